This design comes from an exercise in tuning for small area and few clock cycles per item on the open sky130 flow, not from production work. At most, simulation tests tie the RTL to the original design; equivalence was not proved. Order is by start time. A run may have started before the one above it ended, and the first run may already hold edits. The series may have gaps, and a smaller design here may also do less where the tests do not look. For runs 1, 2, 4, 5, 12 and 21, only the layout was checked, not whether the RTL still works. Power is estimated from default activity; no workload was simulated.

File: design/flow/constraint.sdc
create_clock -name core_clock -period 6.0 [get_ports {clk}]
set_input_delay 1.2000 -clock core_clock [delete_from_list [all_inputs] [get_ports {clk}]]
set_output_delay 1.2000 -clock core_clock [all_outputs]
set_load 0.01 [all_outputs]
File: design/flow/config.mk
export PLATFORM = sky130hd
export DESIGN_NAME = yuv420_crop_rotate_mirror_address
export DESIGN_NICKNAME = yuv420_crop_rotate_mirror_address
export VERILOG_FILES = /design/flow/design.v
export SDC_FILE = /design/flow/constraint.sdc
export NUM_CORES = 4
export LEC_CHECK = 0
export CAP_MARGIN = 20
export CORE_MARGIN = 2
export CORE_UTILIZATION = 40
export SLEW_MARGIN = 20
File: design/flow/run.sh
#!/bin/bash
# synth_recipe.tcl (not shown) runs the flow's synth.tcl, then flattens the netlist and writes it again
# the make line also repeats each setting of config.mk as NAME=value (left out here)
make -C /OpenROAD-flow-scripts/flow DESIGN_CONFIG=/design/flow/config.mk WORK_HOME=/design/flow/orfs CLKGATE_MAP_FILE= SYNTH_SCRIPT=/design/flow/synth_recipe.tcl finish
File: design/flow/design.v
package yuvcrm_pkg;
  localparam int DIM_W    = 13;
  localparam int POS_W    = 12;
  localparam int SAMPLE_W = 8;
  localparam int ADDR_W   = 24;
  localparam int PLANE_W  = 2;
  localparam int CFG_DATA_W = 32;
  localparam int CFG_ADDR_W = 5;
  localparam logic [DIM_W-1:0] RST_INPUT_WIDTH  = DIM_W'(640);
  localparam logic [DIM_W-1:0] RST_INPUT_HEIGHT = DIM_W'(480);
  localparam logic [DIM_W-1:0] RST_CROP_WIDTH   = DIM_W'(480);
  localparam logic [DIM_W-1:0] RST_CROP_HEIGHT  = DIM_W'(480);
endpackage
module yuv420_crop_rotate_mirror_address (
  input  logic                                 clk,
  input  logic                                 rst_n,
  input  logic                                 cfg_psel,
  input  logic                                 cfg_penable,
  input  logic                                 cfg_pwrite,
  input  logic [yuvcrm_pkg::CFG_ADDR_W-1:0]    cfg_paddr,
  input  logic [yuvcrm_pkg::CFG_DATA_W-1:0]    cfg_pwdata,
  output logic [yuvcrm_pkg::CFG_DATA_W-1:0]    cfg_prdata,
  output logic                                 cfg_pready,
  input  logic                                 in_tvalid,
  output logic                                 in_tready,
  input  logic [31:0]                          in_tdata,   
  input  logic [yuvcrm_pkg::PLANE_W-1:0]       in_tuser,   
  output logic                                 out_tvalid,
  input  logic                                 out_tready,
  output logic [31:0]                          out_tdata,  
  output logic [yuvcrm_pkg::PLANE_W-1:0]       out_tuser   
);
  localparam int DIM_W    = yuvcrm_pkg::DIM_W;
  localparam int POS_W    = yuvcrm_pkg::POS_W;
  localparam int SAMPLE_W = yuvcrm_pkg::SAMPLE_W;
  localparam int ADDR_W   = yuvcrm_pkg::ADDR_W;
  logic [1:0]       mode_r;
  logic [DIM_W-1:0] in_w_r, in_h_r, crop_w_r, crop_h_r;
  logic             cfg_wr;
  assign cfg_pready = 1'b1;
  assign cfg_wr     = cfg_psel && cfg_penable && cfg_pwrite;
  always_ff @(posedge clk) begin
    if (!rst_n) begin
      mode_r   <= 2'd0;
      in_w_r   <= yuvcrm_pkg::RST_INPUT_WIDTH;
      in_h_r   <= yuvcrm_pkg::RST_INPUT_HEIGHT;
      crop_w_r <= yuvcrm_pkg::RST_CROP_WIDTH;
      crop_h_r <= yuvcrm_pkg::RST_CROP_HEIGHT;
    end else if (cfg_wr) begin
      case (cfg_paddr[4:2])
        3'd0: mode_r   <= cfg_pwdata[1:0];
        3'd1: in_w_r   <= cfg_pwdata[DIM_W-1:0];
        3'd2: in_h_r   <= cfg_pwdata[DIM_W-1:0];
        3'd3: crop_w_r <= cfg_pwdata[DIM_W-1:0];
        3'd4: crop_h_r <= cfg_pwdata[DIM_W-1:0];
        default: ;
      endcase
    end
  end
  always_comb begin
    case (cfg_paddr[4:2])
      3'd0:    cfg_prdata = 32'(mode_r);
      3'd1:    cfg_prdata = 32'(in_w_r);
      3'd2:    cfg_prdata = 32'(in_h_r);
      3'd3:    cfg_prdata = 32'(crop_w_r);
      3'd4:    cfg_prdata = 32'(crop_h_r);
      default: cfg_prdata = '0;
    endcase
  end
  function automatic logic [DIM_W:0] rsub(input logic [DIM_W-1:0] a, input logic [DIM_W-1:0] b);
    logic c;
    logic [DIM_W-1:0] nb;
    nb = ~b;
    c  = 1'b1;
    for (int i = 0; i < DIM_W; i++) begin
      rsub[i] = a[i] ^ nb[i] ^ c;
      c       = (a[i] & nb[i]) | (a[i] & c) | (nb[i] & c);
    end
    rsub[DIM_W] = !c;
  endfunction
  logic             mode_rot, mode_mir;
  logic [DIM_W-1:0] lim_y, lim_z;
  logic [DIM_W:0]   w_diff, h_diff;
  logic             cfg_ok_r;
  logic [DIM_W-1:0] lo_r;
  assign mode_mir = (mode_r == 2'd2);
  assign mode_rot = (mode_r == 2'd1);
  assign lim_y    = mode_mir ? crop_w_r : crop_h_r;
  assign lim_z    = mode_mir ? crop_h_r : crop_w_r;
  assign w_diff   = rsub(in_w_r, crop_w_r);
  assign h_diff   = rsub(in_h_r, crop_h_r);
  always_ff @(posedge clk) begin
    lo_r     <= mode_mir ? w_diff[DIM_W-1:0] : h_diff[DIM_W-1:0];
    cfg_ok_r <= (mode_r != 2'd3) && !w_diff[DIM_W] && !h_diff[DIM_W] &&
                !(in_w_r[12] && |in_w_r[11:0]) && !(in_h_r[12] && |in_h_r[11:0]);
  end
  logic [POS_W-1:0] in_row, in_col, u, v;
  logic             chroma;
  logic [DIM_W-1:0] lo, yp, lv;
  logic [DIM_W:0]   d_lo, d_hi, d_lv;
  logic             keep;
  logic [POS_W-1:0] mul_a, addend;
  assign in_row = in_tdata[11:0];
  assign in_col = in_tdata[23:12];
  assign chroma = |in_tuser;
  assign u      = mode_mir ? in_col : in_row;
  assign v      = mode_mir ? in_row : in_col;
  assign lo     = chroma ? {1'b0, lo_r[DIM_W-1:1]}  : lo_r;
  assign yp     = chroma ? {1'b0, lim_y[DIM_W-1:1]} : lim_y;
  assign lv     = chroma ? {1'b0, lim_z[DIM_W-1:1]} : lim_z;
  assign d_lo   = {2'b00, u} - {1'b0, lo};
  assign d_hi   = d_lo - {1'b0, yp};
  assign d_lv   = {2'b00, v} - {1'b0, lv};
  assign keep   = cfg_ok_r && (in_tuser != 2'd3) && !d_lo[DIM_W] && d_hi[DIM_W] && d_lv[DIM_W];
  always_comb begin
    if (mode_mir) begin
      mul_a  = ~d_hi[POS_W-1:0];
      addend = ~d_lv[POS_W-1:0];
    end else if (mode_rot) begin
      mul_a  = v;
      addend = ~d_hi[POS_W-1:0];
    end else begin
      mul_a  = d_lo[POS_W-1:0];
      addend = v;
    end
  end
  logic                v_r;
  logic [1:0]          oplane_r;
  logic [SAMPLE_W-1:0] sample_r;
  logic [5:0]          sel1, sel2, sel3;
  logic [POS_W-1:0]    naddend_r;
  logic                go;
  assign go        = !v_r || out_tready;
  assign in_tready = go;
  always_ff @(posedge clk) begin
    if (!rst_n) begin
      v_r <= 1'b0;
    end else if (go) begin
      v_r <= in_tvalid && keep;
    end
  end
  always_ff @(posedge clk) begin
    if (go) begin
      oplane_r <= {in_tuser[0], in_tuser[1]};   
      sample_r <= in_tdata[31:24];
      for (int j = 0; j < 6; j++) begin
        sel1[j] <= mul_a[2*j] & ~mul_a[2*j+1];
        sel2[j] <= ~mul_a[2*j] & mul_a[2*j+1];
        sel3[j] <= mul_a[2*j] & mul_a[2*j+1];
      end
      naddend_r <= ~addend;
    end
  end
  logic [DIM_W-1:0] mb;
  logic [DIM_W:0]   mb3;
  logic [DIM_W-1:0] nxs;
  logic [ADDR_W:0]  sum;
  logic             chroma_r;
  always_ff @(posedge clk) begin
    mb  <= (mode_r == 2'd0) ? crop_w_r : crop_h_r;
    mb3 <= {1'b0, mb} + {mb, 1'b0};
  end
  assign chroma_r = |oplane_r;
  assign nxs      = chroma_r ? {naddend_r, 1'b1} : {1'b1, naddend_r};
  logic pp0_0;
  assign pp0_0 = ~((sel1[0] & mb[0]) | (sel3[0] & mb3[0]));
  logic pp0_1;
  assign pp0_1 = ~((sel1[0] & mb[1]) | (sel2[0] & mb[0]) | (sel3[0] & mb3[1]));
  logic pp0_2;
  assign pp0_2 = ~((sel1[0] & mb[2]) | (sel2[0] & mb[1]) | (sel3[0] & mb3[2]));
  logic pp0_3;
  assign pp0_3 = ~((sel1[0] & mb[3]) | (sel2[0] & mb[2]) | (sel3[0] & mb3[3]));
  logic pp0_4;
  assign pp0_4 = ~((sel1[0] & mb[4]) | (sel2[0] & mb[3]) | (sel3[0] & mb3[4]));
  logic pp0_5;
  assign pp0_5 = ~((sel1[0] & mb[5]) | (sel2[0] & mb[4]) | (sel3[0] & mb3[5]));
  logic pp0_6;
  assign pp0_6 = ~((sel1[0] & mb[6]) | (sel2[0] & mb[5]) | (sel3[0] & mb3[6]));
  logic pp0_7;
  assign pp0_7 = ~((sel1[0] & mb[7]) | (sel2[0] & mb[6]) | (sel3[0] & mb3[7]));
  logic pp0_8;
  assign pp0_8 = ~((sel1[0] & mb[8]) | (sel2[0] & mb[7]) | (sel3[0] & mb3[8]));
  logic pp0_9;
  assign pp0_9 = ~((sel1[0] & mb[9]) | (sel2[0] & mb[8]) | (sel3[0] & mb3[9]));
  logic pp0_10;
  assign pp0_10 = ~((sel1[0] & mb[10]) | (sel2[0] & mb[9]) | (sel3[0] & mb3[10]));
  logic pp0_11;
  assign pp0_11 = ~((sel1[0] & mb[11]) | (sel2[0] & mb[10]) | (sel3[0] & mb3[11]));
  logic pp0_12;
  assign pp0_12 = ~((sel1[0] & mb[12]) | (sel2[0] & mb[11]) | (sel3[0] & mb3[12]));
  logic pp0_13;
  assign pp0_13 = ~((sel2[0] & mb[12]) | (sel3[0] & mb3[13]));
  logic pp1_0;
  assign pp1_0 = ~((sel1[1] & mb[0]) | (sel3[1] & mb3[0]));
  logic pp1_1;
  assign pp1_1 = ~((sel1[1] & mb[1]) | (sel2[1] & mb[0]) | (sel3[1] & mb3[1]));
  logic pp1_2;
  assign pp1_2 = ~((sel1[1] & mb[2]) | (sel2[1] & mb[1]) | (sel3[1] & mb3[2]));
  logic pp1_3;
  assign pp1_3 = ~((sel1[1] & mb[3]) | (sel2[1] & mb[2]) | (sel3[1] & mb3[3]));
  logic pp1_4;
  assign pp1_4 = ~((sel1[1] & mb[4]) | (sel2[1] & mb[3]) | (sel3[1] & mb3[4]));
  logic pp1_5;
  assign pp1_5 = ~((sel1[1] & mb[5]) | (sel2[1] & mb[4]) | (sel3[1] & mb3[5]));
  logic pp1_6;
  assign pp1_6 = ~((sel1[1] & mb[6]) | (sel2[1] & mb[5]) | (sel3[1] & mb3[6]));
  logic pp1_7;
  assign pp1_7 = ~((sel1[1] & mb[7]) | (sel2[1] & mb[6]) | (sel3[1] & mb3[7]));
  logic pp1_8;
  assign pp1_8 = ~((sel1[1] & mb[8]) | (sel2[1] & mb[7]) | (sel3[1] & mb3[8]));
  logic pp1_9;
  assign pp1_9 = ~((sel1[1] & mb[9]) | (sel2[1] & mb[8]) | (sel3[1] & mb3[9]));
  logic pp1_10;
  assign pp1_10 = ~((sel1[1] & mb[10]) | (sel2[1] & mb[9]) | (sel3[1] & mb3[10]));
  logic pp1_11;
  assign pp1_11 = ~((sel1[1] & mb[11]) | (sel2[1] & mb[10]) | (sel3[1] & mb3[11]));
  logic pp1_12;
  assign pp1_12 = ~((sel1[1] & mb[12]) | (sel2[1] & mb[11]) | (sel3[1] & mb3[12]));
  logic pp1_13;
  assign pp1_13 = ~((sel2[1] & mb[12]) | (sel3[1] & mb3[13]));
  logic pp2_0;
  assign pp2_0 = ~((sel1[2] & mb[0]) | (sel3[2] & mb3[0]));
  logic pp2_1;
  assign pp2_1 = ~((sel1[2] & mb[1]) | (sel2[2] & mb[0]) | (sel3[2] & mb3[1]));
  logic pp2_2;
  assign pp2_2 = ~((sel1[2] & mb[2]) | (sel2[2] & mb[1]) | (sel3[2] & mb3[2]));
  logic pp2_3;
  assign pp2_3 = ~((sel1[2] & mb[3]) | (sel2[2] & mb[2]) | (sel3[2] & mb3[3]));
  logic pp2_4;
  assign pp2_4 = ~((sel1[2] & mb[4]) | (sel2[2] & mb[3]) | (sel3[2] & mb3[4]));
  logic pp2_5;
  assign pp2_5 = ~((sel1[2] & mb[5]) | (sel2[2] & mb[4]) | (sel3[2] & mb3[5]));
  logic pp2_6;
  assign pp2_6 = ~((sel1[2] & mb[6]) | (sel2[2] & mb[5]) | (sel3[2] & mb3[6]));
  logic pp2_7;
  assign pp2_7 = ~((sel1[2] & mb[7]) | (sel2[2] & mb[6]) | (sel3[2] & mb3[7]));
  logic pp2_8;
  assign pp2_8 = ~((sel1[2] & mb[8]) | (sel2[2] & mb[7]) | (sel3[2] & mb3[8]));
  logic pp2_9;
  assign pp2_9 = ~((sel1[2] & mb[9]) | (sel2[2] & mb[8]) | (sel3[2] & mb3[9]));
  logic pp2_10;
  assign pp2_10 = ~((sel1[2] & mb[10]) | (sel2[2] & mb[9]) | (sel3[2] & mb3[10]));
  logic pp2_11;
  assign pp2_11 = ~((sel1[2] & mb[11]) | (sel2[2] & mb[10]) | (sel3[2] & mb3[11]));
  logic pp2_12;
  assign pp2_12 = ~((sel1[2] & mb[12]) | (sel2[2] & mb[11]) | (sel3[2] & mb3[12]));
  logic pp2_13;
  assign pp2_13 = ~((sel2[2] & mb[12]) | (sel3[2] & mb3[13]));
  logic pp3_0;
  assign pp3_0 = ~((sel1[3] & mb[0]) | (sel3[3] & mb3[0]));
  logic pp3_1;
  assign pp3_1 = ~((sel1[3] & mb[1]) | (sel2[3] & mb[0]) | (sel3[3] & mb3[1]));
  logic pp3_2;
  assign pp3_2 = ~((sel1[3] & mb[2]) | (sel2[3] & mb[1]) | (sel3[3] & mb3[2]));
  logic pp3_3;
  assign pp3_3 = ~((sel1[3] & mb[3]) | (sel2[3] & mb[2]) | (sel3[3] & mb3[3]));
  logic pp3_4;
  assign pp3_4 = ~((sel1[3] & mb[4]) | (sel2[3] & mb[3]) | (sel3[3] & mb3[4]));
  logic pp3_5;
  assign pp3_5 = ~((sel1[3] & mb[5]) | (sel2[3] & mb[4]) | (sel3[3] & mb3[5]));
  logic pp3_6;
  assign pp3_6 = ~((sel1[3] & mb[6]) | (sel2[3] & mb[5]) | (sel3[3] & mb3[6]));
  logic pp3_7;
  assign pp3_7 = ~((sel1[3] & mb[7]) | (sel2[3] & mb[6]) | (sel3[3] & mb3[7]));
  logic pp3_8;
  assign pp3_8 = ~((sel1[3] & mb[8]) | (sel2[3] & mb[7]) | (sel3[3] & mb3[8]));
  logic pp3_9;
  assign pp3_9 = ~((sel1[3] & mb[9]) | (sel2[3] & mb[8]) | (sel3[3] & mb3[9]));
  logic pp3_10;
  assign pp3_10 = ~((sel1[3] & mb[10]) | (sel2[3] & mb[9]) | (sel3[3] & mb3[10]));
  logic pp3_11;
  assign pp3_11 = ~((sel1[3] & mb[11]) | (sel2[3] & mb[10]) | (sel3[3] & mb3[11]));
  logic pp3_12;
  assign pp3_12 = ~((sel1[3] & mb[12]) | (sel2[3] & mb[11]) | (sel3[3] & mb3[12]));
  logic pp3_13;
  assign pp3_13 = ~((sel2[3] & mb[12]) | (sel3[3] & mb3[13]));
  logic pp4_0;
  assign pp4_0 = ~((sel1[4] & mb[0]) | (sel3[4] & mb3[0]));
  logic pp4_1;
  assign pp4_1 = ~((sel1[4] & mb[1]) | (sel2[4] & mb[0]) | (sel3[4] & mb3[1]));
  logic pp4_2;
  assign pp4_2 = ~((sel1[4] & mb[2]) | (sel2[4] & mb[1]) | (sel3[4] & mb3[2]));
  logic pp4_3;
  assign pp4_3 = ~((sel1[4] & mb[3]) | (sel2[4] & mb[2]) | (sel3[4] & mb3[3]));
  logic pp4_4;
  assign pp4_4 = ~((sel1[4] & mb[4]) | (sel2[4] & mb[3]) | (sel3[4] & mb3[4]));
  logic pp4_5;
  assign pp4_5 = ~((sel1[4] & mb[5]) | (sel2[4] & mb[4]) | (sel3[4] & mb3[5]));
  logic pp4_6;
  assign pp4_6 = ~((sel1[4] & mb[6]) | (sel2[4] & mb[5]) | (sel3[4] & mb3[6]));
  logic pp4_7;
  assign pp4_7 = ~((sel1[4] & mb[7]) | (sel2[4] & mb[6]) | (sel3[4] & mb3[7]));
  logic pp4_8;
  assign pp4_8 = ~((sel1[4] & mb[8]) | (sel2[4] & mb[7]) | (sel3[4] & mb3[8]));
  logic pp4_9;
  assign pp4_9 = ~((sel1[4] & mb[9]) | (sel2[4] & mb[8]) | (sel3[4] & mb3[9]));
  logic pp4_10;
  assign pp4_10 = ~((sel1[4] & mb[10]) | (sel2[4] & mb[9]) | (sel3[4] & mb3[10]));
  logic pp4_11;
  assign pp4_11 = ~((sel1[4] & mb[11]) | (sel2[4] & mb[10]) | (sel3[4] & mb3[11]));
  logic pp4_12;
  assign pp4_12 = ~((sel1[4] & mb[12]) | (sel2[4] & mb[11]) | (sel3[4] & mb3[12]));
  logic pp4_13;
  assign pp4_13 = ~((sel2[4] & mb[12]) | (sel3[4] & mb3[13]));
  logic pp5_0;
  assign pp5_0 = ~((sel1[5] & mb[0]) | (sel3[5] & mb3[0]));
  logic pp5_1;
  assign pp5_1 = ~((sel1[5] & mb[1]) | (sel2[5] & mb[0]) | (sel3[5] & mb3[1]));
  logic pp5_2;
  assign pp5_2 = ~((sel1[5] & mb[2]) | (sel2[5] & mb[1]) | (sel3[5] & mb3[2]));
  logic pp5_3;
  assign pp5_3 = ~((sel1[5] & mb[3]) | (sel2[5] & mb[2]) | (sel3[5] & mb3[3]));
  logic pp5_4;
  assign pp5_4 = ~((sel1[5] & mb[4]) | (sel2[5] & mb[3]) | (sel3[5] & mb3[4]));
  logic pp5_5;
  assign pp5_5 = ~((sel1[5] & mb[5]) | (sel2[5] & mb[4]) | (sel3[5] & mb3[5]));
  logic pp5_6;
  assign pp5_6 = ~((sel1[5] & mb[6]) | (sel2[5] & mb[5]) | (sel3[5] & mb3[6]));
  logic pp5_7;
  assign pp5_7 = ~((sel1[5] & mb[7]) | (sel2[5] & mb[6]) | (sel3[5] & mb3[7]));
  logic pp5_8;
  assign pp5_8 = ~((sel1[5] & mb[8]) | (sel2[5] & mb[7]) | (sel3[5] & mb3[8]));
  logic pp5_9;
  assign pp5_9 = ~((sel1[5] & mb[9]) | (sel2[5] & mb[8]) | (sel3[5] & mb3[9]));
  logic pp5_10;
  assign pp5_10 = ~((sel1[5] & mb[10]) | (sel2[5] & mb[9]) | (sel3[5] & mb3[10]));
  logic pp5_11;
  assign pp5_11 = ~((sel1[5] & mb[11]) | (sel2[5] & mb[10]) | (sel3[5] & mb3[11]));
  logic pp5_12;
  assign pp5_12 = ~((sel1[5] & mb[12]) | (sel2[5] & mb[11]) | (sel3[5] & mb3[12]));
  logic pp5_13;
  assign pp5_13 = ~((sel2[5] & mb[12]) | (sel3[5] & mb3[13]));
  logic fs0;
  logic fc0;
  assign fs0 = nxs[2] ^ pp0_2 ^ pp1_0;
  assign fc0 = (nxs[2] & pp0_2) | (nxs[2] & pp1_0) | (pp0_2 & pp1_0);
  logic fs1;
  logic fc1;
  assign fs1 = nxs[3] ^ pp0_3 ^ pp1_1;
  assign fc1 = (nxs[3] & pp0_3) | (nxs[3] & pp1_1) | (pp0_3 & pp1_1);
  logic fs2;
  logic fc2;
  assign fs2 = nxs[4] ^ pp0_4 ^ pp1_2;
  assign fc2 = (nxs[4] & pp0_4) | (nxs[4] & pp1_2) | (pp0_4 & pp1_2);
  logic fs3;
  logic fc3;
  assign fs3 = pp2_0 ^ fc1 ^ fs2;
  assign fc3 = (pp2_0 & fc1) | (pp2_0 & fs2) | (fc1 & fs2);
  logic fs4;
  logic fc4;
  assign fs4 = nxs[5] ^ pp0_5 ^ pp1_3;
  assign fc4 = (nxs[5] & pp0_5) | (nxs[5] & pp1_3) | (pp0_5 & pp1_3);
  logic fs5;
  logic fc5;
  assign fs5 = pp2_1 ^ fc2 ^ fs4;
  assign fc5 = (pp2_1 & fc2) | (pp2_1 & fs4) | (fc2 & fs4);
  logic fs6;
  logic fc6;
  assign fs6 = nxs[6] ^ pp0_6 ^ pp1_4;
  assign fc6 = (nxs[6] & pp0_6) | (nxs[6] & pp1_4) | (pp0_6 & pp1_4);
  logic fs7;
  logic fc7;
  assign fs7 = pp2_2 ^ pp3_0 ^ fc4;
  assign fc7 = (pp2_2 & pp3_0) | (pp2_2 & fc4) | (pp3_0 & fc4);
  logic fs8;
  logic fc8;
  assign fs8 = fs6 ^ fc5 ^ fs7;
  assign fc8 = (fs6 & fc5) | (fs6 & fs7) | (fc5 & fs7);
  logic fs9;
  logic fc9;
  assign fs9 = nxs[7] ^ pp0_7 ^ pp1_5;
  assign fc9 = (nxs[7] & pp0_7) | (nxs[7] & pp1_5) | (pp0_7 & pp1_5);
  logic fs10;
  logic fc10;
  assign fs10 = pp2_3 ^ pp3_1 ^ fc6;
  assign fc10 = (pp2_3 & pp3_1) | (pp2_3 & fc6) | (pp3_1 & fc6);
  logic fs11;
  logic fc11;
  assign fs11 = fs9 ^ fc7 ^ fs10;
  assign fc11 = (fs9 & fc7) | (fs9 & fs10) | (fc7 & fs10);
  logic fs12;
  logic fc12;
  assign fs12 = nxs[8] ^ pp0_8 ^ pp1_6;
  assign fc12 = (nxs[8] & pp0_8) | (nxs[8] & pp1_6) | (pp0_8 & pp1_6);
  logic fs13;
  logic fc13;
  assign fs13 = pp2_4 ^ pp3_2 ^ pp4_0;
  assign fc13 = (pp2_4 & pp3_2) | (pp2_4 & pp4_0) | (pp3_2 & pp4_0);
  logic fs14;
  logic fc14;
  assign fs14 = fc9 ^ fs12 ^ fs13;
  assign fc14 = (fc9 & fs12) | (fc9 & fs13) | (fs12 & fs13);
  logic fs15;
  logic fc15;
  assign fs15 = fc10 ^ fs14 ^ fc11;
  assign fc15 = (fc10 & fs14) | (fc10 & fc11) | (fs14 & fc11);
  logic fs16;
  logic fc16;
  assign fs16 = nxs[9] ^ pp0_9 ^ pp1_7;
  assign fc16 = (nxs[9] & pp0_9) | (nxs[9] & pp1_7) | (pp0_9 & pp1_7);
  logic fs17;
  logic fc17;
  assign fs17 = pp2_5 ^ pp3_3 ^ pp4_1;
  assign fc17 = (pp2_5 & pp3_3) | (pp2_5 & pp4_1) | (pp3_3 & pp4_1);
  logic fs18;
  logic fc18;
  assign fs18 = fc12 ^ fc13 ^ fs16;
  assign fc18 = (fc12 & fc13) | (fc12 & fs16) | (fc13 & fs16);
  logic fs19;
  logic fc19;
  assign fs19 = fs17 ^ fc14 ^ fs18;
  assign fc19 = (fs17 & fc14) | (fs17 & fs18) | (fc14 & fs18);
  logic fs20;
  logic fc20;
  assign fs20 = nxs[10] ^ pp0_10 ^ pp1_8;
  assign fc20 = (nxs[10] & pp0_10) | (nxs[10] & pp1_8) | (pp0_10 & pp1_8);
  logic fs21;
  logic fc21;
  assign fs21 = pp2_6 ^ pp3_4 ^ pp4_2;
  assign fc21 = (pp2_6 & pp3_4) | (pp2_6 & pp4_2) | (pp3_4 & pp4_2);
  logic fs22;
  logic fc22;
  assign fs22 = pp5_0 ^ fc16 ^ fc17;
  assign fc22 = (pp5_0 & fc16) | (pp5_0 & fc17) | (fc16 & fc17);
  logic fs23;
  logic fc23;
  assign fs23 = fs20 ^ fs21 ^ fc18;
  assign fc23 = (fs20 & fs21) | (fs20 & fc18) | (fs21 & fc18);
  logic fs24;
  logic fc24;
  assign fs24 = fs22 ^ fc19 ^ fs23;
  assign fc24 = (fs22 & fc19) | (fs22 & fs23) | (fc19 & fs23);
  logic fs25;
  logic fc25;
  assign fs25 = nxs[11] ^ pp0_11 ^ pp1_9;
  assign fc25 = (nxs[11] & pp0_11) | (nxs[11] & pp1_9) | (pp0_11 & pp1_9);
  logic fs26;
  logic fc26;
  assign fs26 = pp2_7 ^ pp3_5 ^ pp4_3;
  assign fc26 = (pp2_7 & pp3_5) | (pp2_7 & pp4_3) | (pp3_5 & pp4_3);
  logic fs27;
  logic fc27;
  assign fs27 = pp5_1 ^ fc20 ^ fc21;
  assign fc27 = (pp5_1 & fc20) | (pp5_1 & fc21) | (fc20 & fc21);
  logic fs28;
  logic fc28;
  assign fs28 = fs25 ^ fs26 ^ fc22;
  assign fc28 = (fs25 & fs26) | (fs25 & fc22) | (fs26 & fc22);
  logic fs29;
  logic fc29;
  assign fs29 = fs27 ^ fc23 ^ fs28;
  assign fc29 = (fs27 & fc23) | (fs27 & fs28) | (fc23 & fs28);
  logic fs30;
  logic fc30;
  assign fs30 = nxs[12] ^ pp0_12 ^ pp1_10;
  assign fc30 = (nxs[12] & pp0_12) | (nxs[12] & pp1_10) | (pp0_12 & pp1_10);
  logic fs31;
  logic fc31;
  assign fs31 = pp2_8 ^ pp3_6 ^ pp4_4;
  assign fc31 = (pp2_8 & pp3_6) | (pp2_8 & pp4_4) | (pp3_6 & pp4_4);
  logic fs32;
  logic fc32;
  assign fs32 = pp5_2 ^ fc25 ^ fc26;
  assign fc32 = (pp5_2 & fc25) | (pp5_2 & fc26) | (fc25 & fc26);
  logic fs33;
  logic fc33;
  assign fs33 = fs30 ^ fs31 ^ fc27;
  assign fc33 = (fs30 & fs31) | (fs30 & fc27) | (fs31 & fc27);
  logic fs34;
  logic fc34;
  assign fs34 = fs32 ^ fc28 ^ fs33;
  assign fc34 = (fs32 & fc28) | (fs32 & fs33) | (fc28 & fs33);
  logic fs35;
  logic fc35;
  assign fs35 = pp0_13 ^ pp1_11 ^ pp2_9;
  assign fc35 = (pp0_13 & pp1_11) | (pp0_13 & pp2_9) | (pp1_11 & pp2_9);
  logic fs36;
  logic fc36;
  assign fs36 = pp3_7 ^ pp4_5 ^ pp5_3;
  assign fc36 = (pp3_7 & pp4_5) | (pp3_7 & pp5_3) | (pp4_5 & pp5_3);
  logic fs37;
  logic fc37;
  assign fs37 = fc30 ^ fc31 ^ fs35;
  assign fc37 = (fc30 & fc31) | (fc30 & fs35) | (fc31 & fs35);
  logic fs38;
  logic fc38;
  assign fs38 = fs36 ^ fc32 ^ fs37;
  assign fc38 = (fs36 & fc32) | (fs36 & fs37) | (fc32 & fs37);
  logic fs39;
  logic fc39;
  assign fs39 = fc33 ^ fs38 ^ fc34;
  assign fc39 = (fc33 & fs38) | (fc33 & fc34) | (fs38 & fc34);
  logic fs40;
  logic fc40;
  assign fs40 = pp1_12 ^ pp2_10 ^ pp3_8;
  assign fc40 = (pp1_12 & pp2_10) | (pp1_12 & pp3_8) | (pp2_10 & pp3_8);
  logic fs41;
  logic fc41;
  assign fs41 = pp4_6 ^ pp5_4 ^ fc35;
  assign fc41 = (pp4_6 & pp5_4) | (pp4_6 & fc35) | (pp5_4 & fc35);
  logic fs42;
  logic fc42;
  assign fs42 = fc36 ^ fs40 ^ fc37;
  assign fc42 = (fc36 & fs40) | (fc36 & fc37) | (fs40 & fc37);
  logic fs43;
  logic fc43;
  assign fs43 = fs41 ^ fc38 ^ fs42;
  assign fc43 = (fs41 & fc38) | (fs41 & fs42) | (fc38 & fs42);
  logic fs44;
  logic fc44;
  assign fs44 = pp1_13 ^ pp2_11 ^ pp3_9;
  assign fc44 = (pp1_13 & pp2_11) | (pp1_13 & pp3_9) | (pp2_11 & pp3_9);
  logic fs45;
  logic fc45;
  assign fs45 = pp4_7 ^ pp5_5 ^ fc40;
  assign fc45 = (pp4_7 & pp5_5) | (pp4_7 & fc40) | (pp5_5 & fc40);
  logic fs46;
  logic fc46;
  assign fs46 = fs44 ^ fc41 ^ fs45;
  assign fc46 = (fs44 & fc41) | (fs44 & fs45) | (fc41 & fs45);
  logic fs47;
  logic fc47;
  assign fs47 = fc42 ^ fs46 ^ fc43;
  assign fc47 = (fc42 & fs46) | (fc42 & fc43) | (fs46 & fc43);
  logic fs48;
  logic fc48;
  assign fs48 = pp2_12 ^ pp3_10 ^ pp4_8;
  assign fc48 = (pp2_12 & pp3_10) | (pp2_12 & pp4_8) | (pp3_10 & pp4_8);
  logic fs49;
  logic fc49;
  assign fs49 = pp5_6 ^ fc44 ^ fs48;
  assign fc49 = (pp5_6 & fc44) | (pp5_6 & fs48) | (fc44 & fs48);
  logic fs50;
  logic fc50;
  assign fs50 = fc45 ^ fs49 ^ fc46;
  assign fc50 = (fc45 & fs49) | (fc45 & fc46) | (fs49 & fc46);
  logic fs51;
  logic fc51;
  assign fs51 = pp2_13 ^ pp3_11 ^ pp4_9;
  assign fc51 = (pp2_13 & pp3_11) | (pp2_13 & pp4_9) | (pp3_11 & pp4_9);
  logic fs52;
  logic fc52;
  assign fs52 = pp5_7 ^ fc48 ^ fs51;
  assign fc52 = (pp5_7 & fc48) | (pp5_7 & fs51) | (fc48 & fs51);
  logic fs53;
  logic fc53;
  assign fs53 = fc49 ^ fs52 ^ fc50;
  assign fc53 = (fc49 & fs52) | (fc49 & fc50) | (fs52 & fc50);
  logic fs54;
  logic fc54;
  assign fs54 = pp3_12 ^ pp4_10 ^ pp5_8;
  assign fc54 = (pp3_12 & pp4_10) | (pp3_12 & pp5_8) | (pp4_10 & pp5_8);
  logic fs55;
  logic fc55;
  assign fs55 = fc51 ^ fs54 ^ fc52;
  assign fc55 = (fc51 & fs54) | (fc51 & fc52) | (fs54 & fc52);
  logic fs56;
  logic fc56;
  assign fs56 = pp3_13 ^ pp4_11 ^ pp5_9;
  assign fc56 = (pp3_13 & pp4_11) | (pp3_13 & pp5_9) | (pp4_11 & pp5_9);
  logic fs57;
  logic fc57;
  assign fs57 = fc54 ^ fs56 ^ fc55;
  assign fc57 = (fc54 & fs56) | (fc54 & fc55) | (fs56 & fc55);
  logic fs58;
  logic fc58;
  assign fs58 = pp4_12 ^ pp5_10 ^ fc56;
  assign fc58 = (pp4_12 & pp5_10) | (pp4_12 & fc56) | (pp5_10 & fc56);
  logic fs59;
  logic fc59;
  assign fs59 = pp4_13 ^ pp5_11 ^ fc58;
  assign fc59 = (pp4_13 & pp5_11) | (pp4_13 & fc58) | (pp5_11 & fc58);
  logic [24:0] ra, rb;
  assign ra = {1'b1, pp5_13, pp5_12, fs59, fs58, fs57, fs55, fs53, fs50, fs47, fs43, fs39, fc29, fc24, fs24, fs19, fs15, fc8, fs8, fc3, fs3, fc0, fs0, nxs[1], nxs[0]};
  assign rb = {1'b1, 1'b1, fc59, 1'b1, fc57, 1'b1, fc53, 1'b1, fc47, 1'b1, fc39, 1'b1, fs34, fs29, 1'b1, fc15, 1'b1, fs11, 1'b1, fs5, 1'b1, fs1, 1'b1, pp0_1, pp0_0};
  assign sum = ~(ra + rb + 25'd1);
  assign out_tvalid = v_r;
  assign out_tuser  = oplane_r;
  assign out_tdata  = {sample_r, chroma_r ? sum[ADDR_W:1] : sum[ADDR_W-1:0]};
endmodule
==> results of run 1 <==
## cell families after synthesis
family                     Yosys count
muxes                              101
AOI/OAI and AO/OA                  360
xor gates and xnor gates            53
DFF                                136
and+or+nand+nor                    524
buffers and inverters              261
other                                2
adders and majority gates          153
## per-layer routing
| layer | global-route usage [%] | share of wire (%) | vias to the layer above |
|---|---|---|---|
| met5 | 0 | 0 | - |
| met4 | 5.73 | 1.6 | 0 |
| met3 | 3.38 | 6.5 | 47 |
| met2 | 42.3 | 47 | 482 |
| met1 | 33.4 | 45 | 6032 |
| li1 | - | - | 6046 |
## final cells by class
cell class	count	area, µm²	share of cell area [%]
clock inverters	12	138	0.804
multi-input cells	1211	9510	55.6
repair buffers	323	2730	16.0
flip-flops and latches	136	3120	18.3
clock buffers	20	478	2.79
well taps	442	553	3.23
inverters	153	574	3.36
## state kept, by name, summed over array words and instances, names as in the netlist
| signal | count |
|---|---|
| cfg_ok_r | 1 |
| crop_h_r | 13 |
| crop_w_r | 13 |
| in_h_r | 13 |
| in_w_r | 13 |
| lo_r | 13 |
| mb | 13 |
| mb3 | 14 |
| mode_r | 2 |
| naddend_r | 12 |
| oplane_r | 2 |
| sample_r | 8 |
| sel1 | 6 |
| sel2 | 6 |
| sel3 | 6 |
| v_r | 1 |
## timing repair
action / CTS / global route
endpoints found under the setup margin: 19 / 19
resized for setup: 147 / 65
setup buffers: 19 / 13
pin swaps: 74 / 53
## metrics by stage
stage          utilization [%]  TNS [ns]
2_1_floorplan                -   -0.0327
3_3_place_gp              48.7     -5.35
3_5_place_dp              48.7     -5.53
4_1_cts                   52.0    -0.747
5_1_grt                   52.7     -3.78
6_report                  52.7     -1.27
## Yosys cell counts, types with 3 or more instances
master / count / area share [%]
o21bai_1: 3 / 0.17
o2111ai_1: 4 / 0.27
o31ai_1: 5 / 0.28
nand2_1: 314 / 8.9
a22oi_1: 17 / 0.97
buf_4: 20 / 1.1
inv_1: 152 / 4.3
nor3_1: 20 / 0.76
ha_1: 64 / 6.1
buf_1: 13 / 0.37
a31oi_1: 11 / 0.52
nand2b_1: 12 / 0.57
fa_1: 89 / 14
nand4_1: 4 / 0.19
nand3_1: 22 / 0.84
o21ai_0: 74 / 2.8
or2_2: 3 / 0.14
mux2i_1: 82 / 6.2
a222oi_1: 72 / 5.5
dfxtp_1: 96 / 15
xor2_1: 17 / 1.1
a211o_1: 3 / 0.20
mux2_2: 18 / 1.5
a211oi_1: 13 / 0.74
clkbuf_1: 69 / 2.0
a21oi_1: 81 / 3.1
o21a_1: 10 / 0.57
nor2b_1: 20 / 0.95
buf_2: 5 / 0.19
o211ai_1: 13 / 0.74
and2_1: 5 / 0.24
xnor2_1: 34 / 2.3
or3_1: 5 / 0.24
edfxtp_1: 40 / 9.1
a21boi_0: 6 / 0.34
a22o_1: 6 / 0.40
nor2_1: 94 / 2.7
nor4_1: 6 / 0.28
a21o_1: 6 / 0.34
## cells in the final DEF (no fill, tap or decap), drive strengths merged, types with 40 or more instances in the layout
cell type and instances:
nor2 94, a21oi 83, mux2i 82, a222oi 72, clkdlybuf4s50 87, inv 155, nand2 314, edfxtp 40
buf 232, fa 89, dfxtp 96, ha 64, o21ai 78
## how the worst max path moves through the flow
stage                      startpoint            end  slack, ns
floorplan           sel3[2]$_DFFE_PP_  out_tdata[22]      -0.03
global placement    sel2[2]$_DFFE_PP_  out_tdata[23]      -0.53
detailed placement  sel2[2]$_DFFE_PP_  out_tdata[20]      -0.54
CTS                 sel2[3]$_DFFE_PP_  out_tdata[20]      -0.17
global route        sel2[1]$_DFFE_PP_  out_tdata[22]      -0.47
finish              sel2[0]$_DFFE_PP_  out_tdata[23]      -0.25
## critical path: cells and delay by family, from the launching register on
family / cells / cell delay [ns]
adders and majority gates: 4 / 1.65
AOI/OAI and AO/OA: 7 / 1.59
buffers and inverters: 6 / 0.74
DFF: 1 / 0.43
and+or+nand+nor: 1 / 0.21
## power by group through the flow
stage | Clock [mW] | Combinational, mW | Sequential [mW]
final | 1.09 | 9.09 | 1.07
after CTS | 1.10 | 8.40 | 1.07
after floorplan | 0 | 3.95 | 1.07
after global routing | 1.14 | 9.87 | 1.08
after global placement | 0 | 7.24 | 1.09
after detailed placement | 0 | 7.32 | 1.09
==> flow_summary.json, run 1 <==
{
  "fp.coreArea_um2": 32500,
  "end_kind": "output port",
  "synthArstFlopShare_pct": 0,
  "synth_edf_count": 40,
  "power_switching_mw": 4.84,
  "synthMuxAreaShare_pct": 7.94,
  "report.final.slew_viol_count": 0,
  "drtIter0Drc": 1390,
  "clkTransAtPathRegs_ns": 0.06,
  "h-tree-depth": 4,
  "diodes": 0,
  "finalWirelength_mm": 42.5,
  "crit_slowest_cell": "fa_2",
  "ys_seq_area_share_pct": 23.7,
  "r2r_end": "cfg_ok_r$_DFF_P_",
  "viasPerCell": 5.49,
  "p_int_mw": 6.40,
  "fillers": 3026,
  "synth_comb_area_leader": "compound AO/OA/AOI/OAI gates",
  "grt_max_degree": 53,
  "swShare_pct": 43.0,
  "cp-start-kind": "flip-flop",
  "dieHeight_um": 186,
  "synth_seq_cells": 136,
  "min_path_cells": 2,
  "hold_viol": 0,
  "drc": 0,
  "failed_checks": "negative setup slack",
  "seqPwrFrac_pct": 9.5,
  "power_frac_comb_pct": 80.8,
  "rsz0062_at_grt": "true",
  "worstSetupPathType": "reg -> out",
  "antenna_left": 0,
  "antenna_found_initial": 0,
  "grt_pass1_vias": 12000,
  "clockPowerShare_pct": 9.7,
  "whs_ns": 0.455,
  "yosys_warnings": 1,
  "ir_drop_mv": 1.44,
  "grtUsageTotal_pct": 24.8,
  "rr_worst_depth": 16,
  "cts_sinks": 136,
  "vias": 12600,
  "synth_cell_type_count": 84,
  "gp_congestion": 0.922,
  "max_freq_ghz": 0.160,
  "holdCritPathClass": "reg -> reg",
  "netlist_instances": 1590,
  "critPathArrivalTime_ns": 5.05,
  "cts_max_path_buffers": 2,
  "drv_cap": 0,
  "final.setup_skew_ns": 0.0165,
  "cts_tree": "done",
  "rows": 66,
  "setup_ws_ns": -0.250,
  "clock-root-buffer": "clkbuf_16",
  "critPathRequiredTime_ns": 4.80,
  "crit_path_max_fanout": 4,
  "ctsHoldBuffers": 0,
  "synthSimpleGateAreaFrac_pct": 17.0,
  "synth_xor_area_share_pct": 3.64,
  "drive_above_1_share_pct": 22.3,
  "dpl_cell_area_um2": 15800,
  "stdcell_area_um2": 17100,
  "min-delay-start": "in_w_r[12]$_SDFFE_PN0P_",
  "crit_chain": "buf_6, buf_6, a222oi_1, inv_1, fa_2, fa_1, inv_2, fa_2, ha_4, buf_4, o21ai_1, a21oi_2, a21oi_2, a311oi_4, a21o_1, and4b_1, o32ai_2, buf_2",
  "dp_slack_ns": -0.544,
  "die_area_um2": 34400,
  "p_leak_nw": 7.33,
  "synthAdderAreaFrac_pct": 19.6,
  "dp_hpwl_mm": 33.1,
  "io_buffers": 105,
  "ios": 147,
  "insertion_delay_ns": 0.43,
  "setup_viol": 8,
  "first_pass_iters": 11,
  "synth_top_flop_cell": "dfxtp_1",
  "area_growth_syn_to_layout_pct": 29.8,
  "min_period_over_period_pct": 104,
  "slew_headroom_pct": 51.9,
  "r2r_start": "in_w_r[0]$_SDFFE_PN0P_",
  "tightest_slew_ns": 0.719,
  "grt_pass1_wl_mm": 65.5,
  "fp.dieW_um": 186,
  "numCtsBuffers": 17,
  "final_nets": 2073,
  "status": "complete, but fails checks",
  "finalNonFillerCells": 2297,
  "rrSetupSlack_ns": 0.14,
  "syn_area_um2": 13200,
  "cpPeakStageDelay_ns": 0.54,
  "avgSynthCellArea_um2": 8.29,
  "synth_compound_area_share_pct": 19.9,
  "initial_utilization_pct": 40.6,
  "hold_end": "in_w_r[12]$_SDFFE_PN0P_",
  "min_period_ns": 6.25,
  "cellPowerDensity_nw_per_um2": 657,
  "dp.cells": 2236,
  "grt_overflow": 0,
  "wire_per_inst_um": 18.5,
  "finalPower_mw": 11.2
}
==> inputs of run 2 (changes only) <==
--- a/design/flow/design.v
+++ b/design/flow/design.v
@@ -131,5 +131,7 @@
   logic [POS_W-1:0]    naddend_r;
   logic                go;
-  assign go        = !v_r || out_tready;
+  logic go2, o_v_r;
+  assign go2       = !o_v_r || out_tready;
+  assign go        = !v_r || go2;
   assign in_tready = go;
   always_ff @(posedge clk) begin
@@ -574,7 +576,195 @@
   assign ra = {1'b1, pp5_13, pp5_12, fs59, fs58, fs57, fs55, fs53, fs50, fs47, fs43, fs39, fc29, fc24, fs24, fs19, fs15, fc8, fs8, fc3, fs3, fc0, fs0, nxs[1], nxs[0]};
   assign rb = {1'b1, 1'b1, fc59, 1'b1, fc57, 1'b1, fc53, 1'b1, fc47, 1'b1, fc39, 1'b1, fs34, fs29, 1'b1, fc15, 1'b1, fs11, 1'b1, fs5, 1'b1, fs1, 1'b1, pp0_1, pp0_0};
-  assign sum = ~(ra + rb + 25'd1);
-  assign out_tvalid = v_r;
-  assign out_tuser  = oplane_r;
-  assign out_tdata  = {sample_r, chroma_r ? sum[ADDR_W:1] : sum[ADDR_W-1:0]};
+  logic [24:0] cp, cg;
+  assign cp = ra ^ rb;
+  assign cg = ra & rb;
+  logic pg0;
+  assign pg0 = cg[1] | (cp[1] & cg[0]);
+  logic pp0x;
+  assign pp0x = cp[1] & cp[0];
+  logic pg1;
+  assign pg1 = cg[3] | (cp[3] & cg[2]);
+  logic pp1x;
+  assign pp1x = cp[3] & cp[2];
+  logic pg2;
+  assign pg2 = cg[5] | (cp[5] & cg[4]);
+  logic pp2x;
+  assign pp2x = cp[5] & cp[4];
+  logic pg3;
+  assign pg3 = cg[7] | (cp[7] & cg[6]);
+  logic pp3x;
+  assign pp3x = cp[7] & cp[6];
+  logic pg4;
+  assign pg4 = cg[9] | (cp[9] & cg[8]);
+  logic pp4x;
+  assign pp4x = cp[9] & cp[8];
+  logic pg5;
+  assign pg5 = cg[11] | (cp[11] & cg[10]);
+  logic pp5x;
+  assign pp5x = cp[11] & cp[10];
+  logic pg6;
+  assign pg6 = cg[13] | (cp[13] & cg[12]);
+  logic pp6x;
+  assign pp6x = cp[13] & cp[12];
+  logic pg7;
+  assign pg7 = cg[15] | (cp[15] & cg[14]);
+  logic pp7x;
+  assign pp7x = cp[15] & cp[14];
+  logic pg8;
+  assign pg8 = cg[17] | (cp[17] & cg[16]);
+  logic pp8x;
+  assign pp8x = cp[17] & cp[16];
+  logic pg9;
+  assign pg9 = cg[19] | (cp[19] & cg[18]);
+  logic pp9x;
+  assign pp9x = cp[19] & cp[18];
+  logic pg10;
+  assign pg10 = cg[21] | (cp[21] & cg[20]);
+  logic pp10x;
+  assign pp10x = cp[21] & cp[20];
+  logic pg11;
+  assign pg11 = cg[23] | (cp[23] & cg[22]);
+  logic pp11x;
+  assign pp11x = cp[23] & cp[22];
+  logic pg12;
+  assign pg12 = pg1 | (pp1x & pg0);
+  logic pp12x;
+  assign pp12x = pp1x & pp0x;
+  logic pg13;
+  assign pg13 = pg3 | (pp3x & pg2);
+  logic pp13x;
+  assign pp13x = pp3x & pp2x;
+  logic pg14;
+  assign pg14 = pg5 | (pp5x & pg4);
+  logic pp14x;
+  assign pp14x = pp5x & pp4x;
+  logic pg15;
+  assign pg15 = pg7 | (pp7x & pg6);
+  logic pp15x;
+  assign pp15x = pp7x & pp6x;
+  logic pg16;
+  assign pg16 = pg9 | (pp9x & pg8);
+  logic pp16x;
+  assign pp16x = pp9x & pp8x;
+  logic pg17;
+  assign pg17 = pg11 | (pp11x & pg10);
+  logic pp17x;
+  assign pp17x = pp11x & pp10x;
+  logic pg18;
+  assign pg18 = pg13 | (pp13x & pg12);
+  logic pp18x;
+  assign pp18x = pp13x & pp12x;
+  logic pg19;
+  assign pg19 = pg15 | (pp15x & pg14);
+  logic pp19x;
+  assign pp19x = pp15x & pp14x;
+  logic pg20;
+  assign pg20 = pg17 | (pp17x & pg16);
+  logic pp20x;
+  assign pp20x = pp17x & pp16x;
+  logic pg21;
+  assign pg21 = pg19 | (pp19x & pg18);
+  logic pp21x;
+  assign pp21x = pp19x & pp18x;
+  logic pg22;
+  assign pg22 = pg20 | (pp20x & pg21);
+  logic pp22x;
+  assign pp22x = pp20x & pp21x;
+  logic pg23;
+  assign pg23 = pg14 | (pp14x & pg18);
+  logic pp23x;
+  assign pp23x = pp14x & pp18x;
+  logic pg24;
+  assign pg24 = pg16 | (pp16x & pg21);
+  logic pp24x;
+  assign pp24x = pp16x & pp21x;
+  logic pg25;
+  assign pg25 = pg2 | (pp2x & pg12);
+  logic pp25x;
+  assign pp25x = pp2x & pp12x;
+  logic pg26;
+  assign pg26 = pg4 | (pp4x & pg18);
+  logic pp26x;
+  assign pp26x = pp4x & pp18x;
+  logic pg27;
+  assign pg27 = pg6 | (pp6x & pg23);
+  logic pp27x;
+  assign pp27x = pp6x & pp23x;
+  logic pg28;
+  assign pg28 = pg8 | (pp8x & pg21);
+  logic pp28x;
+  assign pp28x = pp8x & pp21x;
+  logic pg29;
+  assign pg29 = pg10 | (pp10x & pg24);
+  logic pp29x;
+  assign pp29x = pp10x & pp24x;
+  logic pg30;
+  assign pg30 = cg[2] | (cp[2] & pg0);
+  logic pp30x;
+  assign pp30x = cp[2] & pp0x;
+  logic pg31;
+  assign pg31 = cg[4] | (cp[4] & pg12);
+  logic pp31x;
+  assign pp31x = cp[4] & pp12x;
+  logic pg32;
+  assign pg32 = cg[6] | (cp[6] & pg25);
+  logic pp32x;
+  assign pp32x = cp[6] & pp25x;
+  logic pg33;
+  assign pg33 = cg[8] | (cp[8] & pg18);
+  logic pp33x;
+  assign pp33x = cp[8] & pp18x;
+  logic pg34;
+  assign pg34 = cg[10] | (cp[10] & pg26);
+  logic pp34x;
+  assign pp34x = cp[10] & pp26x;
+  logic pg35;
+  assign pg35 = cg[12] | (cp[12] & pg23);
+  logic pp35x;
+  assign pp35x = cp[12] & pp23x;
+  logic pg36;
+  assign pg36 = cg[14] | (cp[14] & pg27);
+  logic pp36x;
+  assign pp36x = cp[14] & pp27x;
+  logic pg37;
+  assign pg37 = cg[16] | (cp[16] & pg21);
+  logic pp37x;
+  assign pp37x = cp[16] & pp21x;
+  logic pg38;
+  assign pg38 = cg[18] | (cp[18] & pg28);
+  logic pp38x;
+  assign pp38x = cp[18] & pp28x;
+  logic pg39;
+  assign pg39 = cg[20] | (cp[20] & pg24);
+  logic pp39x;
+  assign pp39x = cp[20] & pp24x;
+  logic pg40;
+  assign pg40 = cg[22] | (cp[22] & pg29);
+  logic pp40x;
+  assign pp40x = cp[22] & pp29x;
+  logic pg41;
+  assign pg41 = cg[24] | (cp[24] & pg22);
+  logic pp41x;
+  assign pp41x = cp[24] & pp22x;
+  assign sum = {cp[24] ^ pg22, cp[23] ^ pg40, cp[22] ^ pg29, cp[21] ^ pg39, cp[20] ^ pg24, cp[19] ^ pg38, cp[18] ^ pg28, cp[17] ^ pg37, cp[16] ^ pg21, cp[15] ^ pg36, cp[14] ^ pg27, cp[13] ^ pg35, cp[12] ^ pg23, cp[11] ^ pg34, cp[10] ^ pg26, cp[9] ^ pg33, cp[8] ^ pg18, cp[7] ^ pg32, cp[6] ^ pg25, cp[5] ^ pg31, cp[4] ^ pg12, cp[3] ^ pg30, cp[2] ^ pg0, cp[1] ^ cg[0], cp[0]};
+  logic [1:0]          o_oplane_r;
+  logic [SAMPLE_W-1:0] o_sample_r;
+  logic [ADDR_W-1:0]   o_addr_r;
+  always_ff @(posedge clk) begin
+    if (!rst_n) begin
+      o_v_r <= 1'b0;
+    end else if (go2) begin
+      o_v_r <= v_r;
+    end
+  end
+  always_ff @(posedge clk) begin
+    if (go2) begin
+      o_oplane_r <= oplane_r;
+      o_sample_r <= sample_r;
+      o_addr_r   <= chroma_r ? sum[ADDR_W:1] : sum[ADDR_W-1:0];
+    end
+  end
+  assign out_tvalid = o_v_r;
+  assign out_tuser  = o_oplane_r;
+  assign out_tdata  = {o_sample_r, o_addr_r};
 endmodule
==> run 2 against run 1 <==
Net effect:
- the run now finishes clean
- combinational power fell by 62%
- sequential cell count rose by 35
- clock power grew 7%
- register-to-register slack about the same
- setup slack gained 0.40 ns
- non-clock buffer count shrank 123
- clock-buffer cell count decreased by 3
- via count down 4.9%
- final area is 1.5% lower
- critical path type is now reg -> reg
==> flow_summary.json, run 2 <==
{
  "cts_tree": "done",
  "numCtsBuffers": 17,
  "ys_seq_area_share_pct": 29.3,
  "final.setup_skew_ns": 0.0190,
  "ios": 147,
  "synth.top_cell.area_share_pct": 15.7,
  "rsz0062_at_grt": "false",
  "avgSynthCellArea_um2": 9.10,
  "grt_overflow": 0,
  "stdcell_area_um2": 16800,
  "drc": 0,
  "status": "no timing/DRC/antenna violations",
  "antenna_left": 0,
  "crit_slowest_cell": "fa_1",
  "critical_path.most_common_cell": "fa_1",
  "first_pass_iters": 13,
  "min-delay-start": "sample_r[7]$_DFFE_PP_",
  "synth_edf_count": 74,
  "report.final.slew_viol_count": 0,
  "h-tree-depth": 4,
  "yosys.area.top_type": "edfxtp_1",
  "grt_pass1_vias": 11600,
  "critical_path_depth": 16,
  "area_growth_syn_to_layout_pct": 18.7,
  "antenna_found_initial": 1,
  "cpPeakStageDelay_ns": 0.41,
  "rrSetupSlack_ns": 0.15,
  "rows": 68,
  "fp.dieW_um": 192,
  "p_leak_nw": 7.16,
  "io_buffers": 105,
  "r2r_end": "cfg_ok_r$_DFF_P_",
  "initial_utilization_pct": 40.9,
  "ir_drop_mv": 0.609,
  "final_common_cell": "nand2_1",
  "critPathArrivalTime_ns": 6.22,
  "regMostFlops": "o_addr_r",
  "insertion_delay_ns": 0.45,
  "cellPowerDensity_nw_per_um2": 367,
  "ys_top_cells_by_area": "edfxtp_1 16%, dfxtp_1 14%, fa_1 13%",
  "min_path_cells": 0,
  "dp_hpwl_mm": 31.8,
  "fp.coreArea_um2": 34700,
  "vias": 12000,
  "min_period_ns": 5.85,
  "grt_pass1_wl_mm": 64.5,
  "dp_slack_ns": -0.274,
  "gp_congestion": 0.926,
  "synthArstFlopShare_pct": 0,
  "final_nets": 1930,
  "viasPerCell": 5.56,
  "critPathRequiredTime_ns": 6.37,
  "cp_top_family": "adder cells",
  "hold_end": "o_sample_r[7]$_DFFE_PP_",
  "worstPathBufferInverterCount": 1,
  "finalWirelength_mm": 41.5,
  "setup_viol": 0,
  "holdCritPathClass": "reg -> reg",
  "netlist_instances": 1559,
  "max_freq_ghz": 0.171,
  "syn_area_um2": 14200,
  "worstSetupPathType": "reg -> reg",
  "reg_top3": "o_addr_r: 24 flops, mb3: 14 flops",
  "wire_per_inst_um": 19.2,
  "synth_seq_cells": 171,
  "cts_sinks": 171,
  "setup_ws_ns": 0.146,
  "end_kind": "flip-flop",
  "cp-start-kind": "flip-flop",
  "synth_cell_type_count": 77,
  "die_area_um2": 37000,
  "drtIter0Drc": 1454,
  "yosys_warnings": 1,
  "crit_chain": "inv_1, ha_1, fa_1, fa_1, fa_1, fa_1, fa_2, fa_2, fa_1, fa_1, fa_1, fa_2, fa_1, fa_1, or3_1, nor3_2",
  "dieHeight_um": 192,
  "clkTransAtPathRegs_ns": 0.09,
  "cts_max_path_buffers": 2,
  "final_core_util_pct": 48.5,
  "min_period_over_period_pct": 97.6,
  "crit_path_max_fanout": 4,
  "largest_reg_flops": 24,
  "synth_top_cells_by_count": "263 x nand2_1, 159 x inv_1, 97 x dfxtp_1, 95 x fa_1, 74 x edfxtp_1",
  "grtUsageTotal_pct": 22.9,
  "tightest_slew_ns": 0.832,
  "slew_headroom_pct": 44.4,
  "dpl_cell_area_um2": 16100,
  "r2r_start": "in_h_r[0]$_SDFFE_PN0P_",
  "diodes": 0,
  "grt_max_degree": 58,
  "final_cell_mix": "261 x nand2_1, 159 x inv_1, 105 x clkdlybuf4s50_1",
  "synth_top_flop_cell": "dfxtp_1",
  "drive_above_1_share_pct": 12.9,
  "drv_cap": 0,
  "rr_worst_depth": 16,
  "finalPower_mw": 6.18,
  "clock-root-buffer": "clkbuf_16",
  "yosysMostFrequentCell": "nand2_1",
  "hold_viol": 0
}
run 2: cell types whose count changed after synthesis, moves of 19 or more:
cell      delta
a21boi_0    +35
a21oi_1     -19
edfxtp_1    +34
mux2_2      +21
nand2_1     -51
nor2_1      -29
run 2: worst max-delay path by stage:
stage	startpoint	to	slack (ns)
after floorplan	sel2[4]$_DFFE_PP_	o_addr_r[23]$_DFFE_PP_	0.003
final	in_h_r[0]$_SDFFE_PN0P_	cfg_ok_r$_DFF_P_	0.15
after global routing	sel3[0]$_DFFE_PP_	o_addr_r[23]$_DFFE_PP_	0.002
after detailed placement	sel2[2]$_DFFE_PP_	o_addr_r[23]$_DFFE_PP_	-0.27
after global placement	sel2[2]$_DFFE_PP_	o_addr_r[23]$_DFFE_PP_	-0.21
after CTS	sel3[2]$_DFFE_PP_	o_addr_r[23]$_DFFE_PP_	0.006
run 2: cells by family after synthesis:
group                      after synthesis  synth area share, %
xor gates and xnor gates                41                 2.66
muxes                                  111                 8.26
other                                    2               0.0529
AOI/OAI and AO/OA                      372                 19.3
buffers and inverters                  268                 7.67
adders and majority gates              163                 19.4
DFF                                    171                 29.3
and+or+nand+nor                        431                 13.3
run 2: power by group:
group	total [mW]	switching (mW)	internal, mW
combinational	3.48	1.81	1.68
clock	1.17	0.562	0.605
sequential	1.53	0.0603	1.47
run 2: through the flow:
stage          TNS [ns]  cells  hold slack [ns]
2_1_floorplan         0   1577            0.378
3_3_place_gp     -0.349   2116            0.401
3_5_place_dp     -0.494   2116            0.405
4_1_cts               0   2153            0.420
5_1_grt               0   2157            0.423
6_report              0   2157            0.420
run 2: layer usage:
layer,track usage (%),wire length [µm]
met5,0,8
met1,30.1,17900
met3,3.15,2340
met4,6.81,987
met2,39.0,20300
run 2: area by class of cell:
cell class / instances / area [µm²]
clock buffer: 17 / 425
clock inverter: 15 / 200
fill: 3322 / 17900
inverter: 161 / 604
multi-input combinational: 1138 / 9120
sequential: 171 / 4170
tap: 455 / 569
timing repair buffer: 200 / 1760
run 2: timing repair:
action / CTS / global route
pin swaps: 5 / 14
cloned: 0 / 0
setup buffers: 5 / 3
endpoints found under the setup margin: 3 / 6
hold buffers: 0 / 0
resized for setup: 11 / 15
==> inputs of run 3 (changes only) <==
--- a/design/flow/design.v
+++ b/design/flow/design.v
@@ -79,4 +79,14 @@
     rsub[DIM_W] = !c;
   endfunction
+  function automatic logic [DIM_W:0] radd(input logic [DIM_W-1:0] a, input logic [DIM_W-1:0] b,
+                                          input logic btop);
+    logic c;
+    c = 1'b0;
+    for (int i = 0; i < DIM_W; i++) begin
+      radd[i] = a[i] ^ b[i] ^ c;
+      c       = (a[i] & b[i]) | (a[i] & c) | (b[i] & c);
+    end
+    radd[DIM_W] = btop ^ c;
+  endfunction
   logic             mode_rot, mode_mir;
   logic [DIM_W-1:0] lim_y, lim_z;
@@ -161,5 +171,5 @@
   always_ff @(posedge clk) begin
     mb  <= (mode_r == 2'd0) ? crop_w_r : crop_h_r;
-    mb3 <= {1'b0, mb} + {mb, 1'b0};
+    mb3 <= radd(mb, {mb[DIM_W-2:0], 1'b0}, mb[DIM_W-1]);
   end
   assign chroma_r = |oplane_r;
@@ -579,6 +589,8 @@
   assign cp = ra ^ rb;
   assign cg = ra & rb;
+  logic cg0c;
+  assign cg0c = cg[0] | cp[0];
   logic pg0;
-  assign pg0 = cg[1] | (cp[1] & cg[0]);
+  assign pg0 = cg[1] | (cp[1] & cg0c);
   logic pp0x;
   assign pp0x = cp[1] & cp[0];
@@ -747,5 +759,5 @@
   logic pp41x;
   assign pp41x = cp[24] & pp22x;
-  assign sum = {cp[24] ^ pg22, cp[23] ^ pg40, cp[22] ^ pg29, cp[21] ^ pg39, cp[20] ^ pg24, cp[19] ^ pg38, cp[18] ^ pg28, cp[17] ^ pg37, cp[16] ^ pg21, cp[15] ^ pg36, cp[14] ^ pg27, cp[13] ^ pg35, cp[12] ^ pg23, cp[11] ^ pg34, cp[10] ^ pg26, cp[9] ^ pg33, cp[8] ^ pg18, cp[7] ^ pg32, cp[6] ^ pg25, cp[5] ^ pg31, cp[4] ^ pg12, cp[3] ^ pg30, cp[2] ^ pg0, cp[1] ^ cg[0], cp[0]};
+  assign sum = {~(cp[24] ^ pg22), ~(cp[23] ^ pg40), ~(cp[22] ^ pg29), ~(cp[21] ^ pg39), ~(cp[20] ^ pg24), ~(cp[19] ^ pg38), ~(cp[18] ^ pg28), ~(cp[17] ^ pg37), ~(cp[16] ^ pg21), ~(cp[15] ^ pg36), ~(cp[14] ^ pg27), ~(cp[13] ^ pg35), ~(cp[12] ^ pg23), ~(cp[11] ^ pg34), ~(cp[10] ^ pg26), ~(cp[9] ^ pg33), ~(cp[8] ^ pg18), ~(cp[7] ^ pg32), ~(cp[6] ^ pg25), ~(cp[5] ^ pg31), ~(cp[4] ^ pg12), ~(cp[3] ^ pg30), ~(cp[2] ^ pg0), ~(cp[1] ^ cg0c), cp[0]};
   logic [1:0]          o_oplane_r;
   logic [SAMPLE_W-1:0] o_sample_r;
==> run 3 against run 2 <==
Net effect:
- still clean on timing, DRC and antenna
- final area decreased by 1.7%
- hold slack improved by 0.0019 ns
- sequential power about the same
- utilization fell by 0.73 points
- critical endpoint unchanged
==> flow_summary.json, run 3 <==
{
  "status": "no timing/DRC/antenna violations",
  "grt_max_degree": 57,
  "gp_congestion": 0.929,
  "rows": 68,
  "drtIter0Drc": 1648,
  "clock-root-buffer": "clkbuf_16",
  "setup_ws_ns": 0.218,
  "whs_ns": 0.422,
  "dp_slack_ns": 0.106,
  "setup_tns_ns": 0,
  "crit_slowest_cell": "fa_1",
  "vias": 11900,
  "avgSynthCellArea_um2": 8.91,
  "cts_tree": "done",
  "numCtsBuffers": 17,
  "reg_top3": "o_addr_r: 24 flops, mb3: 14 flops",
  "max_freq_ghz": 0.173,
  "crit_path_max_fanout": 4,
  "yosysMostFrequentCell": "nand2_1",
  "p_leak_nw": 6.97,
  "first_pass_iters": 17,
  "synth_top_flop_cell": "dfxtp_1",
  "synth_seq_cells": 171,
  "ys_seq_area_share_pct": 29.5,
  "diodes": 0,
  "synth_top_cells_by_count": "315 x nand2_1, 157 x inv_1, 104 x fa_1, 97 x dfxtp_1, 78 x clkbuf_1",
  "hold_viol": 0,
  "slew_headroom_pct": 36.6,
  "critPathArrivalTime_ns": 6.15,
  "cellPowerDensity_nw_per_um2": 383,
  "synth_edf_count": 74,
  "cp-start-kind": "flip-flop",
  "yosys_warnings": 1,
  "drc": 0,
  "synthArstFlopShare_pct": 0,
  "grt_pass1_vias": 11500,
  "viasPerCell": 5.51,
  "drive_above_1_share_pct": 9.93,
  "final_common_cell": "nand2_1",
  "ios": 147,
  "critPathRequiredTime_ns": 6.36,
  "synth.top_cell.area_share_pct": 15.8,
  "dieHeight_um": 192,
  "fp.coreArea_um2": 34600,
  "cts_max_path_buffers": 2,
  "finalNonFillerCells": 2167,
  "antenna_found_initial": 0,
  "final_core_util_pct": 47.8,
  "final.setup_skew_ns": 0.0150,
  "worstSetupPathType": "reg -> reg",
  "fp.dieW_um": 192,
  "min_period_ns": 5.78,
  "report.final.slew_viol_count": 0,
  "ctsHoldBuffers": 0,
  "crit_chain": "inv_1, ha_1, fa_1, fa_1, fa_1, fa_1, fa_1, fa_1, fa_1, fa_1, fa_1, fa_1, fa_1, fa_1, nor4_2",
  "tightest_slew_ns": 0.948,
  "largest_reg_flops": 24,
  "holdCritPathClass": "reg -> reg",
  "ys_top_cells_by_area": "edfxtp_1 16%, fa_1 15%, dfxtp_1 14%",
  "insertion_delay_ns": 0.46,
  "h-tree-depth": 4,
  "clkTransAtPathRegs_ns": 0.07,
  "die_area_um2": 36800,
  "netlist_instances": 1583,
  "grtUsageTotal_pct": 22.8,
  "io_buffers": 105,
  "grt_pass1_wl_mm": 63.8,
  "grt_overflow": 0,
  "ir_drop_mv": 0.490,
  "dp_hpwl_mm": 31.5,
  "final_nets": 1939,
  "syn_area_um2": 14100,
  "area_growth_syn_to_layout_pct": 17.4,
  "initial_utilization_pct": 40.7,
  "critical_path.most_common_cell": "fa_1",
  "setup_viol": 0,
  "cts_sinks": 171,
  "finalWirelength_mm": 40.6,
  "dp.cells": 2128,
  "drv_cap": 0,
  "end_kind": "flip-flop",
  "yosys.area.top_type": "edfxtp_1",
  "antenna_left": 0,
  "synth_cell_type_count": 80,
  "min_period_over_period_pct": 96.4,
  "wire_per_inst_um": 18.8,
  "final_cell_mix": "313 x nand2_1, 157 x inv_1, 105 x clkdlybuf4s50_1",
  "regMostFlops": "o_addr_r",
  "cpPeakStageDelay_ns": 0.43
}
[run 3: cell types whose count changed after synthesis, moves of 9 or more]
cell      before  now
nand2_1      263  315
a21o_1        17    7
fa_1          95  104
clkbuf_1      67   78
ha_1          68   58
a21oi_1       62   49
mux2_2        39   18
[run 3: final timing paths]
kind,start,end,slack [ns],cells after the start
worst min-delay path,sample_r[4]$_DFFE_PP_,o_sample_r[4]$_DFFE_PP_,0.42,0
worst max-delay path,in_h_r[0]$_SDFFE_PN0P_,cfg_ok_r$_DFF_P_,0.22,15
worst max register to register,in_h_r[0]$_SDFFE_PN0P_,cfg_ok_r$_DFF_P_,0.22,15
worst min register to register,sample_r[4]$_DFFE_PP_,o_sample_r[4]$_DFFE_PP_,0.42,0
[run 3: final cells by class]
cell class,count,area (µm²)
Clock buffer,22,495
Clock inverter,10,100
Sequential cell,171,4170
Tap cell,455,569
Multi-Input combinational cell,1160,8930
Timing Repair Buffer,191,1690
Fill cell,3322,18100
Inverter,158,593
[run 3: routing by layer]
layer  routed length [µm]  up-vias  GRT usage (%)
li1                     -     5738              -
met1                17500     5652           30.2
met2                19100      472           37.7
met3                 2740       77           3.86
met4                 1240        0           7.84
met5                    0        -              0
[run 3: worst max-delay path, delay by kind of cell, from the launching register on]
| family | cells | cell delay (ns) |
|---|---|---|
| and+or+nand+nor | 1 | 0.26 |
| buffers and inverters | 1 | 0.05 |
| DFF | 1 | 0.36 |
| adders and majority gates | 13 | 5.03 |
[run 3: stage by stage]
step	instance area, µm²	total power [mW]
after floorplan	14200	4.20
after global placement	15900	5.09
after detailed placement	15900	5.21
after CTS	16500	6.37
after global routing	16600	6.96
final	16600	6.34
[run 3: kinds of logic after synthesis]
kind of cell	share of synthesized area, %
xor gates and xnor gates	1.86
muxes	6.27
and+or+nand+nor	15.7
AOI/OAI and AO/OA	18.8
DFF	29.5
other	0.0533
adders and majority gates	19.9
buffers and inverters	7.86
[run 3: repair_timing]
action | CTS | global route
setup buffers | 0 | 7
resized for setup | 0 | 7
endpoints found under the setup margin | 0 | 2
hold endpoints to repair | 0 | 0
[run 3: report_power, final]
group | switching, mW | internal (mW)
Sequential | 0.0688 | 1.49
Combinational | 2.03 | 1.62
Clock | 0.502 | 0.635
Testbench counts for the RTL of run 3, summed over its fixed seeds: cycles 58,814, items 58,788.
==> inputs of run 4 (changes only) <==
--- a/design/flow/design.v
+++ b/design/flow/design.v
@@ -40,21 +40,21 @@
   assign cfg_pready = 1'b1;
   assign cfg_wr     = cfg_psel && cfg_penable && cfg_pwrite;
+  logic [4:0]       wen;
+  logic [1:0]       wd_m;
+  logic [DIM_W-1:0] wd_w, wd_h, wd_cw, wd_ch;
+  always_comb begin
+    for (int k = 0; k < 5; k++) wen[k] = !rst_n || (cfg_wr && cfg_paddr[4:2] == 3'(k));
+    wd_m  = rst_n ? cfg_pwdata[1:0] : 2'd0;
+    wd_w  = rst_n ? cfg_pwdata[DIM_W-1:0] : yuvcrm_pkg::RST_INPUT_WIDTH;
+    wd_h  = rst_n ? cfg_pwdata[DIM_W-1:0] : yuvcrm_pkg::RST_INPUT_HEIGHT;
+    wd_cw = rst_n ? cfg_pwdata[DIM_W-1:0] : yuvcrm_pkg::RST_CROP_WIDTH;
+    wd_ch = rst_n ? cfg_pwdata[DIM_W-1:0] : yuvcrm_pkg::RST_CROP_HEIGHT;
+  end
   always_ff @(posedge clk) begin
-    if (!rst_n) begin
-      mode_r   <= 2'd0;
-      in_w_r   <= yuvcrm_pkg::RST_INPUT_WIDTH;
-      in_h_r   <= yuvcrm_pkg::RST_INPUT_HEIGHT;
-      crop_w_r <= yuvcrm_pkg::RST_CROP_WIDTH;
-      crop_h_r <= yuvcrm_pkg::RST_CROP_HEIGHT;
-    end else if (cfg_wr) begin
-      case (cfg_paddr[4:2])
-        3'd0: mode_r   <= cfg_pwdata[1:0];
-        3'd1: in_w_r   <= cfg_pwdata[DIM_W-1:0];
-        3'd2: in_h_r   <= cfg_pwdata[DIM_W-1:0];
-        3'd3: crop_w_r <= cfg_pwdata[DIM_W-1:0];
-        3'd4: crop_h_r <= cfg_pwdata[DIM_W-1:0];
-        default: ;
-      endcase
-    end
+    if (wen[0]) mode_r   <= wd_m;
+    if (wen[1]) in_w_r   <= wd_w;
+    if (wen[2]) in_h_r   <= wd_h;
+    if (wen[3]) crop_w_r <= wd_cw;
+    if (wen[4]) crop_h_r <= wd_ch;
   end
   always_comb begin
@@ -119,7 +119,14 @@
   assign yp     = chroma ? {1'b0, lim_y[DIM_W-1:1]} : lim_y;
   assign lv     = chroma ? {1'b0, lim_z[DIM_W-1:1]} : lim_z;
-  assign d_lo   = {2'b00, u} - {1'b0, lo};
-  assign d_hi   = d_lo - {1'b0, yp};
-  assign d_lv   = {2'b00, v} - {1'b0, lv};
+  logic [DIM_W+1:0] s_lo, s_hi, s_lv;
+  yuvcrm_padd #(.N(DIM_W+1), .KIND(1)) u_sub_lo (
+    .a({2'b00, u}), .b(~{1'b0, lo}), .ci(1'b1), .s(s_lo));
+  yuvcrm_padd #(.N(DIM_W+1), .KIND(0)) u_sub_hi (
+    .a(d_lo), .b(~{1'b0, yp}), .ci(1'b1), .s(s_hi));
+  yuvcrm_padd #(.N(DIM_W+1), .KIND(0)) u_sub_lv (
+    .a({2'b00, v}), .b(~{1'b0, lv}), .ci(1'b1), .s(s_lv));
+  assign d_lo = s_lo[DIM_W:0];
+  assign d_hi = s_hi[DIM_W:0];
+  assign d_lv = s_lv[DIM_W:0];
   assign keep   = cfg_ok_r && (in_tuser != 2'd3) && !d_lo[DIM_W] && d_hi[DIM_W] && d_lv[DIM_W];
   always_comb begin
@@ -781,2 +788,71 @@
   assign out_tdata  = {o_sample_r, o_addr_r};
 endmodule
+module yuvcrm_padd #(parameter int N = 14, parameter int KIND = 1) (
+  input  logic [N-1:0] a,
+  input  logic [N-1:0] b,
+  input  logic         ci,
+  output logic [N:0]   s
+);
+  localparam int L = $clog2(N);
+  logic [N-1:0] g [0:2*L+1];
+  logic [N-1:0] p [0:2*L+1];
+  logic [N-1:0] pb, gb;
+  assign pb = a ^ b;
+  assign gb = a & b;
+  always_comb begin
+    g[0] = gb;
+    p[0] = pb;
+    g[0][0] = gb[0] | (pb[0] & ci);
+    for (int l = 0; l < 2*L+1; l++) begin
+      g[l+1] = g[l];
+      p[l+1] = p[l];
+    end
+    if (KIND == 0) begin
+      for (int l = 0; l < L; l++) begin
+        g[l+1] = g[l];
+        p[l+1] = p[l];
+        for (int i = 0; i < N; i++)
+          if ((i >> l) & 1) begin
+            g[l+1][i] = g[l][i] | (p[l][i] & g[l][((i >> l) << l) - 1]);
+            p[l+1][i] = p[l][i] & p[l][((i >> l) << l) - 1];
+          end
+      end
+      for (int l = L; l < 2*L+1; l++) begin
+        g[l+1] = g[l];
+        p[l+1] = p[l];
+      end
+    end else if (KIND == 1) begin
+      for (int l = 0; l < L; l++) begin
+        g[l+1] = g[l];
+        p[l+1] = p[l];
+        for (int i = (2 << l) - 1; i < N; i += (2 << l)) begin
+          g[l+1][i] = g[l][i] | (p[l][i] & g[l][i - (1 << l)]);
+          p[l+1][i] = p[l][i] & p[l][i - (1 << l)];
+        end
+      end
+      for (int l = L - 1; l >= 0; l--) begin
+        g[2*L-l] = g[2*L-l-1];
+        p[2*L-l] = p[2*L-l-1];
+        for (int i = (3 << l) - 1; i < N; i += (2 << l)) begin
+          g[2*L-l][i] = g[2*L-l-1][i] | (p[2*L-l-1][i] & g[2*L-l-1][i - (1 << l)]);
+          p[2*L-l][i] = p[2*L-l-1][i] & p[2*L-l-1][i - (1 << l)];
+        end
+      end
+      g[2*L+1] = g[2*L];
+      p[2*L+1] = p[2*L];
+    end else begin
+      for (int i = 1; i < N; i++) begin
+        g[1][i] = g[1][i] | (p[1][i] & g[1][i-1]);
+      end
+      for (int l = 1; l < 2*L+1; l++) begin
+        g[l+1] = g[l];
+        p[l+1] = p[l];
+      end
+    end
+  end
+  always_comb begin
+    s[0] = pb[0] ^ ci;
+    for (int i = 1; i < N; i++) s[i] = pb[i] ^ g[2*L+1][i-1];
+    s[N] = g[2*L+1][N-1];
+  end
+endmodule
==> run 4 against run 3 <==
Net effect:
- setup slack improved by 0.044 ns
- sequential cell count did not move
- hold slack got worse by 0.0048 ns
- register-to-register slack improved by 0.04 ns
- wire length fell by 17%
- synthesized cell count fell by 16%
- fmax rose by 0.76%
- die area fell by 4.0%
- final cell count fell by 13%
- non-clock buffer count fell by 21
- synthesized area fell by 4.1%
==> flow_summary.json, run 4 <==
{
  "io_buffers": 105,
  "critPathArrivalTime_ns": 6.11,
  "synth_seq_cells": 171,
  "viasPerCell": 5.42,
  "yosysMostFrequentCell": "inv_1",
  "setup_tns_ns": 0,
  "cts_tree": "done",
  "critPathRequiredTime_ns": 6.37,
  "drv_cap": 0,
  "vias": 10300,
  "netlist_instances": 1322,
  "min-delay-start": "sample_r[4]$_DFFE_PP_",
  "cts_max_path_buffers": 2,
  "report.final.slew_viol_count": 0,
  "synth_cell_type_count": 60,
  "final.setup_skew_ns": 0.0195,
  "synthArstFlopShare_pct": 0,
  "holdCritPathClass": "reg -> reg",
  "final_common_cell": "inv_1",
  "avgSynthCellArea_um2": 10.2,
  "reg_top3": "o_addr_r: 24 flops, mb3: 14 flops",
  "rr_worst_depth": 17,
  "synth.top_cell.area_share_pct": 28.4,
  "grt_max_degree": 56,
  "grt_pass1_wl_mm": 55.3,
  "rrSetupSlack_ns": 0.26,
  "status": "no timing/DRC/antenna violations",
  "grt_pass1_vias": 10400,
  "numCtsBuffers": 17,
  "first_pass_iters": 12,
  "setup_viol": 0,
  "regMostFlops": "o_addr_r",
  "dp_hpwl_mm": 26.8,
  "yosys_warnings": 7,
  "use_met2_pct": 33.2,
  "end_kind": "flip-flop",
  "clock-root-buffer": "clkbuf_16",
  "slew_headroom_pct": 50.9,
  "synth_top_cells_by_count": "170 x inv_1, 157 x nand2_1, 128 x edfxtp_1, 115 x fa_1, 72 x a222oi_1",
  "busiest_layer": "met2",
  "worstSetupPathType": "reg -> reg",
  "antenna_left": 0,
  "hold_viol": 0,
  "finalWirelength_mm": 33.7,
  "startpoint": "in_h_r[0]$_DFFE_PP_",
  "grt_overflow": 0,
  "fp.coreArea_um2": 33400,
  "cp-start-kind": "flip-flop",
  "final_nets": 1683,
  "crit_path_max_fanout": 2,
  "syn_area_um2": 13500,
  "grt_use_met3_pct": 3.71,
  "crit_path_end": "cfg_ok_r$_DFF_P_",
  "ys_top_cells_by_area": "edfxtp_1 28%, fa_1 17%, dfxtp_1 6.4%",
  "min_period_ns": 5.74,
  "final_cell_mix": "170 x inv_1, 156 x nand2_1, 128 x edfxtp_1",
  "drtIter0Drc": 1313,
  "drive_above_1_share_pct": 10.3,
  "ctsHoldBuffers": 0,
  "ys_seq_area_share_pct": 34.8,
  "synth_edf_count": 128,
  "area_growth_syn_to_layout_pct": 17.3,
  "ios": 147,
  "yosys.area.top_type": "edfxtp_1",
  "antenna_found_initial": 1,
  "cts_sinks": 171,
  "dieHeight_um": 188,
  "initial_utilization_pct": 40.4,
  "gp_congestion": 0.959,
  "wire_per_inst_um": 17.8,
  "grtUsageTotal_pct": 20.1,
  "r2r_start": "in_h_r[0]$_DFFE_PP_",
  "fp.dieW_um": 188,
  "largest_reg_flops": 24,
  "insertion_delay_ns": 0.46,
  "gr-usage-met1_pct": 25.6,
  "diodes": 0,
  "max_freq_ghz": 0.174,
  "synth_top_flop_cell": "edfxtp_1",
  "r2r_end": "cfg_ok_r$_DFF_P_",
  "drc": 0,
  "min_path_cells": 0,
  "rows": 67,
  "min_period_over_period_pct": 95.6,
  "die_area_um2": 35300,
  "clkTransAtPathRegs_ns": 0.08,
  "h-tree-depth": 4,
  "fillers": 3091,
  "tightest_slew_ns": 0.736
}
-- run 4: worst min path at each step --
stage	end	slack [ns]
floorplan	mb3[0]$_DFF_P_	0.38
global placement	o_sample_r[7]$_DFFE_PP_	0.40
detailed placement	o_sample_r[4]$_DFFE_PP_	0.40
CTS	o_sample_r[4]$_DFFE_PP_	0.42
global route	o_sample_r[4]$_DFFE_PP_	0.42
finish	o_sample_r[4]$_DFFE_PP_	0.42
-- run 4: final cells by class --
cell class              count  area [µm²]  share of cell area, %
well taps                 448         561                   3.53
clock buffers              17         425                   2.68
repair buffers            170        1540                   9.70
flip-flops and latches    171        4700                   29.7
multi-input cells         903        7830                   49.4
inverters                 171         642                   4.05
clock inverters            15         158                  0.994
-- run 4: timing repair --
action                                  in CTS  in global routing
setup buffers                                0                  1
resized for setup                            0                  3
endpoints found under the setup margin       0                  3
-- run 4: worst max-delay path: stages, from the launching register on --
cell      delay, ns
edfxtp_1       0.36
inv_1          0.05
ha_1           0.20
fa_1           0.39
fa_1           0.39
fa_1           0.40
fa_1           0.40
fa_1           0.40
fa_1           0.40
fa_1           0.40
fa_1           0.39
fa_1           0.40
fa_1           0.39
fa_1           0.39
fa_1           0.36
nor2_1         0.12
nand2_1        0.08
nor3_2         0.14
-- run 4: cell families after synthesis --
kind of cell | after synthesis | share of synthesized area [%]
other | 2 | 0.0555
AOI/OAI and AO/OA | 270 | 14.6
DFF | 171 | 34.8
buffers and inverters | 266 | 8.06
and+or+nand+nor | 306 | 10.1
xor gates and xnor gates | 28 | 1.81
muxes | 108 | 8.34
adders and majority gates | 171 | 22.2
-- run 4: metal layers --
layer | wire length (µm) | up-vias
met2 | 16000 | 428
li1 | - | 4845
met3 | 2300 | 79
met1 | 14100 | 4919
met4 | 1240 | 2
met5 | 13 | -
-- run 4: metrics by stage --
stage	cell area (µm²)	worst slack (ns)	hold slack [ns]	utilization [%]	instances
2_1_floorplan	13600	0.306	0.378	-	1340
3_5_place_dp	15300	-0.00374	0.405	45.6	1862
4_1_cts	15800	0.0419	0.419	47.3	1894
3_3_place_gp	15300	0.0411	0.401	45.6	1862
6_report	15900	0.262	0.417	47.4	1895
5_1_grt	15900	-0.00975	0.419	47.4	1895
Power of run 4 is not shown: default switching activity piles up to over one toggle a cycle in this logic, so the estimate is an artifact.
==> inputs of run 5 (changes only) <==
--- a/design/flow/config.mk
+++ b/design/flow/config.mk
@@ -9,3 +9,4 @@
 export CORE_MARGIN = 2
 export CORE_UTILIZATION = 40
+export CTS_BUF_LIST = sky130_fd_sc_hd__clkbuf_8
 export SLEW_MARGIN = 20
==> run 5 against run 4 <==
Net effect:
- die area unchanged
- hold slack better by 0.0041 ns
- critical endpoint unchanged
- clock-buffer cell count did not move
- still clean on timing, DRC and antenna
- sequential cell count unchanged
- clock skew grew 0.0058 ns
- global-route usage about the same
- synthesized area did not move
- synthesized cell count is the same
- setup slack better by 0.0016 ns
==> flow_summary.json, run 5 <==
{
  "synth_top_flop_cell": "edfxtp_1",
  "min_period_ns": 5.74,
  "cts_tree": "done",
  "clock-root-buffer": "clkbuf_8",
  "grt_max_degree": 56,
  "final-seq-area_um2": 4700,
  "synthArstFlopShare_pct": 0,
  "crit_path_max_fanout": 2,
  "finalWirelength_mm": 33.7,
  "gp_congestion": 0.959,
  "stdcell_area_um2": 15700,
  "drv_cap": 0,
  "ys_top_cells_by_area": "edfxtp_1 28%, fa_1 17%, dfxtp_1 6.4%",
  "clkTransAtPathRegs_ns": 0.10,
  "fp.dieW_um": 188,
  "fillers": 3118,
  "synth_compound_area_share_pct": 14.6,
  "r2r_end": "cfg_ok_r$_DFF_P_",
  "final.setup_skew_ns": 0.0253,
  "antenna_left": 0,
  "dieHeight_um": 188,
  "synthMuxAreaShare_pct": 8.34,
  "finalNonFillerCells": 1895,
  "route.top_layer_used": "met5",
  "numCtsBuffers": 17,
  "antenna_found_initial": 1,
  "reg_top3": "o_addr_r: 24 flops, mb3: 14 flops",
  "tightest_slew_ns": 0.728,
  "vias": 10300,
  "worstSetupPathType": "reg -> reg",
  "first_pass_iters": 14,
  "final_common_cell": "inv_1",
  "status": "no timing/DRC/antenna violations",
  "synthAdderAreaFrac_pct": 22.2,
  "yosysMostFrequentCell": "inv_1",
  "cts_sinks": 171,
  "drive_above_1_share_pct": 10.3,
  "crit_path_end": "cfg_ok_r$_DFF_P_",
  "critPathRequiredTime_ns": 6.42,
  "synthSimpleGateAreaFrac_pct": 10.1,
  "grt_overflow": 0,
  "initial_utilization_pct": 40.4,
  "area_growth_syn_to_layout_pct": 15.9,
  "grt_pass1_wl_mm": 55.5,
  "die_area_um2": 35300,
  "multiInputGateArea_um2": 7830,
  "synth_edf_count": 128,
  "avgSynthCellArea_um2": 10.2,
  "cp-start-kind": "flip-flop",
  "max_freq_ghz": 0.174,
  "setup_viol": 0,
  "insertion_delay_ns": 0.52,
  "ios": 147,
  "dp_hpwl_mm": 26.8,
  "regMostFlops": "o_addr_r",
  "end_kind": "flip-flop",
  "report.final.slew_viol_count": 0,
  "synth_top_cells_by_count": "170 x inv_1, 157 x nand2_1, 128 x edfxtp_1, 115 x fa_1, 72 x a222oi_1",
  "io_buffers": 105,
  "largest_reg_flops": 24,
  "final_cell_mix": "170 x inv_1, 156 x nand2_1, 128 x edfxtp_1",
  "drc": 0,
  "ys_seq_area_share_pct": 34.8,
  "grtUsageTotal_pct": 20.1,
  "drtIter0Drc": 1356,
  "netlist_instances": 1322,
  "grt_pass1_vias": 10500,
  "synth_seq_cells": 171,
  "holdCritPathClass": "reg -> reg",
  "rr_worst_depth": 17,
  "rows": 67,
  "wl_met3_mm": 2.17,
  "synth_xor_area_share_pct": 1.81,
  "slew_headroom_pct": 51.5,
  "yosys_warnings": 7,
  "viasPerCell": 5.44,
  "synth_comb_area_leader": "adder cells",
  "rrSetupSlack_ns": 0.26,
  "synth_cell_type_count": 60,
  "startpoint": "in_h_r[0]$_DFFE_PP_",
  "dp.cells": 1862,
  "synth.top_cell.area_share_pct": 28.4,
  "wire_per_inst_um": 17.8,
  "final_nets": 1683,
  "syn_area_um2": 13500,
  "cts_max_path_buffers": 2,
  "min_period_over_period_pct": 95.6,
  "dpl_cell_area_um2": 15300,
  "wl_met1_mm": 14.3,
  "fp.coreArea_um2": 33400,
  "r2r_start": "in_h_r[0]$_DFFE_PP_",
  "critPathArrivalTime_ns": 6.16,
  "yosys.area.top_type": "edfxtp_1",
  "h-tree-depth": 4,
  "dr_wl_met2_mm": 16.1,
  "diodes": 0,
  "hold_viol": 0
}
[run 5: cell type report]
cell class                 instances  area share [%]
clock inverter                    15            1.01
timing repair buffer             170            9.82
clock buffer                      17            1.49
inverter                         171            4.10
multi-input combinational        903            50.0
sequential                       171            30.0
tap                              448            3.58
[run 5: worst max-delay path, cell delays in order, from the launching register on]
cell	delay, ns
edfxtp_1	0.36
inv_1	0.05
ha_1	0.20
fa_1	0.39
fa_1	0.39
fa_1	0.40
fa_1	0.40
fa_1	0.40
fa_1	0.40
fa_1	0.40
fa_1	0.39
fa_1	0.40
fa_1	0.39
fa_1	0.39
fa_1	0.36
nor2_1	0.12
nand2_1	0.08
nor3_2	0.14
[run 5: worst min path at each step]
stage,from,end,depth (start not counted)
2_1_floorplan,mb[0]$_DFF_P_,mb3[0]$_DFF_P_,0
3_3_place_gp,sample_r[7]$_DFFE_PP_,o_sample_r[7]$_DFFE_PP_,0
3_5_place_dp,sample_r[4]$_DFFE_PP_,o_sample_r[4]$_DFFE_PP_,0
4_1_cts,sample_r[4]$_DFFE_PP_,o_sample_r[4]$_DFFE_PP_,0
5_1_grt,sample_r[4]$_DFFE_PP_,o_sample_r[4]$_DFFE_PP_,0
6_report,sample_r[4]$_DFFE_PP_,o_sample_r[4]$_DFFE_PP_,0
[run 5: per-stage QoR]
stage          utilization (%)  hold WS, ns  worst slack, ns  setup TNS (ns)
4_1_cts                   46.8        0.425           0.0340               0
3_5_place_dp              45.6        0.405         -0.00374        -0.00644
6_report                  46.8        0.421            0.264               0
5_1_grt                   46.8        0.422          -0.0100         -0.0100
2_1_floorplan                -        0.378            0.306               0
3_3_place_gp              45.6        0.401           0.0411               0
[run 5: per-layer routing]
| metal | vias to the layer above | global-route usage (%) |
|---|---|---|
| met1 | 4944 | 25.6 |
| met5 | - | 0 |
| li1 | 4851 | - |
| met2 | 429 | 33.4 |
| met3 | 76 | 3.87 |
| met4 | 2 | 8.51 |
[run 5: what timing repair did]
item | CTS | global route
setup endpoints to repair | 0 | 3
hold buffers | 0 | 0
setup buffers | 0 | 1
gates resized for setup | 0 | 3
[run 5: cell families (layout without fill, tap and decap cells)]
logic type,count (synthesis),after routing
xor gates and xnor gates,28,28
and+or+nand+nor,306,306
muxes,108,108
adders and majority gates,171,171
AOI/OAI and AO/OA,270,270
DFF,171,171
other,2,20
buffers and inverters,266,373
Power of run 5 is left out for the same reason.
==> inputs of run 6 (changes only) <==
--- a/design/flow/design.v
+++ b/design/flow/design.v
@@ -794,5 +794,5 @@
   output logic [N:0]   s
 );
-  localparam int L = $clog2(N);
+  localparam int L = (N <= 2) ? 1 : (N <= 4) ? 2 : (N <= 8) ? 3 : (N <= 16) ? 4 : 5;
   logic [N-1:0] g [0:2*L+1];
   logic [N-1:0] p [0:2*L+1];
==> run 6 against run 5 <==
Net effect:
- clock-buffer cell count unchanged
- wire length stayed put
- setup slack stayed put
- via count unchanged
- clock skew stayed put
- still clean on timing, DRC and antenna
- utilization unchanged
- critical path depth unchanged
- highest routed layer unchanged
==> flow_summary.json, run 6 <==
{
  "finalWirelength_mm": 33.7,
  "cts_sinks": 171,
  "end_kind": "flip-flop",
  "holdCritPathClass": "reg -> reg",
  "drtIter0Drc": 1356,
  "fp.coreArea_um2": 33400,
  "crit_slowest_cell": "fa_1",
  "cts_max_path_buffers": 2,
  "synthSimpleGateAreaFrac_pct": 10.1,
  "worstSetupPathType": "reg -> reg",
  "worstPathBufferInverterCount": 1,
  "report.final.slew_viol_count": 0,
  "synth_edf_count": 128,
  "die_area_um2": 35300,
  "setup_ws_ns": 0.264,
  "slew_headroom_pct": 51.5,
  "h-tree-depth": 4,
  "cpPeakStageDelay_ns": 0.40,
  "dp_hpwl_mm": 26.8,
  "min_period_ns": 5.74,
  "setup_viol": 0,
  "final_cell_mix": "170 x inv_1, 156 x nand2_1, 128 x edfxtp_1",
  "area_growth_syn_to_layout_pct": 15.9,
  "grt_overflow": 0,
  "numCtsBuffers": 17,
  "cts_tree": "done",
  "fp.dieW_um": 188,
  "ys_seq_area_share_pct": 34.8,
  "initial_utilization_pct": 40.4,
  "grt_max_degree": 56,
  "yosys_warnings": 7,
  "dp_slack_ns": -0.00374,
  "yosysMostFrequentCell": "inv_1",
  "max_freq_ghz": 0.174,
  "drc": 0,
  "clkTransAtPathRegs_ns": 0.10,
  "grtUsageTotal_pct": 20.1,
  "avgSynthCellArea_um2": 10.2,
  "ios": 147,
  "crit_path_max_fanout": 2,
  "synth_comb_area_leader": "adder cells",
  "wire_per_inst_um": 17.8,
  "drv_cap": 0,
  "critical_path.most_common_cell": "fa_1",
  "drive_above_1_share_pct": 10.3,
  "io_buffers": 105,
  "reg_top3": "o_addr_r: 24 flops, mb3: 14 flops",
  "syn_area_um2": 13500,
  "antenna_found_initial": 1,
  "antenna_left": 0,
  "rows": 67,
  "synth_cell_type_count": 60,
  "synth_compound_area_share_pct": 14.6,
  "hold_viol": 0,
  "clock-root-buffer": "clkbuf_8",
  "min_period_over_period_pct": 95.6,
  "cp_top_family": "adder cells",
  "grt_pass1_wl_mm": 55.5,
  "yosys.area.top_type": "edfxtp_1",
  "netlist_instances": 1322,
  "fillers": 3118,
  "synth_top_flop_cell": "edfxtp_1",
  "final-seq-area_um2": 4700,
  "final_common_cell": "inv_1",
  "regMostFlops": "o_addr_r",
  "crit_chain": "inv_1, ha_1, fa_1, fa_1, fa_1, fa_1, fa_1, fa_1, fa_1, fa_1, fa_1, fa_1, fa_1, fa_1, nor2_1, nand2_1, nor3_2",
  "synth_top_cells_by_count": "170 x inv_1, 157 x nand2_1, 128 x edfxtp_1, 115 x fa_1, 72 x a222oi_1",
  "multiInputGateArea_um2": 7830,
  "insertion_delay_ns": 0.52,
  "ys_top_cells_by_area": "edfxtp_1 28%, fa_1 17%, dfxtp_1 6.4%",
  "vias": 10300,
  "status": "no timing/DRC/antenna violations",
  "rrSetupSlack_ns": 0.26,
  "synth_seq_cells": 171,
  "cp-start-kind": "flip-flop",
  "synthAdderAreaFrac_pct": 22.2,
  "ctsHoldBuffers": 0,
  "diodes": 0,
  "final.setup_skew_ns": 0.0253,
  "largest_reg_flops": 24,
  "gp_congestion": 0.959,
  "synthMuxAreaShare_pct": 8.34,
  "critPathArrivalTime_ns": 6.16,
  "final_nets": 1683,
  "synth_xor_area_share_pct": 1.81,
  "critPathRequiredTime_ns": 6.42,
  "viasPerCell": 5.44,
  "synthArstFlopShare_pct": 0,
  "synth.top_cell.area_share_pct": 28.4,
  "first_pass_iters": 14,
  "dieHeight_um": 188,
  "grt_pass1_vias": 10500,
  "tightest_slew_ns": 0.728
}
==> run 6: cell counts in the layout (fill, tap and decap cells not counted) <==
Identical to the previous run, type by type.
==> run 6: kinds of logic after synthesis <==
group / Yosys count
buffers and inverters: 266
adders and majority gates: 171
AOI/OAI and AO/OA: 270
xor gates and xnor gates: 28
DFF: 171
other: 2
muxes: 108
and+or+nand+nor: 306
==> run 6: layout make-up <==
type | count | area share (%)
tap | 448 | 3.58
inverter | 171 | 4.10
clock inverter | 15 | 1.01
sequential | 171 | 30.0
clock buffer | 17 | 1.49
multi-input combinational | 903 | 50.0
timing repair buffer | 170 | 9.82
==> run 6: path summary, 6_finish.rpt <==
check | end | start | cells past startpoint
hold reg to reg | o_sample_r[4]$_DFFE_PP_ | sample_r[4]$_DFFE_PP_ | 0
setup / recovery | cfg_ok_r$_DFF_P_ | in_h_r[0]$_DFFE_PP_ | 17
setup reg to reg | cfg_ok_r$_DFF_P_ | in_h_r[0]$_DFFE_PP_ | 17
hold / removal | o_sample_r[4]$_DFFE_PP_ | sample_r[4]$_DFFE_PP_ | 0
==> run 6: metal layers <==
layer | routed length, µm | up-vias | GRT usage, %
met5 | 18 | - | 0
met4 | 1140 | 2 | 8.51
met3 | 2170 | 76 | 3.87
met2 | 16100 | 429 | 33.4
met1 | 14300 | 4944 | 25.6
li1 | - | 4851 | -
==> run 6: repair_timing <==
item / 4_1_cts / 5_1_grt
setup buffers: 0 / 1
setup endpoints to repair: 0 / 3
resized for setup: 0 / 3
==> run 6: stage by stage <==
stage | util, % | std cells | hold WS (ns) | TNS (ns) | area [µm²]
6_report | 46.8 | 1895 | 0.421 | 0 | 15700
5_1_grt | 46.8 | 1895 | 0.422 | -0.0100 | 15700
4_1_cts | 46.8 | 1894 | 0.425 | 0 | 15600
3_5_place_dp | 45.6 | 1862 | 0.405 | -0.00644 | 15300
3_3_place_gp | 45.6 | 1862 | 0.401 | 0 | 15300
2_1_floorplan | - | 1340 | 0.378 | 0 | 13600
Testbench counts for the RTL of run 6, summed over its fixed seeds: cycles 58,814, items 58,788.
Power of run 6 is left out for the same reason.
==> inputs of run 7 (changes only) <==
==> design/flow/flow/run.sh (new file) <==
#!/bin/bash
# The standard layout (standard.sh: ORFS synthesis through finish), with one
# change: the buffers that placement puts on every input and output port are the
# platform's smallest plain buffer instead of the cell buffer_ports picks by itself.
set -euo pipefail
export BUFFER_PORTS_ARGS="-buffer_cell sky130_fd_sc_hd__buf_1"
bash standard.sh > standard.log 2>&1
==> design/flow/standard.sh (new file) <==
#!/bin/bash
# synth_recipe.tcl (not shown) runs the flow's synth.tcl, then flattens the netlist and writes it again
# the make line also repeats each setting of config.mk as NAME=value (left out here)
make -C /OpenROAD-flow-scripts/flow DESIGN_CONFIG=/design/flow/config.mk WORK_HOME=/design/flow/orfs CLKGATE_MAP_FILE= SYNTH_SCRIPT=/design/flow/synth_recipe.tcl "${@:-finish}"
removed: design/flow/run.sh
==> run 7 against run 6 <==
Net effect:
- sequential cell count unchanged
- hold slack better by 0.0051 ns
- die area did not move
- via count fell by 2.3%
- highest routed layer unchanged
==> flow_summary.json, run 7 <==
{
  "ctsHoldBuffers": 0,
  "initial_utilization_pct": 40.4,
  "rows": 67,
  "slew_headroom_pct": 24.7,
  "fp.dieW_um": 188,
  "yosys.area.top_type": "edfxtp_1",
  "reg_top3": "o_addr_r: 24 flops, mb3: 14 flops",
  "final_common_cell": "inv_1",
  "rrSetupSlack_ns": 0.28,
  "grt_max_degree": 56,
  "synth_edf_count": 128,
  "syn_area_um2": 13500,
  "grt_pass1_vias": 10100,
  "drc": 0,
  "viasPerCell": 5.35,
  "dpl_cell_area_um2": 14500,
  "synth_cell_type_count": 60,
  "dieHeight_um": 188,
  "stdcell_area_um2": 14900,
  "grtUsageTotal_pct": 19.5,
  "regMostFlops": "o_addr_r",
  "drtIter0Drc": 1156,
  "setup_viol": 0,
  "rsz0062_at_grt": "false",
  "hold_end": "o_sample_r[5]$_DFFE_PP_",
  "ios": 147,
  "holdCritPathClass": "reg -> reg",
  "critPathRequiredTime_ns": 6.43,
  "crit_slowest_cell": "fa_1",
  "vias": 10100,
  "setup_tns_ns": 0,
  "insertion_delay_ns": 0.50,
  "worstSetupPathType": "reg -> reg",
  "gp_congestion": 0.916,
  "rr_worst_depth": 17,
  "cts_sinks": 171,
  "ys_top_cells_by_area": "edfxtp_1 28%, fa_1 17%, dfxtp_1 6.4%",
  "grt_overflow": 0,
  "max_freq_ghz": 0.175,
  "synth_top_flop_cell": "edfxtp_1",
  "synth_seq_cells": 171,
  "cts_max_path_buffers": 2,
  "dp_hpwl_mm": 26.4,
  "final_cell_mix": "171 x inv_1, 156 x nand2_1, 128 x edfxtp_1",
  "antenna_left": 0,
  "clkTransAtPathRegs_ns": 0.10,
  "final_nets": 1670,
  "yosysMostFrequentCell": "inv_1",
  "end_kind": "flip-flop",
  "io_buffers": 105,
  "critical_path.most_common_cell": "fa_1",
  "drive_above_1_share_pct": 9.83,
  "yosys_warnings": 7,
  "r2r_end": "cfg_ok_r$_DFF_P_",
  "synth.top_cell.area_share_pct": 28.4,
  "die_area_um2": 35300,
  "h-tree-depth": 4,
  "min-delay-start": "sample_r[5]$_DFFE_PP_",
  "status": "no timing/DRC/antenna violations",
  "r2r_start": "in_w_r[0]$_SDFFCE_PN0P_",
  "cts_tree": "done",
  "worstPathBufferInverterCount": 1,
  "netlist_instances": 1322,
  "clock-root-buffer": "clkbuf_8",
  "drv_cap": 0,
  "fp.coreArea_um2": 33400,
  "min_period_ns": 5.72,
  "grt_pass1_wl_mm": 53.9,
  "cpPeakStageDelay_ns": 0.40,
  "area_growth_syn_to_layout_pct": 10.2,
  "avgSynthCellArea_um2": 10.2,
  "largest_reg_flops": 24,
  "cp_top_family": "adder cells",
  "critPathArrivalTime_ns": 6.15,
  "tightest_slew_ns": 1.13,
  "finalWirelength_mm": 33.2,
  "min_path_cells": 0,
  "first_pass_iters": 15,
  "numCtsBuffers": 17,
  "report.final.slew_viol_count": 0,
  "crit_path_max_fanout": 3,
  "final.setup_skew_ns": 0.0193,
  "wire_per_inst_um": 17.7,
  "crit_chain": "inv_1, ha_1, fa_1, fa_1, fa_2, fa_1, fa_2, fa_1, fa_2, fa_1, fa_1, fa_1, fa_1, fa_1, nor2_2, nand2_1, nor3_2",
  "ys_seq_area_share_pct": 34.8,
  "synth_top_cells_by_count": "170 x inv_1, 157 x nand2_1, 128 x edfxtp_1, 115 x fa_1, 72 x a222oi_1",
  "antenna_found_initial": 3,
  "hold_viol": 0,
  "synthArstFlopShare_pct": 0,
  "cp-start-kind": "flip-flop",
  "min_period_over_period_pct": 95.4
}
## run 7: metal layers
layer,GRT usage (%),routed length (µm)
met1,24.8,14100
met2,32.7,15900
met3,4.55,2400
met4,6.87,827
met5,0,27
## run 7: cell type report
cell class / count / area (µm²)
fillers: 3264 / 18600
multi-input cells: 903 / 7840
flip-flops and latches: 171 / 4700
repair buffers: 157 / 785
inverters: 171 / 642
well taps: 448 / 561
clock buffers: 18 / 248
clock inverters: 14 / 113
diodes: 1 / 2.50
## run 7: cell families after synthesis
| group | Yosys count | synth area share (%) |
|---|---|---|
| AO/OA/AOI/OAI | 270 | 14.6 |
| other | 2 | 0.0555 |
| buffers and inverters | 266 | 8.06 |
| adder cells (fa/ha/maj) | 171 | 22.2 |
| flip-flops | 171 | 34.8 |
| AND/OR/NAND/NOR | 306 | 10.1 |
| multiplexers | 108 | 8.34 |
| XOR/XNOR | 28 | 1.81 |
## run 7: worst max-delay path by stage
stage | from | to | slack [ns] | depth (start not counted)
detailed placement | in_w_r[0]$_SDFFCE_PN0P_ | cfg_ok_r$_DFF_P_ | 0.08 | 17
finish | in_w_r[0]$_SDFFCE_PN0P_ | cfg_ok_r$_DFF_P_ | 0.28 | 17
floorplan | in_tuser[1] | sel1[4]$_DFFE_PP_ | 0.31 | 22
global placement | in_w_r[0]$_SDFFCE_PN0P_ | cfg_ok_r$_DFF_P_ | 0.16 | 17
global route | sel1[2]$_DFFE_PP_ | o_addr_r[23]$_DFFE_PP_ | 0.05 | 19
CTS | in_w_r[0]$_SDFFCE_PN0P_ | cfg_ok_r$_DFF_P_ | 0.05 | 17
## run 7: metrics by stage
step / cells / hold WS (ns) / worst slack (ns) / util (%)
6_report: 1883 / 0.426 / 0.278 / 44.5
3_5_place_dp: 1848 / 0.407 / 0.0828 / 43.3
2_1_floorplan: 1340 / 0.378 / 0.306 / -
5_1_grt: 1882 / 0.447 / 0.0498 / 44.5
4_1_cts: 1880 / 0.428 / 0.0540 / 44.4
3_3_place_gp: 1848 / 0.400 / 0.155 / 43.3
## run 7: repair_timing
action                     4_1_cts  5_1_grt
resized for setup                0        8
setup buffers                    0        2
setup endpoints to repair        0        3
## run 7: worst reg2reg max path, delay by kind of cell, from the launching register on
family	cells	cell delay, ns
buf+inv	1	0.06
flops	1	0.39
fa+ha+maj	13	4.83
simple gates	3	0.38
Power of run 7 is left out for the same reason.
==> inputs of run 8 (changes only) <==
--- a/design/flow/config.mk
+++ b/design/flow/config.mk
@@ -10,3 +10,4 @@
 export CORE_UTILIZATION = 40
 export CTS_BUF_LIST = sky130_fd_sc_hd__clkbuf_8
+export GPL_TIMING_DRIVEN = 0
 export SLEW_MARGIN = 20
==> run 8 against run 7 <==
Net effect:
- global-route usage rose by 2.9 points
- still clean on timing, DRC and antenna
- setup slack got worse by 0.028 ns
- non-clock buffer count rose by 54
- critical endpoint unchanged
- final area rose by 2.1%
==> flow_summary.json, run 8 <==
{
  "yosys_warnings": 7,
  "ios": 147,
  "synth_top_flop_cell": "edfxtp_1",
  "insertion_delay_ns": 0.50,
  "end_kind": "flip-flop",
  "syn_area_um2": 13500,
  "cp-start-kind": "flip-flop",
  "grt_pass1_wl_mm": 60.7,
  "grtUsageTotal_pct": 22.5,
  "grt_pass1_vias": 10600,
  "final_nets": 1724,
  "ys_top_cells_by_area": "edfxtp_1 28%, fa_1 17%, dfxtp_1 6.4%",
  "finalWirelength_mm": 38.5,
  "gp_congestion": 0.928,
  "synth_seq_cells": 171,
  "status": "no timing/DRC/antenna violations",
  "synth.top_cell.area_share_pct": 28.4,
  "cts_tree": "done",
  "regMostFlops": "o_addr_r",
  "reg_top3": "o_addr_r: 24 flops, mb3: 14 flops",
  "io_buffers": 104,
  "final_common_cell": "inv_1",
  "worstSetupPathType": "reg -> reg",
  "holdCritPathClass": "reg -> reg",
  "drc": 0,
  "rr_worst_depth": 16,
  "final.setup_skew_ns": 0.0191,
  "dp_hpwl_mm": 31.5,
  "cts_sinks": 171,
  "synth_edf_count": 128,
  "first_pass_iters": 10,
  "antenna_found_initial": 3,
  "numCtsBuffers": 17,
  "initial_utilization_pct": 40.4,
  "fp.dieW_um": 188,
  "h-tree-depth": 4,
  "synthArstFlopShare_pct": 0,
  "rows": 67,
  "netlist_instances": 1322,
  "min_path_cells": 0,
  "dieHeight_um": 188,
  "crit_path_max_fanout": 3,
  "wire_per_inst_um": 19.9,
  "drive_above_1_share_pct": 11.0,
  "avgSynthCellArea_um2": 10.2,
  "die_area_um2": 35300,
  "area_growth_syn_to_layout_pct": 12.4,
  "tightest_slew_ns": 0.785,
  "critPathRequiredTime_ns": 6.43,
  "vias": 10500,
  "drv_cap": 0,
  "min_period_over_period_pct": 95.8,
  "clkTransAtPathRegs_ns": 0.10,
  "slew_headroom_pct": 47.6,
  "setup_ws_ns": 0.250,
  "yosysMostFrequentCell": "inv_1",
  "report.final.slew_viol_count": 0,
  "grt_max_degree": 35,
  "fp.coreArea_um2": 33400,
  "grt_overflow": 0,
  "drtIter0Drc": 1316,
  "synth_cell_type_count": 60,
  "clock-root-buffer": "clkbuf_8",
  "setup_viol": 0,
  "dp_slack_ns": -0.648,
  "cts_max_path_buffers": 2,
  "final_cell_mix": "169 x inv_1, 156 x nand2_1, 128 x edfxtp_1",
  "yosys.area.top_type": "edfxtp_1",
  "critPathArrivalTime_ns": 6.18,
  "largest_reg_flops": 24,
  "min_period_ns": 5.75,
  "antenna_left": 0,
  "ys_seq_area_share_pct": 34.8,
  "viasPerCell": 5.44,
  "hold_viol": 0,
  "max_freq_ghz": 0.174,
  "final_core_util_pct": 45.4,
  "synth_top_cells_by_count": "170 x inv_1, 157 x nand2_1, 128 x edfxtp_1, 115 x fa_1, 72 x a222oi_1"
}
## run 8: changes by cell type in the layout (fill, tap and decap cells not counted), moves of 2 or more
cell and delta:
buf_12 +2, buf_2 +8, buf_4 -15, buf_6 +5, clkbuf_1 +43, clkbuf_2 +8
clkbuf_4 +2, diode_2 +2, inv_1 -2, inv_4 +2, o21ai_0 -5, o21ai_2 +5
## run 8: routing by layer
layer / up-vias / track usage [%] / share of wire (%)
met5: - / 0 / 0
met2: 406 / 38.8 / 49
met1: 5133 / 28.1 / 42
met3: 65 / 3.31 / 5.4
met4: 0 / 9.42 / 3.3
li1: 4938 / - / -
## run 8: through the flow
| step | TNS [ns] | hold slack (ns) | area (µm²) | std cells |
|---|---|---|---|---|
| 5_1_grt | -0.0239 | 0.444 | 15200 | 1937 |
| 3_5_place_dp | -6.82 | 0.406 | 14600 | 1895 |
| 4_1_cts | 0 | 0.428 | 15000 | 1926 |
| 6_report | 0 | 0.425 | 15200 | 1939 |
| 2_1_floorplan | 0 | 0.378 | 13600 | 1340 |
| 3_3_place_gp | -5.75 | 0.401 | 14500 | 1892 |
## run 8: final timing paths
kind | startpoint | endpoint | slack (ns)
worst min register to register | sample_r[1]$_DFFE_PP_ | o_sample_r[1]$_DFFE_PP_ | 0.42
worst min-delay path | sample_r[1]$_DFFE_PP_ | o_sample_r[1]$_DFFE_PP_ | 0.42
worst max register to register | crop_w_r[0]$_DFFE_PP_ | cfg_ok_r$_DFF_P_ | 0.25
worst max-delay path | crop_w_r[0]$_DFFE_PP_ | cfg_ok_r$_DFF_P_ | 0.25
## run 8: critical path, cell delays in order, from the launching register on
cell,delay [ns]
edfxtp_1,0.44
ha_1,0.22
fa_1,0.41
fa_1,0.40
fa_1,0.40
fa_1,0.40
fa_2,0.36
fa_2,0.36
fa_1,0.39
fa_1,0.40
fa_1,0.39
fa_1,0.40
fa_1,0.39
fa_1,0.36
nor2_1,0.11
nand2_1,0.06
nor3_1,0.17
## run 8: cells by family (layout without fill, tap and decap cells)
group                      count (synthesis)  in the layout  share of synthesized area (%)
and+or+nand+nor                          306            306                           10.1
AOI/OAI and AO/OA                        270            270                           14.6
buffers and inverters                    266            414                           8.06
adders and majority gates                171            171                           22.2
DFF                                      171            171                           34.8
muxes                                    108            108                           8.34
xor gates and xnor gates                  28             28                           1.81
other                                      2             23                         0.0555
## run 8: what timing repair did
action                                  CTS  global route
setup buffers                             0            15
endpoints found under the hold margin     0             0
endpoints found under the setup margin   10            19
hold buffers                              0             0
resized for setup                         7            51
pin swaps                                 0             4
## run 8: layout make-up
cell class,count,area [µm²]
diodes,3,7.51
well taps,448,561
fillers,3199,18200
repair buffers,122,561
flip-flops and latches,171,4700
inverters,171,642
clock inverters,14,128
plain buffers,89,468
multi-input cells,903,7880
clock buffers,18,248
Power of run 8 is left out for the same reason.
==> inputs of run 9 (changes only) <==
--- a/design/flow/config.mk
+++ b/design/flow/config.mk
@@ -8,6 +8,5 @@
 export CAP_MARGIN = 20
 export CORE_MARGIN = 2
-export CORE_UTILIZATION = 40
+export CORE_UTILIZATION = 55
 export CTS_BUF_LIST = sky130_fd_sc_hd__clkbuf_8
-export GPL_TIMING_DRIVEN = 0
 export SLEW_MARGIN = 20
==> run 9 against run 8 <==
Net effect:
- sequential cell count unchanged
- critical path type unchanged
- wire length fell by 10%
- register-to-register slack worse by 0.03 ns
- setup slack worse by 0.028 ns
==> flow_summary.json, run 9 <==
{
  "yosysMostFrequentCell": "inv_1",
  "final_cell_mix": "171 x inv_1, 156 x nand2_1, 128 x edfxtp_1",
  "cts_max_path_buffers": 2,
  "drtIter0Drc": 1121,
  "yosys.area.top_type": "edfxtp_1",
  "r2r_start": "crop_w_r[0]$_DFFE_PP_",
  "drc": 0,
  "area_growth_syn_to_layout_pct": 9.13,
  "ctsHoldBuffers": 0,
  "ios": 147,
  "finalWirelength_mm": 34.5,
  "final_nets": 1666,
  "startpoint": "crop_w_r[0]$_DFFE_PP_",
  "cpPeakStageDelay_ns": 0.45,
  "netlist_instances": 1322,
  "largest_reg_flops": 24,
  "numCtsBuffers": 17,
  "cts_tree": "done",
  "viasPerCell": 5.79,
  "syn_area_um2": 13500,
  "rows": 57,
  "first_pass_iters": 13,
  "rr_worst_depth": 16,
  "worstPathBufferInverterCount": 0,
  "setup_viol": 0,
  "synthArstFlopShare_pct": 0,
  "multiInputGateArea_um2": 7820,
  "avgSynthCellArea_um2": 10.2,
  "wl_met3_mm": 2.04,
  "end_kind": "flip-flop",
  "final_common_cell": "inv_1",
  "dieHeight_um": 161,
  "critical_path_depth": 16,
  "insertion_delay_ns": 0.47,
  "synth_seq_cells": 171,
  "gp_congestion": 0.912,
  "h-tree-depth": 4,
  "cts_sinks": 171,
  "crit_chain": "ha_1, fa_1, fa_2, fa_1, fa_1, fa_1, fa_1, fa_2, fa_1, fa_1, fa_1, fa_1, fa_1, nor2_1, nand2_1, nor3_1",
  "synth.top_cell.area_share_pct": 28.4,
  "ys_top_cells_by_area": "edfxtp_1 28%, fa_1 17%, dfxtp_1 6.4%",
  "crit_path_max_fanout": 4,
  "fp.dieW_um": 161,
  "synth_cell_type_count": 60,
  "vias": 10200,
  "fillers": 2150,
  "min_period_ns": 5.78,
  "synth_top_flop_cell": "edfxtp_1",
  "clkTransAtPathRegs_ns": 0.11,
  "holdCritPathClass": "reg -> reg",
  "antenna_left": 0,
  "fp.coreArea_um2": 24200,
  "grt_max_degree": 55,
  "regMostFlops": "o_addr_r",
  "status": "no timing/DRC/antenna violations",
  "grt_pass1_vias": 10200,
  "wire_per_inst_um": 19.7,
  "tightest_slew_ns": 0.909,
  "crit_slowest_cell": "edfxtp_1",
  "critPathRequiredTime_ns": 6.39,
  "clock-root-buffer": "clkbuf_8",
  "synth_top_cells_by_count": "170 x inv_1, 157 x nand2_1, 128 x edfxtp_1, 115 x fa_1, 72 x a222oi_1",
  "final.setup_skew_ns": 0.0186,
  "antenna_found_initial": 0,
  "cp_top_family": "adder cells",
  "drive_above_1_share_pct": 9.30,
  "dp_hpwl_mm": 27.0,
  "grt_overflow": 0,
  "wl_met1_mm": 14.3,
  "min_path_cells": 0,
  "drv_cap": 0,
  "die_area_um2": 25900,
  "critPathArrivalTime_ns": 6.17,
  "setup_tns_ns": 0,
  "min_period_over_period_pct": 96.3,
  "worstSetupPathType": "reg -> reg",
  "diodes": 0,
  "grt_pass1_wl_mm": 55.3,
  "grtUsageTotal_pct": 27.7,
  "report.final.slew_viol_count": 0,
  "route.top_layer_used": "met4",
  "hold_viol": 0,
  "io_buffers": 105,
  "cp-start-kind": "flip-flop",
  "min-delay-start": "sample_r[1]$_DFFE_PP_",
  "rsz0062_at_grt": "false",
  "slew_headroom_pct": 39.2,
  "initial_utilization_pct": 55.8,
  "yosys_warnings": 7,
  "synth_edf_count": 128,
  "final-seq-area_um2": 4700,
  "ys_seq_area_share_pct": 34.8,
  "dr_wl_met2_mm": 17.2,
  "max_freq_ghz": 0.173,
  "reg_top3": "o_addr_r: 24 flops, mb3: 14 flops",
  "critical_path.most_common_cell": "fa_1"
}
run 9: cell counts after synthesis:
Identical to the previous run, type by type.
run 9: area by class of cell:
cell class / instances / share of cell area (%)
well taps: 324 / 2.75
repair buffers: 153 / 5.11
flip-flops and latches: 171 / 31.9
clock inverters: 15 / 1.30
clock buffers: 17 / 1.59
inverters: 171 / 4.35
multi-input cells: 903 / 53.0
run 9: worst paths after layout:
check / endpoint / slack [ns]
max reg2reg: cfg_ok_r$_DFF_P_ / 0.22
min reg2reg: o_sample_r[1]$_DFFE_PP_ / 0.42
max: cfg_ok_r$_DFF_P_ / 0.22
min: o_sample_r[1]$_DFFE_PP_ / 0.42
run 9: per-stage QoR:
step                setup WS [ns]  utilization (%)  instance area [µm²]  hold slack [ns]  cells
floorplan                   0.306                -                13600            0.378   1340
global placement            0.162             59.0                14300            0.402   1719
CTS                         0.111             60.7                14700            0.420   1751
global route              0.00590             60.9                14800            0.423   1754
detailed placement          0.154             59.0                14300            0.405   1719
finish                      0.222             60.9                14800            0.419   1754
run 9: cell families after synthesis:
group,Yosys count,synth area share [%]
compound gates,270,14.6
xor+xnor,28,1.81
fa+ha+maj,171,22.2
buf+inv,266,8.06
flops,171,34.8
mux,108,8.34
other cells,2,0.0555
simple gates,306,10.1
run 9: worst reg2reg max path, delay by kind of cell (launching register included):
kind | cells | cell delay [ns]
fa+ha+maj | 13 | 4.90
flops | 1 | 0.45
simple gates | 3 | 0.35
run 9: metal layers:
metal	global-route usage (%)	up-vias
met1	35.4	4836
met5	0	-
met2	49.0	421
li1	-	4821
met4	9.17	0
met3	3.54	75
run 9: what timing repair did:
item,4_1_cts,5_1_grt
hold endpoints to repair,0,0
setup buffers,0,3
setup endpoints to repair,0,1
gates resized for setup,0,4
Power of run 9 is left out for the same reason.
==> inputs of run 10 (changes only) <==
--- a/design/flow/config.mk
+++ b/design/flow/config.mk
@@ -6,7 +6,8 @@
 export NUM_CORES = 4
 export LEC_CHECK = 0
+export ABC_AREA = 1
 export CAP_MARGIN = 20
 export CORE_MARGIN = 2
-export CORE_UTILIZATION = 55
+export CORE_UTILIZATION = 40
 export CTS_BUF_LIST = sky130_fd_sc_hd__clkbuf_8
 export SLEW_MARGIN = 20
==> run 10 against run 9 <==
Net effect:
- critical path depth up 1
- register-to-register slack worse by 0.03 ns
- synthesized area is 0.53% higher
- still clean
- wire length increased by 2.2%
- clock skew grew 0.0042 ns
- via count increased by 4.6%
- critical path type unchanged
==> flow_summary.json, run 10 <==
{
  "cpPeakStageDelay_ns": 0.40,
  "syn_area_um2": 13600,
  "clock-root-buffer": "clkbuf_8",
  "gp_congestion": 0.933,
  "tightest_slew_ns": 0.819,
  "setup_tns_ns": 0,
  "synth_top_flop_cell": "edfxtp_1",
  "rsz0062_at_grt": "false",
  "grt_pass1_wl_mm": 56.4,
  "report.final.slew_viol_count": 0,
  "crit_slowest_cell": "fa_1",
  "finalNonFillerCells": 2119,
  "grt_overflow": 0,
  "grtUsageTotal_pct": 20.7,
  "cp_top_family": "adder cells",
  "insertion_delay_ns": 0.50,
  "initial_utilization_pct": 40.5,
  "rrSetupSlack_ns": 0.19,
  "wire_per_inst_um": 16.6,
  "drv_cap": 0,
  "antenna_left": 0,
  "whs_ns": 0.428,
  "die_area_um2": 35500,
  "netlist_instances": 1580,
  "synthArstFlopShare_pct": 0,
  "final_cell_mix": "368 x nand2_1, 278 x inv_1, 128 x edfxtp_1",
  "first_pass_iters": 5,
  "finalWirelength_mm": 35.3,
  "antenna_found_initial": 2,
  "clkTransAtPathRegs_ns": 0.10,
  "dpl_cell_area_um2": 14300,
  "ys_seq_area_share_pct": 34.6,
  "ys_top_cells_by_area": "edfxtp_1 28%, fa_1 17%, nand2_1 10%",
  "h-tree-depth": 4,
  "max_freq_ghz": 0.172,
  "status": "no timing/DRC/antenna violations",
  "drive_above_1_share_pct": 4.67,
  "yosysMostFrequentCell": "nand2_1",
  "r2r_end": "cfg_ok_r$_DFF_P_",
  "cts_sinks": 171,
  "stdcell_area_um2": 14800,
  "grt_pass1_vias": 10300,
  "setup_viol": 0,
  "synth.top_cell.area_share_pct": 28.3,
  "critical_path.most_common_cell": "fa_1",
  "fillers": 3277,
  "cts_tree": "done",
  "synth_seq_cells": 171,
  "dp.cells": 2083,
  "min_path_cells": 0,
  "yosys_warnings": 7,
  "vias": 10600,
  "final_nets": 1906,
  "cp-start-kind": "flip-flop",
  "numCtsBuffers": 17,
  "largest_reg_flops": 24,
  "viasPerCell": 5.01,
  "synth_cell_type_count": 46,
  "drc": 0,
  "fp.coreArea_um2": 33500,
  "final_common_cell": "nand2_1",
  "io_buffers": 105,
  "drtIter0Drc": 795,
  "worstPathBufferInverterCount": 1,
  "min_period_over_period_pct": 96.8,
  "holdCritPathClass": "reg -> reg",
  "crit_chain": "inv_1, ha_1, fa_1, fa_1, fa_1, fa_1, fa_1, fa_1, fa_1, fa_1, fa_1, fa_1, fa_1, fa_1, nor2_1, o21ai_0, nor3_1",
  "reg_top3": "o_addr_r: 24 flops, mb3: 14 flops",
  "rr_worst_depth": 17,
  "final.setup_skew_ns": 0.0228,
  "startpoint": "in_h_r[0]$_DFFE_PP_",
  "critPathArrivalTime_ns": 6.23,
  "dieHeight_um": 188,
  "worstSetupPathType": "reg -> reg",
  "critPathRequiredTime_ns": 6.42,
  "yosys.area.top_type": "edfxtp_1",
  "critical_path_depth": 17,
  "r2r_start": "in_h_r[0]$_DFFE_PP_",
  "dp_hpwl_mm": 28.3,
  "multiInputGateArea_um2": 7490,
  "synth_top_cells_by_count": "368 x nand2_1, 277 x inv_1, 128 x edfxtp_1, 127 x o21ai_0, 115 x fa_1",
  "grt_max_degree": 73,
  "area_growth_syn_to_layout_pct": 8.72,
  "fp.dieW_um": 188,
  "synth_edf_count": 128,
  "crit_path_end": "cfg_ok_r$_DFF_P_",
  "slew_headroom_pct": 45.4,
  "min_period_ns": 5.81,
  "crit_path_max_fanout": 2,
  "regMostFlops": "o_addr_r",
  "final-seq-area_um2": 4700,
  "rows": 67,
  "hold_viol": 0,
  "avgSynthCellArea_um2": 8.60,
  "cts_max_path_buffers": 2,
  "end_kind": "flip-flop",
  "ios": 147
}
## run 10: cell count changes after synthesis, moves of 12 or more
cell      previous run  this run
o21ai_1              1        13
a22oi_1             17         0
a22o_1               6        25
a21oi_1             45        57
inv_1              170       277
o21ai_0             69       127
o22ai_1              0        22
nor2b_1             14         0
nand2_1            157       368
nand3_1              7        64
a222oi_1            72         0
mux2i_1             71        28
mux2_2              37         0
and2_1              25         1
## run 10: worst min path at each step
stage | start | end | slack (ns)
2_1_floorplan | mb[0]$_DFF_P_ | mb3[0]$_DFF_P_ | 0.35
3_3_place_gp | sample_r[1]$_DFFE_PP_ | o_sample_r[1]$_DFFE_PP_ | 0.40
3_5_place_dp | sample_r[4]$_DFFE_PP_ | o_sample_r[4]$_DFFE_PP_ | 0.40
4_1_cts | sample_r[4]$_DFFE_PP_ | o_sample_r[4]$_DFFE_PP_ | 0.43
5_1_grt | sample_r[1]$_DFFE_PP_ | o_sample_r[1]$_DFFE_PP_ | 0.44
6_report | sample_r[4]$_DFFE_PP_ | o_sample_r[4]$_DFFE_PP_ | 0.43
## run 10: routing by layer
metal,GRT usage [%],part of all wire [%],up-vias
li1,-,-,5245
met1,29.1,46,4972
met2,32.6,45,357
met3,3.45,6.5,48
met4,6.70,2.5,0
met5,0,0,-
## run 10: kinds of logic after synthesis
kind of cell    synth area share (%)
other cells                   0.0553
simple gates                    15.5
flops                           34.6
mux                             2.06
xor+xnor                        1.35
compound gates                  13.2
fa+ha+maj                       22.1
buf+inv                         11.0
## run 10: final cells by class
cell class | count | area share [%]
clock inverters | 15 | 1.08
multi-input cells | 1058 | 50.7
well taps | 448 | 3.79
repair buffers | 130 | 3.94
clock buffers | 17 | 1.58
diodes | 1 | 0.0169
flip-flops and latches | 171 | 31.8
inverters | 279 | 7.09
## run 10: worst register-to-register path: stages, from the launching register on
cell	delay [ns]
edfxtp_1	0.37
inv_1	0.05
ha_1	0.20
fa_1	0.38
fa_1	0.39
fa_1	0.39
fa_1	0.40
fa_1	0.40
fa_1	0.40
fa_1	0.40
fa_1	0.40
fa_1	0.39
fa_1	0.40
fa_1	0.39
fa_1	0.36
nor2_1	0.13
o21ai_0	0.10
nor3_1	0.18
## run 10: through the flow
step	utilization (%)	worst slack (ns)
after global placement	42.8	0.168
after floorplan	-	0.501
after CTS	43.9	0.121
after global routing	44.1	0.00152
final	44.1	0.192
after detailed placement	42.8	0.148
## run 10: what timing repair did
action | 4_1_cts | 5_1_grt
setup buffers | 0 | 3
hold buffers | 0 | 0
hold endpoints to repair | 0 | 0
setup endpoints to repair | 0 | 1
resized for setup | 0 | 2
Power of run 10 is left out for the same reason.
==> inputs of run 11 (changes only) <==
==> design/flow/flow/run.sh (replaced) <==
#!/bin/bash
# The standard layout (standard.sh: ORFS synthesis through finish), with two
# changes: the buffers that placement puts on every input and output port are the
# platform's smallest plain buffer instead of the cell buffer_ports picks by itself, and
# after global routing ORFS's power recovery resizes gates off the critical paths down.
set -euo pipefail
export BUFFER_PORTS_ARGS="-buffer_cell sky130_fd_sc_hd__buf_1"
export RECOVER_POWER=100
bash standard.sh > standard.log 2>&1
==> run 11 against run 10 <==
Net effect:
- the layout now fails its checks (max-capacitance violations, max-slew violations)
- wire length grew 0.13%
- critical path type unchanged
- global-route usage is the same
- final area shrank 0.40%
- setup slack is essentially flat
- fmax is essentially flat
==> flow_summary.json, run 11 <==
{
  "synth_seq_cells": 171,
  "initial_utilization_pct": 40.5,
  "worstSetupPathType": "reg -> reg",
  "h-tree-depth": 4,
  "ctsHoldBuffers": 0,
  "critPathRequiredTime_ns": 6.42,
  "crit_path_max_fanout": 2,
  "largest_reg_flops": 24,
  "max_freq_ghz": 0.172,
  "first_pass_iters": 5,
  "report.final.slew_viol_count": 93,
  "wire_per_inst_um": 16.7,
  "avgSynthCellArea_um2": 8.60,
  "r2r_end": "cfg_ok_r$_DFF_P_",
  "dp_hpwl_mm": 28.3,
  "cts_sinks": 171,
  "cts_max_path_buffers": 2,
  "min_period_ns": 5.81,
  "netlist_instances": 1580,
  "hold_end": "o_sample_r[4]$_DFFE_PP_",
  "grt_pass1_wl_mm": 56.4,
  "yosys_warnings": 7,
  "synth_edf_count": 128,
  "rows": 67,
  "holdCritPathClass": "reg -> reg",
  "synth.top_cell.area_share_pct": 28.3,
  "viasPerCell": 5.05,
  "cts_tree": "done",
  "drv_cap": 3,
  "final_common_cell": "nand2_1",
  "synthArstFlopShare_pct": 0,
  "slew_headroom_pct": -35.1,
  "dpl_cell_area_um2": 14300,
  "setup_tns_ns": 0,
  "ys_top_cells_by_area": "edfxtp_1 28%, fa_1 17%, nand2_1 10%",
  "cp-start-kind": "flip-flop",
  "ios": 147,
  "grt_max_degree": 73,
  "gp_congestion": 0.933,
  "rrSetupSlack_ns": 0.19,
  "drc": 0,
  "grt_pass1_vias": 10300,
  "area_growth_syn_to_layout_pct": 8.29,
  "rr_worst_depth": 17,
  "insertion_delay_ns": 0.50,
  "ys_seq_area_share_pct": 34.6,
  "end_kind": "flip-flop",
  "synth_top_cells_by_count": "368 x nand2_1, 277 x inv_1, 128 x edfxtp_1, 127 x o21ai_0, 115 x fa_1",
  "synth_cell_type_count": 46,
  "final.setup_skew_ns": 0.0219,
  "antenna_left": 0,
  "numCtsBuffers": 17,
  "hold_viol": 0,
  "grtUsageTotal_pct": 20.7,
  "grt_overflow": 0,
  "stdcell_area_um2": 14700,
  "r2r_start": "in_h_r[0]$_DFFE_PP_",
  "antenna_found_initial": 2,
  "synth_top_flop_cell": "edfxtp_1",
  "final_cell_mix": "368 x nand2_1, 278 x inv_1, 128 x edfxtp_1",
  "rsz0062_at_grt": "false",
  "die_area_um2": 35500,
  "vias": 10700,
  "fp.dieW_um": 188,
  "drtIter0Drc": 764,
  "yosys.area.top_type": "edfxtp_1",
  "finalWirelength_mm": 35.3,
  "syn_area_um2": 13600,
  "status": "complete, but fails checks",
  "tightest_slew_ns": 2.02,
  "fp.coreArea_um2": 33500,
  "regMostFlops": "o_addr_r",
  "reg_top3": "o_addr_r: 24 flops, mb3: 14 flops",
  "final_nets": 1906,
  "yosysMostFrequentCell": "nand2_1",
  "failed_checks": "max-capacitance violations, max-slew violations",
  "dieHeight_um": 188,
  "clkTransAtPathRegs_ns": 0.10,
  "setup_viol": 0,
  "min_period_over_period_pct": 96.8,
  "critPathArrivalTime_ns": 6.23,
  "io_buffers": 105,
  "min-delay-start": "sample_r[4]$_DFFE_PP_",
  "min_path_cells": 0,
  "clock-root-buffer": "clkbuf_8",
  "drive_above_1_share_pct": 3.95
}
-- run 11: cell families (layout without fill, tap and decap cells) --
family	count (synthesis)	in the layout	synth area share, %
flops	171	171	34.6
buf+inv	369	441	11.0
mux	28	28	2.06
simple gates	522	522	15.5
compound gates	296	296	13.2
fa+ha+maj	171	171	22.1
other cells	2	21	0.0553
xor+xnor	21	21	1.35
-- run 11: timing repair --
item | 4_1_cts | 5_1_grt
setup buffers | 0 | 3
resized for setup | 0 | 2
setup endpoints to repair | 0 | 1
-- run 11: worst max-delay path, cell delays in order, from the launching register on --
cell and delay, ns:
edfxtp_1 0.36, inv_1 0.05, ha_1 0.20, fa_1 0.38
fa_1 0.39, fa_1 0.39, fa_1 0.40, fa_1 0.40
fa_1 0.40, fa_1 0.40, fa_1 0.40, fa_1 0.39
fa_1 0.39, fa_1 0.39, fa_1 0.36, nor2_1 0.13
o21ai_0 0.10, nor3_1 0.18
-- run 11: metal layers --
metal / wire length, µm / up-vias / GRT usage [%]
met1: 16300 / 5043 / 29.1
met5: 0 / - / 0
li1: - / 5245 / -
met4: 907 / 0 / 6.70
met2: 15900 / 355 / 32.6
met3: 2200 / 52 / 3.45
-- run 11: layout make-up --
type	instances	area, µm²
clock buffer	17	234
fill	3287	18800
multi-input combinational	1058	7450
antenna	1	2.50
clock inverter	15	159
timing repair buffer	130	556
sequential	171	4700
tap	448	561
inverter	279	1050
-- run 11: worst max-delay path by stage --
stage,start,end,slack [ns],cells after the start
final,in_h_r[0]$_DFFE_PP_,cfg_ok_r$_DFF_P_,0.19,17
after global routing,crop_h_r[0]$_DFFE_PP_,cfg_ok_r$_DFF_P_,0.002,16
after CTS,crop_w_r[0]$_DFFE_PP_,cfg_ok_r$_DFF_P_,0.12,16
after detailed placement,crop_w_r[0]$_DFFE_PP_,cfg_ok_r$_DFF_P_,0.15,16
after global placement,in_h_r[0]$_DFFE_PP_,cfg_ok_r$_DFF_P_,0.17,17
after floorplan,crop_w_r[0]$_DFFE_PP_,cfg_ok_r$_DFF_P_,0.50,16
-- run 11: stage by stage --
step	util, %	hold WS (ns)	std cells	setup slack, ns
2_1_floorplan	-	0.354	1598	0.501
3_3_place_gp	42.8	0.401	2083	0.168
3_5_place_dp	42.8	0.405	2083	0.148
4_1_cts	43.9	0.429	2115	0.121
5_1_grt	43.9	0.441	2118	0.00152
6_report	43.9	0.428	2119	0.193
Power of run 11 is left out for the same reason.
==> inputs of run 12 (changes only) <==
--- a/design/flow/design.v
+++ b/design/flow/design.v
@@ -79,13 +79,12 @@
     rsub[DIM_W] = !c;
   endfunction
-  function automatic logic [DIM_W:0] radd(input logic [DIM_W-1:0] a, input logic [DIM_W-1:0] b,
-                                          input logic btop);
+  function automatic logic [7:0] radd7(input logic [6:0] a, input logic [6:0] b, input logic ci);
     logic c;
-    c = 1'b0;
-    for (int i = 0; i < DIM_W; i++) begin
-      radd[i] = a[i] ^ b[i] ^ c;
-      c       = (a[i] & b[i]) | (a[i] & c) | (b[i] & c);
+    c = ci;
+    for (int i = 0; i < 7; i++) begin
+      radd7[i] = a[i] ^ b[i] ^ c;
+      c        = (a[i] & b[i]) | (a[i] & c) | (b[i] & c);
     end
-    radd[DIM_W] = btop ^ c;
+    radd7[7] = c;
   endfunction
   logic             mode_rot, mode_mir;
@@ -176,7 +175,14 @@
   logic [ADDR_W:0]  sum;
   logic             chroma_r;
+  logic [DIM_W:0] b1, b2;
+  logic [7:0]     mb3_hi;
+  logic           mb3_c;
+  assign mb = (mode_r == 2'd0) ? crop_w_r : crop_h_r;
+  assign b1 = {1'b0, mb};
+  assign b2 = {mb, 1'b0};
+  assign mb3_hi = radd7(b1[DIM_W:7], b2[DIM_W:7], mb3_c);
   always_ff @(posedge clk) begin
-    mb  <= (mode_r == 2'd0) ? crop_w_r : crop_h_r;
-    mb3 <= radd(mb, {mb[DIM_W-2:0], 1'b0}, mb[DIM_W-1]);
+    {mb3_c, mb3[6:0]} <= radd7(b1[6:0], b2[6:0], 1'b0);
+    mb3[DIM_W:7]      <= mb3_hi[6:0];
   end
   assign chroma_r = |oplane_r;
==> design/flow/flow/run.sh (replaced) <==
#!/bin/bash
# The standard layout (standard.sh: ORFS synthesis through finish), with one
# change: the buffers that placement puts on every input and output port are the
# platform's smallest plain buffer instead of the cell buffer_ports picks by itself.
set -euo pipefail
export BUFFER_PORTS_ARGS="-buffer_cell sky130_fd_sc_hd__buf_1"
bash standard.sh > standard.log 2>&1
==> run 12 against run 11 <==
Net effect:
- now clean on timing, DRC and antenna
- sequential share of layout area down 2.1 points
- highest routed layer unchanged
- clock-buffer cell count unchanged
- synthesized area shrank 2.5%
- via count fell by 0.56%
- largest cell class unchanged
- sequential cell count down 12
==> flow_summary.json, run 12 <==
{
  "yosysMostFrequentCell": "inv_1",
  "fillers": 3208,
  "insertion_delay_ns": 0.51,
  "h-tree-depth": 4,
  "hold_end": "o_sample_r[6]$_DFFE_PP_",
  "min_period_ns": 5.77,
  "min_path_cells": 0,
  "synth_seq_cells": 159,
  "ctsHoldBuffers": 0,
  "syn_area_um2": 13200,
  "clkTransAtPathRegs_ns": 0.10,
  "antenna_found_initial": 0,
  "r2r_start": "in_w_r[0]$_SDFFCE_PN0P_",
  "ys_seq_area_share_pct": 33.7,
  "worstSetupPathType": "reg -> reg",
  "final_nets": 1876,
  "setup_viol": 0,
  "cp-start-kind": "flip-flop",
  "cts_sinks": 159,
  "rr_worst_depth": 17,
  "synth_edf_count": 128,
  "grt_overflow": 0,
  "report.final.slew_viol_count": 0,
  "grtUsageTotal_pct": 22.1,
  "drive_above_1_share_pct": 9.22,
  "synth_top_flop_cell": "edfxtp_1",
  "critical_path.most_common_cell": "fa_1",
  "gr-usage-met1_pct": 30.3,
  "busiest_layer": "met2",
  "max_freq_ghz": 0.173,
  "drv_cap": 0,
  "critPathRequiredTime_ns": 6.43,
  "clock-root-buffer": "clkbuf_8",
  "holdCritPathClass": "reg -> reg",
  "synth_cell_type_count": 45,
  "viasPerCell": 5.11,
  "vias": 10600,
  "dieHeight_um": 186,
  "r2r_end": "cfg_ok_r$_DFF_P_",
  "tightest_slew_ns": 0.837,
  "setup_tns_ns": 0,
  "slew_headroom_pct": 43.8,
  "yosys_warnings": 7,
  "wire_per_inst_um": 17.6,
  "grt_max_degree": 66,
  "min_period_over_period_pct": 96.2,
  "rows": 66,
  "crit_path_max_fanout": 3,
  "avgSynthCellArea_um2": 8.84,
  "regMostFlops": "o_addr_r",
  "critPathArrivalTime_ns": 6.20,
  "first_pass_iters": 5,
  "end_kind": "flip-flop",
  "io_buffers": 105,
  "finalWirelength_mm": 36.7,
  "largest_reg_flops": 24,
  "final_cell_mix": "296 x inv_1, 271 x nand2_1, 128 x edfxtp_1",
  "fp.coreArea_um2": 32500,
  "synth_top_cells_by_count": "297 x inv_1, 272 x nand2_1, 128 x edfxtp_1, 116 x o21ai_0, 114 x fa_1",
  "dp.cells": 2030,
  "synthArstFlopShare_pct": 0,
  "grt_pass1_wl_mm": 56.8,
  "cts_max_path_buffers": 2,
  "cts_tree": "done",
  "reg_top3": "o_addr_r: 24 flops, mb3: 14 flops",
  "status": "no timing/DRC/antenna violations",
  "min-delay-start": "sample_r[6]$_DFFE_PP_",
  "netlist_instances": 1498,
  "area_growth_syn_to_layout_pct": 12.7,
  "crit_slowest_cell": "fa_1",
  "numCtsBuffers": 17,
  "ios": 147,
  "grt_use_met3_pct": 4.19,
  "finalNonFillerCells": 2080,
  "dp_hpwl_mm": 29.5,
  "die_area_um2": 34600,
  "initial_utilization_pct": 40.7,
  "yosys.area.top_type": "edfxtp_1",
  "ys_top_cells_by_area": "edfxtp_1 29%, fa_1 17%, inv_1 8.4%",
  "grt_pass1_vias": 10100,
  "use_met2_pct": 33.8,
  "rrSetupSlack_ns": 0.23,
  "diodes": 0,
  "antenna_left": 0,
  "drc": 0,
  "crit_chain": "inv_1, ha_1, fa_1, fa_1, fa_1, fa_1, fa_1, fa_1, fa_2, fa_1, fa_1, fa_1, fa_1, fa_1, nor2_1, o21ai_0, nor3_1",
  "drtIter0Drc": 980,
  "final.setup_skew_ns": 0.0198,
  "final_common_cell": "inv_1",
  "fp.dieW_um": 186,
  "synth.top_cell.area_share_pct": 29.0,
  "cpPeakStageDelay_ns": 0.40,
  "hold_viol": 0,
  "gp_congestion": 0.960
}
## run 12: cells by family (layout without fill, tap and decap cells)
family / count (synthesis) / count (layout) / share of synthesized area [%]
mux: 30 / 30 / 2.27
simple gates: 379 / 379 / 11.5
xor+xnor: 24 / 24 / 1.59
compound gates: 342 / 342 / 16.1
flops: 159 / 159 / 33.7
buf+inv: 389 / 511 / 12.0
other cells: 2 / 20 / 0.0567
fa+ha+maj: 173 / 173 / 22.8
## run 12: worst max-delay path, delay by kind of cell (launching register included)
kind,cells,cell delay [ns]
fa+ha+maj,13,4.84
flops,1,0.39
simple gates,2,0.29
compound gates,1,0.10
buf+inv,1,0.06
## run 12: how the worst max path moves through the flow
stage | startpoint | depth (start not counted) | endpoint | slack (ns)
6_report | in_w_r[0]$_SDFFCE_PN0P_ | 17 | cfg_ok_r$_DFF_P_ | 0.23
5_1_grt | mode_r[0]$_SDFFCE_PN0P_ | 25 | o_addr_r[23]$_DFFE_PP_ | -0.01
4_1_cts | in_h_r[0]$_DFFE_PP_ | 17 | cfg_ok_r$_DFF_P_ | 0.09
3_5_place_dp | in_h_r[0]$_DFFE_PP_ | 17 | cfg_ok_r$_DFF_P_ | 0.12
3_3_place_gp | in_h_r[0]$_DFFE_PP_ | 17 | cfg_ok_r$_DFF_P_ | 0.19
2_1_floorplan | crop_h_r[0]$_DFFE_PP_ | 16 | cfg_ok_r$_DFF_P_ | 0.46
## run 12: per-stage QoR
| step | setup WS [ns] | cell area [µm²] | hold slack, ns | util [%] |
|---|---|---|---|---|
| 5_1_grt | -0.0114 | 14900 | 0.432 | 45.9 |
| 3_3_place_gp | 0.193 | 14200 | 0.400 | 43.7 |
| 2_1_floorplan | 0.464 | 13300 | 0.400 | - |
| 6_report | 0.228 | 14900 | 0.423 | 45.9 |
| 4_1_cts | 0.0895 | 14600 | 0.425 | 44.9 |
| 3_5_place_dp | 0.120 | 14200 | 0.405 | 43.7 |
## run 12: routing by layer
metal	vias up	wire, µm
met5	-	0
met2	402	16200
met4	0	1400
met3	76	2310
met1	4978	16700
li1	5179	-
## run 12: layout make-up
cell class | instances | area (µm²) | area share, %
repair buffers | 168 | 926 | 6.20
inverters | 311 | 1170 | 7.84
clock buffers | 17 | 234 | 1.57
clock inverters | 15 | 163 | 1.09
well taps | 442 | 553 | 3.70
flip-flops and latches | 159 | 4460 | 29.9
multi-input cells | 968 | 7420 | 49.7
## run 12: timing repair
action	4_1_cts	5_1_grt
endpoints found under the hold margin	0	0
resized for setup	0	36
setup buffers	0	16
setup endpoints to repair	0	4
Power of run 12 is left out for the same reason.
==> inputs of run 13 (changes only) <==
--- a/design/flow/design.v
+++ b/design/flow/design.v
@@ -68,15 +68,4 @@
     endcase
   end
-  function automatic logic [DIM_W:0] rsub(input logic [DIM_W-1:0] a, input logic [DIM_W-1:0] b);
-    logic c;
-    logic [DIM_W-1:0] nb;
-    nb = ~b;
-    c  = 1'b1;
-    for (int i = 0; i < DIM_W; i++) begin
-      rsub[i] = a[i] ^ nb[i] ^ c;
-      c       = (a[i] & nb[i]) | (a[i] & c) | (nb[i] & c);
-    end
-    rsub[DIM_W] = !c;
-  endfunction
   function automatic logic [7:0] radd7(input logic [6:0] a, input logic [6:0] b, input logic ci);
     logic c;
@@ -90,5 +79,6 @@
   logic             mode_rot, mode_mir;
   logic [DIM_W-1:0] lim_y, lim_z;
-  logic [DIM_W:0]   w_diff, h_diff;
+  logic [7:0]       w_lo, h_lo, w_hi, h_hi;
+  logic             w_c_r, h_c_r;
   logic             cfg_ok_r;
   logic [DIM_W-1:0] lo_r;
@@ -97,9 +87,14 @@
   assign lim_y    = mode_mir ? crop_w_r : crop_h_r;
   assign lim_z    = mode_mir ? crop_h_r : crop_w_r;
-  assign w_diff   = rsub(in_w_r, crop_w_r);
-  assign h_diff   = rsub(in_h_r, crop_h_r);
+  assign w_lo = radd7(in_w_r[6:0], ~crop_w_r[6:0], 1'b1);
+  assign h_lo = radd7(in_h_r[6:0], ~crop_h_r[6:0], 1'b1);
+  assign w_hi = radd7({1'b0, in_w_r[DIM_W-1:7]}, {1'b1, ~crop_w_r[DIM_W-1:7]}, w_c_r);
+  assign h_hi = radd7({1'b0, in_h_r[DIM_W-1:7]}, {1'b1, ~crop_h_r[DIM_W-1:7]}, h_c_r);
   always_ff @(posedge clk) begin
-    lo_r     <= mode_mir ? w_diff[DIM_W-1:0] : h_diff[DIM_W-1:0];
-    cfg_ok_r <= (mode_r != 2'd3) && !w_diff[DIM_W] && !h_diff[DIM_W] &&
+    w_c_r             <= w_lo[7];
+    h_c_r             <= h_lo[7];
+    lo_r[6:0]         <= mode_mir ? w_lo[6:0] : h_lo[6:0];
+    lo_r[DIM_W-1:7]   <= mode_mir ? w_hi[5:0] : h_hi[5:0];
+    cfg_ok_r <= (mode_r != 2'd3) && !w_hi[6] && !h_hi[6] &&
                 !(in_w_r[12] && |in_w_r[11:0]) && !(in_h_r[12] && |in_h_r[11:0]);
   end
@@ -775,5 +770,5 @@
   logic [1:0]          o_oplane_r;
   logic [SAMPLE_W-1:0] o_sample_r;
-  logic [ADDR_W-1:0]   o_addr_r;
+  logic [ADDR_W:0]     o_sum_r;
   always_ff @(posedge clk) begin
     if (!rst_n) begin
@@ -787,10 +782,10 @@
       o_oplane_r <= oplane_r;
       o_sample_r <= sample_r;
-      o_addr_r   <= chroma_r ? sum[ADDR_W:1] : sum[ADDR_W-1:0];
+      o_sum_r    <= sum;
     end
   end
   assign out_tvalid = o_v_r;
   assign out_tuser  = o_oplane_r;
-  assign out_tdata  = {o_sample_r, o_addr_r};
+  assign out_tdata  = {o_sample_r, |o_oplane_r ? o_sum_r[ADDR_W:1] : o_sum_r[ADDR_W-1:0]};
 endmodule
 module yuvcrm_padd #(parameter int N = 14, parameter int KIND = 1) (
==> run 13 against run 12 <==
Net effect:
- final cell count is 2.6% lower
- first-iteration DRC count fell by 27%
- critical endpoint is now o_sum_r[18]$_DFFE_PP_
- register-to-register slack better by 0.25 ns
- global-route usage shrank 0.98 points
==> flow_summary.json, run 13 <==
{
  "status": "no timing/DRC/antenna violations",
  "cts_tree": "done",
  "whs_ns": 0.426,
  "critical_path.most_common_cell": "fa_1",
  "postCtsSetupRepairBufs": 0,
  "vias": 10300,
  "final_common_cell": "inv_1",
  "finalWirelength_mm": 35.2,
  "die_area_um2": 34700,
  "final_cell_mix": "285 x inv_1, 224 x nand2_1, 129 x edfxtp_1",
  "report.final.slew_viol_count": 0,
  "postCtsResizedCells": 0,
  "cts_sinks": 162,
  "synthSimpleGateAreaFrac_pct": 10.8,
  "cpPeakStageDelay_ns": 0.54,
  "viasPerCell": 5.10,
  "slew_headroom_pct": 31.8,
  "setup_ws_ns": 0.478,
  "dp_slack_ns": 0.443,
  "drtIter0Drc": 716,
  "final_core_util_pct": 44.9,
  "grt_pass1_vias": 10200,
  "antenna_left": 0,
  "synth.top_cell.area_share_pct": 29.2,
  "cp_top_family": "adder cells",
  "avgSynthCellArea_um2": 9.15,
  "rows": 66,
  "yosysMostFrequentCell": "inv_1",
  "synthArstFlopShare_pct": 0,
  "yosys.area.top_type": "edfxtp_1",
  "grtUsageTotal_pct": 21.1,
  "final_nets": 1820,
  "min_period_over_period_pct": 92.0,
  "netlist_instances": 1452,
  "synth_comb_area_leader": "adder cells",
  "setup_tns_ns": 0,
  "numCtsBuffers": 17,
  "area_growth_syn_to_layout_pct": 10.2,
  "grt_overflow": 0,
  "min_period_ns": 5.52,
  "syn_area_um2": 13300,
  "critPathRequiredTime_ns": 6.24,
  "gp_congestion": 0.909,
  "final.setup_skew_ns": 0.0213,
  "grt_pass1_wl_mm": 55.1,
  "dp_hpwl_mm": 28.7,
  "clock-root-buffer": "clkbuf_8",
  "rsz0062_at_grt": "false",
  "critPathArrivalTime_ns": 5.76,
  "wire_per_inst_um": 17.4,
  "max_freq_ghz": 0.181,
  "initial_utilization_pct": 40.7,
  "grt_max_degree": 84,
  "diodes": 0,
  "h-tree-depth": 4,
  "dieHeight_um": 186,
  "cts_max_path_buffers": 2,
  "regMostFlops": "o_sum_r",
  "ios": 147,
  "synth_top_cells_by_count": "285 x inv_1, 225 x nand2_1, 129 x edfxtp_1, 115 x fa_1, 68 x o22ai_1",
  "synthAdderAreaFrac_pct": 22.7,
  "crit_path_max_fanout": 9,
  "synth_seq_cells": 162,
  "tightest_slew_ns": 1.01,
  "ctsHoldBuffers": 0,
  "antenna_found_initial": 1,
  "insertion_delay_ns": 0.50,
  "worstPathBufferInverterCount": 4,
  "reg_top3": "o_sum_r: 25 flops, mb3: 14 flops",
  "setup_viol": 0,
  "hold_viol": 0,
  "drc": 0,
  "clkTransAtPathRegs_ns": 0.09,
  "crit_slowest_cell": "fa_1",
  "holdCritPathClass": "reg -> reg",
  "synth_top_flop_cell": "edfxtp_1",
  "fp.coreArea_um2": 32600,
  "drv_cap": 0,
  "crit_chain": "nor2_4, buf_4, nand2_1, o21ai_2, inv_2, nand2_1, o221ai_1, fa_1, fa_1, inv_1, fa_1, fa_1, fa_1, a211o_1, a21oi_1, nand2_1, buf_4, a21oi_1, fa_1",
  "synth_xor_area_share_pct": 1.38,
  "largest_reg_flops": 25,
  "synth_cell_type_count": 48,
  "ys_seq_area_share_pct": 34.1,
  "synth_edf_count": 129,
  "end_kind": "flip-flop",
  "worstSetupPathType": "reg -> reg",
  "cp-start-kind": "flip-flop",
  "first_pass_iters": 5,
  "yosys_warnings": 7,
  "ys_top_cells_by_area": "edfxtp_1 29%, fa_1 17%, inv_1 8.1%",
  "drive_above_1_share_pct": 9.41,
  "rrSetupSlack_ns": 0.48,
  "fp.dieW_um": 186,
  "synth_compound_area_share_pct": 15.5,
  "io_buffers": 105,
  "synthMuxAreaShare_pct": 3.93
}
## run 13: cell types whose count changed after synthesis, sizes merged, moves of 7 or more
cell	delta
clkbuf	-9
mux2	+25
o21ai	-31
o22ai	+8
o211ai	-7
nand2	-46
nor2	+14
## run 13: cell families after synthesis
family	after synthesis
buf+inv	373
mux	49
other cells	2
compound gates	323
simple gates	350
flops	162
xor+xnor	21
fa+ha+maj	172
## run 13: worst register-to-register path, delay by kind of cell, from the launching register on
family                   cells  cell delay [ns]
adder cells (fa/ha/maj)      6             2.77
AO/OA/AOI/OAI                5             0.91
buffers and inverters        4             0.58
AND/OR/NAND/NOR              4             0.53
flip-flops                   1             0.47
## run 13: per-layer routing
| metal | track usage (%) | vias up | share of wire [%] |
|---|---|---|---|
| met2 | 36.5 | 324 | 49 |
| li1 | - | 5058 | - |
| met1 | 26.7 | 4905 | 44 |
| met5 | 0 | - | 0 |
| met3 | 3.45 | 43 | 5.0 |
| met4 | 7.53 | 0 | 2.6 |
## run 13: final cells by class
type                       instances  area [µm²]
tap                              442         553
fill                            3219       18000
inverter                         304        1140
multi-input combinational        935        7310
clock buffer                      20         275
sequential                       162        4530
timing repair buffer             150         732
clock inverter                    12        96.3
## run 13: worst paths after layout
path / start / end / cells after the start
worst min-delay path: sample_r[5]$_DFFE_PP_ / o_sample_r[5]$_DFFE_PP_ / 0
worst min register to register: sample_r[5]$_DFFE_PP_ / o_sample_r[5]$_DFFE_PP_ / 0
worst max register to register: mode_r[0]$_SDFFCE_PN0P_ / o_sum_r[18]$_DFFE_PP_ / 19
worst max-delay path: mode_r[0]$_SDFFCE_PN0P_ / o_sum_r[18]$_DFFE_PP_ / 19
## run 13: stage by stage
step | instances | cell area [µm²]
detailed placement | 1993 | 14300
global route | 2025 | 14600
finish | 2025 | 14600
floorplan | 1470 | 13300
CTS | 2025 | 14600
global placement | 1993 | 14300
Testbench counts for the RTL of run 13, summed over its fixed seeds: cycles 58,814, items 58,788.
Power of run 13 is left out for the same reason.
==> inputs of run 14 (changes only) <==
==> design/flow/flow/run.sh (replaced) <==
#!/bin/bash
# The standard layout (standard.sh: ORFS synthesis through finish), with two
# changes: the buffers that placement puts on every input and output port are the
# platform's smallest plain buffer instead of the cell buffer_ports picks by itself, and
# clock tree synthesis adds no dummy loads to balance the tree.
set -euo pipefail
export BUFFER_PORTS_ARGS="-buffer_cell sky130_fd_sc_hd__buf_1"
export CTS_ARGS="-sink_clustering_enable -repair_clock_nets -buf_list sky130_fd_sc_hd__clkbuf_8 -dont_use_dummy_load"
bash standard.sh > standard.log 2>&1
==> run 14 against run 13 <==
Net effect:
- still clean on timing, DRC and antenna
- utilization fell by 0.42 points
- synthesized cell count unchanged
- first-iteration DRC count is 10% lower
- final cell count fell by 0.74%
- die area unchanged
- sequential share of layout area increased by 0.29 points
- fmax increased by 0.16%
- wire length decreased by 0.30%
==> flow_summary.json, run 14 <==
{
  "netlist_instances": 1452,
  "cts_tree": "done",
  "fp.dieW_um": 186,
  "slew_headroom_pct": 32.9,
  "ys_top_cells_by_area": "edfxtp_1 29%, fa_1 17%, inv_1 8.1%",
  "yosys.area.top_type": "edfxtp_1",
  "worstSetupPathType": "reg -> reg",
  "synthArstFlopShare_pct": 0,
  "yosysMostFrequentCell": "inv_1",
  "min_period_over_period_pct": 91.9,
  "synth_top_cells_by_count": "285 x inv_1, 225 x nand2_1, 129 x edfxtp_1, 115 x fa_1, 68 x o22ai_1",
  "syn_area_um2": 13300,
  "avgSynthCellArea_um2": 9.15,
  "initial_utilization_pct": 40.7,
  "clock-root-buffer": "clkbuf_8",
  "h-tree-depth": 4,
  "worstPathBufferInverterCount": 3,
  "hold_viol": 0,
  "end_kind": "flip-flop",
  "drtIter0Drc": 642,
  "synth_edf_count": 129,
  "yosys_warnings": 7,
  "drc": 0,
  "drv_cap": 0,
  "synth_seq_cells": 162,
  "io_buffers": 105,
  "die_area_um2": 34700,
  "ys_seq_area_share_pct": 34.1,
  "crit_path_max_fanout": 9,
  "wire_per_inst_um": 17.4,
  "vias": 10300,
  "finalWirelength_mm": 35.1,
  "fp.coreArea_um2": 32600,
  "grt_max_degree": 84,
  "tightest_slew_ns": 0.996,
  "gp_congestion": 0.909,
  "cpPeakStageDelay_ns": 0.54,
  "critical_path.most_common_cell": "nand2_1",
  "largest_reg_flops": 25,
  "synth_cell_type_count": 48,
  "critPathArrivalTime_ns": 5.73,
  "final.setup_skew_ns": 0.0303,
  "postCtsSetupRepairBufs": 0,
  "cp_top_family": "adder cells",
  "fillers": 3231,
  "dp_hpwl_mm": 28.7,
  "viasPerCell": 5.12,
  "postCtsResizedCells": 0,
  "grt_pass1_vias": 10200,
  "final_common_cell": "inv_1",
  "report.final.slew_viol_count": 0,
  "rows": 66,
  "dieHeight_um": 186,
  "holdCritPathClass": "reg -> reg",
  "crit_slowest_cell": "fa_1",
  "final_cell_mix": "285 x inv_1, 224 x nand2_1, 129 x edfxtp_1",
  "antenna_found_initial": 1,
  "critPathRequiredTime_ns": 6.22,
  "regMostFlops": "o_sum_r",
  "cp-start-kind": "flip-flop",
  "cts_max_path_buffers": 2,
  "clkTransAtPathRegs_ns": 0.08,
  "diodes": 0,
  "ios": 147,
  "max_freq_ghz": 0.181,
  "drive_above_1_share_pct": 8.55,
  "rsz0062_at_grt": "false",
  "min_period_ns": 5.51,
  "status": "no timing/DRC/antenna violations",
  "reg_top3": "o_sum_r: 25 flops, mb3: 14 flops",
  "crit_chain": "nor2_4, buf_4, nand2_1, o21ai_2, inv_2, nand2_1, o221ai_1, fa_1, fa_1, inv_1, fa_1, fa_1, fa_1, a211o_1, a21oi_1, nand2_1, nand2_1, nand2_1, nand2_1, nand2_1, fa_1, xnor2_1",
  "ctsHoldBuffers": 0,
  "first_pass_iters": 6,
  "final_nets": 1820,
  "grt_pass1_wl_mm": 54.9,
  "antenna_left": 0,
  "cts_sinks": 162,
  "setup_tns_ns": 0,
  "area_growth_syn_to_layout_pct": 9.19,
  "synth_top_flop_cell": "edfxtp_1",
  "setup_viol": 0,
  "grt_overflow": 0,
  "numCtsBuffers": 17,
  "grtUsageTotal_pct": 21.0,
  "insertion_delay_ns": 0.49,
  "synth.top_cell.area_share_pct": 29.2
}
## run 14: changes by cell type in the layout (fill, tap and decap cells not counted)
cell        previous run  this run
clkbuf_8              20        17
clkinv_2               2         0
clkinv_4               3         0
clkinvlp_4             3         0
inv_6                  3         0
inv_8                  1         0
## run 14: cells by family (layout without fill, tap and decap cells)
family	Yosys count	in the layout	synth area share, %
buffers and inverters	373	471	11.5
AND/OR/NAND/NOR	350	350	10.8
AO/OA/AOI/OAI	323	323	15.5
adder cells (fa/ha/maj)	172	172	22.7
flip-flops	162	162	34.1
multiplexers	49	49	3.93
XOR/XNOR	21	21	1.38
other	2	20	0.0565
## run 14: layout make-up
cell class	instances	area, µm²	share of cell area, %
inverters	304	1140	7.87
clock buffers	17	234	1.61
multi-input cells	935	7310	50.4
well taps	442	553	3.81
flip-flops and latches	162	4530	31.3
repair buffers	150	732	5.05
## run 14: path summary, 6_finish.rpt
check,startpoint,to,slack (ns),depth (start not counted)
max,mode_r[0]$_SDFFCE_PN0P_,o_sum_r[23]$_DFFE_PP_,0.49,22
min,sample_r[2]$_DFFE_PP_,o_sample_r[2]$_DFFE_PP_,0.42,0
max reg2reg,mode_r[0]$_SDFFCE_PN0P_,o_sum_r[23]$_DFFE_PP_,0.49,22
min reg2reg,sample_r[2]$_DFFE_PP_,o_sample_r[2]$_DFFE_PP_,0.42,0
## run 14: metrics by stage
step / hold WS, ns / utilization, % / cell area, µm² / worst slack, ns / std cells
floorplan: 0.400 / - / 13300 / 0.568 / 1470
global placement: 0.401 / 43.7 / 14300 / 0.471 / 1993
detailed placement: 0.405 / 43.7 / 14300 / 0.443 / 1993
CTS: 0.421 / 44.5 / 14500 / 0.424 / 2010
global route: 0.419 / 44.5 / 14500 / 0.0949 / 2010
finish: 0.419 / 44.5 / 14500 / 0.487 / 2010
## run 14: metal layers
layer | part of all wire [%] | GRT usage [%] | vias up | wire [µm]
met2 | 49 | 36.3 | 322 | 17000
met1 | 43 | 26.7 | 4880 | 15200
met3 | 5.4 | 3.45 | 42 | 1900
met5 | 0 | 0 | - | 0
li1 | - | - | 5043 | -
met4 | 2.6 | 7.43 | 0 | 922
Power of run 14 is left out for the same reason.
==> inputs of run 15 (changes only) <==
--- a/design/flow/flow/run.sh
+++ b/design/flow/flow/run.sh
@@ -6,4 +6,4 @@
 set -euo pipefail
 export BUFFER_PORTS_ARGS="-buffer_cell sky130_fd_sc_hd__buf_1"
-export CTS_ARGS="-sink_clustering_enable -repair_clock_nets -buf_list sky130_fd_sc_hd__clkbuf_8 -dont_use_dummy_load"
+export CTS_ARGS="-sink_clustering_enable -repair_clock_nets -buf_list sky130_fd_sc_hd__clkbuf_8 -dont_use_dummy_load -sink_clustering_size 24 -sink_clustering_max_diameter 60"
 bash standard.sh > standard.log 2>&1
==> run 15 against run 14 <==
Net effect:
- still clean on timing, DRC and antenna
- sequential share of layout area did not move
- hold slack did not move
- sequential cell count did not move
==> flow_summary.json, run 15 <==
{
  "status": "no timing/DRC/antenna violations",
  "vias": 10300,
  "synth_top_flop_cell": "edfxtp_1",
  "crit_chain": "nor2_4, buf_4, nand2_1, o21ai_2, inv_2, nand2_1, o221ai_1, fa_1, fa_1, inv_1, fa_1, fa_1, fa_1, a211o_1, a21oi_1, nand2_1, nand2_1, nand2_1, nand2_1, nand2_1, fa_1, xnor2_1",
  "drtIter0Drc": 642,
  "netlist_instances": 1452,
  "grt_pass1_wl_mm": 54.9,
  "synth.top_cell.area_share_pct": 29.2,
  "rows": 66,
  "final_core_util_pct": 44.5,
  "wire_per_inst_um": 17.4,
  "dieHeight_um": 186,
  "drive_above_1_share_pct": 8.55,
  "synth_top_cells_by_count": "285 x inv_1, 225 x nand2_1, 129 x edfxtp_1, 115 x fa_1, 68 x o22ai_1",
  "rsz0062_at_grt": "false",
  "dpl_cell_area_um2": 14300,
  "gp_congestion": 0.909,
  "synth_seq_cells": 162,
  "finalWirelength_mm": 35.1,
  "antenna_found_initial": 1,
  "use_met2_pct": 36.3,
  "dp_hpwl_mm": 28.7,
  "crit_path_max_fanout": 9,
  "final.setup_skew_ns": 0.0303,
  "reg_top3": "o_sum_r: 25 flops, mb3: 14 flops",
  "synthArstFlopShare_pct": 0,
  "end_kind": "flip-flop",
  "cts_sinks": 162,
  "final_common_cell": "inv_1",
  "ys_top_cells_by_area": "edfxtp_1 29%, fa_1 17%, inv_1 8.1%",
  "cts_tree": "done",
  "startpoint": "mode_r[0]$_SDFFCE_PN0P_",
  "avgSynthCellArea_um2": 9.15,
  "r2r_end": "o_sum_r[23]$_DFFE_PP_",
  "postCtsResizedCells": 0,
  "numCtsBuffers": 17,
  "first_pass_iters": 6,
  "syn_area_um2": 13300,
  "holdCritPathClass": "reg -> reg",
  "r2r_start": "mode_r[0]$_SDFFCE_PN0P_",
  "setup_ws_ns": 0.487,
  "final_nets": 1820,
  "fp.coreArea_um2": 32600,
  "worstSetupPathType": "reg -> reg",
  "die_area_um2": 34700,
  "drc": 0,
  "drv_cap": 0,
  "setup_viol": 0,
  "synth_cell_type_count": 48,
  "grt_max_degree": 84,
  "largest_reg_flops": 25,
  "fp.dieW_um": 186,
  "hold_viol": 0,
  "grtUsageTotal_pct": 21.0,
  "yosys.area.top_type": "edfxtp_1",
  "setup_tns_ns": 0,
  "min_period_ns": 5.51,
  "clock-root-buffer": "clkbuf_8",
  "busiest_layer": "met2",
  "report.final.slew_viol_count": 0,
  "rr_worst_depth": 22,
  "synth_edf_count": 129,
  "max_freq_ghz": 0.181,
  "viasPerCell": 5.12,
  "cts_max_path_buffers": 2,
  "grt_use_met3_pct": 3.45,
  "fillers": 3231,
  "critPathRequiredTime_ns": 6.22,
  "diodes": 0,
  "io_buffers": 105,
  "cp-start-kind": "flip-flop",
  "yosysMostFrequentCell": "inv_1",
  "initial_utilization_pct": 40.7,
  "final_cell_mix": "285 x inv_1, 224 x nand2_1, 129 x edfxtp_1",
  "slew_headroom_pct": 32.9,
  "gr-usage-met1_pct": 26.7,
  "crit_slowest_cell": "fa_1",
  "grt_overflow": 0,
  "ctsHoldBuffers": 0,
  "crit_path_end": "o_sum_r[23]$_DFFE_PP_",
  "antenna_left": 0,
  "area_growth_syn_to_layout_pct": 9.19,
  "yosys_warnings": 7,
  "stdcell_area_um2": 14500,
  "clkTransAtPathRegs_ns": 0.08,
  "ios": 147,
  "dp_slack_ns": 0.443,
  "tightest_slew_ns": 0.996,
  "critical_path.most_common_cell": "nand2_1",
  "ys_seq_area_share_pct": 34.1,
  "min_period_over_period_pct": 91.9,
  "postCtsSetupRepairBufs": 0,
  "h-tree-depth": 4,
  "insertion_delay_ns": 0.49,
  "regMostFlops": "o_sum_r",
  "cpPeakStageDelay_ns": 0.54,
  "rrSetupSlack_ns": 0.49,
  "grt_pass1_vias": 10200,
  "critPathArrivalTime_ns": 5.73
}
==> run 15: cell counts after synthesis <==
No cell type changed its count.
==> run 15: worst max-delay path: cells and delay by family (launching register included) <==
kind | cells | cell delay [ns]
AND/OR/NAND/NOR | 8 | 0.79
XOR/XNOR | 1 | 0.13
buffers and inverters | 3 | 0.41
adder cells (fa/ha/maj) | 6 | 2.69
flip-flops | 1 | 0.46
AO/OA/AOI/OAI | 4 | 0.75
==> run 15: cell families (layout without fill, tap and decap cells) <==
logic type      after synthesis  count (layout)  synth area share (%)
mux                          49              49                  3.93
buf+inv                     373             471                  11.5
other cells                   2              20                0.0565
fa+ha+maj                   172             172                  22.7
flops                       162             162                  34.1
compound gates              323             323                  15.5
simple gates                350             350                  10.8
xor+xnor                     21              21                  1.38
==> run 15: worst min-delay path by stage <==
stage | startpoint | endpoint | slack [ns] | depth (start not counted)
floorplan | sample_r[0]$_DFFE_PP_ | o_sample_r[0]$_DFFE_PP_ | 0.40 | 0
global placement | sample_r[2]$_DFFE_PP_ | o_sample_r[2]$_DFFE_PP_ | 0.40 | 0
detailed placement | sample_r[5]$_DFFE_PP_ | o_sample_r[5]$_DFFE_PP_ | 0.40 | 0
CTS | sample_r[2]$_DFFE_PP_ | o_sample_r[2]$_DFFE_PP_ | 0.42 | 0
global route | sample_r[2]$_DFFE_PP_ | o_sample_r[2]$_DFFE_PP_ | 0.42 | 0
finish | sample_r[2]$_DFFE_PP_ | o_sample_r[2]$_DFFE_PP_ | 0.42 | 0
==> run 15: area by class of cell <==
class,count,area (µm²),area share (%)
multi-input cells,935,7310,50.4
clock buffers,17,234,1.61
inverters,304,1140,7.87
well taps,442,553,3.81
flip-flops and latches,162,4530,31.3
repair buffers,150,732,5.05
==> run 15: stage by stage <==
stage / cells / hold WS, ns
after floorplan: 1470 / 0.400
after global placement: 1993 / 0.401
after detailed placement: 1993 / 0.405
after CTS: 2010 / 0.421
after global routing: 2010 / 0.419
final: 2010 / 0.419
==> run 15: metal layers <==
| metal | up-vias | wire [µm] |
|---|---|---|
| li1 | 5043 | - |
| met3 | 42 | 1900 |
| met2 | 322 | 17000 |
| met4 | 0 | 922 |
| met5 | - | 0 |
| met1 | 4880 | 15200 |
Power of run 15 is left out for the same reason.
==> inputs of run 16 (changes only) <==
--- a/design/flow/design.v
+++ b/design/flow/design.v
@@ -139,5 +139,13 @@
   logic [1:0]          oplane_r;
   logic [SAMPLE_W-1:0] sample_r;
+  logic [POS_W-1:0]    mul_a_r;
   logic [5:0]          sel1, sel2, sel3;
+  always_comb begin
+    for (int j = 0; j < 6; j++) begin
+      sel1[j] = mul_a_r[2*j] & ~mul_a_r[2*j+1];
+      sel2[j] = ~mul_a_r[2*j] & mul_a_r[2*j+1];
+      sel3[j] = mul_a_r[2*j] & mul_a_r[2*j+1];
+    end
+  end
   logic [POS_W-1:0]    naddend_r;
   logic                go;
@@ -157,9 +165,5 @@
       oplane_r <= {in_tuser[0], in_tuser[1]};   
       sample_r <= in_tdata[31:24];
-      for (int j = 0; j < 6; j++) begin
-        sel1[j] <= mul_a[2*j] & ~mul_a[2*j+1];
-        sel2[j] <= ~mul_a[2*j] & mul_a[2*j+1];
-        sel3[j] <= mul_a[2*j] & mul_a[2*j+1];
-      end
+      mul_a_r <= mul_a;
       naddend_r <= ~addend;
     end
--- a/design/flow/flow/run.sh
+++ b/design/flow/flow/run.sh
@@ -6,4 +6,4 @@
 set -euo pipefail
 export BUFFER_PORTS_ARGS="-buffer_cell sky130_fd_sc_hd__buf_1"
-export CTS_ARGS="-sink_clustering_enable -repair_clock_nets -buf_list sky130_fd_sc_hd__clkbuf_8 -dont_use_dummy_load -sink_clustering_size 24 -sink_clustering_max_diameter 60"
+export CTS_ARGS="-sink_clustering_enable -repair_clock_nets -buf_list sky130_fd_sc_hd__clkbuf_8 -dont_use_dummy_load"
 bash standard.sh > standard.log 2>&1
==> run 16 against run 15 <==
Net effect:
- non-clock buffer count shrank 6
- via count rose by 2.4%
- fmax fell by 1.0%
- utilization is 0.58 points lower
- synthesized area is 2.0% lower
- global-route usage increased by 0.70 points
- die area shrank 2.0%
- final cell count increased by 0.75%
- critical path type unchanged
- largest cell class unchanged
==> flow_summary.json, run 16 <==
{
  "end_kind": "flip-flop",
  "worstSetupPathType": "reg -> reg",
  "holdCritPathClass": "reg -> reg",
  "cts_max_path_buffers": 2,
  "crit_path_max_fanout": 16,
  "diodes": 0,
  "dp_hpwl_mm": 28.7,
  "final.setup_skew_ns": 0.0376,
  "wire_per_inst_um": 17.6,
  "vias": 10500,
  "min_period_ns": 5.57,
  "grt_overflow": 0,
  "synth_top_cells_by_count": "278 x nand2_1, 270 x inv_1, 123 x edfxtp_1, 113 x fa_1, 93 x o21ai_0",
  "antenna_found_initial": 0,
  "hold_viol": 0,
  "yosys.area.top_type": "edfxtp_1",
  "synthArstFlopShare_pct": 0,
  "grt_pass1_wl_mm": 56.1,
  "critPathRequiredTime_ns": 6.22,
  "crit_slowest_cell": "fa_1",
  "initial_utilization_pct": 40.3,
  "setup_viol": 0,
  "first_pass_iters": 5,
  "drive_above_1_share_pct": 5.69,
  "crit_chain": "nor2_4, buf_12, nand2_1, o21ai_4, inv_2, nand2_1, o221ai_1, fa_1, fa_1, fa_1, fa_1, fa_1, inv_1, or2_2, nand2_1, nand2_1, a21oi_1, nand2_1, nand2_1, nand2_1, nand2_1, nand2_1, fa_1, xnor2_1",
  "final_cell_mix": "278 x nand2_1, 270 x inv_1, 123 x edfxtp_1",
  "max_freq_ghz": 0.180,
  "area_growth_syn_to_layout_pct": 8.86,
  "ctsHoldBuffers": 0,
  "regMostFlops": "o_sum_r",
  "min_period_over_period_pct": 92.8,
  "ys_top_cells_by_area": "edfxtp_1 28%, fa_1 17%, nand2_1 8.0%",
  "io_buffers": 105,
  "tightest_slew_ns": 0.871,
  "numCtsBuffers": 17,
  "final_nets": 1833,
  "postCtsResizedCells": 0,
  "drtIter0Drc": 715,
  "fp.dieW_um": 184,
  "cts_sinks": 156,
  "final_common_cell": "nand2_1",
  "die_area_um2": 34000,
  "critPathArrivalTime_ns": 5.79,
  "ios": 147,
  "syn_area_um2": 13000,
  "rr_worst_depth": 24,
  "h-tree-depth": 4,
  "fp.coreArea_um2": 32300,
  "grtUsageTotal_pct": 21.7,
  "reg_top3": "o_sum_r: 25 flops, mb3: 14 flops",
  "grt_max_degree": 89,
  "fillers": 3180,
  "viasPerCell": 5.20,
  "status": "no timing/DRC/antenna violations",
  "setup_tns_ns": 0,
  "drv_cap": 0,
  "gp_congestion": 0.890,
  "clkTransAtPathRegs_ns": 0.09,
  "netlist_instances": 1478,
  "rsz0062_at_grt": "false",
  "synth_edf_count": 123,
  "yosys_warnings": 7,
  "synth.top_cell.area_share_pct": 28.4,
  "clock-root-buffer": "clkbuf_8",
  "yosysMostFrequentCell": "nand2_1",
  "critical_path.most_common_cell": "nand2_1",
  "rows": 66,
  "cp-start-kind": "flip-flop",
  "ys_seq_area_share_pct": 33.5,
  "final-seq-area_um2": 4350,
  "largest_reg_flops": 25,
  "slew_headroom_pct": 41.9,
  "synth_top_flop_cell": "edfxtp_1",
  "dieHeight_um": 184,
  "cpPeakStageDelay_ns": 0.52,
  "grt_pass1_vias": 10400,
  "synth_seq_cells": 156,
  "min_path_cells": 0,
  "drc": 0,
  "postCtsSetupRepairBufs": 0,
  "insertion_delay_ns": 0.48,
  "finalWirelength_mm": 35.7,
  "avgSynthCellArea_um2": 8.81,
  "multiInputGateArea_um2": 7290,
  "antenna_left": 0,
  "cts_tree": "done",
  "report.final.slew_viol_count": 0,
  "synth_cell_type_count": 48
}
-- run 16: changes by cell type in the layout (fill, tap and decap cells not counted), moves of 7 or more --
cell and delta:
o21ai_1 -39, buf_4 -7, inv_2 -12, a21oi_1 +14, nand3_1 -8, nor2_1 +10, mux2_2 -22, inv_1 -15
nand2_1 +54, o21ai_0 +52, xor2_1 +8
-- run 16: worst max-delay path, delay by kind of cell (launching register included) --
family / cells / cell delay (ns)
xor+xnor: 1 / 0.15
flops: 1 / 0.43
fa+ha+maj: 6 / 2.64
simple gates: 11 / 1.26
buf+inv: 3 / 0.42
compound gates: 3 / 0.40
-- run 16: worst paths after layout --
| path | end | slack [ns] | start |
|---|---|---|---|
| setup reg to reg | o_sum_r[23]$_DFFE_PP_ | 0.43 | mode_r[0]$_SDFFCE_PN0P_ |
| setup / recovery | o_sum_r[23]$_DFFE_PP_ | 0.43 | mode_r[0]$_SDFFCE_PN0P_ |
| hold / removal | o_sample_r[4]$_DFFE_PP_ | 0.41 | sample_r[4]$_DFFE_PP_ |
| hold reg to reg | o_sample_r[4]$_DFFE_PP_ | 0.41 | sample_r[4]$_DFFE_PP_ |
-- run 16: logic make-up (layout without fill, tap and decap cells) --
group / count (synthesis) / count (layout) / synth area share (%)
muxes: 25 / 25 / 1.95
other: 2 / 20 / 0.0577
xor gates and xnor gates: 28 / 28 / 1.88
DFF: 156 / 156 / 33.5
AOI/OAI and AO/OA: 336 / 336 / 15.8
buffers and inverters: 350 / 437 / 11.2
and+or+nand+nor: 411 / 411 / 12.8
adders and majority gates: 170 / 170 / 22.9
-- run 16: cell type report --
class	instances	area share (%)
Clock buffer	17	1.65
Sequential cell	156	30.7
Multi-Input combinational cell	990	51.5
Inverter	276	7.31
Timing Repair Buffer	144	4.94
Tap cell	442	3.90
-- run 16: layer usage --
layer / wire length (µm) / GRT usage (%) / vias to the layer above / part of all wire, %
li1: - / - / 5081 / -
met1: 16200 / 28.9 / 5014 / 45
met2: 16600 / 36.2 / 383 / 47
met3: 2090 / 4.15 / 61 / 5.9
met4: 743 / 6.21 / 0 / 2.1
met5: 0 / 0 / - / 0
-- run 16: through the flow --
step | instance area (µm²) | setup WS, ns | util (%) | hold slack (ns) | cells
after floorplan | 13100 | 0.822 | - | 0.400 | 1496
after global placement | 13900 | 0.323 | 43.1 | 0.401 | 2007
after detailed placement | 13900 | 0.167 | 43.1 | 0.405 | 2008
after CTS | 14200 | 0.300 | 43.9 | 0.409 | 2025
after global routing | 14200 | 0.0167 | 43.9 | 0.420 | 2025
final | 14200 | 0.430 | 43.9 | 0.411 | 2025
Testbench counts for the RTL of run 16, summed over its fixed seeds: cycles 58,814, items 58,788.
Power of run 16 is left out for the same reason.
==> inputs of run 17 (changes only) <==
==> design/flow/flow/run.sh (replaced) <==
#!/bin/bash
# The standard layout (standard.sh: ORFS synthesis through finish), with three
# changes: synthesis skips the quick ABC pass inside Yosys's synth command (registers are
# untouched by it; the full-adder extraction then sees the adders as written), the
# buffers that placement puts on every input and output port are the platform's smallest
# plain buffer instead of the cell buffer_ports picks by itself, and clock tree synthesis
# adds no dummy loads to balance the tree.
set -euo pipefail
export SYNTH_ARGS="-noabc"
export BUFFER_PORTS_ARGS="-buffer_cell sky130_fd_sc_hd__buf_1"
export CTS_ARGS="-sink_clustering_enable -repair_clock_nets -buf_list sky130_fd_sc_hd__clkbuf_8 -dont_use_dummy_load"
bash standard.sh > standard.log 2>&1
==> run 17 against run 16 <==
Net effect:
- sequential cell count unchanged
- highest routed layer unchanged
- still clean
- clock-buffer cell count is the same
- fmax increased by 0.38%
==> flow_summary.json, run 17 <==
{
  "status": "no timing/DRC/antenna violations",
  "setup_ws_ns": 0.451,
  "drive_above_1_share_pct": 7.46,
  "postCtsSetupRepairBufs": 0,
  "antenna_found_initial": 0,
  "critical_path.most_common_cell": "fa_1",
  "crit_path_max_fanout": 14,
  "dp_slack_ns": 0.315,
  "final_cell_mix": "306 x nand2_1, 274 x inv_1, 123 x edfxtp_1",
  "worstPathBufferInverterCount": 4,
  "fp.coreArea_um2": 32400,
  "clkTransAtPathRegs_ns": 0.09,
  "dpl_cell_area_um2": 14100,
  "ys_top_cells_by_area": "edfxtp_1 28%, fa_1 18%, nand2_1 8.9%",
  "avgSynthCellArea_um2": 9.01,
  "postCtsResizedCells": 0,
  "yosys.area.top_type": "edfxtp_1",
  "holdCritPathClass": "reg -> reg",
  "die_area_um2": 34100,
  "ys_seq_area_share_pct": 33.4,
  "report.final.slew_viol_count": 0,
  "io_buffers": 105,
  "initial_utilization_pct": 40.3,
  "dieHeight_um": 185,
  "wire_per_inst_um": 17.3,
  "synth_top_cells_by_count": "308 x nand2_1, 274 x inv_1, 123 x edfxtp_1, 116 x fa_1, 82 x o21ai_0",
  "drtIter0Drc": 773,
  "slew_headroom_pct": 40.8,
  "largest_reg_flops": 25,
  "max_freq_ghz": 0.180,
  "reg_top3": "o_sum_r: 25 flops, mb3: 14 flops",
  "ctsHoldBuffers": 0,
  "diodes": 0,
  "finalNonFillerCells": 2011,
  "synthArstFlopShare_pct": 0,
  "syn_area_um2": 13100,
  "tightest_slew_ns": 0.885,
  "cpPeakStageDelay_ns": 0.52,
  "insertion_delay_ns": 0.50,
  "grtUsageTotal_pct": 21.6,
  "cts_max_path_buffers": 2,
  "synth_edf_count": 123,
  "final_common_cell": "nand2_1",
  "cp_top_family": "adder cells",
  "synth.top_cell.area_share_pct": 28.3,
  "dp.cells": 1994,
  "first_pass_iters": 6,
  "rows": 66,
  "min_period_ns": 5.55,
  "cts_sinks": 156,
  "final_nets": 1822,
  "finalWirelength_mm": 34.8,
  "netlist_instances": 1449,
  "synth_cell_type_count": 42,
  "clock-root-buffer": "clkbuf_8",
  "gp_congestion": 0.950,
  "critPathArrivalTime_ns": 5.78,
  "crit_chain": "nor2_2, buf_12, nand2_1, nand2_2, inv_2, nand2_1, o221ai_1, fa_1, fa_1, inv_1, fa_1, fa_1, fa_1, ha_1, inv_1, nor2_1, nor3_1, nand2_1, a21oi_1, fa_1",
  "grt_overflow": 0,
  "grt_pass1_vias": 10400,
  "hold_viol": 0,
  "setup_viol": 0,
  "vias": 10200,
  "fillers": 3255,
  "worstSetupPathType": "reg -> reg",
  "antenna_left": 0,
  "viasPerCell": 5.09,
  "regMostFlops": "o_sum_r",
  "crit_slowest_cell": "fa_1",
  "synth_top_flop_cell": "edfxtp_1",
  "h-tree-depth": 4,
  "synth_seq_cells": 156,
  "drv_cap": 0,
  "yosys_warnings": 7,
  "final.setup_skew_ns": 0.0303,
  "stdcell_area_um2": 14300,
  "critPathRequiredTime_ns": 6.23,
  "cts_tree": "done",
  "area_growth_syn_to_layout_pct": 9.74,
  "cp-start-kind": "flip-flop",
  "rsz0062_at_grt": "false",
  "numCtsBuffers": 17,
  "grt_pass1_wl_mm": 56.1,
  "grt_max_degree": 67,
  "yosysMostFrequentCell": "nand2_1",
  "ios": 147,
  "min_period_over_period_pct": 92.5,
  "fp.dieW_um": 185,
  "setup_tns_ns": 0,
  "drc": 0,
  "end_kind": "flip-flop",
  "dp_hpwl_mm": 28.2
}
==> run 17: cell types whose count changed after synthesis, sizes merged, moves of 5 or more <==
cell,delta
o22ai,-34
nor2,-28
a21oi,-51
nand2,+32
inv,+6
o221ai,+40
o211ai,-5
mux2,+19
xnor2,+6
xor2,-9
==> run 17: worst paths after layout <==
check	startpoint	to	slack [ns]	cells past startpoint
worst max-delay path	mode_r[1]$_SDFFCE_PN0P_	o_sum_r[22]$_DFFE_PP_	0.45	20
worst min-delay path	sample_r[6]$_DFFE_PP_	o_sample_r[6]$_DFFE_PP_	0.39	0
worst max register to register	mode_r[1]$_SDFFCE_PN0P_	o_sum_r[22]$_DFFE_PP_	0.45	20
worst min register to register	sample_r[6]$_DFFE_PP_	o_sample_r[6]$_DFFE_PP_	0.39	0
==> run 17: kinds of logic after synthesis <==
kind of cell / after synthesis / synth area share (%)
XOR/XNOR: 25 / 1.68
AND/OR/NAND/NOR: 412 / 12.8
buffers and inverters: 353 / 11.1
multiplexers: 45 / 3.66
other: 2 / 0.0575
flip-flops: 156 / 33.4
AO/OA/AOI/OAI: 283 / 14.2
adder cells (fa/ha/maj): 173 / 23.3
==> run 17: stage by stage <==
| stage | util, % | hold WS, ns |
|---|---|---|
| floorplan | - | 0.400 |
| global placement | 43.5 | 0.401 |
| detailed placement | 43.5 | 0.406 |
| CTS | 44.2 | 0.386 |
| global route | 44.2 | 0.404 |
| finish | 44.2 | 0.388 |
==> run 17: per-layer routing <==
metal / up-vias / GRT usage [%] / wire length, µm
li1: 5025 / - / -
met1: 4848 / 26.9 / 15200
met2: 314 / 37.3 / 16900
met3: 49 / 4.35 / 1850
met4: 0 / 7.68 / 875
met5: - / 0 / 0
==> run 17: layout make-up <==
cell class              instances  area [µm²]  share of cell area (%)
multi-input cells             958        7340                    51.3
flip-flops and latches        156        4350                    30.4
inverters                     286        1080                    7.51
repair buffers                152         759                    5.30
well taps                     442         553                    3.86
clock buffers                  17         234                    1.63
Power of run 17 is left out for the same reason.
==> inputs of run 18 (changes only) <==
--- a/design/flow/design.v
+++ b/design/flow/design.v
@@ -166,10 +166,11 @@
       sample_r <= in_tdata[31:24];
       mul_a_r <= mul_a;
-      naddend_r <= ~addend;
+      naddend_r <= addend;
     end
   end
   logic [DIM_W-1:0] mb;
   logic [DIM_W:0]   mb3;
-  logic [DIM_W-1:0] nxs;
+  logic [DIM_W-1:0] nxs, xs;
+  assign xs = nxs;
   logic [ADDR_W:0]  sum;
   logic             chroma_r;
@@ -186,185 +187,185 @@
   end
   assign chroma_r = |oplane_r;
-  assign nxs      = chroma_r ? {naddend_r, 1'b1} : {1'b1, naddend_r};
+  assign nxs      = chroma_r ? {naddend_r, 1'b0} : {1'b0, naddend_r};
   logic pp0_0;
-  assign pp0_0 = ~((sel1[0] & mb[0]) | (sel3[0] & mb3[0]));
+  assign pp0_0 = ((sel1[0] & mb[0]) | (sel3[0] & mb3[0]));
   logic pp0_1;
-  assign pp0_1 = ~((sel1[0] & mb[1]) | (sel2[0] & mb[0]) | (sel3[0] & mb3[1]));
+  assign pp0_1 = ((sel1[0] & mb[1]) | (sel2[0] & mb[0]) | (sel3[0] & mb3[1]));
   logic pp0_2;
-  assign pp0_2 = ~((sel1[0] & mb[2]) | (sel2[0] & mb[1]) | (sel3[0] & mb3[2]));
+  assign pp0_2 = ((sel1[0] & mb[2]) | (sel2[0] & mb[1]) | (sel3[0] & mb3[2]));
   logic pp0_3;
-  assign pp0_3 = ~((sel1[0] & mb[3]) | (sel2[0] & mb[2]) | (sel3[0] & mb3[3]));
+  assign pp0_3 = ((sel1[0] & mb[3]) | (sel2[0] & mb[2]) | (sel3[0] & mb3[3]));
   logic pp0_4;
-  assign pp0_4 = ~((sel1[0] & mb[4]) | (sel2[0] & mb[3]) | (sel3[0] & mb3[4]));
+  assign pp0_4 = ((sel1[0] & mb[4]) | (sel2[0] & mb[3]) | (sel3[0] & mb3[4]));
   logic pp0_5;
-  assign pp0_5 = ~((sel1[0] & mb[5]) | (sel2[0] & mb[4]) | (sel3[0] & mb3[5]));
+  assign pp0_5 = ((sel1[0] & mb[5]) | (sel2[0] & mb[4]) | (sel3[0] & mb3[5]));
   logic pp0_6;
-  assign pp0_6 = ~((sel1[0] & mb[6]) | (sel2[0] & mb[5]) | (sel3[0] & mb3[6]));
+  assign pp0_6 = ((sel1[0] & mb[6]) | (sel2[0] & mb[5]) | (sel3[0] & mb3[6]));
   logic pp0_7;
-  assign pp0_7 = ~((sel1[0] & mb[7]) | (sel2[0] & mb[6]) | (sel3[0] & mb3[7]));
+  assign pp0_7 = ((sel1[0] & mb[7]) | (sel2[0] & mb[6]) | (sel3[0] & mb3[7]));
   logic pp0_8;
-  assign pp0_8 = ~((sel1[0] & mb[8]) | (sel2[0] & mb[7]) | (sel3[0] & mb3[8]));
+  assign pp0_8 = ((sel1[0] & mb[8]) | (sel2[0] & mb[7]) | (sel3[0] & mb3[8]));
   logic pp0_9;
-  assign pp0_9 = ~((sel1[0] & mb[9]) | (sel2[0] & mb[8]) | (sel3[0] & mb3[9]));
+  assign pp0_9 = ((sel1[0] & mb[9]) | (sel2[0] & mb[8]) | (sel3[0] & mb3[9]));
   logic pp0_10;
-  assign pp0_10 = ~((sel1[0] & mb[10]) | (sel2[0] & mb[9]) | (sel3[0] & mb3[10]));
+  assign pp0_10 = ((sel1[0] & mb[10]) | (sel2[0] & mb[9]) | (sel3[0] & mb3[10]));
   logic pp0_11;
-  assign pp0_11 = ~((sel1[0] & mb[11]) | (sel2[0] & mb[10]) | (sel3[0] & mb3[11]));
+  assign pp0_11 = ((sel1[0] & mb[11]) | (sel2[0] & mb[10]) | (sel3[0] & mb3[11]));
   logic pp0_12;
-  assign pp0_12 = ~((sel1[0] & mb[12]) | (sel2[0] & mb[11]) | (sel3[0] & mb3[12]));
+  assign pp0_12 = ((sel1[0] & mb[12]) | (sel2[0] & mb[11]) | (sel3[0] & mb3[12]));
   logic pp0_13;
-  assign pp0_13 = ~((sel2[0] & mb[12]) | (sel3[0] & mb3[13]));
+  assign pp0_13 = ((sel2[0] & mb[12]) | (sel3[0] & mb3[13]));
   logic pp1_0;
-  assign pp1_0 = ~((sel1[1] & mb[0]) | (sel3[1] & mb3[0]));
+  assign pp1_0 = ((sel1[1] & mb[0]) | (sel3[1] & mb3[0]));
   logic pp1_1;
-  assign pp1_1 = ~((sel1[1] & mb[1]) | (sel2[1] & mb[0]) | (sel3[1] & mb3[1]));
+  assign pp1_1 = ((sel1[1] & mb[1]) | (sel2[1] & mb[0]) | (sel3[1] & mb3[1]));
   logic pp1_2;
-  assign pp1_2 = ~((sel1[1] & mb[2]) | (sel2[1] & mb[1]) | (sel3[1] & mb3[2]));
+  assign pp1_2 = ((sel1[1] & mb[2]) | (sel2[1] & mb[1]) | (sel3[1] & mb3[2]));
   logic pp1_3;
-  assign pp1_3 = ~((sel1[1] & mb[3]) | (sel2[1] & mb[2]) | (sel3[1] & mb3[3]));
+  assign pp1_3 = ((sel1[1] & mb[3]) | (sel2[1] & mb[2]) | (sel3[1] & mb3[3]));
   logic pp1_4;
-  assign pp1_4 = ~((sel1[1] & mb[4]) | (sel2[1] & mb[3]) | (sel3[1] & mb3[4]));
+  assign pp1_4 = ((sel1[1] & mb[4]) | (sel2[1] & mb[3]) | (sel3[1] & mb3[4]));
   logic pp1_5;
-  assign pp1_5 = ~((sel1[1] & mb[5]) | (sel2[1] & mb[4]) | (sel3[1] & mb3[5]));
+  assign pp1_5 = ((sel1[1] & mb[5]) | (sel2[1] & mb[4]) | (sel3[1] & mb3[5]));
   logic pp1_6;
-  assign pp1_6 = ~((sel1[1] & mb[6]) | (sel2[1] & mb[5]) | (sel3[1] & mb3[6]));
+  assign pp1_6 = ((sel1[1] & mb[6]) | (sel2[1] & mb[5]) | (sel3[1] & mb3[6]));
   logic pp1_7;
-  assign pp1_7 = ~((sel1[1] & mb[7]) | (sel2[1] & mb[6]) | (sel3[1] & mb3[7]));
+  assign pp1_7 = ((sel1[1] & mb[7]) | (sel2[1] & mb[6]) | (sel3[1] & mb3[7]));
   logic pp1_8;
-  assign pp1_8 = ~((sel1[1] & mb[8]) | (sel2[1] & mb[7]) | (sel3[1] & mb3[8]));
+  assign pp1_8 = ((sel1[1] & mb[8]) | (sel2[1] & mb[7]) | (sel3[1] & mb3[8]));
   logic pp1_9;
-  assign pp1_9 = ~((sel1[1] & mb[9]) | (sel2[1] & mb[8]) | (sel3[1] & mb3[9]));
+  assign pp1_9 = ((sel1[1] & mb[9]) | (sel2[1] & mb[8]) | (sel3[1] & mb3[9]));
   logic pp1_10;
-  assign pp1_10 = ~((sel1[1] & mb[10]) | (sel2[1] & mb[9]) | (sel3[1] & mb3[10]));
+  assign pp1_10 = ((sel1[1] & mb[10]) | (sel2[1] & mb[9]) | (sel3[1] & mb3[10]));
   logic pp1_11;
-  assign pp1_11 = ~((sel1[1] & mb[11]) | (sel2[1] & mb[10]) | (sel3[1] & mb3[11]));
+  assign pp1_11 = ((sel1[1] & mb[11]) | (sel2[1] & mb[10]) | (sel3[1] & mb3[11]));
   logic pp1_12;
-  assign pp1_12 = ~((sel1[1] & mb[12]) | (sel2[1] & mb[11]) | (sel3[1] & mb3[12]));
+  assign pp1_12 = ((sel1[1] & mb[12]) | (sel2[1] & mb[11]) | (sel3[1] & mb3[12]));
   logic pp1_13;
-  assign pp1_13 = ~((sel2[1] & mb[12]) | (sel3[1] & mb3[13]));
+  assign pp1_13 = ((sel2[1] & mb[12]) | (sel3[1] & mb3[13]));
   logic pp2_0;
-  assign pp2_0 = ~((sel1[2] & mb[0]) | (sel3[2] & mb3[0]));
+  assign pp2_0 = ((sel1[2] & mb[0]) | (sel3[2] & mb3[0]));
   logic pp2_1;
-  assign pp2_1 = ~((sel1[2] & mb[1]) | (sel2[2] & mb[0]) | (sel3[2] & mb3[1]));
+  assign pp2_1 = ((sel1[2] & mb[1]) | (sel2[2] & mb[0]) | (sel3[2] & mb3[1]));
   logic pp2_2;
-  assign pp2_2 = ~((sel1[2] & mb[2]) | (sel2[2] & mb[1]) | (sel3[2] & mb3[2]));
+  assign pp2_2 = ((sel1[2] & mb[2]) | (sel2[2] & mb[1]) | (sel3[2] & mb3[2]));
   logic pp2_3;
-  assign pp2_3 = ~((sel1[2] & mb[3]) | (sel2[2] & mb[2]) | (sel3[2] & mb3[3]));
+  assign pp2_3 = ((sel1[2] & mb[3]) | (sel2[2] & mb[2]) | (sel3[2] & mb3[3]));
   logic pp2_4;
-  assign pp2_4 = ~((sel1[2] & mb[4]) | (sel2[2] & mb[3]) | (sel3[2] & mb3[4]));
+  assign pp2_4 = ((sel1[2] & mb[4]) | (sel2[2] & mb[3]) | (sel3[2] & mb3[4]));
   logic pp2_5;
-  assign pp2_5 = ~((sel1[2] & mb[5]) | (sel2[2] & mb[4]) | (sel3[2] & mb3[5]));
+  assign pp2_5 = ((sel1[2] & mb[5]) | (sel2[2] & mb[4]) | (sel3[2] & mb3[5]));
   logic pp2_6;
-  assign pp2_6 = ~((sel1[2] & mb[6]) | (sel2[2] & mb[5]) | (sel3[2] & mb3[6]));
+  assign pp2_6 = ((sel1[2] & mb[6]) | (sel2[2] & mb[5]) | (sel3[2] & mb3[6]));
   logic pp2_7;
-  assign pp2_7 = ~((sel1[2] & mb[7]) | (sel2[2] & mb[6]) | (sel3[2] & mb3[7]));
+  assign pp2_7 = ((sel1[2] & mb[7]) | (sel2[2] & mb[6]) | (sel3[2] & mb3[7]));
   logic pp2_8;
-  assign pp2_8 = ~((sel1[2] & mb[8]) | (sel2[2] & mb[7]) | (sel3[2] & mb3[8]));
+  assign pp2_8 = ((sel1[2] & mb[8]) | (sel2[2] & mb[7]) | (sel3[2] & mb3[8]));
   logic pp2_9;
-  assign pp2_9 = ~((sel1[2] & mb[9]) | (sel2[2] & mb[8]) | (sel3[2] & mb3[9]));
+  assign pp2_9 = ((sel1[2] & mb[9]) | (sel2[2] & mb[8]) | (sel3[2] & mb3[9]));
   logic pp2_10;
-  assign pp2_10 = ~((sel1[2] & mb[10]) | (sel2[2] & mb[9]) | (sel3[2] & mb3[10]));
+  assign pp2_10 = ((sel1[2] & mb[10]) | (sel2[2] & mb[9]) | (sel3[2] & mb3[10]));
   logic pp2_11;
-  assign pp2_11 = ~((sel1[2] & mb[11]) | (sel2[2] & mb[10]) | (sel3[2] & mb3[11]));
+  assign pp2_11 = ((sel1[2] & mb[11]) | (sel2[2] & mb[10]) | (sel3[2] & mb3[11]));
   logic pp2_12;
-  assign pp2_12 = ~((sel1[2] & mb[12]) | (sel2[2] & mb[11]) | (sel3[2] & mb3[12]));
+  assign pp2_12 = ((sel1[2] & mb[12]) | (sel2[2] & mb[11]) | (sel3[2] & mb3[12]));
   logic pp2_13;
-  assign pp2_13 = ~((sel2[2] & mb[12]) | (sel3[2] & mb3[13]));
+  assign pp2_13 = ((sel2[2] & mb[12]) | (sel3[2] & mb3[13]));
   logic pp3_0;
-  assign pp3_0 = ~((sel1[3] & mb[0]) | (sel3[3] & mb3[0]));
+  assign pp3_0 = ((sel1[3] & mb[0]) | (sel3[3] & mb3[0]));
   logic pp3_1;
-  assign pp3_1 = ~((sel1[3] & mb[1]) | (sel2[3] & mb[0]) | (sel3[3] & mb3[1]));
+  assign pp3_1 = ((sel1[3] & mb[1]) | (sel2[3] & mb[0]) | (sel3[3] & mb3[1]));
   logic pp3_2;
-  assign pp3_2 = ~((sel1[3] & mb[2]) | (sel2[3] & mb[1]) | (sel3[3] & mb3[2]));
+  assign pp3_2 = ((sel1[3] & mb[2]) | (sel2[3] & mb[1]) | (sel3[3] & mb3[2]));
   logic pp3_3;
-  assign pp3_3 = ~((sel1[3] & mb[3]) | (sel2[3] & mb[2]) | (sel3[3] & mb3[3]));
+  assign pp3_3 = ((sel1[3] & mb[3]) | (sel2[3] & mb[2]) | (sel3[3] & mb3[3]));
   logic pp3_4;
-  assign pp3_4 = ~((sel1[3] & mb[4]) | (sel2[3] & mb[3]) | (sel3[3] & mb3[4]));
+  assign pp3_4 = ((sel1[3] & mb[4]) | (sel2[3] & mb[3]) | (sel3[3] & mb3[4]));
   logic pp3_5;
-  assign pp3_5 = ~((sel1[3] & mb[5]) | (sel2[3] & mb[4]) | (sel3[3] & mb3[5]));
+  assign pp3_5 = ((sel1[3] & mb[5]) | (sel2[3] & mb[4]) | (sel3[3] & mb3[5]));
   logic pp3_6;
-  assign pp3_6 = ~((sel1[3] & mb[6]) | (sel2[3] & mb[5]) | (sel3[3] & mb3[6]));
+  assign pp3_6 = ((sel1[3] & mb[6]) | (sel2[3] & mb[5]) | (sel3[3] & mb3[6]));
   logic pp3_7;
-  assign pp3_7 = ~((sel1[3] & mb[7]) | (sel2[3] & mb[6]) | (sel3[3] & mb3[7]));
+  assign pp3_7 = ((sel1[3] & mb[7]) | (sel2[3] & mb[6]) | (sel3[3] & mb3[7]));
   logic pp3_8;
-  assign pp3_8 = ~((sel1[3] & mb[8]) | (sel2[3] & mb[7]) | (sel3[3] & mb3[8]));
+  assign pp3_8 = ((sel1[3] & mb[8]) | (sel2[3] & mb[7]) | (sel3[3] & mb3[8]));
   logic pp3_9;
-  assign pp3_9 = ~((sel1[3] & mb[9]) | (sel2[3] & mb[8]) | (sel3[3] & mb3[9]));
+  assign pp3_9 = ((sel1[3] & mb[9]) | (sel2[3] & mb[8]) | (sel3[3] & mb3[9]));
   logic pp3_10;
-  assign pp3_10 = ~((sel1[3] & mb[10]) | (sel2[3] & mb[9]) | (sel3[3] & mb3[10]));
+  assign pp3_10 = ((sel1[3] & mb[10]) | (sel2[3] & mb[9]) | (sel3[3] & mb3[10]));
   logic pp3_11;
-  assign pp3_11 = ~((sel1[3] & mb[11]) | (sel2[3] & mb[10]) | (sel3[3] & mb3[11]));
+  assign pp3_11 = ((sel1[3] & mb[11]) | (sel2[3] & mb[10]) | (sel3[3] & mb3[11]));
   logic pp3_12;
-  assign pp3_12 = ~((sel1[3] & mb[12]) | (sel2[3] & mb[11]) | (sel3[3] & mb3[12]));
+  assign pp3_12 = ((sel1[3] & mb[12]) | (sel2[3] & mb[11]) | (sel3[3] & mb3[12]));
   logic pp3_13;
-  assign pp3_13 = ~((sel2[3] & mb[12]) | (sel3[3] & mb3[13]));
+  assign pp3_13 = ((sel2[3] & mb[12]) | (sel3[3] & mb3[13]));
   logic pp4_0;
-  assign pp4_0 = ~((sel1[4] & mb[0]) | (sel3[4] & mb3[0]));
+  assign pp4_0 = ((sel1[4] & mb[0]) | (sel3[4] & mb3[0]));
   logic pp4_1;
-  assign pp4_1 = ~((sel1[4] & mb[1]) | (sel2[4] & mb[0]) | (sel3[4] & mb3[1]));
+  assign pp4_1 = ((sel1[4] & mb[1]) | (sel2[4] & mb[0]) | (sel3[4] & mb3[1]));
   logic pp4_2;
-  assign pp4_2 = ~((sel1[4] & mb[2]) | (sel2[4] & mb[1]) | (sel3[4] & mb3[2]));
+  assign pp4_2 = ((sel1[4] & mb[2]) | (sel2[4] & mb[1]) | (sel3[4] & mb3[2]));
   logic pp4_3;
-  assign pp4_3 = ~((sel1[4] & mb[3]) | (sel2[4] & mb[2]) | (sel3[4] & mb3[3]));
+  assign pp4_3 = ((sel1[4] & mb[3]) | (sel2[4] & mb[2]) | (sel3[4] & mb3[3]));
   logic pp4_4;
-  assign pp4_4 = ~((sel1[4] & mb[4]) | (sel2[4] & mb[3]) | (sel3[4] & mb3[4]));
+  assign pp4_4 = ((sel1[4] & mb[4]) | (sel2[4] & mb[3]) | (sel3[4] & mb3[4]));
   logic pp4_5;
-  assign pp4_5 = ~((sel1[4] & mb[5]) | (sel2[4] & mb[4]) | (sel3[4] & mb3[5]));
+  assign pp4_5 = ((sel1[4] & mb[5]) | (sel2[4] & mb[4]) | (sel3[4] & mb3[5]));
   logic pp4_6;
-  assign pp4_6 = ~((sel1[4] & mb[6]) | (sel2[4] & mb[5]) | (sel3[4] & mb3[6]));
+  assign pp4_6 = ((sel1[4] & mb[6]) | (sel2[4] & mb[5]) | (sel3[4] & mb3[6]));
   logic pp4_7;
-  assign pp4_7 = ~((sel1[4] & mb[7]) | (sel2[4] & mb[6]) | (sel3[4] & mb3[7]));
+  assign pp4_7 = ((sel1[4] & mb[7]) | (sel2[4] & mb[6]) | (sel3[4] & mb3[7]));
   logic pp4_8;
-  assign pp4_8 = ~((sel1[4] & mb[8]) | (sel2[4] & mb[7]) | (sel3[4] & mb3[8]));
+  assign pp4_8 = ((sel1[4] & mb[8]) | (sel2[4] & mb[7]) | (sel3[4] & mb3[8]));
   logic pp4_9;
-  assign pp4_9 = ~((sel1[4] & mb[9]) | (sel2[4] & mb[8]) | (sel3[4] & mb3[9]));
+  assign pp4_9 = ((sel1[4] & mb[9]) | (sel2[4] & mb[8]) | (sel3[4] & mb3[9]));
   logic pp4_10;
-  assign pp4_10 = ~((sel1[4] & mb[10]) | (sel2[4] & mb[9]) | (sel3[4] & mb3[10]));
+  assign pp4_10 = ((sel1[4] & mb[10]) | (sel2[4] & mb[9]) | (sel3[4] & mb3[10]));
   logic pp4_11;
-  assign pp4_11 = ~((sel1[4] & mb[11]) | (sel2[4] & mb[10]) | (sel3[4] & mb3[11]));
+  assign pp4_11 = ((sel1[4] & mb[11]) | (sel2[4] & mb[10]) | (sel3[4] & mb3[11]));
   logic pp4_12;
-  assign pp4_12 = ~((sel1[4] & mb[12]) | (sel2[4] & mb[11]) | (sel3[4] & mb3[12]));
+  assign pp4_12 = ((sel1[4] & mb[12]) | (sel2[4] & mb[11]) | (sel3[4] & mb3[12]));
   logic pp4_13;
-  assign pp4_13 = ~((sel2[4] & mb[12]) | (sel3[4] & mb3[13]));
+  assign pp4_13 = ((sel2[4] & mb[12]) | (sel3[4] & mb3[13]));
   logic pp5_0;
-  assign pp5_0 = ~((sel1[5] & mb[0]) | (sel3[5] & mb3[0]));
+  assign pp5_0 = ((sel1[5] & mb[0]) | (sel3[5] & mb3[0]));
   logic pp5_1;
-  assign pp5_1 = ~((sel1[5] & mb[1]) | (sel2[5] & mb[0]) | (sel3[5] & mb3[1]));
+  assign pp5_1 = ((sel1[5] & mb[1]) | (sel2[5] & mb[0]) | (sel3[5] & mb3[1]));
   logic pp5_2;
-  assign pp5_2 = ~((sel1[5] & mb[2]) | (sel2[5] & mb[1]) | (sel3[5] & mb3[2]));
+  assign pp5_2 = ((sel1[5] & mb[2]) | (sel2[5] & mb[1]) | (sel3[5] & mb3[2]));
   logic pp5_3;
-  assign pp5_3 = ~((sel1[5] & mb[3]) | (sel2[5] & mb[2]) | (sel3[5] & mb3[3]));
+  assign pp5_3 = ((sel1[5] & mb[3]) | (sel2[5] & mb[2]) | (sel3[5] & mb3[3]));
   logic pp5_4;
-  assign pp5_4 = ~((sel1[5] & mb[4]) | (sel2[5] & mb[3]) | (sel3[5] & mb3[4]));
+  assign pp5_4 = ((sel1[5] & mb[4]) | (sel2[5] & mb[3]) | (sel3[5] & mb3[4]));
   logic pp5_5;
-  assign pp5_5 = ~((sel1[5] & mb[5]) | (sel2[5] & mb[4]) | (sel3[5] & mb3[5]));
+  assign pp5_5 = ((sel1[5] & mb[5]) | (sel2[5] & mb[4]) | (sel3[5] & mb3[5]));
   logic pp5_6;
-  assign pp5_6 = ~((sel1[5] & mb[6]) | (sel2[5] & mb[5]) | (sel3[5] & mb3[6]));
+  assign pp5_6 = ((sel1[5] & mb[6]) | (sel2[5] & mb[5]) | (sel3[5] & mb3[6]));
   logic pp5_7;
-  assign pp5_7 = ~((sel1[5] & mb[7]) | (sel2[5] & mb[6]) | (sel3[5] & mb3[7]));
+  assign pp5_7 = ((sel1[5] & mb[7]) | (sel2[5] & mb[6]) | (sel3[5] & mb3[7]));
   logic pp5_8;
-  assign pp5_8 = ~((sel1[5] & mb[8]) | (sel2[5] & mb[7]) | (sel3[5] & mb3[8]));
+  assign pp5_8 = ((sel1[5] & mb[8]) | (sel2[5] & mb[7]) | (sel3[5] & mb3[8]));
   logic pp5_9;
-  assign pp5_9 = ~((sel1[5] & mb[9]) | (sel2[5] & mb[8]) | (sel3[5] & mb3[9]));
+  assign pp5_9 = ((sel1[5] & mb[9]) | (sel2[5] & mb[8]) | (sel3[5] & mb3[9]));
   logic pp5_10;
-  assign pp5_10 = ~((sel1[5] & mb[10]) | (sel2[5] & mb[9]) | (sel3[5] & mb3[10]));
+  assign pp5_10 = ((sel1[5] & mb[10]) | (sel2[5] & mb[9]) | (sel3[5] & mb3[10]));
   logic pp5_11;
-  assign pp5_11 = ~((sel1[5] & mb[11]) | (sel2[5] & mb[10]) | (sel3[5] & mb3[11]));
+  assign pp5_11 = ((sel1[5] & mb[11]) | (sel2[5] & mb[10]) | (sel3[5] & mb3[11]));
   logic pp5_12;
-  assign pp5_12 = ~((sel1[5] & mb[12]) | (sel2[5] & mb[11]) | (sel3[5] & mb3[12]));
+  assign pp5_12 = ((sel1[5] & mb[12]) | (sel2[5] & mb[11]) | (sel3[5] & mb3[12]));
   logic pp5_13;
-  assign pp5_13 = ~((sel2[5] & mb[12]) | (sel3[5] & mb3[13]));
+  assign pp5_13 = ((sel2[5] & mb[12]) | (sel3[5] & mb3[13]));
   logic fs0;
   logic fc0;
-  assign fs0 = nxs[2] ^ pp0_2 ^ pp1_0;
-  assign fc0 = (nxs[2] & pp0_2) | (nxs[2] & pp1_0) | (pp0_2 & pp1_0);
+  assign fs0 = xs[2] ^ pp0_2 ^ pp1_0;
+  assign fc0 = (xs[2] & pp0_2) | (xs[2] & pp1_0) | (pp0_2 & pp1_0);
   logic fs1;
   logic fc1;
-  assign fs1 = nxs[3] ^ pp0_3 ^ pp1_1;
-  assign fc1 = (nxs[3] & pp0_3) | (nxs[3] & pp1_1) | (pp0_3 & pp1_1);
+  assign fs1 = xs[3] ^ pp0_3 ^ pp1_1;
+  assign fc1 = (xs[3] & pp0_3) | (xs[3] & pp1_1) | (pp0_3 & pp1_1);
   logic fs2;
   logic fc2;
-  assign fs2 = nxs[4] ^ pp0_4 ^ pp1_2;
-  assign fc2 = (nxs[4] & pp0_4) | (nxs[4] & pp1_2) | (pp0_4 & pp1_2);
+  assign fs2 = xs[4] ^ pp0_4 ^ pp1_2;
+  assign fc2 = (xs[4] & pp0_4) | (xs[4] & pp1_2) | (pp0_4 & pp1_2);
   logic fs3;
   logic fc3;
@@ -373,6 +374,6 @@
   logic fs4;
   logic fc4;
-  assign fs4 = nxs[5] ^ pp0_5 ^ pp1_3;
-  assign fc4 = (nxs[5] & pp0_5) | (nxs[5] & pp1_3) | (pp0_5 & pp1_3);
+  assign fs4 = xs[5] ^ pp0_5 ^ pp1_3;
+  assign fc4 = (xs[5] & pp0_5) | (xs[5] & pp1_3) | (pp0_5 & pp1_3);
   logic fs5;
   logic fc5;
@@ -381,6 +382,6 @@
   logic fs6;
   logic fc6;
-  assign fs6 = nxs[6] ^ pp0_6 ^ pp1_4;
-  assign fc6 = (nxs[6] & pp0_6) | (nxs[6] & pp1_4) | (pp0_6 & pp1_4);
+  assign fs6 = xs[6] ^ pp0_6 ^ pp1_4;
+  assign fc6 = (xs[6] & pp0_6) | (xs[6] & pp1_4) | (pp0_6 & pp1_4);
   logic fs7;
   logic fc7;
@@ -393,6 +394,6 @@
   logic fs9;
   logic fc9;
-  assign fs9 = nxs[7] ^ pp0_7 ^ pp1_5;
-  assign fc9 = (nxs[7] & pp0_7) | (nxs[7] & pp1_5) | (pp0_7 & pp1_5);
+  assign fs9 = xs[7] ^ pp0_7 ^ pp1_5;
+  assign fc9 = (xs[7] & pp0_7) | (xs[7] & pp1_5) | (pp0_7 & pp1_5);
   logic fs10;
   logic fc10;
@@ -405,6 +406,6 @@
   logic fs12;
   logic fc12;
-  assign fs12 = nxs[8] ^ pp0_8 ^ pp1_6;
-  assign fc12 = (nxs[8] & pp0_8) | (nxs[8] & pp1_6) | (pp0_8 & pp1_6);
+  assign fs12 = xs[8] ^ pp0_8 ^ pp1_6;
+  assign fc12 = (xs[8] & pp0_8) | (xs[8] & pp1_6) | (pp0_8 & pp1_6);
   logic fs13;
   logic fc13;
@@ -421,6 +422,6 @@
   logic fs16;
   logic fc16;
-  assign fs16 = nxs[9] ^ pp0_9 ^ pp1_7;
-  assign fc16 = (nxs[9] & pp0_9) | (nxs[9] & pp1_7) | (pp0_9 & pp1_7);
+  assign fs16 = xs[9] ^ pp0_9 ^ pp1_7;
+  assign fc16 = (xs[9] & pp0_9) | (xs[9] & pp1_7) | (pp0_9 & pp1_7);
   logic fs17;
   logic fc17;
@@ -437,6 +438,6 @@
   logic fs20;
   logic fc20;
-  assign fs20 = nxs[10] ^ pp0_10 ^ pp1_8;
-  assign fc20 = (nxs[10] & pp0_10) | (nxs[10] & pp1_8) | (pp0_10 & pp1_8);
+  assign fs20 = xs[10] ^ pp0_10 ^ pp1_8;
+  assign fc20 = (xs[10] & pp0_10) | (xs[10] & pp1_8) | (pp0_10 & pp1_8);
   logic fs21;
   logic fc21;
@@ -457,6 +458,6 @@
   logic fs25;
   logic fc25;
-  assign fs25 = nxs[11] ^ pp0_11 ^ pp1_9;
-  assign fc25 = (nxs[11] & pp0_11) | (nxs[11] & pp1_9) | (pp0_11 & pp1_9);
+  assign fs25 = xs[11] ^ pp0_11 ^ pp1_9;
+  assign fc25 = (xs[11] & pp0_11) | (xs[11] & pp1_9) | (pp0_11 & pp1_9);
   logic fs26;
   logic fc26;
@@ -477,6 +478,6 @@
   logic fs30;
   logic fc30;
-  assign fs30 = nxs[12] ^ pp0_12 ^ pp1_10;
-  assign fc30 = (nxs[12] & pp0_12) | (nxs[12] & pp1_10) | (pp0_12 & pp1_10);
+  assign fs30 = xs[12] ^ pp0_12 ^ pp1_10;
+  assign fc30 = (xs[12] & pp0_12) | (xs[12] & pp1_10) | (pp0_12 & pp1_10);
   logic fs31;
   logic fc31;
@@ -596,13 +597,11 @@
   assign fc59 = (pp4_13 & pp5_11) | (pp4_13 & fc58) | (pp5_11 & fc58);
   logic [24:0] ra, rb;
-  assign ra = {1'b1, pp5_13, pp5_12, fs59, fs58, fs57, fs55, fs53, fs50, fs47, fs43, fs39, fc29, fc24, fs24, fs19, fs15, fc8, fs8, fc3, fs3, fc0, fs0, nxs[1], nxs[0]};
-  assign rb = {1'b1, 1'b1, fc59, 1'b1, fc57, 1'b1, fc53, 1'b1, fc47, 1'b1, fc39, 1'b1, fs34, fs29, 1'b1, fc15, 1'b1, fs11, 1'b1, fs5, 1'b1, fs1, 1'b1, pp0_1, pp0_0};
+  assign ra = {1'b0, pp5_13, pp5_12, fs59, fs58, fs57, fs55, fs53, fs50, fs47, fs43, fs39, fc29, fc24, fs24, fs19, fs15, fc8, fs8, fc3, fs3, fc0, fs0, xs[1], xs[0]};
+  assign rb = {1'b0, 1'b0, fc59, 1'b0, fc57, 1'b0, fc53, 1'b0, fc47, 1'b0, fc39, 1'b0, fs34, fs29, 1'b0, fc15, 1'b0, fs11, 1'b0, fs5, 1'b0, fs1, 1'b0, pp0_1, pp0_0};
   logic [24:0] cp, cg;
   assign cp = ra ^ rb;
   assign cg = ra & rb;
-  logic cg0c;
-  assign cg0c = cg[0] | cp[0];
   logic pg0;
-  assign pg0 = cg[1] | (cp[1] & cg0c);
+  assign pg0 = cg[1] | (cp[1] & cg[0]);
   logic pp0x;
   assign pp0x = cp[1] & cp[0];
@@ -771,5 +770,5 @@
   logic pp41x;
   assign pp41x = cp[24] & pp22x;
-  assign sum = {~(cp[24] ^ pg22), ~(cp[23] ^ pg40), ~(cp[22] ^ pg29), ~(cp[21] ^ pg39), ~(cp[20] ^ pg24), ~(cp[19] ^ pg38), ~(cp[18] ^ pg28), ~(cp[17] ^ pg37), ~(cp[16] ^ pg21), ~(cp[15] ^ pg36), ~(cp[14] ^ pg27), ~(cp[13] ^ pg35), ~(cp[12] ^ pg23), ~(cp[11] ^ pg34), ~(cp[10] ^ pg26), ~(cp[9] ^ pg33), ~(cp[8] ^ pg18), ~(cp[7] ^ pg32), ~(cp[6] ^ pg25), ~(cp[5] ^ pg31), ~(cp[4] ^ pg12), ~(cp[3] ^ pg30), ~(cp[2] ^ pg0), ~(cp[1] ^ cg0c), cp[0]};
+  assign sum = {cp[24] ^ pg22, cp[23] ^ pg40, cp[22] ^ pg29, cp[21] ^ pg39, cp[20] ^ pg24, cp[19] ^ pg38, cp[18] ^ pg28, cp[17] ^ pg37, cp[16] ^ pg21, cp[15] ^ pg36, cp[14] ^ pg27, cp[13] ^ pg35, cp[12] ^ pg23, cp[11] ^ pg34, cp[10] ^ pg26, cp[9] ^ pg33, cp[8] ^ pg18, cp[7] ^ pg32, cp[6] ^ pg25, cp[5] ^ pg31, cp[4] ^ pg12, cp[3] ^ pg30, cp[2] ^ pg0, cp[1] ^ cg[0], cp[0]};
   logic [1:0]          o_oplane_r;
   logic [SAMPLE_W-1:0] o_sample_r;
==> run 18 against run 17 <==
Net effect:
- still clean
- hold slack better by 0.041 ns
- non-clock buffer count down 3
- global-route usage up 0.40 points
==> flow_summary.json, run 18 <==
{
  "regMostFlops": "o_sum_r",
  "holdCritPathClass": "reg -> reg",
  "slew_headroom_pct": 55.0,
  "setup_tns_ns": 0,
  "tightest_slew_ns": 0.673,
  "final_nets": 1762,
  "end_kind": "flip-flop",
  "wire_per_inst_um": 18.7,
  "syn_area_um2": 12800,
  "drtIter0Drc": 767,
  "antenna_found_initial": 0,
  "yosysMostFrequentCell": "nand2_1",
  "final_cell_mix": "316 x nand2_1, 197 x inv_1, 123 x edfxtp_1",
  "io_buffers": 105,
  "largest_reg_flops": 25,
  "cts_sinks": 156,
  "finalWirelength_mm": 35.8,
  "cp-start-kind": "flip-flop",
  "dp_hpwl_mm": 29.3,
  "critPathArrivalTime_ns": 5.85,
  "netlist_instances": 1390,
  "synth_top_flop_cell": "edfxtp_1",
  "status": "no timing/DRC/antenna violations",
  "cts_tree": "done",
  "min_period_over_period_pct": 94.0,
  "drc": 0,
  "cts_max_path_buffers": 2,
  "final.setup_skew_ns": 0.0285,
  "critical_path.most_common_cell": "nand2_1",
  "cpPeakStageDelay_ns": 0.50,
  "hold_viol": 0,
  "dieHeight_um": 183,
  "synth_edf_count": 123,
  "postCtsSetupRepairBufs": 0,
  "rr_worst_depth": 25,
  "grtUsageTotal_pct": 22.0,
  "clock-root-buffer": "clkbuf_8",
  "dp_slack_ns": 0.282,
  "numCtsBuffers": 17,
  "crit_path_max_fanout": 14,
  "whs_ns": 0.430,
  "synthArstFlopShare_pct": 0,
  "critPathRequiredTime_ns": 6.21,
  "yosys_warnings": 7,
  "grt_max_degree": 66,
  "final_common_cell": "nand2_1",
  "rows": 65,
  "viasPerCell": 5.28,
  "gp_congestion": 0.924,
  "drive_above_1_share_pct": 8.81,
  "ios": 147,
  "max_freq_ghz": 0.177,
  "setup_viol": 0,
  "drv_cap": 0,
  "min_period_ns": 5.64,
  "synth_seq_cells": 156,
  "final_core_util_pct": 44.3,
  "reg_top3": "o_sum_r: 25 flops, mb3: 14 flops",
  "synth_top_cells_by_count": "318 x nand2_1, 197 x inv_1, 123 x edfxtp_1, 116 x fa_1, 80 x o221ai_1",
  "crit_path_end": "o_sum_r[23]$_DFFE_PP_",
  "antenna_left": 0,
  "grt_overflow": 0,
  "crit_slowest_cell": "fa_1",
  "vias": 10100,
  "rrSetupSlack_ns": 0.36,
  "initial_utilization_pct": 40.6,
  "grt_pass1_vias": 9926,
  "rsz0062_at_grt": "false",
  "synth_cell_type_count": 46,
  "startpoint": "mode_r[0]$_SDFFCE_PN0P_",
  "fp.coreArea_um2": 31600,
  "r2r_end": "o_sum_r[23]$_DFFE_PP_",
  "first_pass_iters": 5,
  "clkTransAtPathRegs_ns": 0.09,
  "r2r_start": "mode_r[0]$_SDFFCE_PN0P_",
  "fp.dieW_um": 183,
  "yosys.area.top_type": "edfxtp_1",
  "diodes": 0,
  "ys_seq_area_share_pct": 34.0,
  "ys_top_cells_by_area": "edfxtp_1 29%, fa_1 18%, nand2_1 9.3%",
  "h-tree-depth": 4,
  "synth.top_cell.area_share_pct": 28.8,
  "setup_ws_ns": 0.359,
  "die_area_um2": 33500,
  "avgSynthCellArea_um2": 9.22,
  "worstSetupPathType": "reg -> reg",
  "area_growth_syn_to_layout_pct": 9.14,
  "grt_pass1_wl_mm": 55.6,
  "insertion_delay_ns": 0.47,
  "report.final.slew_viol_count": 0
}
-- run 18: cell families (layout without fill, tap and decap cells) --
group | Yosys count | after routing | synth area share, %
xor gates and xnor gates | 24 | 24 | 1.64
DFF | 156 | 156 | 34.0
and+or+nand+nor | 426 | 426 | 13.5
adders and majority gates | 173 | 173 | 23.7
other | 2 | 20 | 0.0586
AOI/OAI and AO/OA | 290 | 290 | 15.3
buffers and inverters | 293 | 394 | 9.72
muxes | 26 | 26 | 2.09
-- run 18: worst max-delay path, delay by kind of cell, from the launching register on --
family / cells / cell delay (ns)
xor gates and xnor gates: 1 / 0.17
adders and majority gates: 7 / 2.97
AOI/OAI and AO/OA: 3 / 0.43
DFF: 1 / 0.37
and+or+nand+nor: 10 / 0.97
buffers and inverters: 4 / 0.47
-- run 18: worst min-delay path by stage --
stage,startpoint,depth (start not counted),to,slack [ns]
2_1_floorplan,sample_r[0]$_DFFE_PP_,0,o_sample_r[0]$_DFFE_PP_,0.40
3_3_place_gp,sample_r[1]$_DFFE_PP_,0,o_sample_r[1]$_DFFE_PP_,0.40
3_5_place_dp,sample_r[2]$_DFFE_PP_,0,o_sample_r[2]$_DFFE_PP_,0.41
4_1_cts,sample_r[2]$_DFFE_PP_,0,o_sample_r[2]$_DFFE_PP_,0.43
5_1_grt,sample_r[5]$_DFFE_PP_,0,o_sample_r[5]$_DFFE_PP_,0.44
6_report,sample_r[2]$_DFFE_PP_,0,o_sample_r[2]$_DFFE_PP_,0.43
-- run 18: metrics by stage --
stage,cells,instance area [µm²]
2_1_floorplan,1408,12900
6_report,1911,14000
3_3_place_gp,1893,13700
5_1_grt,1911,14000
4_1_cts,1910,14000
3_5_place_dp,1893,13700
-- run 18: what timing repair did --
| item | in CTS | in global routing |
|---|---|---|
| setup endpoints to repair | 0 | 2 |
| resized for setup | 0 | 2 |
| hold buffers | 0 | 0 |
-- run 18: final cells by class --
type | instances | area, µm²
clock buffers | 17 | 234
fillers | 3138 | 17600
inverters | 228 | 856
multi-input cells | 959 | 7300
flip-flops and latches | 156 | 4350
well taps | 402 | 503
repair buffers | 149 | 737
-- run 18: metal layers --
metal  track usage [%]  wire length, µm  up-vias
met1              29.4            16100     4783
li1                  -                -     4894
met4              8.26             1150        0
met2              35.9            16500      354
met5                 0                0        -
met3              4.01             2090       56
Testbench counts for the RTL of run 18, summed over its fixed seeds: cycles 58,814, items 58,788.
Power of run 18 is left out for the same reason.
==> inputs of run 19 (changes only) <==
--- a/design/flow/config.mk
+++ b/design/flow/config.mk
@@ -11,3 +11,4 @@
 export CORE_UTILIZATION = 40
 export CTS_BUF_LIST = sky130_fd_sc_hd__clkbuf_8
+export PLACE_DENSITY = 0.75
 export SLEW_MARGIN = 20
==> run 19 against run 18 <==
Net effect:
- via count up 1.8%
- wire length down 5.8%
- register-to-register slack worse by 0.06 ns
- die area unchanged
- global-route usage down 1.5 points
- non-clock buffer count up 5
- critical path type unchanged
==> flow_summary.json, run 19 <==
{
  "final_core_util_pct": 44.4,
  "synth_comb_area_leader": "adder cells",
  "critPathArrivalTime_ns": 5.91,
  "die_area_um2": 33500,
  "yosysMostFrequentCell": "nand2_1",
  "final_cell_mix": "318 x nand2_1, 197 x inv_1, 123 x edfxtp_1",
  "crit_path_end": "o_sum_r[23]$_DFFE_PP_",
  "cts_max_path_buffers": 2,
  "dp_hpwl_mm": 27.6,
  "wire_per_inst_um": 17.6,
  "largest_reg_flops": 25,
  "synthSimpleGateAreaFrac_pct": 13.5,
  "hold_viol": 0,
  "synth_top_cells_by_count": "318 x nand2_1, 197 x inv_1, 123 x edfxtp_1, 116 x fa_1, 80 x o221ai_1",
  "synth.top_cell.area_share_pct": 28.8,
  "dp_slack_ns": 0.383,
  "syn_area_um2": 12800,
  "min_period_over_period_pct": 95.0,
  "grt_pass1_wl_mm": 53.0,
  "setup_tns_ns": 0,
  "reg_top3": "o_sum_r: 25 flops, mb3: 14 flops",
  "netlist_instances": 1390,
  "ys_top_cells_by_area": "edfxtp_1 29%, fa_1 18%, nand2_1 9.3%",
  "numCtsBuffers": 17,
  "fp.dieW_um": 183,
  "first_pass_iters": 6,
  "startpoint": "mode_r[0]$_SDFFCE_PN0P_",
  "min_period_ns": 5.70,
  "report.final.slew_viol_count": 0,
  "synth_compound_area_share_pct": 15.3,
  "stdcell_area_um2": 14000,
  "cp_top_family": "adder cells",
  "status": "no timing/DRC/antenna violations",
  "synth_cell_type_count": 46,
  "synthMuxAreaShare_pct": 2.09,
  "initial_utilization_pct": 40.6,
  "multiInputGateArea_um2": 7300,
  "drive_above_1_share_pct": 8.98,
  "critical_path_depth": 25,
  "clock-root-buffer": "clkbuf_8",
  "max_freq_ghz": 0.175,
  "busiest_layer": "met2",
  "grtUsageTotal_pct": 20.5,
  "dieHeight_um": 183,
  "antenna_left": 0,
  "insertion_delay_ns": 0.47,
  "synth_seq_cells": 156,
  "cpPeakStageDelay_ns": 0.53,
  "viasPerCell": 5.36,
  "synth_top_flop_cell": "edfxtp_1",
  "fp.coreArea_um2": 31600,
  "crit_slowest_cell": "fa_1",
  "worstPathBufferInverterCount": 4,
  "gr-usage-met1_pct": 26.5,
  "ctsHoldBuffers": 0,
  "grt_pass1_vias": 10000,
  "use_met2_pct": 35.1,
  "grt_max_degree": 80,
  "avgSynthCellArea_um2": 9.22,
  "final-seq-area_um2": 4350,
  "final_common_cell": "nand2_1",
  "vias": 10300,
  "drc": 0,
  "finalWirelength_mm": 33.7,
  "end_kind": "flip-flop",
  "drv_cap": 0,
  "rows": 65,
  "grt_overflow": 0,
  "r2r_start": "mode_r[0]$_SDFFCE_PN0P_",
  "ys_seq_area_share_pct": 34.0,
  "tightest_slew_ns": 0.908,
  "dpl_cell_area_um2": 13800,
  "crit_path_max_fanout": 14,
  "regMostFlops": "o_sum_r",
  "worstSetupPathType": "reg -> reg",
  "grt_use_met3_pct": 3.67,
  "cp-start-kind": "flip-flop",
  "fillers": 3054,
  "critical_path.most_common_cell": "nand2_1",
  "cts_sinks": 156,
  "holdCritPathClass": "reg -> reg",
  "cts_tree": "done",
  "final_nets": 1767,
  "synth_xor_area_share_pct": 1.64,
  "r2r_end": "o_sum_r[23]$_DFFE_PP_",
  "antenna_found_initial": 1,
  "synthArstFlopShare_pct": 0,
  "io_buffers": 105,
  "yosys.area.top_type": "edfxtp_1",
  "area_growth_syn_to_layout_pct": 9.31,
  "rr_worst_depth": 25,
  "rrSetupSlack_ns": 0.30,
  "synth_edf_count": 123,
  "gp_congestion": 0.979,
  "slew_headroom_pct": 39.4,
  "final.setup_skew_ns": 0.0257,
  "critPathRequiredTime_ns": 6.21,
  "postCtsResizedCells": 0,
  "setup_ws_ns": 0.301,
  "postCtsSetupRepairBufs": 0,
  "clkTransAtPathRegs_ns": 0.08,
  "drtIter0Drc": 739,
  "rsz0062_at_grt": "false",
  "ios": 147,
  "h-tree-depth": 4,
  "yosys_warnings": 7,
  "setup_viol": 0,
  "synthAdderAreaFrac_pct": 23.7
}
## run 19: worst register-to-register path: cells and delay by family (launching register included)
family          cells  cell delay (ns)
simple gates       10             0.98
xor+xnor            1             0.18
buf+inv             4             0.49
compound gates      3             0.37
flops               1             0.38
fa+ha+maj           7             3.03
## run 19: cells by family (layout without fill, tap and decap cells)
group                      after synthesis  count (layout)
other                                    2              21
buffers and inverters                  293             399
AOI/OAI and AO/OA                      290             290
xor gates and xnor gates                24              24
DFF                                    156             156
adders and majority gates              173             173
and+or+nand+nor                        426             426
muxes                                   26              26
## run 19: how the worst min path moves through the flow
stage	startpoint	slack [ns]	end	cells past startpoint
after floorplan	sample_r[0]$_DFFE_PP_	0.40	o_sample_r[0]$_DFFE_PP_	0
after global placement	sample_r[5]$_DFFE_PP_	0.40	o_sample_r[5]$_DFFE_PP_	0
after detailed placement	sample_r[0]$_DFFE_PP_	0.40	o_sample_r[0]$_DFFE_PP_	0
after CTS	sample_r[0]$_DFFE_PP_	0.42	o_sample_r[0]$_DFFE_PP_	0
after global routing	sample_r[0]$_DFFE_PP_	0.44	o_sample_r[0]$_DFFE_PP_	0
final	sample_r[0]$_DFFE_PP_	0.42	o_sample_r[0]$_DFFE_PP_	0
## run 19: cell type report
class / count / share of cell area (%)
multi-input combinational: 959 / 52.1
sequential: 156 / 31.1
inverter: 228 / 6.11
timing repair buffer: 154 / 5.44
tap: 402 / 3.59
clock buffer: 17 / 1.67
antenna: 1 / 0.0179
## run 19: layer usage
metal | wire length, µm | vias to the layer above
met5 | 0 | -
met4 | 855 | 0
met3 | 2170 | 61
met2 | 16000 | 418
met1 | 14600 | 4864
li1 | - | 4924
## run 19: stage by stage
step | instances | hold WS (ns)
after detailed placement | 1899 | 0.405
after global routing | 1917 | 0.442
after floorplan | 1408 | 0.400
after CTS | 1916 | 0.421
after global placement | 1899 | 0.401
final | 1917 | 0.421
Power of run 19 is left out for the same reason.
==> inputs of run 20 (changes only) <==
--- a/design/flow/config.mk
+++ b/design/flow/config.mk
@@ -9,6 +9,5 @@
 export CAP_MARGIN = 20
 export CORE_MARGIN = 2
-export CORE_UTILIZATION = 40
+export CORE_UTILIZATION = 60
 export CTS_BUF_LIST = sky130_fd_sc_hd__clkbuf_8
-export PLACE_DENSITY = 0.75
 export SLEW_MARGIN = 20
==> run 20 against run 19 <==
Net effect:
- fmax is 0.16% lower
- clock-buffer cell count did not move
- final cell count shrank 6.3%
- critical path depth unchanged
- sequential cell count is the same
- hold slack better by 0.0032 ns
- clock skew rose by 0.013 ns
- utilization rose by 22 points
- synthesized area did not move
- final area fell by 0.67%
- wire length grew 2.4%
==> flow_summary.json, run 20 <==
{
  "synth_top_flop_cell": "edfxtp_1",
  "io_buffers": 105,
  "grtUsageTotal_pct": 31.4,
  "synth.top_cell.area_share_pct": 28.8,
  "drive_above_1_share_pct": 9.53,
  "min-delay-start": "sample_r[5]$_DFFE_PP_",
  "numCtsBuffers": 17,
  "grt_overflow": 0,
  "setup_viol": 0,
  "cp-start-kind": "flip-flop",
  "max_freq_ghz": 0.175,
  "drtIter0Drc": 894,
  "final.setup_skew_ns": 0.0391,
  "cts_sinks": 156,
  "gp_congestion": 1.00,
  "finalWirelength_mm": 34.5,
  "fp.coreArea_um2": 21000,
  "largest_reg_flops": 25,
  "first_pass_iters": 6,
  "clkTransAtPathRegs_ns": 0.10,
  "insertion_delay_ns": 0.46,
  "grt_max_degree": 43,
  "slew_headroom_pct": 36.8,
  "reg_top3": "o_sum_r: 25 flops, mb3: 14 flops",
  "netlist_instances": 1390,
  "drc": 0,
  "worstSetupPathType": "reg -> reg",
  "crit_slowest_cell": "fa_1",
  "drv_cap": 0,
  "regMostFlops": "o_sum_r",
  "antenna_left": 0,
  "hold_viol": 0,
  "final_common_cell": "nand2_1",
  "final_nets": 1774,
  "fp.dieW_um": 150,
  "yosys_warnings": 7,
  "h-tree-depth": 4,
  "clock-root-buffer": "clkbuf_8",
  "postCtsSetupRepairBufs": 0,
  "hold_end": "o_sample_r[5]$_DFFE_PP_",
  "min_path_cells": 0,
  "min_period_ns": 5.71,
  "critPathArrivalTime_ns": 5.91,
  "ys_top_cells_by_area": "edfxtp_1 29%, fa_1 18%, nand2_1 9.3%",
  "initial_utilization_pct": 61.0,
  "ys_seq_area_share_pct": 34.0,
  "worstPathBufferInverterCount": 5,
  "wire_per_inst_um": 19.2,
  "antenna_found_initial": 0,
  "synth_top_cells_by_count": "318 x nand2_1, 197 x inv_1, 123 x edfxtp_1, 116 x fa_1, 80 x o221ai_1",
  "whs_ns": 0.424,
  "yosysMostFrequentCell": "nand2_1",
  "rsz0062_at_grt": "false",
  "area_growth_syn_to_layout_pct": 8.58,
  "r2r_start": "mode_r[0]$_SDFFCE_PN0P_",
  "cts_tree": "done",
  "syn_area_um2": 12800,
  "min_period_over_period_pct": 95.1,
  "status": "no timing/DRC/antenna violations",
  "rows": 53,
  "rr_worst_depth": 25,
  "cp_top_family": "adder cells",
  "critPathRequiredTime_ns": 6.20,
  "end_kind": "flip-flop",
  "die_area_um2": 22500,
  "vias": 10400,
  "r2r_end": "o_sum_r[23]$_DFFE_PP_",
  "holdCritPathClass": "reg -> reg",
  "synth_edf_count": 123,
  "synth_cell_type_count": 46,
  "ios": 147,
  "postCtsResizedCells": 0,
  "dieHeight_um": 150,
  "ctsHoldBuffers": 0,
  "viasPerCell": 5.79,
  "grt_pass1_wl_mm": 53.3,
  "setup_tns_ns": 0,
  "cts_max_path_buffers": 2,
  "crit_path_max_fanout": 14,
  "report.final.slew_viol_count": 0,
  "dp_hpwl_mm": 27.9,
  "final_cell_mix": "317 x nand2_1, 197 x inv_1, 123 x edfxtp_1",
  "cpPeakStageDelay_ns": 0.52,
  "diodes": 0,
  "tightest_slew_ns": 0.947,
  "avgSynthCellArea_um2": 9.22,
  "synth_seq_cells": 156,
  "yosys.area.top_type": "edfxtp_1",
  "rrSetupSlack_ns": 0.29,
  "synthArstFlopShare_pct": 0,
  "grt_pass1_vias": 10100
}
## run 20: stage by stage
| step | setup WS [ns] | instance area (µm²) | cells | utilization, % |
|---|---|---|---|---|
| final | 0.292 | 13900 | 1796 | 66.2 |
| after floorplan | 0.631 | 12900 | 1408 | - |
| after detailed placement | 0.314 | 13700 | 1779 | 65.0 |
| after CTS | 0.269 | 13900 | 1796 | 66.1 |
| after global placement | 0.352 | 13700 | 1779 | 65.0 |
| after global routing | 0.00193 | 13900 | 1796 | 66.2 |
## run 20: worst reg2reg max path, delay by kind of cell (launching register included)
kind | cells | cell delay [ns]
flops | 1 | 0.39
simple gates | 9 | 0.81
compound gates | 3 | 0.39
xor+xnor | 1 | 0.17
fa+ha+maj | 7 | 2.98
buf+inv | 5 | 0.72
## run 20: kinds of logic (layout without fill, tap and decap cells)
family,count (synthesis),in the layout,share of synthesized area [%]
multiplexers,26,26,2.09
AO/OA/AOI/OAI,290,290,15.3
adder cells (fa/ha/maj),173,173,23.7
flip-flops,156,156,34.0
XOR/XNOR,24,24,1.64
other,2,20,0.0586
buffers and inverters,293,406,9.72
AND/OR/NAND/NOR,426,426,13.5
## run 20: layout make-up
type / count / area (µm²)
sequential: 156 / 4350
timing repair buffer: 161 / 815
tap: 275 / 344
multi-input combinational: 959 / 7310
clock buffer: 17 / 234
fill: 1791 / 7110
inverter: 228 / 856
## run 20: worst max path at each step
stage               depth (start not counted)                     to               startpoint
floorplan                                  24  o_sum_r[23]$_DFFE_PP_  mode_r[1]$_SDFFCE_PN0P_
global placement                           26  o_sum_r[23]$_DFFE_PP_  mode_r[0]$_SDFFCE_PN0P_
detailed placement                         26  o_sum_r[23]$_DFFE_PP_  mode_r[0]$_SDFFCE_PN0P_
CTS                                        26  o_sum_r[23]$_DFFE_PP_  mode_r[0]$_SDFFCE_PN0P_
global route                               25  o_sum_r[23]$_DFFE_PP_  mode_r[0]$_SDFFCE_PN0P_
finish                                     25  o_sum_r[23]$_DFFE_PP_  mode_r[0]$_SDFFCE_PN0P_
## run 20: per-layer routing
metal / routed length (µm) / GRT usage, % / vias to the layer above / share of wire, %
li1: - / - / 4935 / -
met1: 13600 / 37.6 / 4899 / 39
met3: 2030 / 4.27 / 82 / 5.9
met5: 0 / 0 / - / 0
met4: 1640 / 15.5 / 0 / 4.7
met2: 17200 / 55.8 / 486 / 50
Power of run 20 is left out for the same reason.
==> inputs of run 21 (changes only) <==
--- a/design/flow/design.v
+++ b/design/flow/design.v
@@ -78,5 +78,4 @@
   endfunction
   logic             mode_rot, mode_mir;
-  logic [DIM_W-1:0] lim_y, lim_z;
   logic [7:0]       w_lo, h_lo, w_hi, h_hi;
   logic             w_c_r, h_c_r;
@@ -85,6 +84,4 @@
   assign mode_mir = (mode_r == 2'd2);
   assign mode_rot = (mode_r == 2'd1);
-  assign lim_y    = mode_mir ? crop_w_r : crop_h_r;
-  assign lim_z    = mode_mir ? crop_h_r : crop_w_r;
   assign w_lo = radd7(in_w_r[6:0], ~crop_w_r[6:0], 1'b1);
   assign h_lo = radd7(in_h_r[6:0], ~crop_h_r[6:0], 1'b1);
@@ -99,8 +96,8 @@
                 !(in_w_r[12] && |in_w_r[11:0]) && !(in_h_r[12] && |in_h_r[11:0]);
   end
-  logic [POS_W-1:0] in_row, in_col, u, v;
+  logic [POS_W-1:0] in_row, in_col;
   logic             chroma;
-  logic [DIM_W-1:0] lo, yp, lv;
-  logic [DIM_W:0]   d_lo, d_hi, d_lv;
+  logic [DIM_W-1:0] lo, r_lo, c_lo, chp, cwp;
+  logic [DIM_W:0]   rr, rr_hi, cc, cc_hi;
   logic             keep;
   logic [POS_W-1:0] mul_a, addend;
@@ -108,30 +105,34 @@
   assign in_col = in_tdata[23:12];
   assign chroma = |in_tuser;
-  assign u      = mode_mir ? in_col : in_row;
-  assign v      = mode_mir ? in_row : in_col;
-  assign lo     = chroma ? {1'b0, lo_r[DIM_W-1:1]}  : lo_r;
-  assign yp     = chroma ? {1'b0, lim_y[DIM_W-1:1]} : lim_y;
-  assign lv     = chroma ? {1'b0, lim_z[DIM_W-1:1]} : lim_z;
-  logic [DIM_W+1:0] s_lo, s_hi, s_lv;
-  yuvcrm_padd #(.N(DIM_W+1), .KIND(1)) u_sub_lo (
-    .a({2'b00, u}), .b(~{1'b0, lo}), .ci(1'b1), .s(s_lo));
-  yuvcrm_padd #(.N(DIM_W+1), .KIND(0)) u_sub_hi (
-    .a(d_lo), .b(~{1'b0, yp}), .ci(1'b1), .s(s_hi));
-  yuvcrm_padd #(.N(DIM_W+1), .KIND(0)) u_sub_lv (
-    .a({2'b00, v}), .b(~{1'b0, lv}), .ci(1'b1), .s(s_lv));
-  assign d_lo = s_lo[DIM_W:0];
-  assign d_hi = s_hi[DIM_W:0];
-  assign d_lv = s_lv[DIM_W:0];
-  assign keep   = cfg_ok_r && (in_tuser != 2'd3) && !d_lo[DIM_W] && d_hi[DIM_W] && d_lv[DIM_W];
+  assign lo     = chroma ? {1'b0, lo_r[DIM_W-1:1]} : lo_r;
+  assign r_lo   = mode_mir ? '0 : lo;
+  assign c_lo   = mode_mir ? lo : '0;
+  assign chp    = chroma ? {1'b0, crop_h_r[DIM_W-1:1]} : crop_h_r;
+  assign cwp    = chroma ? {1'b0, crop_w_r[DIM_W-1:1]} : crop_w_r;
+  logic [DIM_W+1:0] s_rr, s_rh, s_cc, s_ch;
+  yuvcrm_padd #(.N(DIM_W+1), .KIND(1)) u_sub_rr (
+    .a({2'b00, in_row}), .b(~{1'b0, r_lo}), .ci(1'b1), .s(s_rr));
+  yuvcrm_padd #(.N(DIM_W+1), .KIND(0)) u_sub_rh (
+    .a(rr), .b(~{1'b0, chp}), .ci(1'b1), .s(s_rh));
+  yuvcrm_padd #(.N(DIM_W+1), .KIND(1)) u_sub_cc (
+    .a({2'b00, in_col}), .b(~{1'b0, c_lo}), .ci(1'b1), .s(s_cc));
+  yuvcrm_padd #(.N(DIM_W+1), .KIND(0)) u_sub_ch (
+    .a(cc), .b(~{1'b0, cwp}), .ci(1'b1), .s(s_ch));
+  assign rr    = s_rr[DIM_W:0];
+  assign rr_hi = s_rh[DIM_W:0];
+  assign cc    = s_cc[DIM_W:0];
+  assign cc_hi = s_ch[DIM_W:0];
+  assign keep  = cfg_ok_r && (in_tuser != 2'd3) && !rr[DIM_W] && rr_hi[DIM_W] && !cc[DIM_W] &&
+                 cc_hi[DIM_W];
   always_comb begin
     if (mode_mir) begin
-      mul_a  = ~d_hi[POS_W-1:0];
-      addend = ~d_lv[POS_W-1:0];
+      mul_a  = ~cc_hi[POS_W-1:0];
+      addend = ~rr_hi[POS_W-1:0];
     end else if (mode_rot) begin
-      mul_a  = v;
-      addend = ~d_hi[POS_W-1:0];
+      mul_a  = cc[POS_W-1:0];
+      addend = ~rr_hi[POS_W-1:0];
     end else begin
-      mul_a  = d_lo[POS_W-1:0];
-      addend = v;
+      mul_a  = rr[POS_W-1:0];
+      addend = cc[POS_W-1:0];
     end
   end
@@ -148,7 +149,6 @@
     end
   end
-  logic [POS_W-1:0]    naddend_r;
-  logic                go;
-  logic go2, o_v_r;
+  logic [POS_W-1:0]    addend_r;
+  logic                go, go2, o_v_r;
   assign go2       = !o_v_r || out_tready;
   assign go        = !v_r || go2;
@@ -166,11 +166,10 @@
       sample_r <= in_tdata[31:24];
       mul_a_r <= mul_a;
-      naddend_r <= addend;
+      addend_r <= addend;
     end
   end
   logic [DIM_W-1:0] mb;
   logic [DIM_W:0]   mb3;
-  logic [DIM_W-1:0] nxs, xs;
-  assign xs = nxs;
+  logic [DIM_W-1:0] xs;
   logic [ADDR_W:0]  sum;
   logic             chroma_r;
@@ -187,5 +186,5 @@
   end
   assign chroma_r = |oplane_r;
-  assign nxs      = chroma_r ? {naddend_r, 1'b0} : {1'b0, naddend_r};
+  assign xs       = chroma_r ? {addend_r, 1'b0} : {1'b0, addend_r};
   logic pp0_0;
   assign pp0_0 = ((sel1[0] & mb[0]) | (sel3[0] & mb3[0]));
--- a/design/flow/config.mk
+++ b/design/flow/config.mk
@@ -9,5 +9,5 @@
 export CAP_MARGIN = 20
 export CORE_MARGIN = 2
-export CORE_UTILIZATION = 60
+export CORE_UTILIZATION = 40
 export CTS_BUF_LIST = sky130_fd_sc_hd__clkbuf_8
 export SLEW_MARGIN = 20
==> run 21 against run 20 <==
Net effect:
- sequential cell count unchanged
- critical path depth did not move
- largest cell class unchanged
- utilization decreased by 22 points
- critical path type unchanged
- register-to-register slack improved by 0.12 ns
==> flow_summary.json, run 21 <==
{
  "drtIter0Drc": 713,
  "cts_sinks": 156,
  "io_buffers": 105,
  "min_path_cells": 0,
  "numCtsBuffers": 17,
  "cp-start-kind": "flip-flop",
  "r2r_start": "mode_r[0]$_SDFFCE_PN0P_",
  "drc": 0,
  "first_pass_iters": 8,
  "ctsHoldBuffers": 0,
  "synth_top_cells_by_count": "318 x nand2_1, 236 x inv_1, 123 x edfxtp_1, 122 x fa_1, 88 x o221ai_1",
  "fillers": 3157,
  "diodes": 0,
  "status": "no timing/DRC/antenna violations",
  "synth_top_flop_cell": "edfxtp_1",
  "fp.dieW_um": 183,
  "initial_utilization_pct": 40.7,
  "min_period_over_period_pct": 93.2,
  "avgSynthCellArea_um2": 9.39,
  "clock-root-buffer": "clkbuf_8",
  "area_growth_syn_to_layout_pct": 8.92,
  "yosys_warnings": 7,
  "critPathArrivalTime_ns": 5.80,
  "rr_worst_depth": 25,
  "min-delay-start": "sample_r[7]$_DFFE_PP_",
  "report.final.slew_viol_count": 0,
  "cts_max_path_buffers": 2,
  "grt_max_degree": 60,
  "crit_slowest_cell": "fa_1",
  "gp_congestion": 0.899,
  "worstPathBufferInverterCount": 3,
  "setup_tns_ns": 0,
  "syn_area_um2": 12800,
  "end_kind": "flip-flop",
  "final_core_util_pct": 44.3,
  "setup_viol": 0,
  "reg_top3": "o_sum_r: 25 flops, mb3: 14 flops",
  "crit_path_max_fanout": 13,
  "yosys.area.top_type": "edfxtp_1",
  "grt_overflow": 0,
  "cpPeakStageDelay_ns": 0.51,
  "final_nets": 1758,
  "wire_per_inst_um": 18.2,
  "grt_pass1_wl_mm": 54.3,
  "regMostFlops": "o_sum_r",
  "final_common_cell": "nand2_1",
  "drive_above_1_share_pct": 6.80,
  "min_period_ns": 5.59,
  "ios": 147,
  "synth.top_cell.area_share_pct": 28.8,
  "synth_edf_count": 123,
  "slew_headroom_pct": 36.4,
  "cts_tree": "done",
  "h-tree-depth": 4,
  "critPathRequiredTime_ns": 6.21,
  "synth_cell_type_count": 42,
  "final.setup_skew_ns": 0.0390,
  "netlist_instances": 1368,
  "final_cell_mix": "315 x nand2_1, 236 x inv_1, 123 x edfxtp_1",
  "cp_top_family": "adder cells",
  "hold_end": "o_sample_r[7]$_DFFE_PP_",
  "antenna_found_initial": 0,
  "dp_hpwl_mm": 28.4,
  "rows": 65,
  "r2r_end": "o_sum_r[23]$_DFFE_PP_",
  "fp.coreArea_um2": 31600,
  "synth_seq_cells": 156,
  "ys_top_cells_by_area": "edfxtp_1 29%, fa_1 19%, nand2_1 9.3%",
  "worstSetupPathType": "reg -> reg",
  "yosysMostFrequentCell": "nand2_1",
  "rsz0062_at_grt": "false",
  "tightest_slew_ns": 0.944,
  "hold_viol": 0,
  "ys_seq_area_share_pct": 33.9,
  "viasPerCell": 5.21,
  "dieHeight_um": 183,
  "holdCritPathClass": "reg -> reg",
  "grt_pass1_vias": 9908,
  "insertion_delay_ns": 0.48,
  "grtUsageTotal_pct": 21.3,
  "rrSetupSlack_ns": 0.41,
  "vias": 9841,
  "drv_cap": 0,
  "critical_path.most_common_cell": "nand2_1",
  "synthArstFlopShare_pct": 0,
  "max_freq_ghz": 0.179,
  "antenna_left": 0,
  "finalWirelength_mm": 34.3,
  "die_area_um2": 33500,
  "largest_reg_flops": 25,
  "clkTransAtPathRegs_ns": 0.09
}
-- run 21: cell count changes after synthesis, sizes merged, moves of 9 or more --
cell and delta:
a221o -11, nor2 +9, ha +13, mux2 +16, inv +19, o21ai -52
-- run 21: kinds of logic after synthesis --
kind of cell,count (synthesis),synth area share (%)
AO/OA/AOI/OAI,224,12.1
XOR/XNOR,26,1.77
adder cells (fa/ha/maj),192,25.8
buffers and inverters,301,9.75
flip-flops,156,33.9
multiplexers,36,3.02
other,2,0.0585
AND/OR/NAND/NOR,431,13.6
-- run 21: how the worst max path moves through the flow --
stage / from / to / slack, ns / cells after the start
after floorplan: mode_r[0]$_SDFFCE_PN0P_ / o_sum_r[23]$_DFFE_PP_ / 0.80 / 25
after global placement: mode_r[0]$_SDFFCE_PN0P_ / o_sum_r[23]$_DFFE_PP_ / 0.33 / 25
after detailed placement: mode_r[0]$_SDFFCE_PN0P_ / o_sum_r[23]$_DFFE_PP_ / 0.30 / 25
after CTS: mode_r[0]$_SDFFCE_PN0P_ / o_sum_r[23]$_DFFE_PP_ / 0.29 / 25
after global routing: mode_r[0]$_SDFFCE_PN0P_ / o_sum_r[23]$_DFFE_PP_ / 0.03 / 25
final: mode_r[0]$_SDFFCE_PN0P_ / o_sum_r[23]$_DFFE_PP_ / 0.41 / 25
-- run 21: what timing repair did --
item                       CTS  global route
hold endpoints to repair     0             0
setup endpoints to repair    0             2
setup buffers                0             0
resized for setup            0             4
-- run 21: area by class of cell --
type	count	area, µm²	share of cell area [%]
clock buffer	17	234	1.67
sequential	156	4350	31.1
tap	402	503	3.60
inverter	245	921	6.58
multi-input combinational	929	7320	52.4
timing repair buffer	139	649	4.64
-- run 21: through the flow --
| step | hold slack (ns) | area [µm²] | cells | setup WS (ns) |
|---|---|---|---|---|
| after floorplan | 0.400 | 12900 | 1386 | 0.801 |
| after global placement | 0.402 | 13700 | 1871 | 0.327 |
| after detailed placement | 0.406 | 13700 | 1871 | 0.303 |
| after CTS | 0.426 | 14000 | 1888 | 0.287 |
| after global routing | 0.446 | 14000 | 1888 | 0.0343 |
| final | 0.424 | 14000 | 1888 | 0.410 |
-- run 21: per-layer routing --
metal	track usage (%)	part of all wire, %	up-vias
li1	-	-	4770
met1	26.8	43	4718
met2	37.0	48	302
met3	4.49	5.9	51
met4	6.59	2.5	0
met5	0	0	-
Power of run 21 is left out for the same reason.
==> inputs of run 22 (changes only) <==
--- a/design/flow/design.v
+++ b/design/flow/design.v
@@ -81,5 +81,5 @@
   logic             w_c_r, h_c_r;
   logic             cfg_ok_r;
-  logic [DIM_W-1:0] lo_r;
+  logic [POS_W-1:0] lo_r;
   assign mode_mir = (mode_r == 2'd2);
   assign mode_rot = (mode_r == 2'd1);
@@ -92,5 +92,5 @@
     h_c_r             <= h_lo[7];
     lo_r[6:0]         <= mode_mir ? w_lo[6:0] : h_lo[6:0];
-    lo_r[DIM_W-1:7]   <= mode_mir ? w_hi[5:0] : h_hi[5:0];
+    lo_r[POS_W-1:7]   <= mode_mir ? w_hi[4:0] : h_hi[4:0];
     cfg_ok_r <= (mode_r != 2'd3) && !w_hi[6] && !h_hi[6] &&
                 !(in_w_r[12] && |in_w_r[11:0]) && !(in_h_r[12] && |in_h_r[11:0]);
@@ -98,6 +98,7 @@
   logic [POS_W-1:0] in_row, in_col;
   logic             chroma;
-  logic [DIM_W-1:0] lo, r_lo, c_lo, chp, cwp;
-  logic [DIM_W:0]   rr, rr_hi, cc, cc_hi;
+  logic [POS_W-1:0] lo, r_lo, c_lo;
+  logic [DIM_W-1:0] chp, cwp;
+  logic [DIM_W-1:0] rr, rr_hi, cc, cc_hi;
   logic             keep;
   logic [POS_W-1:0] mul_a, addend;
@@ -105,24 +106,24 @@
   assign in_col = in_tdata[23:12];
   assign chroma = |in_tuser;
-  assign lo     = chroma ? {1'b0, lo_r[DIM_W-1:1]} : lo_r;
+  assign lo     = chroma ? {1'b0, lo_r[POS_W-1:1]} : lo_r;
   assign r_lo   = mode_mir ? '0 : lo;
   assign c_lo   = mode_mir ? lo : '0;
   assign chp    = chroma ? {1'b0, crop_h_r[DIM_W-1:1]} : crop_h_r;
   assign cwp    = chroma ? {1'b0, crop_w_r[DIM_W-1:1]} : crop_w_r;
-  logic [DIM_W+1:0] s_rr, s_rh, s_cc, s_ch;
-  yuvcrm_padd #(.N(DIM_W+1), .KIND(1)) u_sub_rr (
-    .a({2'b00, in_row}), .b(~{1'b0, r_lo}), .ci(1'b1), .s(s_rr));
-  yuvcrm_padd #(.N(DIM_W+1), .KIND(0)) u_sub_rh (
-    .a(rr), .b(~{1'b0, chp}), .ci(1'b1), .s(s_rh));
-  yuvcrm_padd #(.N(DIM_W+1), .KIND(1)) u_sub_cc (
-    .a({2'b00, in_col}), .b(~{1'b0, c_lo}), .ci(1'b1), .s(s_cc));
-  yuvcrm_padd #(.N(DIM_W+1), .KIND(0)) u_sub_ch (
-    .a(cc), .b(~{1'b0, cwp}), .ci(1'b1), .s(s_ch));
-  assign rr    = s_rr[DIM_W:0];
-  assign rr_hi = s_rh[DIM_W:0];
-  assign cc    = s_cc[DIM_W:0];
-  assign cc_hi = s_ch[DIM_W:0];
-  assign keep  = cfg_ok_r && (in_tuser != 2'd3) && !rr[DIM_W] && rr_hi[DIM_W] && !cc[DIM_W] &&
-                 cc_hi[DIM_W];
+  logic [DIM_W:0] s_rr, s_rh, s_cc, s_ch;
+  yuvcrm_padd #(.N(DIM_W), .KIND(1)) u_sub_rr (
+    .a({1'b0, in_row}), .b(~{1'b0, r_lo}), .ci(1'b1), .s(s_rr));
+  yuvcrm_padd #(.N(DIM_W), .KIND(0)) u_sub_rh (
+    .a(rr), .b(~chp), .ci(1'b1), .s(s_rh));
+  yuvcrm_padd #(.N(DIM_W), .KIND(1)) u_sub_cc (
+    .a({1'b0, in_col}), .b(~{1'b0, c_lo}), .ci(1'b1), .s(s_cc));
+  yuvcrm_padd #(.N(DIM_W), .KIND(0)) u_sub_ch (
+    .a(cc), .b(~cwp), .ci(1'b1), .s(s_ch));
+  assign rr    = s_rr[DIM_W-1:0];
+  assign rr_hi = s_rh[DIM_W-1:0];
+  assign cc    = s_cc[DIM_W-1:0];
+  assign cc_hi = s_ch[DIM_W-1:0];
+  assign keep  = cfg_ok_r && (in_tuser != 2'd3) && !rr[DIM_W-1] && rr_hi[DIM_W-1] &&
+                 !cc[DIM_W-1] && cc_hi[DIM_W-1];
   always_comb begin
     if (mode_mir) begin
==> run 22 against run 21 <==
Net effect:
- clock skew shrank 0.0045 ns
- register-to-register slack is essentially flat
- global-route usage is essentially flat
==> flow_summary.json, run 22 <==
{
  "drtIter0Drc": 763,
  "min_period_ns": 5.60,
  "cts_sinks": 155,
  "diodes": 0,
  "ios": 147,
  "drc": 0,
  "initial_utilization_pct": 40.3,
  "ctsHoldBuffers": 0,
  "grt_pass1_wl_mm": 53.6,
  "cts_tree": "done",
  "grt_pass1_vias": 9743,
  "area_growth_syn_to_layout_pct": 9.74,
  "reg_top3": "o_sum_r: 25 flops, mb3: 14 flops",
  "first_pass_iters": 5,
  "dieHeight_um": 182,
  "report.final.slew_viol_count": 0,
  "drive_above_1_share_pct": 8.55,
  "min_path_cells": 0,
  "grtUsageTotal_pct": 21.3,
  "r2r_start": "mode_r[1]$_SDFFCE_PN0P_",
  "status": "no timing/DRC/antenna violations",
  "final_nets": 1716,
  "holdCritPathClass": "reg -> reg",
  "synth.top_cell.area_share_pct": 29.3,
  "cpPeakStageDelay_ns": 0.48,
  "fp.coreArea_um2": 31300,
  "synth_edf_count": 123,
  "clock-root-buffer": "clkbuf_8",
  "yosysMostFrequentCell": "nand2_1",
  "ys_seq_area_share_pct": 34.4,
  "final_cell_mix": "288 x nand2_1, 196 x inv_1, 123 x edfxtp_1",
  "hold_viol": 0,
  "critical_path.most_common_cell": "nand2_1",
  "final.setup_skew_ns": 0.0345,
  "gp_congestion": 0.915,
  "synth_top_cells_by_count": "288 x nand2_1, 197 x inv_1, 123 x edfxtp_1, 120 x fa_1, 79 x o221ai_1",
  "io_buffers": 105,
  "die_area_um2": 33000,
  "yosys_warnings": 7,
  "rsz0062_at_grt": "false",
  "crit_slowest_cell": "edfxtp_1",
  "crit_chain": "nor2_2, buf_4, clkinv_2, nand2_1, nand2_1, inv_1, nand2_1, o221ai_1, fa_1, fa_1, fa_1, fa_1, fa_1, ha_1, nand3_1, o221ai_1, inv_1, nand2_1, nand2_1, nand2_1, nand2_1, nand2_1, fa_1, xor2_1",
  "regMostFlops": "o_sum_r",
  "critical_path_depth": 24,
  "synth_seq_cells": 155,
  "worstSetupPathType": "reg -> reg",
  "wire_per_inst_um": 18.3,
  "postCtsResizedCells": 0,
  "yosys.area.top_type": "edfxtp_1",
  "stdcell_area_um2": 13800,
  "syn_area_um2": 12600,
  "rows": 65,
  "netlist_instances": 1321,
  "fp.dieW_um": 182,
  "synthArstFlopShare_pct": 0,
  "critPathRequiredTime_ns": 6.21,
  "postCtsSetupRepairBufs": 0,
  "avgSynthCellArea_um2": 9.55,
  "cts_max_path_buffers": 2,
  "h-tree-depth": 4,
  "dpl_cell_area_um2": 13600,
  "startpoint": "mode_r[1]$_SDFFCE_PN0P_",
  "worstPathBufferInverterCount": 4,
  "rr_worst_depth": 24,
  "crit_path_max_fanout": 14,
  "cp-start-kind": "flip-flop",
  "cp_top_family": "adder cells",
  "finalWirelength_mm": 34.0,
  "end_kind": "flip-flop",
  "min-delay-start": "sample_r[6]$_DFFE_PP_",
  "drv_cap": 0,
  "viasPerCell": 5.31,
  "final_common_cell": "nand2_1",
  "synth_top_flop_cell": "edfxtp_1",
  "critPathArrivalTime_ns": 5.81,
  "grt_max_degree": 57,
  "ys_top_cells_by_area": "edfxtp_1 29%, fa_1 19%, nand2_1 8.6%",
  "vias": 9829,
  "max_freq_ghz": 0.179,
  "clkTransAtPathRegs_ns": 0.08,
  "insertion_delay_ns": 0.49,
  "slew_headroom_pct": 42.6,
  "largest_reg_flops": 25,
  "antenna_found_initial": 0,
  "antenna_left": 0,
  "tightest_slew_ns": 0.861,
  "numCtsBuffers": 17,
  "synth_cell_type_count": 44,
  "setup_tns_ns": 0,
  "min_period_over_period_pct": 93.3,
  "grt_overflow": 0,
  "dp_hpwl_mm": 27.7,
  "setup_viol": 0
}
[run 22: changes by cell type after synthesis, sizes merged, moves of 6 or more]
cell | previous run | this run
inv | 242 | 212
nand2 | 324 | 299
nand3 | 36 | 24
a221o | 0 | 11
o221ai | 88 | 79
nor2 | 55 | 63
o21ai | 61 | 67
[run 22: stage by stage]
step	utilization, %	worst slack [ns]	hold WS, ns	cells
6_report	44.2	0.401	0.413	1852
2_1_floorplan	-	0.827	0.400	1339
3_3_place_gp	43.5	0.367	0.401	1835
3_5_place_dp	43.5	0.307	0.405	1835
5_1_grt	44.2	0.0512	0.413	1852
4_1_cts	44.2	0.307	0.409	1852
[run 22: final timing paths]
path,slack [ns],to
max,0.40,o_sum_r[23]$_DFFE_PP_
min,0.41,o_sample_r[6]$_DFFE_PP_
min reg2reg,0.41,o_sample_r[6]$_DFFE_PP_
max reg2reg,0.40,o_sum_r[23]$_DFFE_PP_
[run 22: area by class of cell]
cell class	count	area, µm²
well taps	402	503
multi-input cells	910	7220
flip-flops and latches	155	4330
repair buffers	150	732
fillers	3085	17500
inverters	218	820
clock buffers	17	234
[run 22: logic make-up after synthesis]
group / synth area share, %
simple gates: 12.8
mux: 2.99
compound gates: 13.3
other cells: 0.0595
xor+xnor: 1.87
fa+ha+maj: 25.6
buf+inv: 9.04
flops: 34.4
[run 22: worst register-to-register path, cell delays in order, from the launching register on]
cell,delay [ns]
edfxtp_1,0.48
nor2_2,0.05
buf_4,0.19
clkinv_2,0.18
nand2_1,0.07
nand2_1,0.16
inv_1,0.16
nand2_1,0.09
o221ai_1,0.16
fa_1,0.47
fa_1,0.40
fa_1,0.47
fa_1,0.46
fa_1,0.43
ha_1,0.33
nand3_1,0.13
o221ai_1,0.13
inv_1,0.06
nand2_1,0.09
nand2_1,0.08
nand2_1,0.08
nand2_1,0.07
nand2_1,0.06
fa_1,0.37
xor2_1,0.17
[run 22: layer usage]
| layer | global-route usage, % | vias up | routed length (µm) | share of wire (%) |
|---|---|---|---|---|
| li1 | - | 4678 | - | - |
| met1 | 27.2 | 4721 | 14500 | 43 |
| met2 | 36.4 | 374 | 16400 | 48 |
| met3 | 3.61 | 56 | 2060 | 6.1 |
| met4 | 7.90 | 0 | 976 | 2.9 |
| met5 | 0 | - | 0 | 0 |
Testbench counts for the RTL of run 22, summed over its fixed seeds: cycles 58,814, items 58,788.
Power of run 22 is left out for the same reason.
==> inputs of run 23 (changes only) <==
--- a/design/flow/config.mk
+++ b/design/flow/config.mk
@@ -11,3 +11,4 @@
 export CORE_UTILIZATION = 40
 export CTS_BUF_LIST = sky130_fd_sc_hd__clkbuf_8
+export GPL_TIMING_DRIVEN = 0
 export SLEW_MARGIN = 20
==> run 23 against run 22 <==
Net effect:
- still clean
- sequential cell count did not move
- critical endpoint unchanged
- fmax is 1.5% lower
- final cell count up 0.92%
- utilization up 0.36 points
- die area stayed put
- global-route usage increased by 0.96 points
- wire length grew 4.2%
- final area rose by 0.82%
- register-to-register slack lost 0.08 ns
- via count increased by 0.97%
- clock skew is 0.019 ns higher
==> flow_summary.json, run 23 <==
{
  "yosys.area.top_type": "edfxtp_1",
  "final_common_cell": "nand2_1",
  "slew_headroom_pct": 48.3,
  "hold_end": "o_sample_r[4]$_DFFE_PP_",
  "die_area_um2": 33000,
  "syn_area_um2": 12600,
  "rows": 65,
  "critPathArrivalTime_ns": 5.89,
  "vias": 9924,
  "synthArstFlopShare_pct": 0,
  "insertion_delay_ns": 0.50,
  "reg_top3": "o_sum_r: 25 flops, mb3: 14 flops",
  "fp.coreArea_um2": 31300,
  "max_freq_ghz": 0.176,
  "finalWirelength_mm": 35.4,
  "yosys_warnings": 7,
  "min_period_over_period_pct": 94.7,
  "dieHeight_um": 182,
  "grt_pass1_vias": 10100,
  "tightest_slew_ns": 0.770,
  "final_cell_mix": "286 x nand2_1, 197 x inv_1, 123 x edfxtp_1",
  "ios": 147,
  "rrSetupSlack_ns": 0.32,
  "cpPeakStageDelay_ns": 0.51,
  "first_pass_iters": 6,
  "drtIter0Drc": 799,
  "wire_per_inst_um": 18.9,
  "io_buffers": 105,
  "synth_top_flop_cell": "edfxtp_1",
  "rr_worst_depth": 23,
  "clkTransAtPathRegs_ns": 0.09,
  "initial_utilization_pct": 40.3,
  "grtUsageTotal_pct": 22.3,
  "fp.dieW_um": 182,
  "synth.top_cell.area_share_pct": 29.3,
  "crit_slowest_cell": "fa_1",
  "worstPathBufferInverterCount": 3,
  "h-tree-depth": 4,
  "synth_edf_count": 123,
  "ctsHoldBuffers": 0,
  "min_path_cells": 0,
  "drv_cap": 0,
  "antenna_found_initial": 0,
  "report.final.slew_viol_count": 0,
  "numCtsBuffers": 17,
  "gp_congestion": 0.930,
  "synth_top_cells_by_count": "288 x nand2_1, 197 x inv_1, 123 x edfxtp_1, 120 x fa_1, 79 x o221ai_1",
  "crit_chain": "nor2_4, buf_6, nand2_1, nand2_4, inv_2, nand2_1, o221ai_1, fa_1, fa_1, fa_1, fa_1, fa_2, ha_1, nand3_1, o221ai_1, inv_1, nand2_1, nand2_1, nand2_1, nand2_1, nand2_1, fa_1, xor2_1",
  "avgSynthCellArea_um2": 9.55,
  "critPathRequiredTime_ns": 6.21,
  "status": "no timing/DRC/antenna violations",
  "ys_top_cells_by_area": "edfxtp_1 29%, fa_1 19%, nand2_1 8.6%",
  "cp-start-kind": "flip-flop",
  "cts_max_path_buffers": 2,
  "setup_tns_ns": 0,
  "final.setup_skew_ns": 0.0536,
  "setup_viol": 0,
  "drive_above_1_share_pct": 9.00,
  "r2r_start": "mode_r[1]$_SDFFCE_PN0P_",
  "largest_reg_flops": 25,
  "netlist_instances": 1321,
  "critical_path.most_common_cell": "nand2_1",
  "cts_tree": "done",
  "min-delay-start": "sample_r[4]$_DFFE_PP_",
  "clock-root-buffer": "clkbuf_8",
  "antenna_left": 0,
  "diodes": 0,
  "area_growth_syn_to_layout_pct": 10.6,
  "cts_sinks": 155,
  "crit_path_max_fanout": 10,
  "ys_seq_area_share_pct": 34.4,
  "drc": 0,
  "final_nets": 1733,
  "grt_pass1_wl_mm": 56.0,
  "worstSetupPathType": "reg -> reg",
  "grt_overflow": 0,
  "min_period_ns": 5.68,
  "r2r_end": "o_sum_r[23]$_DFFE_PP_",
  "synth_seq_cells": 155,
  "yosysMostFrequentCell": "nand2_1",
  "holdCritPathClass": "reg -> reg",
  "end_kind": "flip-flop",
  "viasPerCell": 5.31,
  "grt_max_degree": 32,
  "cp_top_family": "adder cells",
  "dp_hpwl_mm": 29.2,
  "hold_viol": 0,
  "synth_cell_type_count": 44,
  "regMostFlops": "o_sum_r"
}
==> run 23: cell counts after synthesis <==
Identical to the previous run, type by type.
==> run 23: worst max path at each step <==
| stage | slack (ns) | cells past startpoint | from | to |
|---|---|---|---|---|
| floorplan | 0.83 | 23 | mode_r[0]$_SDFFCE_PN0P_ | o_sum_r[23]$_DFFE_PP_ |
| global placement | 0.11 | 23 | mode_r[0]$_SDFFCE_PN0P_ | o_sum_r[23]$_DFFE_PP_ |
| detailed placement | 0.04 | 23 | mode_r[0]$_SDFFCE_PN0P_ | o_sum_r[23]$_DFFE_PP_ |
| CTS | 0.01 | 23 | mode_r[0]$_SDFFCE_PN0P_ | o_sum_r[23]$_DFFE_PP_ |
| global route | -0.003 | 23 | mode_r[1]$_SDFFCE_PN0P_ | o_sum_r[23]$_DFFE_PP_ |
| finish | 0.32 | 23 | mode_r[1]$_SDFFCE_PN0P_ | o_sum_r[23]$_DFFE_PP_ |
==> run 23: cell type report <==
cell class / instances / area (µm²)
tap: 402 / 503
inverter: 218 / 821
timing repair buffer: 111 / 472
clock buffer: 17 / 234
fill: 3093 / 17400
sequential: 155 / 4330
multi-input combinational: 910 / 7260
buffer: 56 / 332
==> run 23: cell families (layout without fill, tap and decap cells) <==
logic type                 count (synthesis)  after routing  share of synthesized area (%)
AOI/OAI and AO/OA                        242            242                           13.3
xor gates and xnor gates                  27             27                           1.87
adders and majority gates                186            186                           25.6
buffers and inverters                    274            402                           9.04
DFF                                      155            155                           34.4
muxes                                     35             35                           2.99
other                                      2             20                         0.0595
and+or+nand+nor                          400            400                           12.8
==> run 23: metrics by stage <==
step / area (µm²) / instances / hold WS, ns / utilization (%) / worst slack [ns]
2_1_floorplan: 12700 / 1339 / 0.400 / - / 0.827
3_3_place_gp: 13600 / 1846 / 0.402 / 43.4 / 0.110
3_5_place_dp: 13700 / 1850 / 0.405 / 43.6 / 0.0394
4_1_cts: 13900 / 1867 / 0.423 / 44.4 / 0.0147
5_1_grt: 14000 / 1869 / 0.430 / 44.6 / -0.00251
6_report: 14000 / 1869 / 0.424 / 44.6 / 0.319
==> run 23: repair_timing <==
action	in CTS	in global routing
setup endpoints to repair	0	6
gates resized for setup	0	15
setup buffers	0	2
==> run 23: per-layer routing <==
layer	vias to the layer above	GRT usage, %	wire (µm)
li1	4712	-	-
met1	4763	28.0	15000
met2	394	39.3	17300
met3	55	3.19	2100
met4	0	7.64	965
met5	-	0	0
Power of run 23 is left out for the same reason.

afterwards: timing with drivers on the ports:
The flow's constraints put no driver on any port. The routed layouts listed below were extracted and timed again, unchanged, in two steps. Step 1 sets driving cells, clkbuf_16 on the clock port and buf_2 on the other inputs (assumed; they add their load-dependent delay and slew). Step 2 moves the port delays by t, midway between the first and last clock arrival at a register: inputs arrive t later, outputs are due t later. That takes back most of the time a late clock gives input paths. a / b / c = ideal / step 1 / step 2; a / b = the first two.
run | t, ns | setup WS [ns] | hold WS [ns] | latest minus earliest clock arrival (ns) | slew at the worst register clock pin (ns)
run 1 | 0.468 | -0.250 / -0.296 / 0.133 | 0.455 / 0.455 / 0.455 | 0.016 / 0.017 | 0.07 / 0.07
run 2 | 0.493 | 0.146 / 0.146 / 0.112 | 0.420 / 0.420 / 0.420 | 0.020 / 0.020 | 0.09 / 0.09
run 3 | 0.499 | 0.218 / 0.218 / 0.056 | 0.422 / 0.422 / 0.422 | 0.015 / 0.015 | 0.07 / 0.07
run 4 | 0.500 | 0.262 / 0.262 / -0.030 | 0.417 / 0.417 / 0.417 | 0.023 / 0.023 | 0.09 / 0.09
run 5 | 0.548 | 0.264 / 0.264 / -0.010 | 0.421 / 0.421 / 0.421 | 0.028 / 0.027 | 0.13 / 0.13
run 6 | 0.548 | 0.264 / 0.264 / -0.010 | 0.421 / 0.421 / 0.421 | 0.028 / 0.027 | 0.13 / 0.13
run 7 | 0.540 | 0.278 / 0.278 / 0.278 | 0.426 / 0.426 / 0.426 | 0.021 / 0.021 | 0.11 / 0.11
run 8 | 0.541 | 0.250 / 0.250 / -0.213 | 0.425 / 0.425 / 0.425 | 0.021 / 0.020 | 0.11 / 0.11
run 9 | 0.506 | 0.222 / 0.222 / 0.196 | 0.419 / 0.419 / 0.419 | 0.019 / 0.019 | 0.11 / 0.11
run 10 | 0.538 | 0.192 / 0.192 / 0.192 | 0.428 / 0.428 / 0.428 | 0.023 / 0.024 | 0.11 / 0.11
run 11 | 0.535 | 0.193 / 0.193 / 0.002 | 0.428 / 0.428 / 0.428 | 0.022 / 0.022 | 0.11 / 0.11
run 12 | 0.538 | 0.228 / 0.228 / 0.228 | 0.423 / 0.423 / 0.423 | 0.021 / 0.021 | 0.10 / 0.10
run 13 | 0.534 | 0.478 / 0.478 / 0.460 | 0.426 / 0.426 / 0.426 | 0.021 / 0.021 | 0.11 / 0.11
run 14 | 0.516 | 0.487 / 0.487 / 0.441 | 0.419 / 0.419 / 0.419 | 0.031 / 0.031 | 0.10 / 0.10
run 15 | 0.516 | 0.487 / 0.487 / 0.441 | 0.419 / 0.419 / 0.419 | 0.031 / 0.031 | 0.10 / 0.10
run 16 | 0.508 | 0.430 / 0.430 / 0.072 | 0.411 / 0.411 / 0.411 | 0.038 / 0.038 | 0.09 / 0.09
run 17 | 0.532 | 0.451 / 0.451 / 0.451 | 0.388 / 0.388 / 0.388 | 0.030 / 0.031 | 0.09 / 0.09
run 18 | 0.495 | 0.359 / 0.359 / 0.359 | 0.430 / 0.430 / 0.430 | 0.030 / 0.031 | 0.09 / 0.09
run 19 | 0.503 | 0.301 / 0.301 / 0.301 | 0.421 / 0.421 / 0.421 | 0.026 / 0.026 | 0.09 / 0.09
run 20 | 0.491 | 0.292 / 0.292 / 0.292 | 0.424 / 0.424 / 0.424 | 0.039 / 0.040 | 0.10 / 0.10
run 21 | 0.507 | 0.410 / 0.410 / 0.351 | 0.424 / 0.424 / 0.424 | 0.040 / 0.040 | 0.10 / 0.10
run 22 | 0.517 | 0.401 / 0.401 / 0.239 | 0.413 / 0.413 / 0.413 | 0.035 / 0.034 | 0.11 / 0.11
run 23 | 0.519 | 0.319 / 0.319 / 0.101 | 0.424 / 0.424 / 0.424 | 0.054 / 0.054 | 0.11 / 0.11
Met with ideal ports but missed after step 2: setup timing in run 4, run 5, run 6 and run 8. The setup slack of run 8, which loses most, moves by 0.000 ns with the drivers and by -0.463 ns with both steps.
